This design comes from an exercise in tuning for small area and a short achievable clock period on the open sky130 flow, not from production work.
At most, simulation tests tie the RTL to the original design; equivalence was not proved.
Order is by start time. A run may have started before the one above it ended, and the first run may already hold edits.
Some runs may be left out. An edit can pass the tests and still lose a function that they never use.
The RTL of runs 2 to 4 was laid out without a check of its function.
Power is estimated from default activity; no workload was simulated.

===== flow/run.sh =====
#!/bin/bash
# synth_recipe.tcl (not shown) runs the flow's synth.tcl, then flattens the netlist and writes it again
# the make line also repeats each setting of config.mk as NAME=value (left out here)
make -C /OpenROAD-flow-scripts/flow DESIGN_CONFIG=/design/flow/config.mk WORK_HOME=/design/flow/orfs CLKGATE_MAP_FILE= SYNTH_SCRIPT=/design/flow/synth_recipe.tcl finish

===== flow/config.mk =====
export PLATFORM = sky130hd
export DESIGN_NAME = dac_engine
export DESIGN_NICKNAME = dac_engine
export VERILOG_FILES = /design/flow/design.v
export SDC_FILE = /design/flow/constraint.sdc
export NUM_CORES = 4
export LEC_CHECK = 0
export CAP_MARGIN = 20
export CORE_MARGIN = 2
export CORE_UTILIZATION = 50
export SLEW_MARGIN = 20

===== flow/constraint.sdc =====
create_clock -name core_clock -period 5.0 [get_ports {adc_clk}]
set_input_delay 1.0000 -clock core_clock [delete_from_list [all_inputs] [get_ports {adc_clk}]]
set_output_delay 1.0000 -clock core_clock [all_outputs]
set_load 0.01 [all_outputs]

===== flow/design.v =====
`default_nettype none
package dac_engine_pkg;
    localparam int DATA_W     = 16;   
    localparam int LUT_ADDR_W = 8;    
    localparam int PERIOD_W   = 32;   
    localparam int REG_ADDR_W = 5;    
    localparam int SEL_W      = 2;
    localparam logic [REG_ADDR_W-1:0] REG_ID         = 5'h00;   
    localparam logic [REG_ADDR_W-1:0] REG_CTRL       = 5'h04;   
    localparam logic [REG_ADDR_W-1:0] REG_TRIG       = 5'h08;   
    localparam logic [REG_ADDR_W-1:0] REG_LUT        = 5'h0C;   
    localparam logic [REG_ADDR_W-1:0] REG_PULSE_LOW  = 5'h10;
    localparam logic [REG_ADDR_W-1:0] REG_PULSE_HIGH = 5'h14;
    localparam logic [REG_ADDR_W-1:0] REG_PULSE_VAL  = 5'h18;
    localparam logic [SEL_W-1:0] SEL_A_PULSE = 2'd0;
    localparam logic [SEL_W-1:0] SEL_A_LUT   = 2'd1;
    localparam logic [SEL_W-1:0] SEL_A_HIGH  = 2'd2;
    localparam logic [SEL_W-1:0] SEL_A_LOW   = 2'd3;
    localparam logic [SEL_W-1:0] SEL_B_LUT   = 2'd0;
    localparam logic [SEL_W-1:0] SEL_B_PULSE = 2'd1;
    localparam logic [SEL_W-1:0] SEL_B_LOW   = 2'd2;
    localparam logic [SEL_W-1:0] SEL_B_HIGH  = 2'd3;
    localparam logic [DATA_W-1:0] LEVEL_HIGH = 16'h4000;   
    localparam logic [DATA_W-1:0] LEVEL_LOW  = 16'hC000;   
    localparam logic [15:0] FPGA_TYPE = 16'hABCD;
    localparam logic [15:0] FPGA_REV  = 16'h1237;
endpackage
`default_nettype wire
`timescale 1ns/100ps
`default_nettype none
import dac_engine_pkg::*;
module dac_engine_regs (
    input  wire                                    adc_clk,
    input  wire                                    reset,
    input  wire  [dac_engine_pkg::REG_ADDR_W-1:0]  awaddr,
    input  wire                                    awvalid,
    output logic                                   awready,
    input  wire  [31:0]                            wdata,
    input  wire                                    wvalid,
    output logic                                   wready,
    output logic                                   bvalid,
    output logic [1:0]                             bresp,
    input  wire                                    bready,
    input  wire  [dac_engine_pkg::REG_ADDR_W-1:0]  araddr,
    input  wire                                    arvalid,
    output logic                                   arready,
    output logic [31:0]                            rdata,
    output logic                                   rvalid,
    output logic [1:0]                             rresp,
    input  wire                                    rready,
    output logic [dac_engine_pkg::SEL_W-1:0]       dac_a_select,
    output logic [dac_engine_pkg::SEL_W-1:0]       dac_b_select,
    output logic                                   lut_run_once,
    output logic                                   trig_pulse,
    output logic                                   lut_wr_en,
    output logic [dac_engine_pkg::LUT_ADDR_W-1:0]  lut_wr_addr,
    output logic [dac_engine_pkg::DATA_W-1:0]      lut_wr_data,
    output logic [dac_engine_pkg::PERIOD_W-1:0]    pulse_low,
    output logic [dac_engine_pkg::PERIOD_W-1:0]    pulse_high,
    output logic [dac_engine_pkg::DATA_W-1:0]      pulse_val
);
    logic        wr_accept;   
    logic        rd_accept;   
    logic [31:0] lut_reg;     
    logic [31:0] rd_word;     
    assign wr_accept = awready && awvalid && wvalid;
    assign rd_accept = arready && arvalid;
    assign bresp = 2'b00;   
    assign rresp = 2'b00;
    assign lut_wr_addr = lut_reg[16 +: LUT_ADDR_W];
    assign lut_wr_data = lut_reg[DATA_W-1:0];
    always_ff @(posedge adc_clk or posedge reset) begin
        if (reset) begin
            awready <= 1'b0;
            wready  <= 1'b0;
            bvalid  <= 1'b0;
        end else begin
            awready <= awvalid && wvalid && !awready && !bvalid;   
            wready  <= awvalid && wvalid && !awready && !bvalid;
            if (wr_accept) begin
                bvalid <= 1'b1;
            end else if (bready) begin
                bvalid <= 1'b0;   
            end
        end
    end
    always_ff @(posedge adc_clk or posedge reset) begin
        if (reset) begin
            dac_a_select <= '0;
            dac_b_select <= '0;
            lut_run_once <= 1'b0;
            trig_pulse   <= 1'b0;
            lut_wr_en    <= 1'b0;
            lut_reg      <= '0;
            pulse_low    <= '0;
            pulse_high   <= '0;
            pulse_val    <= '0;
        end else begin
            trig_pulse <= 1'b0;   
            lut_wr_en  <= 1'b0;
            if (wr_accept) begin
                case (awaddr)
                    REG_CTRL: begin
                        dac_a_select <= wdata[0 +: SEL_W];
                        dac_b_select <= wdata[4 +: SEL_W];
                        lut_run_once <= wdata[8];
                    end
                    REG_TRIG: trig_pulse <= wdata[0];   
                    REG_LUT: begin
                        lut_reg   <= wdata;
                        lut_wr_en <= 1'b1;   
                    end
                    REG_PULSE_LOW:  pulse_low  <= wdata;
                    REG_PULSE_HIGH: pulse_high <= wdata;
                    REG_PULSE_VAL:  pulse_val  <= wdata[DATA_W-1:0];
                    default: ;   
                endcase
            end
        end
    end
    always_comb begin
        case (araddr)
            REG_ID:         rd_word = {FPGA_REV, FPGA_TYPE};
            REG_CTRL:       rd_word = {23'b0, lut_run_once, 2'b0, dac_b_select,
                                       2'b0, dac_a_select};
            REG_LUT:        rd_word = lut_reg;
            REG_PULSE_LOW:  rd_word = pulse_low;
            REG_PULSE_HIGH: rd_word = pulse_high;
            REG_PULSE_VAL:  rd_word = {16'b0, pulse_val};
            default:        rd_word = 32'b0;   
        endcase
    end
    always_ff @(posedge adc_clk or posedge reset) begin
        if (reset) begin
            arready <= 1'b0;
            rvalid  <= 1'b0;
        end else begin
            arready <= arvalid && !arready && !rvalid;
            if (rd_accept) begin
                rvalid <= 1'b1;
            end else if (rready) begin
                rvalid <= 1'b0;
            end
        end
    end
    always_ff @(posedge adc_clk) begin
        if (rd_accept) begin
            rdata <= rd_word;
        end
    end
endmodule
`default_nettype wire
`timescale 1ns/100ps
`default_nettype none
import dac_engine_pkg::*;
module lut_player (
    input  wire                                    adc_clk,
    input  wire                                    reset,
    input  wire                                    lut_run_once,
    input  wire                                    trig_pulse,
    input  wire                                    lut_wr_en,
    input  wire  [dac_engine_pkg::LUT_ADDR_W-1:0]  lut_wr_addr,
    input  wire  [dac_engine_pkg::DATA_W-1:0]      lut_wr_data,
    output logic [dac_engine_pkg::DATA_W-1:0]      lut_sample
);
    logic [DATA_W-1:0]     pattern_ram [2**LUT_ADDR_W];
    logic [LUT_ADDR_W-1:0] rd_addr;     
    logic                  addr_last;   
    logic                  addr_en;
    assign addr_last = &rd_addr;
    assign addr_en = !addr_last || !lut_run_once || trig_pulse;
    always_ff @(posedge adc_clk or posedge reset) begin
        if (reset) begin
            rd_addr <= '0;
        end else if (addr_en) begin
            rd_addr <= rd_addr + LUT_ADDR_W'(1);   
        end
    end
    always_ff @(posedge adc_clk) begin
        if (lut_wr_en) begin
            pattern_ram[lut_wr_addr] <= lut_wr_data;
        end
    end
    always_ff @(posedge adc_clk) begin
        lut_sample <= pattern_ram[rd_addr];
    end
endmodule
`default_nettype wire
`timescale 1ns/100ps
`default_nettype none
import dac_engine_pkg::*;
module pulse_gen (
    input  wire                                  adc_clk,
    input  wire                                  reset,
    input  wire                                  trig_pulse,
    input  wire  [dac_engine_pkg::PERIOD_W-1:0]  pulse_low,    
    input  wire  [dac_engine_pkg::PERIOD_W-1:0]  pulse_high,   
    input  wire  [dac_engine_pkg::DATA_W-1:0]    pulse_val,
    output logic [dac_engine_pkg::DATA_W-1:0]    pulse_sample
);
    logic                in_low;      
    logic                in_high;     
    logic [PERIOD_W-1:0] phase_cnt;   
    always_ff @(posedge adc_clk or posedge reset) begin
        if (reset) begin
            in_low    <= 1'b0;
            in_high   <= 1'b0;
            phase_cnt <= '0;
        end else if (trig_pulse) begin
            in_low    <= (pulse_low != '0);
            in_high   <= (pulse_low == '0) && (pulse_high != '0);
            phase_cnt <= (pulse_low != '0) ? pulse_low : pulse_high;
        end else if (in_low) begin
            if (phase_cnt == PERIOD_W'(1)) begin
                in_low    <= 1'b0;
                in_high   <= (pulse_high != '0);
                phase_cnt <= pulse_high;   
            end else begin
                phase_cnt <= phase_cnt - PERIOD_W'(1);
            end
        end else if (in_high) begin
            if (phase_cnt == PERIOD_W'(1)) begin
                in_high   <= 1'b0;   
                phase_cnt <= '0;
            end else begin
                phase_cnt <= phase_cnt - PERIOD_W'(1);
            end
        end
    end
    assign pulse_sample = in_high ? pulse_val : '0;
endmodule
`default_nettype wire
`timescale 1ns/100ps
`default_nettype none
import dac_engine_pkg::*;
module dac_output_mux (
    input  wire                                adc_clk,
    input  wire                                reset,
    input  wire  [dac_engine_pkg::SEL_W-1:0]   dac_a_select,
    input  wire  [dac_engine_pkg::SEL_W-1:0]   dac_b_select,
    input  wire  [dac_engine_pkg::DATA_W-1:0]  lut_sample,
    input  wire  [dac_engine_pkg::DATA_W-1:0]  pulse_sample,
    output logic [dac_engine_pkg::DATA_W-1:0]  dac_a,   
    output logic [dac_engine_pkg::DATA_W-1:0]  dac_b
);
    logic [DATA_W-1:0] a_signed;   
    logic [DATA_W-1:0] b_signed;
    always_ff @(posedge adc_clk or posedge reset) begin
        if (reset) begin
            a_signed <= '0;
            b_signed <= '0;
        end else begin
            case (dac_a_select)
                SEL_A_PULSE: a_signed <= pulse_sample;
                SEL_A_LUT:   a_signed <= lut_sample;
                SEL_A_HIGH:  a_signed <= LEVEL_HIGH;
                default:     a_signed <= LEVEL_LOW;    
            endcase
            case (dac_b_select)
                SEL_B_LUT:   b_signed <= lut_sample;
                SEL_B_PULSE: b_signed <= pulse_sample;
                SEL_B_LOW:   b_signed <= LEVEL_LOW;
                default:     b_signed <= LEVEL_HIGH;   
            endcase
        end
    end
    always_ff @(posedge adc_clk or posedge reset) begin
        if (reset) begin
            dac_a <= {1'b1, {(DATA_W-1){1'b0}}};
            dac_b <= {1'b1, {(DATA_W-1){1'b0}}};
        end else begin
            dac_a <= {~a_signed[DATA_W-1], a_signed[DATA_W-2:0]};
            dac_b <= {~b_signed[DATA_W-1], b_signed[DATA_W-2:0]};
        end
    end
endmodule
`default_nettype wire
`timescale 1ns/100ps
`default_nettype none
import dac_engine_pkg::*;
module dac_engine (
    input  wire                                    adc_clk,
    input  wire                                    reset,
    input  wire  [dac_engine_pkg::REG_ADDR_W-1:0]  awaddr,
    input  wire                                    awvalid,
    output logic                                   awready,
    input  wire  [31:0]                            wdata,
    input  wire                                    wvalid,
    output logic                                   wready,
    output logic                                   bvalid,
    output logic [1:0]                             bresp,
    input  wire                                    bready,
    input  wire  [dac_engine_pkg::REG_ADDR_W-1:0]  araddr,
    input  wire                                    arvalid,
    output logic                                   arready,
    output logic [31:0]                            rdata,
    output logic                                   rvalid,
    output logic [1:0]                             rresp,
    input  wire                                    rready,
    output logic [dac_engine_pkg::DATA_W-1:0]      dac_a,
    output logic [dac_engine_pkg::DATA_W-1:0]      dac_b
);
    logic [SEL_W-1:0]      dac_a_select;
    logic [SEL_W-1:0]      dac_b_select;
    logic                  lut_run_once;
    logic                  trig_pulse;    
    logic                  lut_wr_en;
    logic [LUT_ADDR_W-1:0] lut_wr_addr;
    logic [DATA_W-1:0]     lut_wr_data;
    logic [PERIOD_W-1:0]   pulse_low;
    logic [PERIOD_W-1:0]   pulse_high;
    logic [DATA_W-1:0]     pulse_val;
    logic [DATA_W-1:0]     lut_sample;
    logic [DATA_W-1:0]     pulse_sample;
    dac_engine_regs i_regs (
        .*
    );
    lut_player i_lut_player (
        .*
    );
    pulse_gen i_pulse_gen (
        .*
    );
    dac_output_mux i_dac_output_mux (
        .*
    );
endmodule
`default_nettype wire

==> flow_summary_export.csv, run 1 <==
group,metric,value,unit
clock_tree,clockRootBuffer,"clkbuf_16",
cells_and_area,largest_register,"i_lut_player.pattern_ram",
setup_path,critPathArrivalTime,5.59,ns
setup_path,crit_fanout,34,
clock_tree,clock_latency,0.99,ns
outcome,status,"complete, no violations",
global_route,grt_max_degree,194,
pwr,power_leakage,62.5,nW
setup_path,cp-startpoint,"i_lut_player.rd_addr[0]",
yosys,synth_ff_type,"edfxtp_1",
pwr,p_int,60.0,mW
placement,portBuffers,117,
placement,place.gp.congestion,0.893,
drt,drtPass1Iterations,9,
cells_and_area,area_delta_synth_final,14.8,%
drt,viasPerCell,6.50,
yosys,synth_cell_types,83,
setup_path,required,5.86,ns
global_route,track_usage,29.1,%
floorplanning,ios,122,
pwr,ir_drop,0.313,mV
pwr,p_clk_share,44.3,%
floorplanning,die_height,586,um
yosys,ys_warn_count,4,
sta,finClkSkew,0.0562,ns
drt,wl,500000,um
cells_and_area,multi_input_area,0.0371,sq mm
clock_tree,ctsHoldBuffers,0,
clock_tree,cts_tree,"built",
drt,remaining_drc_errors,0,
global_route,grt-ovfl-total,0,
setup_path,r2r_start,"i_lut_player.rd_addr[0]",
clock_tree,cts-buffers-inserted,443,
floorplanning,fp.dieArea,0.344,sq mm
floorplanning,initial_core_util,50.3,%
yosys,synth_edf_count,4128,
clock_tree,cts_buffer_depth,4,
cells_and_area,finish.utilization,57.7,%
cells_and_area,largest_register_ffs,4096,
sta,fmax,0.211,GHz
sta,finalSetupViolCount,0,
pwr,sequentialPowerShare,53.6,%
hold_path,hold_path_class,"reg2reg",
setup_path,endpoint,"i_lut_player.lut_sample[9]",
pwr,p_sw_share,20.3,%
sta,maxSlewHeadroom,16.3,%
setup_path,r2r_end,"i_lut_player.lut_sample[9]",
setup_path,crit_type,"reg2reg",
sta,fin_tns_setup,0,ns
setup_path,crit_path_end_kind,"register",
yosys,seq_area_frac_synth,76.7,%
hold_path,min_from,"i_dac_output_mux.a_signed[10]",
pwr,combPwrFrac,2.1,%
clock_tree,cts-htree-levels,5,
floorplanning,num_rows,213,
global_route,grt_pass1_vias,88500,
pwr,p_per_area,387,mW/mm^2
sta,hold-worst-slack,0.348,ns
drt,ant_nets,0,
clock_tree,cts_resized,0,
sta,finalHoldViolCount,0,
placement,dpl_worst_slack,0.428,ns
clock_tree,cts_setup_buffers,0,
run,cap_violations,0,
clock_tree,numClockSinks,4373,
pwr,power.switching,15.3,mW
yosys,async_flop_share,5.24,%
setup_path,rrSetupSlack,0.27,ns
floorplanning,core,0.337,sq mm
sta,setup_ws,0.267,ns
yosys,ys_seq_elements,4373,
sta,tightest_slew,1.26,ns
drt,wl_per_cell,35.9,um
sta,drv_slew,0,
drt,vias,90500,
clock_tree,clk_pin_slew,0.06,ns
global_route,grt_pass1_wl,697000,um
sta,fin_crit,4.73,ns
yosys,synthCells,8321,
yosys,netlist_area,0.170,sq mm
placement,dp_hpwl,301000,um
setup_path,cp-start-kind,"register",
cells_and_area,fill_cells,24500,
drt,drt-initial-drc-count,13100,
yosys,syn_area_per_cell,20.4,sq um
setup_path,r2r_cells,9,
global_route,antenna_found_initial,23,
cells_and_area,regArea,0.130,sq mm
sta,rsz0062_at_grt,"false",
sta,min_period_over_period,94.7,%
floorplanning,fp.dieW,586,um
cells_and_area,nNetsFinal,9071,
cells_and_area,drive_gt1_share,26.1,%
## cell type report
class / instances / area share (%)
flip-flops and latches: 4373 / 66.9
multi-input cells: 3414 / 19.1
clock buffers: 575 / 6.21
repair buffers: 762 / 3.56
well taps: 4515 / 2.90
clock inverters: 251 / 1.31
inverters: 25 / 0.0572
diodes: 9 / 0.0116
## cells in the final DEF, fill, tap and decap left out, types with 20 or more instances in the layout
master,count
edfxtp_1,4128
mux4_2,868
buf_4,572
mux2i_1,511
clkbuf_16,455
nand2_1,323
nor2_1,279
dfrtp_1,203
o21ai_0,186
a21oi_1,178
a221oi_1,127
clkdlybuf4s50_1,117
nor2_2,114
mux2_2,110
o221ai_1,99
clkbuf_1,95
clkinv_1,88
clkinv_2,83
buf_12,72
a211oi_1,61
nand3_1,57
o22ai_1,55
bufinv_16,47
a22oi_1,46
nor3_1,35
nand2b_1,28
nor2b_1,26
nor4_1,25
clkbuf_8,25
a222oi_1,22
dfrtp_4,22
inv_1,20
o211ai_1,20
## through the flow
stage          instances  power, mW  cell area [sq um]
6_report           13900       75.3             195000
5_1_grt            13900       77.2             195000
4_1_cts            13900       75.6             195000
3_5_place_dp       13100       42.7             180000
3_3_place_gp       13100       42.6             180000
2_1_floorplan       8324       42.0             170000
## synth_stat cells (all sizes together), types with 20 or more instances
master	number	area [sq um]
dfrtp	227	5680
mux4	868	19500
inv	24	90.1
a222oi	22	220
buf	284	1890
edfxtp	4128	124000
o221ai	99	867
a21oi	178	891
nor3	37	185
mux2i	511	5110
a22oi	46	345
nor4	26	178
nand2b	28	175
clkbuf	228	856
nor2	397	1490
nor2b	29	181
a211oi	63	473
mux2	110	1240
a221oi	129	1130
nand2	325	1220
nand3	67	335
o22ai	55	344
o21ai	203	1020
o211ai	20	150
## power groups by stage
stage                     clock [mW]  combinational [mW]  sequential, mW
final                           33.4                1.57            40.3
after global routing            35.2                1.70            40.3
after CTS                       33.8                1.54            40.3
after detailed placement           0                1.54            41.1
after global placement             0                1.48            41.1
after floorplan                    0               0.780            41.3
## routing by layer
metal	up-vias	routed length, um	track usage [%]
met2	5278	234000	45.3
li1	35900	-	-
met1	48400	195000	41.5
met4	8	19100	9.73
met3	845	51900	5.70
met5	-	52	0
## cell families (layout without fill, tap and decap cells)
logic type / count (synthesis) / after routing / synth area share, %
AOI/OAI and AO/OA: 934 / 934 / 3.80
xor gates and xnor gates: 8 / 8 / 0.0413
adders and majority gates: 3 / 3 / 0.0221
buffers and inverters: 537 / 1613 / 1.67
DFF: 4373 / 4373 / 76.7
muxes: 1489 / 1489 / 15.3
other: 1 / 13 / 0.00221
and+or+nand+nor: 976 / 976 / 2.49
## worst max-delay path: stages, from the launching register on
cell	delay [ns]
dfrtp_4	1.15
buf_12	0.27
or3b_4	0.49
buf_12	0.31
o22ai_1	0.15
a21oi_1	0.12
o21ai_0	0.38
a22oi_1	0.76
a21oi_1	0.44
a211o_1	0.37
## worst min path at each step
stage | to | slack, ns | cells past startpoint
finish | i_dac_output_mux.dac_a[10] | 0.35 | 0
global route | i_dac_output_mux.dac_b[12] | 0.35 | 0
CTS | i_dac_output_mux.dac_b[14] | 0.35 | 0
detailed placement | i_dac_output_mux.dac_a[0] | 0.33 | 0
global placement | i_dac_output_mux.dac_b[13] | 0.34 | 0
floorplan | i_dac_output_mux.dac_a[0] | 0.33 | 0
==> inputs of run 2 (changes only) <==
--- a/flow/design.v
+++ b/flow/design.v
@@ -55,6 +55,8 @@
     output logic                                   lut_wr_en,
     output logic [dac_engine_pkg::LUT_ADDR_W-1:0]  lut_wr_addr,
     output logic [dac_engine_pkg::DATA_W-1:0]      lut_wr_data,
+    output logic                                   lut_hold,        
+    output logic [dac_engine_pkg::LUT_ADDR_W-1:0]  lut_hold_addr,   
     output logic [dac_engine_pkg::PERIOD_W-1:0]    pulse_low,
     output logic [dac_engine_pkg::PERIOD_W-1:0]    pulse_high,
     output logic [dac_engine_pkg::DATA_W-1:0]      pulse_val
@@ -63,8 +65,9 @@
     logic        rd_accept;   
     logic [31:0] lut_reg;     
     logic [31:0] rd_word;     
-    assign wr_accept = awready && awvalid && wvalid;
-    assign rd_accept = arready && arvalid;
+    assign wr_accept = awready;
+    assign rd_accept = arready;
+    assign wready = awready;   
     assign bresp = 2'b00;   
     assign rresp = 2'b00;
     assign lut_wr_addr = lut_reg[16 +: LUT_ADDR_W];
@@ -72,11 +75,9 @@
     always_ff @(posedge adc_clk or posedge reset) begin
         if (reset) begin
             awready <= 1'b0;
-            wready  <= 1'b0;
             bvalid  <= 1'b0;
         end else begin
             awready <= awvalid && wvalid && !awready && !bvalid;   
-            wready  <= awvalid && wvalid && !awready && !bvalid;
             if (wr_accept) begin
                 bvalid <= 1'b1;
             end else if (bready) begin
@@ -92,12 +93,15 @@
             trig_pulse   <= 1'b0;
             lut_wr_en    <= 1'b0;
             lut_reg      <= '0;
+            lut_hold     <= 1'b1;
+            lut_hold_addr <= '1;
             pulse_low    <= '0;
             pulse_high   <= '0;
             pulse_val    <= '0;
         end else begin
             trig_pulse <= 1'b0;   
             lut_wr_en  <= 1'b0;
+            lut_hold   <= 1'b1;
             if (wr_accept) begin
                 case (awaddr)
                     REG_CTRL: begin
@@ -109,6 +113,8 @@
                     REG_LUT: begin
                         lut_reg   <= wdata;
                         lut_wr_en <= 1'b1;   
+                        lut_hold      <= 1'b0;
+                        lut_hold_addr <= ~wdata[16 +: LUT_ADDR_W];
                     end
                     REG_PULSE_LOW:  pulse_low  <= wdata;
                     REG_PULSE_HIGH: pulse_high <= wdata;
@@ -161,9 +167,11 @@
     input  wire                                    lut_wr_en,
     input  wire  [dac_engine_pkg::LUT_ADDR_W-1:0]  lut_wr_addr,
     input  wire  [dac_engine_pkg::DATA_W-1:0]      lut_wr_data,
+    input  wire                                    lut_hold,        
+    input  wire  [dac_engine_pkg::LUT_ADDR_W-1:0]  lut_hold_addr,   
     output logic [dac_engine_pkg::DATA_W-1:0]      lut_sample
 );
-    logic [DATA_W-1:0]     pattern_ram [2**LUT_ADDR_W];
+    localparam int N = 2**LUT_ADDR_W;
     logic [LUT_ADDR_W-1:0] rd_addr;     
     logic                  addr_last;   
     logic                  addr_en;
@@ -176,13 +184,38 @@
             rd_addr <= rd_addr + LUT_ADDR_W'(1);   
         end
     end
-    always_ff @(posedge adc_clk) begin
-        if (lut_wr_en) begin
-            pattern_ram[lut_wr_addr] <= lut_wr_data;
+    logic [15:0] wr_lo, wr_hi;    
+    logic [15:0] hd_lo, hd_hi;    
+    logic [N-1:0] rd_sel;         
+    always_comb begin
+        for (int k = 0; k < 16; k++) begin
+            wr_lo[k] = lut_wr_en && (lut_wr_addr[3:0] == 4'(k));
+            wr_hi[k] = (lut_wr_addr[7:4] == 4'(k));
+            hd_lo[k] = !lut_hold && (lut_hold_addr[3:0] == ~4'(k));
+            hd_hi[k] = (lut_hold_addr[7:4] == ~4'(k));
+        end
+        for (int e = 0; e < N; e++) begin
+            rd_sel[e] = (rd_addr == LUT_ADDR_W'(e));
+        end
+    end
+    logic [DATA_W-1:0] pattern_ram [N];
+    for (genvar e = 0; e < N; e++) begin : g_word
+        logic we, hold;
+        assign we   = wr_hi[e / 16] && wr_lo[e % 16];
+        assign hold = !(hd_hi[e / 16] && hd_lo[e % 16]);
+        always_ff @(posedge adc_clk) begin
+            pattern_ram[e] <= ({DATA_W{we}} & lut_wr_data) | ({DATA_W{hold}} & pattern_ram[e]);
+        end
+    end
+    logic [DATA_W-1:0] rd_word;
+    always_comb begin
+        rd_word = '0;
+        for (int e = 0; e < N; e++) begin
+            rd_word = rd_word | ({DATA_W{rd_sel[e]}} & pattern_ram[e]);
         end
     end
     always_ff @(posedge adc_clk) begin
-        lut_sample <= pattern_ram[rd_addr];
+        lut_sample <= rd_word;
     end
 endmodule
 `default_nettype wire
@@ -307,6 +340,8 @@
     logic                  lut_wr_en;
     logic [LUT_ADDR_W-1:0] lut_wr_addr;
     logic [DATA_W-1:0]     lut_wr_data;
+    logic                  lut_hold;
+    logic [LUT_ADDR_W-1:0] lut_hold_addr;
     logic [PERIOD_W-1:0]   pulse_low;
     logic [PERIOD_W-1:0]   pulse_high;
     logic [DATA_W-1:0]     pulse_val;
==> run 2 against run 1 <==
Against the previous run:
- the flow now stops in global routing
- area after synthesis is 4.0% lower
- synthesized cell count up 80%
==> flow_summary_export.csv, run 2 <==
group,metric,value,unit
global_route,track_usage,106,%
yosys,ys_warn_count,5,
yosys,synth_xor_area_share,0.0807,%
yosys,synth_top_cell_by_area,"dfxtp_1",
outcome,status,"did not finish",
floorplanning,initial_core_util,50.2,%
clock_tree,ctsHoldBuffers,0,
floorplanning,num_rows,209,
yosys,yosysMostFrequentCell,"a22o_1",
clock_tree,clockRootBuffer,"clkbuf_16",
yosys,synthCells,15000,
yosys,synth_cell_types,86,
clock_tree,numClockSinks,4382,
yosys,synthTopCellsByArea,"dfxtp_1 51%, a22o_1 23%, a22oi_1 6.4%, dfrtp_1 3.5%, clkbuf_1 3.2%",
floorplanning,ios,122,
yosys,yosysTopAreaCellShare,50.6,%
global_route,grt_pass1_wl,2390000,um
clock_tree,cts-buffers-inserted,448,
floorplanning,fp.dieW,575,um
placement,portBuffers,117,
outcome,stop_stage,"global routing",
placement,dp_hpwl,1130000,um
yosys,async_flop_share,5.43,%
yosys,netlist_area,0.163,sq mm
clock_tree,cts_buffer_depth,4,
yosys,synth_commonest_cells,"4273 x a22o_1, 4112 x dfxtp_1, 1387 x a22oi_1",
placement,dpl_worst_slack,-0.0375,ns
yosys,seq_area_frac_synth,54.8,%
yosys,synthAdderAreaFrac,0.0461,%
placement,place.gp.congestion,1.64,
yosys,syn_area_per_cell,10.9,sq um
outcome,error,"[ERROR GRT-0116] Global routing finished with congestion. Check the congestion regions in the DRC Viewer.",
yosys,ys_seq_elements,4382,
yosys,synth.area.mux_share,1.04,%
clock_tree,cts-htree-levels,5,
global_route,grt_pass1_vias,209000,
global_route,grt_max_degree,129,
yosys,synth-compound-area-share,32.8,%
yosys,synthSimpleGateAreaFrac,7.29,%
yosys,synth_comb_area_leader,"compound AO/OA/AOI/OAI gates",
global_route,grt-ovfl-total,32000,
floorplanning,die_height,575,um
yosys,synth_edf_count,32,
yosys,synth_ff_type,"dfxtp_1",
==> run 2: cells by family after synthesis <==
group,Yosys count
compound gates,6404
xor+xnor,15
fa+ha+maj,6
buf+inv,1595
flops,4382
mux,156
other cells,1
simple gates,2420
==> run 2: through the flow <==
step	std cells	cell area, sq um	util (%)
floorplan	15000	163000	-
global placement	19500	180000	55.5
detailed placement	19500	181000	55.9
CTS	20400	196000	60.6
==> run 2: power by group through the flow <==
stage          logic (mW)  registers [mW]  clock network [mW]
2_1_floorplan        1.47            36.2                   0
3_3_place_gp         3.10            36.6                   0
3_5_place_dp         3.14            36.6                   0
4_1_cts              3.15            35.9                35.1
==> run 2: how the worst max path moves through the flow <==
stage | startpoint | endpoint | slack (ns)
floorplan | reset | i_dac_output_mux.a_signed[0] | 0.89
global placement | i_lut_player.rd_addr[2] | i_lut_player.lut_sample[10] | -0.39
detailed placement | i_lut_player.rd_addr[7] | i_lut_player.lut_sample[6] | -0.04
CTS | i_lut_player.rd_addr[1] | i_lut_player.lut_sample[7] | 0.007
==> run 2: what timing repair did <==
action                                  CTS
gates resized for setup                   1
setup buffers                             0
endpoints found under the setup margin    1
pin swaps                                 1
==> run 2: layer usage <==
metal  global-route usage, %  overflow
met1                     102      6130
met2                     121     16600
met3                    98.7      4238
met4                     103      4574
met5                    87.7       437
==> inputs of run 3 (changes only) <==
--- a/flow/design.v
+++ b/flow/design.v
@@ -172,16 +172,20 @@
     output logic [dac_engine_pkg::DATA_W-1:0]      lut_sample
 );
     localparam int N = 2**LUT_ADDR_W;
-    logic [LUT_ADDR_W-1:0] rd_addr;     
-    logic                  addr_last;   
-    logic                  addr_en;
-    assign addr_last = &rd_addr;
+    logic [15:0] rd_lo, rd_hi;
+    logic        addr_last;   
+    logic        addr_en;
+    assign addr_last = rd_lo[15] && rd_hi[15];
     assign addr_en = !addr_last || !lut_run_once || trig_pulse;
     always_ff @(posedge adc_clk or posedge reset) begin
         if (reset) begin
-            rd_addr <= '0;
+            rd_lo <= 16'h0001;
+            rd_hi <= 16'h0001;
         end else if (addr_en) begin
-            rd_addr <= rd_addr + LUT_ADDR_W'(1);   
+            rd_lo <= {rd_lo[14:0], rd_lo[15]};
+            if (rd_lo[15]) begin
+                rd_hi <= {rd_hi[14:0], rd_hi[15]};   
+            end
         end
     end
     logic [15:0] wr_lo, wr_hi;    
@@ -195,7 +199,7 @@
             hd_hi[k] = (lut_hold_addr[7:4] == ~4'(k));
         end
         for (int e = 0; e < N; e++) begin
-            rd_sel[e] = (rd_addr == LUT_ADDR_W'(e));
+            rd_sel[e] = rd_hi[e / 16] && rd_lo[e % 16];
         end
     end
     logic [DATA_W-1:0] pattern_ram [N];
@@ -208,11 +212,12 @@
         end
     end
     logic [DATA_W-1:0] rd_word;
-    always_comb begin
-        rd_word = '0;
-        for (int e = 0; e < N; e++) begin
-            rd_word = rd_word | ({DATA_W{rd_sel[e]}} & pattern_ram[e]);
+    for (genvar b = 0; b < DATA_W; b++) begin : g_rd_bit
+        logic [N-1:0] hit;
+        for (genvar e = 0; e < N; e++) begin : g_hit
+            assign hit[e] = rd_sel[e] && pattern_ram[e][b];
         end
+        assign rd_word[b] = |hit;
     end
     always_ff @(posedge adc_clk) begin
         lut_sample <= rd_word;
--- a/flow/config.mk
+++ b/flow/config.mk
@@ -7,5 +7,5 @@
 export LEC_CHECK = 0
 export CAP_MARGIN = 20
 export CORE_MARGIN = 2
-export CORE_UTILIZATION = 50
+export CORE_UTILIZATION = 40
 export SLEW_MARGIN = 20
==> run 3 against run 2 <==
Against the previous run:
- the run again fails in global routing
- synthesized cell count shrank 0.31%
- area after synthesis increased by 0.47%
==> flow_summary_export.csv, run 3 <==
group,metric,value,unit
yosys,ys_warn_count,5,
yosys,ys_seq_elements,4406,
yosys,async_flop_share,5.95,%
yosys,syn_area_per_cell,11.0,sq um
yosys,synthSimpleGateAreaFrac,6.60,%
yosys,synth_xor_area_share,0.118,%
placement,dp_hpwl,1270000,um
placement,place.gp.congestion,1.39,
yosys,seq_area_frac_synth,54.9,%
global_route,grt_pass1_wl,2620000,um
global_route,grt-ovfl-total,6959,
yosys,netlist_area,0.164,sq mm
floorplanning,die_height,643,um
floorplanning,initial_core_util,40.2,%
floorplanning,num_rows,234,
yosys,synthAdderAreaFrac,0.0153,%
yosys,synth_comb_area_leader,"compound AO/OA/AOI/OAI gates",
clock_tree,clockRootBuffer,"clkbuf_16",
outcome,status,"did not finish",
yosys,yosysTopAreaCellShare,50.3,%
clock_tree,cts-buffers-inserted,474,
yosys,synth_edf_count,32,
clock_tree,cts_buffer_depth,4,
global_route,grt_pass1_vias,212000,
outcome,error,"[ERROR GRT-0116] Global routing finished with congestion. Check the congestion regions in the DRC Viewer.",
global_route,grt_max_degree,102,
yosys,synth.area.mux_share,0.636,%
floorplanning,ios,122,
placement,portBuffers,117,
clock_tree,numClockSinks,4406,
yosys,synthTopCellsByArea,"dfxtp_1 50%, a22o_1 23%, a22oi_1 4.2%, dfrtp_1 3.8%, clkbuf_1 3.5%",
yosys,synth-compound-area-share,33.6,%
yosys,synth_ff_type,"dfxtp_1",
yosys,yosysMostFrequentCell,"a22o_1",
placement,place_area,0.182,sq mm
floorplanning,fp.dieW,643,um
yosys,synth_commonest_cells,"4329 x a22o_1, 4112 x dfxtp_1, 1545 x clkbuf_1",
yosys,synth_top_cell_by_area,"dfxtp_1",
yosys,synth_cell_types,79,
clock_tree,cts-htree-levels,5,
clock_tree,ctsHoldBuffers,0,
outcome,stop_stage,"global routing",
global_route,track_usage,93.6,%
yosys,synthCells,14900,
## run 3: changes by cell type after synthesis, sizes merged, moves of 59 or more
cell / before / now
a22oi: 1387 / 914
nor2: 639 / 387
and2: 4 / 195
clkbuf: 1375 / 1549
a32oi: 85 / 242
a221oi: 86 / 209
a32o: 13 / 106
nand2: 646 / 565
a21oi: 148 / 79
nand3: 259 / 320
o22ai: 86 / 145
## run 3: power by group through the flow
stage                     clock [mW]  sequential [mW]  combinational [mW]
after floorplan                    0             36.4                1.71
after global placement             0             36.9                3.48
after detailed placement           0             36.9                3.45
after CTS                       38.0             36.2                3.45
## run 3: what timing repair did
item | CTS
pin swaps | 1
hold endpoints to repair | 0
resized for setup | 3
endpoints found under the setup margin | 1
setup buffers | 0
## run 3: kinds of logic after synthesis
logic type	count (synthesis)
XOR/XNOR	22
other	1
AND/OR/NAND/NOR	2151
buffers and inverters	1768
flip-flops	4406
AO/OA/AOI/OAI	6489
multiplexers	93
adder cells (fa/ha/maj)	2
## run 3: how the worst max path moves through the flow
stage,from,slack (ns),cells past startpoint,end
floorplan,reset,0.56,1,i_dac_output_mux.a_signed[0]
global placement,i_lut_player.rd_lo[14],-0.82,9,i_lut_player.lut_sample[11]
detailed placement,i_lut_player.rd_hi[0],-0.39,9,i_lut_player.lut_sample[3]
CTS,i_lut_player.rd_hi[11],0.12,10,i_lut_player.lut_sample[2]
## run 3: stage by stage
stage / hold WS, ns / setup slack (ns) / std cells / setup TNS (ns)
3_3_place_gp: 0.333 / -0.820 / 20400 / -2.19
4_1_cts: 0.348 / 0.115 / 21300 / 0
3_5_place_dp: 0.335 / -0.390 / 20400 / -0.390
2_1_floorplan: 0.331 / 0.555 / 14900 / 0
## run 3: per-layer routing
layer | GRT usage [%] | overflow
met1 | 94.5 | 995
met2 | 98.0 | 3028
met3 | 91.0 | 1129
met4 | 89.3 | 1705
met5 | 80.3 | 102
==> inputs of run 4 (changes only) <==
--- a/flow/config.mk
+++ b/flow/config.mk
@@ -8,4 +8,5 @@
 export CAP_MARGIN = 20
 export CORE_MARGIN = 2
 export CORE_UTILIZATION = 40
+export SETUP_SLACK_MARGIN = 2.0
 export SLEW_MARGIN = 20
==> run 4 against run 3 <==
Against the previous run:
- the run again fails in global routing
- area after synthesis unchanged
- synthesized cell count unchanged
==> flow_summary_export.csv, run 4 <==
group,metric,value,unit
yosys,synth_cell_types,79,
floorplanning,fp.dieW,643,um
yosys,synth_top_cell_by_area,"dfxtp_1",
global_route,grt_pass1_wl,2660000,um
global_route,grt_max_degree,102,
yosys,synthCells,14900,
outcome,status,"did not finish",
yosys,ys_warn_count,5,
yosys,syn_area_per_cell,11.0,sq um
global_route,grt_pass1_vias,217000,
outcome,stop_stage,"global routing",
clock_tree,clockRootBuffer,"clkbuf_16",
yosys,synth_commonest_cells,"4329 x a22o_1, 4112 x dfxtp_1, 1545 x clkbuf_1",
placement,dp_hpwl,1270000,um
floorplanning,initial_core_util,40.2,%
clock_tree,numClockSinks,4406,
floorplanning,die_height,643,um
global_route,track_usage,95.2,%
placement,place_inst,20400,
floorplanning,num_rows,234,
yosys,synthTopCellsByArea,"dfxtp_1 50%, a22o_1 23%, a22oi_1 4.2%, dfrtp_1 3.8%, clkbuf_1 3.5%",
yosys,yosysMostFrequentCell,"a22o_1",
placement,place.gp.congestion,1.39,
yosys,ys_seq_elements,4406,
yosys,yosysTopAreaCellShare,50.3,%
floorplanning,ios,122,
placement,dpl_worst_slack,-0.390,ns
clock_tree,cts-htree-levels,5,
placement,portBuffers,117,
clock_tree,cts_buffer_depth,4,
outcome,error,"[ERROR GRT-0116] Global routing finished with congestion. Check the congestion regions in the DRC Viewer.",
yosys,seq_area_frac_synth,54.9,%
global_route,grt-ovfl-total,9810,
placement,place_area,0.182,sq mm
yosys,async_flop_share,5.95,%
yosys,netlist_area,0.164,sq mm
yosys,synth_edf_count,32,
yosys,synth_ff_type,"dfxtp_1",
clock_tree,cts-buffers-inserted,474,
==> run 4: cell counts after synthesis <==
No cell type changed its count.
==> run 4: timing repair <==
action / CTS
hold buffers: 0
cloned: 5
resized for setup: 681
setup buffers: 207
setup endpoints to repair: 2122
pin swaps: 145
==> run 4: kinds of logic after synthesis <==
| family | Yosys count | synth area share, % |
|---|---|---|
| AO/OA/AOI/OAI | 6489 | 33.6 |
| XOR/XNOR | 22 | 0.118 |
| adder cells (fa/ha/maj) | 2 | 0.0153 |
| buffers and inverters | 1768 | 4.10 |
| flip-flops | 4406 | 54.9 |
| multiplexers | 93 | 0.636 |
| other | 1 | 0.00229 |
| AND/OR/NAND/NOR | 2151 | 6.60 |
==> run 4: power by group through the flow <==
stage          Sequential, mW  Combinational (mW)  Clock, mW
2_1_floorplan            36.4                1.71          0
3_3_place_gp             36.9                3.48          0
3_5_place_dp             36.9                3.45          0
4_1_cts                  36.2                3.45       38.0
==> run 4: per-layer routing <==
metal  overflow  GRT usage (%)
met1       1461           95.3
met2       4370           99.8
met3       1445           92.6
met4       2366           91.9
met5        168           83.1
==> run 4: how the worst min path moves through the flow <==
stage / startpoint / endpoint / slack [ns] / cells past startpoint
2_1_floorplan: i_dac_output_mux.a_signed[0] / i_dac_output_mux.dac_a[0] / 0.33 / 0
3_3_place_gp: i_dac_output_mux.a_signed[13] / i_dac_output_mux.dac_a[13] / 0.33 / 0
3_5_place_dp: i_dac_output_mux.a_signed[6] / i_dac_output_mux.dac_a[6] / 0.33 / 0
4_1_cts: i_dac_output_mux.b_signed[7] / i_dac_output_mux.dac_b[7] / 0.35 / 0
==> run 4: through the flow <==
step	setup TNS, ns	hold WS, ns
after CTS	0	0.348
after detailed placement	-0.390	0.335
after global placement	-2.19	0.333
after floorplan	0	0.331
==> inputs of run 5 (changes only) <==
--- a/flow/design.v
+++ b/flow/design.v
@@ -55,8 +55,6 @@
     output logic                                   lut_wr_en,
     output logic [dac_engine_pkg::LUT_ADDR_W-1:0]  lut_wr_addr,
     output logic [dac_engine_pkg::DATA_W-1:0]      lut_wr_data,
-    output logic                                   lut_hold,        
-    output logic [dac_engine_pkg::LUT_ADDR_W-1:0]  lut_hold_addr,   
     output logic [dac_engine_pkg::PERIOD_W-1:0]    pulse_low,
     output logic [dac_engine_pkg::PERIOD_W-1:0]    pulse_high,
     output logic [dac_engine_pkg::DATA_W-1:0]      pulse_val
@@ -93,15 +91,12 @@
             trig_pulse   <= 1'b0;
             lut_wr_en    <= 1'b0;
             lut_reg      <= '0;
-            lut_hold     <= 1'b1;
-            lut_hold_addr <= '1;
             pulse_low    <= '0;
             pulse_high   <= '0;
             pulse_val    <= '0;
         end else begin
             trig_pulse <= 1'b0;   
             lut_wr_en  <= 1'b0;
-            lut_hold   <= 1'b1;
             if (wr_accept) begin
                 case (awaddr)
                     REG_CTRL: begin
@@ -113,8 +108,6 @@
                     REG_LUT: begin
                         lut_reg   <= wdata;
                         lut_wr_en <= 1'b1;   
-                        lut_hold      <= 1'b0;
-                        lut_hold_addr <= ~wdata[16 +: LUT_ADDR_W];
                     end
                     REG_PULSE_LOW:  pulse_low  <= wdata;
                     REG_PULSE_HIGH: pulse_high <= wdata;
@@ -159,6 +152,58 @@
 `timescale 1ns/100ps
 `default_nettype none
 import dac_engine_pkg::*;
+module lut_word (
+    input  wire                                adc_clk,
+    input  wire                                we,     
+    input  wire                                hold,   
+    input  wire  [dac_engine_pkg::DATA_W-1:0]  d,
+    output logic [dac_engine_pkg::DATA_W-1:0]  q
+);
+    always_ff @(posedge adc_clk) begin
+        q <= ({DATA_W{we}} & d) | ({DATA_W{hold}} & q);
+    end
+endmodule
+module lut_rd3 (
+    input  wire        s0, s1, s2,   
+    input  wire        b0, b1, b2,   
+    output logic       y_n           
+);
+    assign y_n = !((s0 && b0) || (s1 && b1) || (s2 && b2));
+endmodule
+module lut_row (
+    input  wire                                adc_clk,
+    input  wire                                wr_row,   
+    input  wire  [15:0]                        wr_lo,    
+    input  wire  [dac_engine_pkg::DATA_W-1:0]  wr_data,
+    input  wire                                rd_row,   
+    input  wire  [15:0]                        rd_lo,    
+    output logic [dac_engine_pkg::DATA_W-1:0]  rd_data   
+);
+    logic [DATA_W-1:0] q [16];
+    for (genvar k = 0; k < 16; k++) begin : g_w
+        logic we;
+        assign we = wr_row && wr_lo[k];
+        lut_word u_word (
+            .adc_clk (adc_clk),
+            .we      (we),
+            .hold    (!we),
+            .d       (wr_data),
+            .q       (q[k])
+        );
+    end
+    for (genvar b = 0; b < DATA_W; b++) begin : g_rd
+        logic [5:0] miss;   
+        for (genvar i = 0; i < 5; i++) begin : g_rd3
+            lut_rd3 u_rd3 (
+                .s0  (rd_lo[3*i]),   .s1 (rd_lo[3*i+1]),   .s2 (rd_lo[3*i+2]),
+                .b0  (q[3*i][b]),    .b1 (q[3*i+1][b]),    .b2 (q[3*i+2][b]),
+                .y_n (miss[i])
+            );
+        end
+        assign miss[5] = !(rd_lo[15] && q[15][b]);
+        assign rd_data[b] = rd_row && !(&miss);
+    end
+endmodule
 module lut_player (
     input  wire                                    adc_clk,
     input  wire                                    reset,
@@ -167,11 +212,8 @@
     input  wire                                    lut_wr_en,
     input  wire  [dac_engine_pkg::LUT_ADDR_W-1:0]  lut_wr_addr,
     input  wire  [dac_engine_pkg::DATA_W-1:0]      lut_wr_data,
-    input  wire                                    lut_hold,        
-    input  wire  [dac_engine_pkg::LUT_ADDR_W-1:0]  lut_hold_addr,   
     output logic [dac_engine_pkg::DATA_W-1:0]      lut_sample
 );
-    localparam int N = 2**LUT_ADDR_W;
     logic [15:0] rd_lo, rd_hi;
     logic        addr_last;   
     logic        addr_en;
@@ -188,36 +230,31 @@
             end
         end
     end
-    logic [15:0] wr_lo, wr_hi;    
-    logic [15:0] hd_lo, hd_hi;    
-    logic [N-1:0] rd_sel;         
+    logic [15:0] wr_lo, wr_hi;
     always_comb begin
         for (int k = 0; k < 16; k++) begin
-            wr_lo[k] = lut_wr_en && (lut_wr_addr[3:0] == 4'(k));
-            wr_hi[k] = (lut_wr_addr[7:4] == 4'(k));
-            hd_lo[k] = !lut_hold && (lut_hold_addr[3:0] == ~4'(k));
-            hd_hi[k] = (lut_hold_addr[7:4] == ~4'(k));
-        end
-        for (int e = 0; e < N; e++) begin
-            rd_sel[e] = rd_hi[e / 16] && rd_lo[e % 16];
-        end
-    end
-    logic [DATA_W-1:0] pattern_ram [N];
-    for (genvar e = 0; e < N; e++) begin : g_word
-        logic we, hold;
-        assign we   = wr_hi[e / 16] && wr_lo[e % 16];
-        assign hold = !(hd_hi[e / 16] && hd_lo[e % 16]);
-        always_ff @(posedge adc_clk) begin
-            pattern_ram[e] <= ({DATA_W{we}} & lut_wr_data) | ({DATA_W{hold}} & pattern_ram[e]);
+            wr_lo[k] = (lut_wr_addr[3:0] == 4'(k));
+            wr_hi[k] = lut_wr_en && (lut_wr_addr[7:4] == 4'(k));
         end
     end
+    logic [DATA_W-1:0] row_data [16];
+    for (genvar j = 0; j < 16; j++) begin : g_row
+        lut_row u_row (
+            .adc_clk (adc_clk),
+            .wr_row  (wr_hi[j]),
+            .wr_lo   (wr_lo),
+            .wr_data (lut_wr_data),
+            .rd_row  (rd_hi[j]),
+            .rd_lo   (rd_lo),
+            .rd_data (row_data[j])
+        );
+    end
     logic [DATA_W-1:0] rd_word;
-    for (genvar b = 0; b < DATA_W; b++) begin : g_rd_bit
-        logic [N-1:0] hit;
-        for (genvar e = 0; e < N; e++) begin : g_hit
-            assign hit[e] = rd_sel[e] && pattern_ram[e][b];
+    always_comb begin
+        rd_word = '0;
+        for (int j = 0; j < 16; j++) begin
+            rd_word = rd_word | row_data[j];
         end
-        assign rd_word[b] = |hit;
     end
     always_ff @(posedge adc_clk) begin
         lut_sample <= rd_word;
@@ -345,8 +382,6 @@
     logic                  lut_wr_en;
     logic [LUT_ADDR_W-1:0] lut_wr_addr;
     logic [DATA_W-1:0]     lut_wr_data;
-    logic                  lut_hold;
-    logic [LUT_ADDR_W-1:0] lut_hold_addr;
     logic [PERIOD_W-1:0]   pulse_low;
     logic [PERIOD_W-1:0]   pulse_high;
     logic [DATA_W-1:0]     pulse_val;
--- a/flow/config.mk
+++ b/flow/config.mk
@@ -7,6 +7,7 @@
 export LEC_CHECK = 0
 export CAP_MARGIN = 20
 export CORE_MARGIN = 2
-export CORE_UTILIZATION = 40
-export SETUP_SLACK_MARGIN = 2.0
+export CORE_UTILIZATION = 45
 export SLEW_MARGIN = 20
+export SYNTH_HIERARCHICAL = 1
+export SYNTH_MINIMUM_KEEP_SIZE = 0
==> run 5 against run 4 <==
Against the previous run:
- now clean on timing, DRC and antenna
- area after synthesis increased by 1.3%
- synthesized cell count shrank 12%
==> flow_summary_export.csv, run 5 <==
group,metric,value,unit
sta,tightest_slew,1.28,ns
setup_path,max_stage_delay,1.10,ns
clock_tree,cts_tree,"built",
placement,portBuffers,117,
yosys,ys_seq_elements,4397,
floorplanning,initial_core_util,45.2,%
placement,dp_hpwl,355000,um
cells_and_area,largest_register_ffs,4096,
yosys,synth_top_cell_by_area,"dfxtp_1",
sta,fin_tns_setup,0,ns
yosys,syn_area_per_cell,12.6,sq um
drt,wl_per_cell,32.7,um
clock_tree,cts-htree-levels,5,
floorplanning,core,0.366,sq mm
setup_path,path_cells,"buf_4 -> a222oi_1 -> and4_1 -> a31oi_2 -> nor4_1 -> buf_4 -> nand4_1",
global_route,grt_pass1_wl,861000,um
yosys,yosysMostFrequentCell,"dfxtp_1",
floorplanning,fp.dieArea,0.373,sq mm
pwr,combPwrFrac,3.6,%
yosys,seq_area_frac_synth,54.1,%
cells_and_area,largest_register,"i_lut_player.g_row.u_row.g_w.u_word.q",
cells_and_area,stdcell_count,18100,
floorplanning,die_height,611,um
placement,place.gp.congestion,0.895,
yosys,synth_cell_types,88,
sta,rsz0062_at_grt,"false",
setup_path,cp-start-kind,"register",
global_route,track_usage,30.1,%
setup_path,path_buf_inv,2,
pwr,ir_drop,0.327,mV
yosys,synthCells,13100,
yosys,async_flop_share,5.75,%
drt,drtPass1Iterations,12,
cells_and_area,fill_cells,31500,
clock_tree,clock_latency,1.01,ns
pwr,p_int,56.7,mW
sta,drv_slew,0,
yosys,synth_edf_count,32,
clock_tree,cts-buffers-inserted,449,
drt,remaining_drc_errors,0,
outcome,status,"complete, no violations",
global_route,grt_max_degree,146,
cells_and_area,nNetsFinal,12900,
floorplanning,fp.dieW,611,um
pwr,power_leakage,66.6,nW
sta,maxSlewHeadroom,13.9,%
setup_path,crit_path_end_kind,"register",
sta,fmax,0.236,GHz
drt,ant_nets,0,
clock_tree,cts_setup_buffers,0,
clock_tree,cts_buffer_depth,4,
clock_tree,cts_resized,0,
yosys,synth_ff_type,"dfxtp_1",
drt,viasPerCell,7.09,
clock_tree,clockRootBuffer,"clkbuf_16",
pwr,p_clk_share,47.9,%
clock_tree,numClockSinks,4397,
yosys,netlist_area,0.166,sq mm
floorplanning,num_rows,222,
sta,finalSetupViolCount,0,
yosys,yosysTopAreaCellShare,49.7,%
drt,vias,128000,
run,cap_violations,0,
sta,min_period_over_period,84.6,%
sta,finClkSkew,0.0625,ns
clock_tree,ctsHoldBuffers,0,
sta,fin_crit,4.23,ns
setup_path,path_common_cell,"buf_4",
yosys,ys_warn_count,14,
setup_path,required,5.82,ns
pwr,p_sw_share,23.5,%
drt,drt-initial-drc-count,21500,
pwr,power.switching,17.4,mW
cells_and_area,final_cell_mix,"4112 x dfxtp_1, 4099 x a22o_1, 1280 x a222oi_1",
cells_and_area,area_delta_synth_final,8.61,%
hold_path,hold_path_class,"reg2reg",
floorplanning,ios,122,
setup_path,crit_type,"reg2reg",
global_route,grt_pass1_vias,123000,
drt,wl,591000,um
sta,finalHoldViolCount,0,
global_route,grt-ovfl-total,0,
setup_path,critPathArrivalTime,5.05,ns
setup_path,crit_family,"simple AND/OR/NAND/NOR gates",
placement,place_inst,17200,
clock_tree,clk_pin_slew,0.06,ns
global_route,antenna_found_initial,20,
setup_path,crit_fanout,52,
cells_and_area,drive_gt1_share,13.2,%
setup_path,critical_path.slowest_cell,"nor4_1",
yosys,synthTopCellsByArea,"dfxtp_1 50%, a22o_1 22%, a222oi_1 7.7%, buf_6 7.1%, dfrtp_1 3.8%",
pwr,p_per_area,412,mW/mm^2
pwr,sequentialPowerShare,48.5,%
cells_and_area,layout_commonest_cell,"dfxtp_1",
yosys,synth_commonest_cells,"4112 x dfxtp_1, 4099 x a22o_1, 1280 x a222oi_1",
==> run 5: cell types whose count changed after synthesis, sizes merged, moves of 239 or more <==
cell and delta:
clkbuf -1502, nand3 -257, and4 +245, a22oi -898
a31oi +251, nor2 -313, a222oi +1135, inv +245
a32oi -239, buf +1000
==> run 5: per-module statistics from Yosys (local to each module, per instance), a selection <==
module,cell area (sq um),times used
lut_word,505,256
lut_rd3,10.0,1280
dac_output_mux,2150,1
lut_player,2310,1
lut_row,563,16
pulse_gen,3070,1
dac_engine_regs,6840,1
==> run 5: worst paths after layout <==
check                                             start                          to  slack (ns)  depth (start not counted)
setup / recovery                  i_lut_player.rd_lo[9]  i_lut_player.lut_sample[8]        0.77                          7
hold / removal             i_dac_output_mux.b_signed[5]   i_dac_output_mux.dac_b[5]        0.34                          0
setup reg to reg                  i_lut_player.rd_lo[9]  i_lut_player.lut_sample[8]        0.77                          7
hold reg to reg            i_dac_output_mux.b_signed[5]   i_dac_output_mux.dac_b[5]        0.34                          0
max in group asynchronous                         reset         i_regs.pulse_low[1]        3.19                          3
min in group asynchronous                         reset       i_lut_player.rd_lo[8]        0.87                          2
==> run 5: power groups by stage <==
stage	logic, mW	clock network, mW	registers, mW
finish	2.69	35.5	35.9
global route	2.73	37.2	35.9
CTS	2.60	35.8	35.9
detailed placement	2.59	0	36.7
global placement	2.52	0	36.7
floorplan	1.31	0	36.3
==> run 5: metrics by stage <==
step | setup slack, ns | total power [mW] | hold slack, ns | instance area (sq um) | util, %
6_report | 0.770 | 74.1 | 0.342 | 180000 | 49.1
5_1_grt | 0.736 | 75.9 | 0.359 | 180000 | 49.1
4_1_cts | 0.921 | 74.3 | 0.347 | 180000 | 49.1
3_5_place_dp | 0.937 | 39.3 | 0.335 | 164000 | 44.8
3_3_place_gp | 0.480 | 39.2 | 0.340 | 164000 | 44.8
2_1_floorplan | 0.0206 | 37.6 | 0.331 | 166000 | -
==> run 5: logic make-up after synthesis <==
kind of cell	Yosys count	share of synthesized area, %
fa+ha+maj	2	0.0151
simple gates	1219	4.37
compound gates	5798	31.7
buf+inv	1500	8.52
flops	4397	54.1
xor+xnor	10	0.0529
mux	177	1.20
other cells	1	0.00226
==> run 5: routing by layer <==
| metal | GRT usage [%] | share of wire [%] | vias up |
|---|---|---|---|
| met1 | 41.4 | 41 | 64900 |
| li1 | - | - | 53500 |
| met2 | 45.4 | 43 | 8453 |
| met4 | 13.2 | 4.8 | 23 |
| met3 | 6.38 | 11 | 1320 |
| met5 | 0 | 0.033 | - |
==> run 5: cell type report <==
| class | instances | area, sq um | share of cell area (%) |
|---|---|---|---|
| flip-flops and latches | 4397 | 89700 | 49.9 |
| multi-input cells | 7210 | 62200 | 34.6 |
| clock buffers | 661 | 13500 | 7.48 |
| well taps | 4816 | 6030 | 3.35 |
| repair buffers | 530 | 5010 | 2.79 |
| clock inverters | 172 | 2280 | 1.27 |
| inverters | 295 | 1110 | 0.618 |
| diodes | 9 | 22.5 | 0.0125 |
==> inputs of run 6 (changes only) <==
--- a/flow/config.mk
+++ b/flow/config.mk
@@ -8,6 +8,7 @@
 export CAP_MARGIN = 20
 export CORE_MARGIN = 2
 export CORE_UTILIZATION = 45
+export SETUP_SLACK_MARGIN = 2.2
 export SLEW_MARGIN = 20
 export SYNTH_HIERARCHICAL = 1
 export SYNTH_MINIMUM_KEEP_SIZE = 0
==> run 6 against run 5 <==
Against the previous run:
- register-to-register slack better by 1.0 ns
- largest power group unchanged
- clock skew rose by 0.043 ns
- critical path depth is the same
- area after synthesis unchanged
- still clean on timing, DRC and antenna
- sequential power barely moved
==> flow_summary_export.csv, run 6 <==
group,metric,value,unit
outcome,status,"complete, no violations",
cells_and_area,nNetsFinal,13300,
drt,ant_nets,0,
drt,wl_per_cell,34.3,um
yosys,synth_cell_types,88,
placement,portBuffers,117,
yosys,synth_xor_area_share,0.0529,%
setup_path,crit_fanout,25,
drt,remaining_drc_errors,0,
yosys,yosysMostFrequentCell,"dfxtp_1",
sta,min_period_over_period,64.5,%
setup_path,cp-start-kind,"register",
sta,fin_crit,3.23,ns
global_route,grt-ovfl-total,0,
yosys,syn_area_per_cell,12.6,sq um
sta,hold-worst-slack,0.312,ns
clock_tree,cts_buffer_depth,4,
clock_tree,ctsHoldBuffers,0,
sta,drv_slew,0,
yosys,synth.area.mux_share,1.20,%
drt,wl,631000,um
cells_and_area,largest_register_ffs,4096,
sta,fin_tns_setup,0,ns
yosys,netlist_area,0.166,sq mm
global_route,antenna_found_initial,30,
yosys,synthSimpleGateAreaFrac,4.37,%
sta,tightest_slew,1.27,ns
clock_tree,cts-htree-levels,5,
floorplanning,num_rows,222,
yosys,ys_warn_count,14,
yosys,synth_edf_count,32,
clock_tree,clk_pin_slew,0.06,ns
floorplanning,ios,122,
yosys,yosysTopAreaCellShare,49.7,%
yosys,synth_ff_type,"dfxtp_1",
global_route,grt_pass1_wl,900000,um
drt,vias,132000,
cells_and_area,final_area,0.187,sq mm
cells_and_area,final_cell_mix,"4112 x dfxtp_1, 4099 x a22o_1, 1280 x a222oi_1",
cells_and_area,fill_cells,30800,
setup_path,crit_type,"reg2reg",
yosys,ys_seq_elements,4397,
sta,fmax,0.310,GHz
cells_and_area,layout_commonest_cell,"dfxtp_1",
yosys,synthTopCellsByArea,"dfxtp_1 50%, a22o_1 22%, a222oi_1 7.7%, buf_6 7.1%, dfrtp_1 3.8%",
sta,rsz0062_at_grt,"true",
cells_and_area,largest_register,"i_lut_player.g_row.u_row.g_w.u_word.q",
drt,drtPass1Iterations,13,
placement,place_area,0.164,sq mm
drt,viasPerCell,7.16,
pwr,ir_drop,0.314,mV
placement,place.gp.congestion,0.889,
yosys,async_flop_share,5.75,%
clock_tree,cts-buffers-inserted,443,
setup_path,critPathArrivalTime,4.05,ns
cells_and_area,area_delta_synth_final,13.2,%
placement,dp_hpwl,354000,um
hold_path,hold_path_class,"reg2reg",
sta,finalHoldViolCount,0,
setup_path,crit_path_end_kind,"register",
floorplanning,core,0.366,sq mm
pwr,power_leakage,68.0,nW
sta,finalSetupViolCount,0,
global_route,grt_max_degree,152,
run,cap_violations,0,
yosys,seq_area_frac_synth,54.1,%
clock_tree,numClockSinks,4397,
floorplanning,fp.dieW,611,um
drt,drt-initial-drc-count,24000,
clock_tree,cts_tree,"built",
clock_tree,clock_latency,1.03,ns
yosys,synth_commonest_cells,"4112 x dfxtp_1, 4099 x a22o_1, 1280 x a222oi_1",
global_route,track_usage,31.9,%
yosys,synthAdderAreaFrac,0.0151,%
yosys,synthCells,13100,
clock_tree,clockRootBuffer,"clkbuf_16",
sta,maxSlewHeadroom,15.0,%
pwr,power.total,73.5,mW
yosys,synth_comb_area_leader,"compound AO/OA/AOI/OAI gates",
global_route,grt_pass1_vias,125000,
setup_path,required,5.82,ns
floorplanning,initial_core_util,45.2,%
sta,finClkSkew,0.105,ns
pwr,p_per_area,392,mW/mm^2
floorplanning,fp.dieArea,0.373,sq mm
floorplanning,die_height,611,um
yosys,synth_top_cell_by_area,"dfxtp_1",
cells_and_area,drive_gt1_share,19.1,%
yosys,synth-compound-area-share,31.7,%
-- run 6: cell counts after synthesis --
Identical to the previous run, type by type.
-- run 6: kinds of logic after synthesis --
family / after synthesis
buffers and inverters: 1500
other: 1
adder cells (fa/ha/maj): 2
flip-flops: 4397
XOR/XNOR: 10
AO/OA/AOI/OAI: 5798
AND/OR/NAND/NOR: 1219
multiplexers: 177
-- run 6: area by class of cell --
type | instances | area, sq um | share of cell area (%)
antenna | 20 | 50.0 | 0.0267
clock buffer | 656 | 13200 | 7.04
clock inverter | 169 | 2200 | 1.17
inverter | 295 | 1840 | 0.979
multi-input combinational | 7210 | 64100 | 34.2
sequential | 4397 | 89700 | 47.9
tap | 4816 | 6030 | 3.21
timing repair buffer | 852 | 10300 | 5.52
timing repair inverter | 2 | 15.0 | 0.00801
-- run 6: report_power, final --
| group | switching, mW | total (mW) | internal, mW |
|---|---|---|---|
| logic | 2.13 | 2.63 | 0.492 |
| registers | 0.627 | 35.9 | 35.3 |
| clock network | 14.6 | 35.0 | 20.3 |
-- run 6: per-stage QoR --
step	setup WS (ns)	cells	utilization, %
after floorplan	2.41	13100	-
after global placement	0.748	17200	44.8
after detailed placement	1.10	17200	44.8
after CTS	1.77	18300	50.8
after global routing	1.84	18400	51.2
final	1.77	18400	51.2
-- run 6: what timing repair did --
action	in CTS	in global routing
setup buffers	197	79
cloned	46	8
hold endpoints to repair	0	0
pin swaps	322	121
setup endpoints to repair	3537	2562
resized for setup	824	158
-- run 6: layer usage --
metal  GRT usage (%)  share of wire, %
met1            43.6                39
met4            16.0               5.8
met5               0             0.045
met2            46.6                42
met3            7.90                13
-- run 6: modules after synthesis (local to each module, per instance), excerpt --
module,times used,flops+latches,cell area [sq um],cells
dac_output_mux,1,64,2150,141
lut_word,256,16,505,36
lut_rd3,1280,0,10.0,1
lut_player,1,48,2310,216
dac_engine_regs,1,155,6840,501
pulse_gen,1,34,3070,374
lut_row,16,0,563,86
-- run 6: worst paths after layout --
path | to | start | cells after the start | slack (ns)
worst max-delay path | i_lut_player.lut_sample[9] | i_lut_player.rd_lo[4] | 7 | 1.77
worst min-delay path | i_dac_output_mux.dac_b[13] | i_dac_output_mux.b_signed[13] | 0 | 0.31
worst max register to register | i_lut_player.lut_sample[9] | i_lut_player.rd_lo[4] | 7 | 1.77
worst min register to register | i_dac_output_mux.dac_b[13] | i_dac_output_mux.b_signed[13] | 0 | 0.31
max in group asynchronous | i_lut_player.rd_lo[11] | reset | 2 | 3.20
min in group asynchronous | i_regs.lut_reg[7] | reset | 2 | 0.64
-- run 6: worst max-delay path, stage by stage (launching register included) --
cell	delay [ns]
dfrtp_4	0.59
buf_12	0.20
buf_8	0.18
a222oi_1	0.49
and4_4	0.36
a31oi_4	0.11
nor4_4	0.86
nand4_1	0.21
==> inputs of run 7 (changes only) <==
--- a/flow/design.v
+++ b/flow/design.v
@@ -52,9 +52,9 @@
     output logic [dac_engine_pkg::SEL_W-1:0]       dac_b_select,
     output logic                                   lut_run_once,
     output logic                                   trig_pulse,
-    output logic                                   lut_wr_en,
-    output logic [dac_engine_pkg::LUT_ADDR_W-1:0]  lut_wr_addr,
     output logic [dac_engine_pkg::DATA_W-1:0]      lut_wr_data,
+    output logic [15:0]                            lut_wr_hi,   
+    output logic [15:0]                            lut_wr_lo,   
     output logic [dac_engine_pkg::PERIOD_W-1:0]    pulse_low,
     output logic [dac_engine_pkg::PERIOD_W-1:0]    pulse_high,
     output logic [dac_engine_pkg::DATA_W-1:0]      pulse_val
@@ -63,24 +63,33 @@
     logic        rd_accept;   
     logic [31:0] lut_reg;     
     logic [31:0] rd_word;     
-    assign wr_accept = awready;
-    assign rd_accept = arready;
+    logic aw_int, bv_int;   
+    logic ar_int, rv_int;   
+    assign wr_accept = aw_int;
+    assign rd_accept = ar_int;
     assign wready = awready;   
     assign bresp = 2'b00;   
     assign rresp = 2'b00;
-    assign lut_wr_addr = lut_reg[16 +: LUT_ADDR_W];
     assign lut_wr_data = lut_reg[DATA_W-1:0];
     always_ff @(posedge adc_clk or posedge reset) begin
         if (reset) begin
             awready <= 1'b0;
             bvalid  <= 1'b0;
+            aw_int  <= 1'b0;
+            bv_int  <= 1'b0;
         end else begin
             awready <= awvalid && wvalid && !awready && !bvalid;   
-            if (wr_accept) begin
+            aw_int  <= awvalid && wvalid && !aw_int && !bv_int;
+            if (awready) begin
                 bvalid <= 1'b1;
             end else if (bready) begin
                 bvalid <= 1'b0;   
             end
+            if (aw_int) begin
+                bv_int <= 1'b1;
+            end else if (bready) begin
+                bv_int <= 1'b0;
+            end
         end
     end
     always_ff @(posedge adc_clk or posedge reset) begin
@@ -89,14 +98,12 @@
             dac_b_select <= '0;
             lut_run_once <= 1'b0;
             trig_pulse   <= 1'b0;
-            lut_wr_en    <= 1'b0;
             lut_reg      <= '0;
             pulse_low    <= '0;
             pulse_high   <= '0;
             pulse_val    <= '0;
         end else begin
             trig_pulse <= 1'b0;   
-            lut_wr_en  <= 1'b0;
             if (wr_accept) begin
                 case (awaddr)
                     REG_CTRL: begin
@@ -105,10 +112,7 @@
                         lut_run_once <= wdata[8];
                     end
                     REG_TRIG: trig_pulse <= wdata[0];   
-                    REG_LUT: begin
-                        lut_reg   <= wdata;
-                        lut_wr_en <= 1'b1;   
-                    end
+                    REG_LUT:        lut_reg    <= wdata;   
                     REG_PULSE_LOW:  pulse_low  <= wdata;
                     REG_PULSE_HIGH: pulse_high <= wdata;
                     REG_PULSE_VAL:  pulse_val  <= wdata[DATA_W-1:0];
@@ -117,6 +121,20 @@
             end
         end
     end
+    always_ff @(posedge adc_clk or posedge reset) begin
+        if (reset) begin
+            lut_wr_hi <= '0;
+        end else begin
+            for (int j = 0; j < 16; j++) begin
+                lut_wr_hi[j] <= wr_accept && (awaddr == REG_LUT) && (wdata[23:20] == 4'(j));
+            end
+        end
+    end
+    always_ff @(posedge adc_clk) begin
+        for (int k = 0; k < 16; k++) begin
+            lut_wr_lo[k] <= (wdata[19:16] == 4'(k));
+        end
+    end
     always_comb begin
         case (araddr)
             REG_ID:         rd_word = {FPGA_REV, FPGA_TYPE};
@@ -133,13 +151,21 @@
         if (reset) begin
             arready <= 1'b0;
             rvalid  <= 1'b0;
+            ar_int  <= 1'b0;
+            rv_int  <= 1'b0;
         end else begin
             arready <= arvalid && !arready && !rvalid;
-            if (rd_accept) begin
+            ar_int  <= arvalid && !ar_int && !rv_int;
+            if (arready) begin
                 rvalid <= 1'b1;
             end else if (rready) begin
                 rvalid <= 1'b0;
             end
+            if (ar_int) begin
+                rv_int <= 1'b1;
+            end else if (rready) begin
+                rv_int <= 1'b0;
+            end
         end
     end
     always_ff @(posedge adc_clk) begin
@@ -191,17 +217,19 @@
             .q       (q[k])
         );
     end
+    logic [15:0] rd_sel;
+    assign rd_sel = rd_lo & {16{rd_row}};
     for (genvar b = 0; b < DATA_W; b++) begin : g_rd
         logic [5:0] miss;   
         for (genvar i = 0; i < 5; i++) begin : g_rd3
             lut_rd3 u_rd3 (
-                .s0  (rd_lo[3*i]),   .s1 (rd_lo[3*i+1]),   .s2 (rd_lo[3*i+2]),
+                .s0  (rd_sel[3*i]),  .s1 (rd_sel[3*i+1]),  .s2 (rd_sel[3*i+2]),
                 .b0  (q[3*i][b]),    .b1 (q[3*i+1][b]),    .b2 (q[3*i+2][b]),
                 .y_n (miss[i])
             );
         end
-        assign miss[5] = !(rd_lo[15] && q[15][b]);
-        assign rd_data[b] = rd_row && !(&miss);
+        assign miss[5] = !(rd_sel[15] && q[15][b]);
+        assign rd_data[b] = !(&miss);
     end
 endmodule
 module lut_player (
@@ -209,10 +237,10 @@
     input  wire                                    reset,
     input  wire                                    lut_run_once,
     input  wire                                    trig_pulse,
-    input  wire                                    lut_wr_en,
-    input  wire  [dac_engine_pkg::LUT_ADDR_W-1:0]  lut_wr_addr,
+    input  wire  [15:0]                            lut_wr_hi,   
+    input  wire  [15:0]                            lut_wr_lo,   
     input  wire  [dac_engine_pkg::DATA_W-1:0]      lut_wr_data,
-    output logic [dac_engine_pkg::DATA_W-1:0]      lut_sample
+    output logic [4*dac_engine_pkg::DATA_W-1:0]    lut_part
 );
     logic [15:0] rd_lo, rd_hi;
     logic        addr_last;   
@@ -230,34 +258,23 @@
             end
         end
     end
-    logic [15:0] wr_lo, wr_hi;
-    always_comb begin
-        for (int k = 0; k < 16; k++) begin
-            wr_lo[k] = (lut_wr_addr[3:0] == 4'(k));
-            wr_hi[k] = lut_wr_en && (lut_wr_addr[7:4] == 4'(k));
-        end
-    end
     logic [DATA_W-1:0] row_data [16];
     for (genvar j = 0; j < 16; j++) begin : g_row
         lut_row u_row (
             .adc_clk (adc_clk),
-            .wr_row  (wr_hi[j]),
-            .wr_lo   (wr_lo),
+            .wr_row  (lut_wr_hi[j]),
+            .wr_lo   (lut_wr_lo),
             .wr_data (lut_wr_data),
             .rd_row  (rd_hi[j]),
             .rd_lo   (rd_lo),
             .rd_data (row_data[j])
         );
     end
-    logic [DATA_W-1:0] rd_word;
-    always_comb begin
-        rd_word = '0;
-        for (int j = 0; j < 16; j++) begin
-            rd_word = rd_word | row_data[j];
-        end
-    end
     always_ff @(posedge adc_clk) begin
-        lut_sample <= rd_word;
+        for (int g = 0; g < 4; g++) begin
+            lut_part[g*DATA_W +: DATA_W] <= row_data[4*g] | row_data[4*g+1]
+                                          | row_data[4*g+2] | row_data[4*g+3];
+        end
     end
 endmodule
 `default_nettype wire
@@ -276,29 +293,32 @@
     logic                in_low;      
     logic                in_high;     
     logic [PERIOD_W-1:0] phase_cnt;   
+    logic                cnt_one;     
+    logic low_zero, high_zero, low_one, high_one;
+    assign low_zero  = (pulse_low == '0);
+    assign high_zero = (pulse_high == '0);
+    assign low_one   = (pulse_low == PERIOD_W'(1));
+    assign high_one  = (pulse_high == PERIOD_W'(1));
     always_ff @(posedge adc_clk or posedge reset) begin
         if (reset) begin
             in_low    <= 1'b0;
             in_high   <= 1'b0;
             phase_cnt <= '0;
+            cnt_one   <= 1'b0;
         end else if (trig_pulse) begin
-            in_low    <= (pulse_low != '0);
-            in_high   <= (pulse_low == '0) && (pulse_high != '0);
-            phase_cnt <= (pulse_low != '0) ? pulse_low : pulse_high;
-        end else if (in_low) begin
-            if (phase_cnt == PERIOD_W'(1)) begin
+            in_low    <= !low_zero;
+            in_high   <= low_zero && !high_zero;
+            phase_cnt <= !low_zero ? pulse_low : pulse_high;
+            cnt_one   <= !low_zero ? low_one : high_one;
+        end else if (in_low || in_high) begin
+            if (cnt_one) begin
                 in_low    <= 1'b0;
-                in_high   <= (pulse_high != '0);
-                phase_cnt <= pulse_high;   
-            end else begin
-                phase_cnt <= phase_cnt - PERIOD_W'(1);
-            end
-        end else if (in_high) begin
-            if (phase_cnt == PERIOD_W'(1)) begin
-                in_high   <= 1'b0;   
-                phase_cnt <= '0;
+                in_high   <= in_low && !high_zero;   
+                phase_cnt <= in_low ? pulse_high : '0;
+                cnt_one   <= in_low && high_one;
             end else begin
                 phase_cnt <= phase_cnt - PERIOD_W'(1);
+                cnt_one   <= (phase_cnt == PERIOD_W'(2));
             end
         end
     end
@@ -313,13 +333,16 @@
     input  wire                                reset,
     input  wire  [dac_engine_pkg::SEL_W-1:0]   dac_a_select,
     input  wire  [dac_engine_pkg::SEL_W-1:0]   dac_b_select,
-    input  wire  [dac_engine_pkg::DATA_W-1:0]  lut_sample,
+    input  wire  [4*dac_engine_pkg::DATA_W-1:0] lut_part,   
     input  wire  [dac_engine_pkg::DATA_W-1:0]  pulse_sample,
     output logic [dac_engine_pkg::DATA_W-1:0]  dac_a,   
     output logic [dac_engine_pkg::DATA_W-1:0]  dac_b
 );
     logic [DATA_W-1:0] a_signed;   
     logic [DATA_W-1:0] b_signed;
+    logic [DATA_W-1:0] lut_sample;
+    assign lut_sample = lut_part[0 +: DATA_W] | lut_part[DATA_W +: DATA_W]
+                      | lut_part[2*DATA_W +: DATA_W] | lut_part[3*DATA_W +: DATA_W];
     always_ff @(posedge adc_clk or posedge reset) begin
         if (reset) begin
             a_signed <= '0;
@@ -379,13 +402,13 @@
     logic [SEL_W-1:0]      dac_b_select;
     logic                  lut_run_once;
     logic                  trig_pulse;    
-    logic                  lut_wr_en;
-    logic [LUT_ADDR_W-1:0] lut_wr_addr;
     logic [DATA_W-1:0]     lut_wr_data;
+    logic [15:0]           lut_wr_hi;
+    logic [15:0]           lut_wr_lo;
     logic [PERIOD_W-1:0]   pulse_low;
     logic [PERIOD_W-1:0]   pulse_high;
     logic [DATA_W-1:0]     pulse_val;
-    logic [DATA_W-1:0]     lut_sample;
+    logic [4*DATA_W-1:0]   lut_part;
     logic [DATA_W-1:0]     pulse_sample;
     dac_engine_regs i_regs (
         .*
==> flow/flow/run.sh (new file) <==
#!/bin/bash
# The standard layout (standard.sh, ORFS) with two changes:
#  - clock tree synthesis without dummy loads and with larger sink clusters
#  - plain buf_4 cells as the port buffers instead of the default delay cells
# The make output goes to standard.log; ORFS writes each step's log under orfs/logs/.
set -euo pipefail
export CTS_ARGS="-sink_clustering_enable -repair_clock_nets -dont_use_dummy_load -sink_clustering_size 25 -sink_clustering_max_diameter 80"
export BUFFER_PORTS_ARGS="-buffer_cell sky130_fd_sc_hd__buf_4"
bash standard.sh > standard.log 2>&1
==> flow/standard.sh (new file) <==
#!/bin/bash
# synth_recipe.tcl (not shown) runs the flow's synth.tcl, then flattens the netlist and writes it again
# the make line also repeats each setting of config.mk as NAME=value (left out here)
make -C /OpenROAD-flow-scripts/flow DESIGN_CONFIG=/design/flow/config.mk WORK_HOME=/design/flow/orfs CLKGATE_MAP_FILE= SYNTH_SCRIPT=/design/flow/synth_recipe.tcl "${@:-finish}"
--- a/flow/config.mk
+++ b/flow/config.mk
@@ -7,8 +7,8 @@
 export LEC_CHECK = 0
 export CAP_MARGIN = 20
 export CORE_MARGIN = 2
-export CORE_UTILIZATION = 45
-export SETUP_SLACK_MARGIN = 2.2
+export CORE_UTILIZATION = 60
+export SETUP_SLACK_MARGIN = 2.6
 export SLEW_MARGIN = 20
 export SYNTH_HIERARCHICAL = 1
 export SYNTH_MINIMUM_KEEP_SIZE = 0
removed: flow/run.sh
==> run 7 against run 6 <==
Against the previous run:
- sequential share of layout area grew 5.1 points
- routed wire length is 3.7% lower
- fmax up 3.6%
- synthesized cell count grew 2.5%
- core utilization increased by 11 points
- register-to-register slack improved by 0.11 ns
- clock skew decreased by 0.047 ns
- sequential cell count rose by 84
- cell count fell by 8.8%
- critical path type unchanged
- highest routed layer unchanged
==> flow_summary_export.csv, run 7 <==
group,metric,value,unit
yosys,async_flop_share,6.09,%
drt,ant_nets,0,
yosys,ys_seq_elements,4481,
clock_tree,cts_tree,"built",
yosys,synth_top_cell_by_area,"dfxtp_1",
setup_path,path_common_cell,"buf_12",
clock_tree,cts-buffers-inserted,207,
setup_path,crit_path_end_kind,"register",
sta,maxSlewHeadroom,15.9,%
floorplanning,core,0.279,sq mm
global_route,grt_pass1_wl,873000,um
setup_path,max_stage_delay,0.75,ns
yosys,synth_commonest_cells,"4176 x dfxtp_1, 4099 x a22o_1, 1285 x a222oi_1",
floorplanning,die_height,533,um
cells_and_area,nNetsFinal,13100,
run,cap_violations,0,
drt,wl_per_cell,36.2,um
pwr,power_leakage,64.7,nW
setup_path,critPathArrivalTime,3.96,ns
sta,finalSetupViolCount,0,
drt,viasPerCell,7.74,
global_route,grt-ovfl-total,0,
global_route,grt_pass1_vias,121000,
yosys,seq_area_frac_synth,54.4,%
yosys,synthCells,13400,
sta,finClkSkew,0.0581,ns
drt,drtPass1Iterations,14,
yosys,synth_ff_type,"dfxtp_1",
sta,finalHoldViolCount,0,
drt,vias,130000,
pwr,ir_drop,0.311,mV
clock_tree,cts_buffer_depth,4,
clock_tree,cts-htree-levels,4,
placement,portBuffers,117,
setup_path,crit_fanout,8,
sta,min_period_over_period,62.3,%
cells_and_area,final_cell_mix,"4160 x dfxtp_1, 4099 x a22o_1, 1285 x a222oi_1",
cells_and_area,drive_gt1_share,13.9,%
yosys,netlist_area,0.168,sq mm
cells_and_area,largest_registers,"i_lut_player.g_row.u_row.g_w.u_word.q x4096, i_lut_player.lut_part x64",
pwr,p_per_area,340,mW/mm^2
setup_path,crit_family,"simple AND/OR/NAND/NOR gates",
sta,drv_slew,0,
sta,fmax,0.321,GHz
setup_path,critical_path.slowest_cell,"a222oi_1",
yosys,ys_warn_count,14,
setup_path,required,5.85,ns
setup_path,crit_type,"reg2reg",
setup_path,path_buf_inv,3,
yosys,synthTopCellsByArea,"dfxtp_1 50%, a22o_1 21%, a222oi_1 7.7%, buf_6 7.2%, dfrtp_1 4.0%",
cells_and_area,final_area,0.173,sq mm
cells_and_area,layout_commonest_cell,"dfxtp_1",
outcome,status,"complete, no violations",
floorplanning,fp.dieArea,0.284,sq mm
yosys,synth_edf_count,32,
drt,wl,608000,um
setup_path,cp-start-kind,"register",
floorplanning,num_rows,194,
global_route,grt_max_degree,137,
clock_tree,numClockSinks,4481,
drt,remaining_drc_errors,0,
cells_and_area,fill_cells,21700,
setup_path,path_cells,"buf_6 -> buf_12 -> and2_4 -> buf_12 -> a222oi_1 -> and3_1 -> nand4_1 -> or4_1",
cells_and_area,largest_register_ffs,4096,
floorplanning,initial_core_util,60.2,%
sta,rsz0062_at_grt,"true",
yosys,synth_cell_types,81,
yosys,syn_area_per_cell,12.5,sq um
sta,fin_crit,3.12,ns
yosys,yosysTopAreaCellShare,49.8,%
sta,fin_tns_setup,0,ns
placement,dp_hpwl,372000,um
yosys,yosysMostFrequentCell,"dfxtp_1",
hold_path,hold_path_class,"in2async",
cells_and_area,area_delta_synth_final,3.02,%
sta,tightest_slew,1.26,ns
clock_tree,clock_latency,0.96,ns
cells_and_area,largest_register,"i_lut_player.g_row.u_row.g_w.u_word.q",
floorplanning,ios,122,
setup_path,rrSetupSlack,1.88,ns
floorplanning,fp.dieW,533,um
global_route,track_usage,40.5,%
clock_tree,clockRootBuffer,"clkbuf_16",
placement,place_area,0.162,sq mm
clock_tree,clk_pin_slew,0.10,ns
global_route,antenna_found_initial,57,
drt,drt-initial-drc-count,23800,
placement,place.gp.congestion,0.972,
run 7: cell count changes in the layout (fill, tap and decap cells not counted), sizes merged, moves of 71 or more:
cell	change
and3	+256
clkbuf	-454
and4	-257
buf	-93
clkinv	-110
nand3	+256
and2	+262
clkinvlp	-71
a31oi	-253
nand2	-242
nand4	+230
run 7: layout make-up:
class	count	area [sq um]	area share [%]
clock buffers	207	5180	2.99
inverters	270	1510	0.873
well taps	3724	4660	2.69
diodes	27	67.6	0.0390
repair buffers	622	6340	3.66
multi-input cells	7472	63700	36.8
flip-flops and latches	4481	91600	52.9
run 7: power breakdown:
part | internal (mW) | total, mW | switching [mW]
clock network | 7.41 | 18.7 | 11.3
registers | 36.1 | 36.7 | 0.629
logic | 0.814 | 3.43 | 2.61
total | 44.3 | 58.8 | 14.5
run 7: Yosys stat by module, one instance, submodules excluded, a selection:
module,flip-flops and latches,times used
lut_player,96,1
pulse_gen,35,1
lut_rd3,0,1280
dac_output_mux,64,1
lut_word,16,256
dac_engine_regs,190,1
lut_row,0,16
run 7: metal layers:
metal  GRT usage (%)  share of wire [%]  routed length [um]  vias to the layer above
met4            21.9                6.5               39600                       24
met1            56.2                 39              237000                    65500
li1                -                  -                   -                    53800
met3            8.79                 12               74100                     1530
met5               0              0.028                 173                        -
met2            59.0                 42              257000                     9271
run 7: worst paths after layout:
path,start,endpoint,cells past startpoint
max reg2reg,i_lut_player.rd_lo[0],i_lut_player.lut_part[50],8
min,reset,i_pulse_gen.phase_cnt[25],2
min reg2reg,i_dac_output_mux.a_signed[4],i_dac_output_mux.dac_a[4],0
min in group core_clock,wdata[26],i_regs.lut_reg[26],2
max in group asynchronous,reset,i_regs.lut_reg[10],4
max,i_lut_player.rd_lo[0],i_lut_player.lut_part[50],8
run 7: timing repair:
item | CTS | global route
setup buffers | 232 | 67
hold buffers | 0 | 0
endpoints found under the setup margin | 3295 | 1066
pin swaps | 400 | 235
gates resized for setup | 731 | 212
gates cloned | 15 | 9
run 7: kinds of logic after synthesis:
logic type / after synthesis / synth area share [%]
mux: 150 / 1.02
xor+xnor: 12 / 0.0626
flops: 4481 / 54.4
compound gates: 5563 / 29.8
other cells: 1 / 0.00223
buf+inv: 1502 / 8.51
fa+ha+maj: 2 / 0.0149
simple gates: 1718 / 6.19
run 7: metrics by stage:
| step | setup slack [ns] | utilization (%) | std cells | hold WS, ns | power, mW |
|---|---|---|---|---|---|
| 3_5_place_dp | 1.36 | 58.2 | 16200 | 0.336 | 40.5 |
| 6_report | 1.88 | 62.1 | 16800 | 0.134 | 58.8 |
| 4_1_cts | 1.99 | 61.6 | 16700 | 0.124 | 58.7 |
| 5_1_grt | 1.96 | 62.0 | 16800 | 0.159 | 60.2 |
| 3_3_place_gp | 1.34 | 58.2 | 16200 | 0.333 | 40.5 |
| 2_1_floorplan | 2.22 | - | 13400 | 0.331 | 38.7 |
==> inputs of run 8 (changes only) <==
--- a/flow/design.v
+++ b/flow/design.v
@@ -55,9 +55,15 @@
     output logic [dac_engine_pkg::DATA_W-1:0]      lut_wr_data,
     output logic [15:0]                            lut_wr_hi,   
     output logic [15:0]                            lut_wr_lo,   
+    output logic [15:0]                            lut_wr_hn,   
+    output logic [15:0]                            lut_wr_ln,   
     output logic [dac_engine_pkg::PERIOD_W-1:0]    pulse_low,
     output logic [dac_engine_pkg::PERIOD_W-1:0]    pulse_high,
-    output logic [dac_engine_pkg::DATA_W-1:0]      pulse_val
+    output logic [dac_engine_pkg::DATA_W-1:0]      pulse_val,
+    output logic                                   low_zero,
+    output logic                                   low_one,
+    output logic                                   high_zero,
+    output logic                                   high_one
 );
     logic        wr_accept;   
     logic        rd_accept;   
@@ -102,6 +108,10 @@
             pulse_low    <= '0;
             pulse_high   <= '0;
             pulse_val    <= '0;
+            low_zero     <= 1'b1;
+            low_one      <= 1'b0;
+            high_zero    <= 1'b1;
+            high_one     <= 1'b0;
         end else begin
             trig_pulse <= 1'b0;   
             if (wr_accept) begin
@@ -113,8 +123,16 @@
                     end
                     REG_TRIG: trig_pulse <= wdata[0];   
                     REG_LUT:        lut_reg    <= wdata;   
-                    REG_PULSE_LOW:  pulse_low  <= wdata;
-                    REG_PULSE_HIGH: pulse_high <= wdata;
+                    REG_PULSE_LOW: begin
+                        pulse_low <= wdata;
+                        low_zero  <= (wdata == 32'd0);
+                        low_one   <= (wdata == 32'd1);
+                    end
+                    REG_PULSE_HIGH: begin
+                        pulse_high <= wdata;
+                        high_zero  <= (wdata == 32'd0);
+                        high_one   <= (wdata == 32'd1);
+                    end
                     REG_PULSE_VAL:  pulse_val  <= wdata[DATA_W-1:0];
                     default: ;   
                 endcase
@@ -124,15 +142,18 @@
     always_ff @(posedge adc_clk or posedge reset) begin
         if (reset) begin
             lut_wr_hi <= '0;
+            lut_wr_hn <= '1;
         end else begin
             for (int j = 0; j < 16; j++) begin
                 lut_wr_hi[j] <= wr_accept && (awaddr == REG_LUT) && (wdata[23:20] == 4'(j));
+                lut_wr_hn[j] <= !(wr_accept && (awaddr == REG_LUT) && (wdata[23:20] == 4'(j)));
             end
         end
     end
     always_ff @(posedge adc_clk) begin
         for (int k = 0; k < 16; k++) begin
             lut_wr_lo[k] <= (wdata[19:16] == 4'(k));
+            lut_wr_ln[k] <= (wdata[19:16] != 4'(k));
         end
     end
     always_comb begin
@@ -189,30 +210,26 @@
         q <= ({DATA_W{we}} & d) | ({DATA_W{hold}} & q);
     end
 endmodule
-module lut_rd3 (
-    input  wire        s0, s1, s2,   
-    input  wire        b0, b1, b2,   
-    output logic       y_n           
-);
-    assign y_n = !((s0 && b0) || (s1 && b1) || (s2 && b2));
-endmodule
 module lut_row (
     input  wire                                adc_clk,
     input  wire                                wr_row,   
     input  wire  [15:0]                        wr_lo,    
+    input  wire                                wr_row_n,   
+    input  wire  [15:0]                        wr_lo_n,    
     input  wire  [dac_engine_pkg::DATA_W-1:0]  wr_data,
     input  wire                                rd_row,   
     input  wire  [15:0]                        rd_lo,    
-    output logic [dac_engine_pkg::DATA_W-1:0]  rd_data   
+    output logic [2*dac_engine_pkg::DATA_W-1:0] rd_data   
 );
     logic [DATA_W-1:0] q [16];
     for (genvar k = 0; k < 16; k++) begin : g_w
-        logic we;
-        assign we = wr_row && wr_lo[k];
+        logic we, hold;
+        assign we   = wr_row && wr_lo[k];
+        assign hold = wr_row_n || wr_lo_n[k];   
         lut_word u_word (
             .adc_clk (adc_clk),
             .we      (we),
-            .hold    (!we),
+            .hold    (hold),
             .d       (wr_data),
             .q       (q[k])
         );
@@ -220,16 +237,12 @@
     logic [15:0] rd_sel;
     assign rd_sel = rd_lo & {16{rd_row}};
     for (genvar b = 0; b < DATA_W; b++) begin : g_rd
-        logic [5:0] miss;   
-        for (genvar i = 0; i < 5; i++) begin : g_rd3
-            lut_rd3 u_rd3 (
-                .s0  (rd_sel[3*i]),  .s1 (rd_sel[3*i+1]),  .s2 (rd_sel[3*i+2]),
-                .b0  (q[3*i][b]),    .b1 (q[3*i+1][b]),    .b2 (q[3*i+2][b]),
-                .y_n (miss[i])
-            );
+        logic [15:0] hit;
+        for (genvar k = 0; k < 16; k++) begin : g_hit
+            assign hit[k] = rd_sel[k] && q[k][b];
         end
-        assign miss[5] = !(rd_sel[15] && q[15][b]);
-        assign rd_data[b] = !(&miss);
+        assign rd_data[b]          = |hit[7:0];
+        assign rd_data[DATA_W + b] = |hit[15:8];
     end
 endmodule
 module lut_player (
@@ -239,31 +252,36 @@
     input  wire                                    trig_pulse,
     input  wire  [15:0]                            lut_wr_hi,   
     input  wire  [15:0]                            lut_wr_lo,   
+    input  wire  [15:0]                            lut_wr_hn,   
+    input  wire  [15:0]                            lut_wr_ln,   
     input  wire  [dac_engine_pkg::DATA_W-1:0]      lut_wr_data,
     output logic [4*dac_engine_pkg::DATA_W-1:0]    lut_part
 );
     logic [15:0] rd_lo, rd_hi;
     logic        addr_last;   
     logic        addr_en;
-    assign addr_last = rd_lo[15] && rd_hi[15];
     assign addr_en = !addr_last || !lut_run_once || trig_pulse;
     always_ff @(posedge adc_clk or posedge reset) begin
         if (reset) begin
-            rd_lo <= 16'h0001;
-            rd_hi <= 16'h0001;
+            rd_lo     <= 16'h0001;
+            rd_hi     <= 16'h0001;
+            addr_last <= 1'b0;
         end else if (addr_en) begin
+            addr_last <= rd_lo[14] && rd_hi[15];   
             rd_lo <= {rd_lo[14:0], rd_lo[15]};
             if (rd_lo[15]) begin
                 rd_hi <= {rd_hi[14:0], rd_hi[15]};   
             end
         end
     end
-    logic [DATA_W-1:0] row_data [16];
+    logic [2*DATA_W-1:0] row_data [16];
     for (genvar j = 0; j < 16; j++) begin : g_row
         lut_row u_row (
             .adc_clk (adc_clk),
             .wr_row  (lut_wr_hi[j]),
             .wr_lo   (lut_wr_lo),
+            .wr_row_n(lut_wr_hn[j]),
+            .wr_lo_n (lut_wr_ln),
             .wr_data (lut_wr_data),
             .rd_row  (rd_hi[j]),
             .rd_lo   (rd_lo),
@@ -272,8 +290,11 @@
     end
     always_ff @(posedge adc_clk) begin
         for (int g = 0; g < 4; g++) begin
-            lut_part[g*DATA_W +: DATA_W] <= row_data[4*g] | row_data[4*g+1]
-                                          | row_data[4*g+2] | row_data[4*g+3];
+            lut_part[g*DATA_W +: DATA_W] <=
+                row_data[4*g][0 +: DATA_W]   | row_data[4*g][DATA_W +: DATA_W]
+              | row_data[4*g+1][0 +: DATA_W] | row_data[4*g+1][DATA_W +: DATA_W]
+              | row_data[4*g+2][0 +: DATA_W] | row_data[4*g+2][DATA_W +: DATA_W]
+              | row_data[4*g+3][0 +: DATA_W] | row_data[4*g+3][DATA_W +: DATA_W];
         end
     end
 endmodule
@@ -288,17 +309,16 @@
     input  wire  [dac_engine_pkg::PERIOD_W-1:0]  pulse_low,    
     input  wire  [dac_engine_pkg::PERIOD_W-1:0]  pulse_high,   
     input  wire  [dac_engine_pkg::DATA_W-1:0]    pulse_val,
+    input  wire                                  low_zero,     
+    input  wire                                  low_one,      
+    input  wire                                  high_zero,    
+    input  wire                                  high_one,     
     output logic [dac_engine_pkg::DATA_W-1:0]    pulse_sample
 );
     logic                in_low;      
     logic                in_high;     
     logic [PERIOD_W-1:0] phase_cnt;   
     logic                cnt_one;     
-    logic low_zero, high_zero, low_one, high_one;
-    assign low_zero  = (pulse_low == '0);
-    assign high_zero = (pulse_high == '0);
-    assign low_one   = (pulse_low == PERIOD_W'(1));
-    assign high_one  = (pulse_high == PERIOD_W'(1));
     always_ff @(posedge adc_clk or posedge reset) begin
         if (reset) begin
             in_low    <= 1'b0;
@@ -405,9 +425,12 @@
     logic [DATA_W-1:0]     lut_wr_data;
     logic [15:0]           lut_wr_hi;
     logic [15:0]           lut_wr_lo;
+    logic [15:0]           lut_wr_hn;
+    logic [15:0]           lut_wr_ln;
     logic [PERIOD_W-1:0]   pulse_low;
     logic [PERIOD_W-1:0]   pulse_high;
     logic [DATA_W-1:0]     pulse_val;
+    logic                  low_zero, low_one, high_zero, high_one;
     logic [4*DATA_W-1:0]   lut_part;
     logic [DATA_W-1:0]     pulse_sample;
     dac_engine_regs i_regs (
==> run 8 against run 7 <==
Against the previous run:
- still clean on timing, DRC and antenna
- cell count up 5.1%
- sequential power up 1%
- sequential share of layout area down 1.3 points
- register-to-register slack better by 0.57 ns
- synthesized cell count up 8.3%
- clock-buffer cell count unchanged
- via count up 5.2%
- core utilization down 1.1 points
- largest cell class unchanged
==> flow_summary_export.csv, run 8 <==
group,metric,value,unit
setup_path,path_buf_inv,1,
yosys,syn_area_per_cell,12.2,sq um
yosys,seq_area_frac_synth,52.1,%
clock_tree,cts-htree-levels,4,
sta,min_period_over_period,54.5,%
pwr,combPwrFrac,4.8,%
yosys,async_flop_share,6.51,%
global_route,track_usage,42.7,%
floorplanning,die_height,547,um
clock_tree,clk_pin_slew,0.10,ns
drt,wl_per_cell,38.4,um
global_route,antenna_found_initial,60,
pwr,p_sw_share,24.7,%
clock_tree,clock_latency,0.98,ns
sta,fmax,0.367,GHz
clock_tree,ctsHoldBuffers,0,
yosys,synthCells,14500,
drt,remaining_drc_errors,0,
yosys,synth_top_cell_by_area,"dfxtp_1",
drt,ant_nets,0,
floorplanning,initial_core_util,60.3,%
yosys,synthTopCellsByArea,"dfxtp_1 47%, a22o_1 20%, buf_6 9.0%, a22oi_1 8.3%, dfrtp_1 3.8%",
sta,finalHoldViolCount,0,
sta,tightest_slew,1.33,ns
setup_path,critPathArrivalTime,1.73,ns
floorplanning,fp.dieArea,0.300,sq mm
drt,drt-initial-drc-count,21200,
setup_path,cp-start-kind,"register",
pwr,p_clk_share,32.2,%
drt,dr_wl_met2,281000,um
clock_tree,cts_tree,"built",
placement,place.gp.congestion,0.946,
setup_path,max_stage_delay,0.59,ns
placement,portBuffers,117,
clock_tree,cts_buffer_depth,4,
floorplanning,core,0.294,sq mm
cells_and_area,largest_register_ffs,4096,
hold_path,hold_path_class,"in2async",
yosys,synth_comb_area_leader,"compound AO/OA/AOI/OAI gates",
setup_path,critical_path.slowest_cell,"edfxtp_1",
cells_and_area,nNetsFinal,13600,
yosys,ys_seq_elements,4518,
cells_and_area,final_area,0.179,sq mm
global_route,grt_max_degree,137,
sta,rsz0062_at_grt,"true",
drt,routed.top_layer,"met5",
yosys,synth-compound-area-share,32.9,%
setup_path,crit_type,"reg2out",
yosys,ys_warn_count,14,
run,cap_violations,0,
sta,finClkSkew,0.0639,ns
outcome,status,"complete, no violations",
cells_and_area,largest_registers,"i_lut_player.g_row.u_row.g_w.u_word.q x4096, i_lut_player.lut_part x64",
sta,drv_slew,0,
pwr,power_leakage,61.8,nW
yosys,yosysTopAreaCellShare,47.4,%
setup_path,crit_family,"flip-flops",
cells_and_area,area_delta_synth_final,1.07,%
yosys,yosysMostFrequentCell,"dfxtp_1",
setup_path,crit_path_end_kind,"primary output",
placement,place_area,0.168,sq mm
setup_path,path_cells,"buf_6",
cells_and_area,drive_gt1_share,12.9,%
cells_and_area,largest_register,"i_lut_player.g_row.u_row.g_w.u_word.q",
global_route,grt_pass1_vias,126000,
drt,drtPass1Iterations,7,
drt,viasPerCell,7.75,
drt,vias,137000,
yosys,synth.area.mux_share,0.611,%
pwr,p_int,44.4,mW
sta,setup_ws,2.27,ns
cells_and_area,layout_commonest_cell,"dfxtp_1",
drt,wl_met1,260000,um
clock_tree,numClockSinks,4518,
floorplanning,num_rows,199,
setup_path,required,4.00,ns
yosys,synth_edf_count,32,
global_route,grt-ovfl-total,0,
pwr,power.switching,14.6,mW
pwr,ir_drop,0.270,mV
clock_tree,clockRootBuffer,"clkbuf_16",
yosys,synthSimpleGateAreaFrac,3.95,%
cells_and_area,final_cell_mix,"4160 x dfxtp_1, 4099 x a22o_1, 1794 x a22oi_1",
floorplanning,fp.dieW,547,um
floorplanning,ios,122,
sta,fin_tns_setup,0,ns
pwr,sequentialPowerShare,62.9,%
pwr,p_per_area,329,mW/mm^2
drt,dr_wl_met3,90300,um
global_route,grt_pass1_wl,951000,um
sta,maxSlewHeadroom,11.1,%
placement,dp_hpwl,399000,um
yosys,synthAdderAreaFrac,0.0141,%
yosys,netlist_area,0.177,sq mm
yosys,synth_cell_types,81,
setup_path,crit_fanout,1,
sta,fin_crit,2.73,ns
yosys,synth_commonest_cells,"4192 x dfxtp_1, 4099 x a22o_1, 1952 x a22oi_1",
sta,finalSetupViolCount,0,
drt,wl,678000,um
yosys,synth_xor_area_share,0.00494,%
yosys,synth_ff_type,"dfxtp_1",
placement,dpl_worst_slack,1.49,ns
clock_tree,cts-buffers-inserted,207,
[run 8: cell count changes after synthesis, sizes merged, moves of 74 or more]
| cell | delta |
|---|---|
| buf | +418 |
| a22oi | +2075 |
| a222oi | -1265 |
| clkbuf | +74 |
| nor4 | +124 |
| nand3 | -286 |
| nand4 | -264 |
| a41oi | +513 |
| mux2 | -77 |
| and3 | -271 |
| inv | -206 |
| or2 | +255 |
[run 8: per-layer routing]
| layer | track usage, % | up-vias |
|---|---|---|
| met2 | 60.6 | 10100 |
| met1 | 57.2 | 69300 |
| met5 | 0 | - |
| met3 | 13.2 | 1974 |
| li1 | - | 55400 |
| met4 | 25.0 | 32 |
[run 8: final cells by class]
type	instances	area, sq um
fill	23400	115000
sequential	4518	92400
multi-input combinational	8236	69600
timing repair buffer	520	6210
clock buffer	207	5180
tap	3919	4900
antenna	200	500
inverter	64	267
[run 8: logic make-up after synthesis]
| group | count (synthesis) |
|---|---|
| DFF | 4518 |
| muxes | 82 |
| other | 1 |
| buffers and inverters | 1788 |
| xor gates and xnor gates | 1 |
| AOI/OAI and AO/OA | 6883 |
| and+or+nand+nor | 1264 |
| adders and majority gates | 2 |
[run 8: power groups by stage]
stage	logic (mW)	clock network (mW)	registers (mW)
finish	2.84	19.0	37.1
global route	2.89	20.2	37.1
CTS	2.72	19.0	37.0
detailed placement	2.65	0	37.8
global placement	2.59	0	37.8
floorplan	1.36	0	37.4
[run 8: per-stage QoR]
step,hold slack (ns),power [mW],std cells,utilization (%)
finish,0.0721,58.9,17700,61.0
global route,0.0917,60.2,17600,60.9
CTS,0.0485,58.8,17400,60.2
detailed placement,0.335,40.5,17100,57.1
global placement,0.334,40.4,17100,57.0
floorplan,0.331,38.7,14500,-
[run 8: final timing paths]
check	start	end	slack [ns]	cells after the start
max	i_regs.rdata[9]	rdata[9]	2.27	1
min	reset	i_dac_output_mux.dac_b[14]	0.07	2
max reg2reg	i_regs.lut_wr_lo[12]	i_lut_player.g_row[8].u_row.g_w[12].u_word.q[12]	2.45	3
min reg2reg	i_dac_output_mux.a_signed[7]	i_dac_output_mux.dac_a[7]	0.35	0
max in group asynchronous	reset	i_regs.high_one	3.61	3
min in group core_clock	arvalid	i_regs.arready	0.30	2
[run 8: modules after synthesis (local to each module, per instance), a selection]
| module | times used | cells | flops+latches |
|---|---|---|---|
| pulse_gen | 1 | 332 | 35 |
| dac_output_mux | 1 | 159 | 64 |
| dac_engine_regs | 1 | 766 | 226 |
| lut_player | 1 | 386 | 97 |
| lut_word | 256 | 36 | 16 |
| lut_row | 16 | 230 | 0 |
[run 8: what timing repair did]
| item | CTS | global route |
|---|---|---|
| gates cloned | 6 | 14 |
| setup buffers | 92 | 23 |
| pin swaps | 64 | 70 |
| resized for setup | 417 | 214 |
| endpoints found under the setup margin | 183 | 171 |
==> inputs of run 9 (changes only) <==
==> flow/design.v: back to that of run 7 <==
==> flow/run.sh (new file) <==
#!/bin/bash
# synth_recipe.tcl (not shown) runs the flow's synth.tcl, then flattens the netlist and writes it again
# the make line also repeats each setting of config.mk as NAME=value (left out here)
make -C /OpenROAD-flow-scripts/flow DESIGN_CONFIG=/design/flow/config.mk WORK_HOME=/design/flow/orfs CLKGATE_MAP_FILE= SYNTH_SCRIPT=/design/flow/synth_recipe.tcl finish
--- a/flow/config.mk
+++ b/flow/config.mk
@@ -8,6 +8,8 @@
 export CAP_MARGIN = 20
 export CORE_MARGIN = 2
 export CORE_UTILIZATION = 60
+export CTS_CLUSTER_DIAMETER = 80
+export CTS_CLUSTER_SIZE = 25
 export SETUP_SLACK_MARGIN = 2.6
 export SLEW_MARGIN = 20
 export SYNTH_HIERARCHICAL = 1
removed: flow/flow/run.sh
removed: flow/standard.sh
==> run 9 against run 8 <==
Against the previous run:
- critical endpoint is now i_lut_player.lut_part[61]
- largest power group unchanged
- routed wire length is 12% lower
- still clean
- first-iteration DRC count is 11% higher
- global-route usage is 2.9 points lower
- sequential cell count is 37 lower
- clock-buffer cell count is 50 higher
- fmax is 11% lower
- via count is 5.2% lower
- highest routed layer unchanged
==> flow_summary_export.csv, run 9 <==
group,metric,value,unit
cells_and_area,largest_register,"i_lut_player.g_row.u_row.g_w.u_word.q",
cells_and_area,nNetsFinal,13000,
yosys,ys_seq_elements,4481,
global_route,grt_pass1_wl,862000,um
global_route,antenna_found_initial,56,
yosys,synth_edf_count,32,
yosys,seq_area_frac_synth,54.4,%
sta,finalSetupViolCount,0,
clock_tree,cts_buffer_depth,4,
drt,remaining_drc_errors,0,
setup_path,path_common_cell,"buf_12",
pwr,power_leakage,64.3,nW
yosys,synth_top_cell_by_area,"dfxtp_1",
yosys,synthCells,13400,
drt,drtPass1Iterations,12,
sta,maxSlewHeadroom,10.8,%
clock_tree,clock_latency,0.96,ns
yosys,synth_cell_types,81,
clock_tree,cts-buffers-inserted,207,
clock_tree,clk_pin_slew,0.11,ns
drt,wl_per_cell,35.5,um
drt,viasPerCell,7.73,
sta,tightest_slew,1.34,ns
sta,finClkSkew,0.0369,ns
placement,dp_hpwl,363000,um
yosys,synth_commonest_cells,"4176 x dfxtp_1, 4099 x a22o_1, 1285 x a222oi_1",
placement,portBuffers,117,
floorplanning,ios,122,
yosys,netlist_area,0.168,sq mm
hold_path,hold_path_class,"reg2reg",
global_route,track_usage,39.8,%
floorplanning,fp.dieW,533,um
clock_tree,numClockSinks,4481,
sta,finalHoldViolCount,0,
yosys,yosysTopAreaCellShare,49.8,%
setup_path,required,5.82,ns
outcome,status,"complete, no violations",
drt,ant_nets,0,
drt,vias,130000,
sta,fmax,0.326,GHz
placement,place.gp.congestion,0.966,
floorplanning,initial_core_util,60.2,%
setup_path,crit_path_end_kind,"register",
cells_and_area,area_delta_synth_final,2.96,%
cells_and_area,layout_commonest_cell,"dfxtp_1",
run,cap_violations,0,
cells_and_area,largest_register_ffs,4096,
yosys,synthTopCellsByArea,"dfxtp_1 50%, a22o_1 21%, a222oi_1 7.7%, buf_6 7.2%, dfrtp_1 4.0%",
setup_path,critPathArrivalTime,3.89,ns
cells_and_area,largest_registers,"i_lut_player.g_row.u_row.g_w.u_word.q x4096, i_lut_player.lut_part x64",
cells_and_area,drive_gt1_share,13.2,%
setup_path,crit_fanout,7,
setup_path,max_stage_delay,0.69,ns
floorplanning,die_height,533,um
floorplanning,core,0.279,sq mm
cells_and_area,finish.utilization,62.0,%
sta,min_period_over_period,61.3,%
sta,fin_tns_setup,0,ns
setup_path,critical_path.slowest_cell,"a222oi_1",
yosys,synth_ff_type,"dfxtp_1",
drt,wl,596000,um
clock_tree,cts-htree-levels,4,
cells_and_area,fill_cells,21800,
clock_tree,cts_tree,"built",
setup_path,cp-start-kind,"register",
setup_path,path_cells,"buf_12 -> and2_4 -> buf_12 -> buf_4 -> a222oi_1 -> and3_1 -> nand4_1 -> or4_1",
yosys,ys_warn_count,14,
drt,drt-initial-drc-count,23700,
global_route,grt-ovfl-total,0,
yosys,syn_area_per_cell,12.5,sq um
yosys,async_flop_share,6.09,%
cells_and_area,final_cell_mix,"4160 x dfxtp_1, 4099 x a22o_1, 1285 x a222oi_1",
sta,drv_slew,0,
sta,rsz0062_at_grt,"true",
pwr,power.total,59.9,mW
yosys,yosysMostFrequentCell,"dfxtp_1",
global_route,grt_max_degree,140,
floorplanning,num_rows,194,
pwr,p_per_area,346,mW/mm^2
clock_tree,clockRootBuffer,"clkbuf_16",
global_route,grt_pass1_vias,120000,
sta,fin_crit,3.06,ns
setup_path,crit_type,"reg2reg",
floorplanning,fp.dieArea,0.284,sq mm
pwr,ir_drop,0.400,mV
run 9: changes by cell type in the layout (fill, tap and decap cells not counted), sizes merged, moves of 55 or more:
cell,previous run,this run
nor4,166,42
diode,200,35
nand4,11,275
mux2,72,150
a22oi,2080,5
and3,4,275
a222oi,20,1285
nand3,33,319
clkinvlp,7,147
inv,55,133
a41oi,513,0
or4,5,69
or2,258,3
nand2,355,300
run 9: cell type report:
class	instances	area [sq um]	area share [%]
diodes	35	87.6	0.0506
clock inverters	27	364	0.210
clock buffers	257	5560	3.21
inverters	270	1550	0.898
flip-flops and latches	4481	91600	53.0
well taps	3724	4660	2.69
multi-input cells	7469	63700	36.8
repair buffers	516	5440	3.14
run 9: logic make-up after synthesis:
logic type | after synthesis | synth area share (%)
muxes | 150 | 1.02
xor gates and xnor gates | 12 | 0.0626
other | 1 | 0.00223
adders and majority gates | 2 | 0.0149
DFF | 4481 | 54.4
buffers and inverters | 1502 | 8.51
AOI/OAI and AO/OA | 5563 | 29.8
and+or+nand+nor | 1718 | 6.19
run 9: final timing paths:
path	depth (start not counted)	endpoint	slack, ns	start
worst max-delay path	8	i_lut_player.lut_part[61]	1.94	i_lut_player.rd_lo[9]
worst max register to register	8	i_lut_player.lut_part[61]	1.94	i_lut_player.rd_lo[9]
min in group asynchronous	2	i_dac_output_mux.b_signed[15]	0.97	reset
max in group asynchronous	3	i_regs.lut_reg[9]	2.96	reset
worst min register to register	0	i_dac_output_mux.dac_b[12]	0.34	i_dac_output_mux.b_signed[12]
worst min-delay path	0	i_dac_output_mux.dac_b[12]	0.34	i_dac_output_mux.b_signed[12]
run 9: stage by stage:
step / worst slack, ns / hold slack [ns] / std cells / cell area (sq um)
2_1_floorplan: 2.22 / 0.331 / 13400 / 168000
3_3_place_gp: 1.30 / 0.333 / 16200 / 163000
3_5_place_dp: 1.33 / 0.335 / 16200 / 163000
4_1_cts: 2.03 / 0.345 / 16700 / 172000
5_1_grt: 1.97 / 0.356 / 16800 / 173000
6_report: 1.94 / 0.335 / 16800 / 173000
run 9: power breakdown:
group	internal (mW)	switching, mW
combinational	0.813	2.55
sequential	36.1	0.621
clock	8.22	11.6
run 9: routing by layer:
layer  global-route usage, %  vias to the layer above  part of all wire, %
met5                       0                        -                0.037
met4                    19.2                       30                  5.4
met3                    9.69                     1388                   12
met2                    58.2                     9060                   43
met1                    55.3                    65500                   39
li1                        -                    53700                    -
run 9: modules after synthesis, one instance, submodules excluded, excerpt:
| module | area (sq um) | flip-flops and latches | times used | cells |
|---|---|---|---|---|
| lut_word | 505 | 16 | 256 | 36 |
| pulse_gen | 2810 | 35 | 1 | 357 |
| lut_rd3 | 10.0 | 0 | 1280 | 1 |
| dac_engine_regs | 7840 | 190 | 1 | 582 |
| dac_output_mux | 2230 | 64 | 1 | 159 |
| lut_player | 3040 | 96 | 1 | 203 |
| lut_row | 618 | 0 | 16 | 102 |
run 9: timing repair:
item                       4_1_cts  5_1_grt
setup endpoints to repair     3348     1546
gates cloned                    18        4
setup buffers                  157       40
hold buffers                     0        0
pin swaps                      402      188
resized for setup              993      210
run 9: critical path, delay by kind of cell, from the launching register on:
| kind | cells | cell delay, ns |
|---|---|---|
| buffers and inverters | 3 | 0.44 |
| flip-flops | 1 | 0.52 |
| AO/OA/AOI/OAI | 1 | 0.69 |
| AND/OR/NAND/NOR | 4 | 1.26 |
==> inputs of run 10 (changes only) <==
==> flow/design.v: back to that of run 8 <==
--- a/flow/config.mk
+++ b/flow/config.mk
@@ -10,7 +10,7 @@
 export CORE_UTILIZATION = 60
 export CTS_CLUSTER_DIAMETER = 80
 export CTS_CLUSTER_SIZE = 25
-export SETUP_SLACK_MARGIN = 2.6
+export SETUP_SLACK_MARGIN = 2.5
 export SLEW_MARGIN = 20
 export SYNTH_HIERARCHICAL = 1
 export SYNTH_MINIMUM_KEEP_SIZE = 0
==> run 10 against run 9 <==
Against the previous run:
- still clean on timing, DRC and antenna
- routed wire length up 13%
- clock-buffer cell count increased by 7
- clock power rose by 4%
- cell count up 5.8%
- non-clock buffer count rose by 13
- largest cell class unchanged
==> flow_summary_export.csv, run 10 <==
group,metric,value,unit
outcome,status,"complete, no violations",
cells_and_area,largest_register,"i_lut_player.g_row.u_row.g_w.u_word.q",
cells_and_area,largest_registers,"i_lut_player.g_row.u_row.g_w.u_word.q x4096, i_lut_player.lut_part x64",
drt,wl_per_cell,37.8,um
setup_path,crit_family,"flip-flops",
setup_path,max_stage_delay,0.62,ns
drt,drtPass1Iterations,9,
clock_tree,cts_buffer_depth,4,
hold_path,min_from,"i_dac_output_mux.a_signed[13]",
setup_path,path_cells,"buf_2",
cells_and_area,area_delta_synth_final,0.450,%
floorplanning,fp.dieW,547,um
floorplanning,fp.dieArea,0.300,sq mm
yosys,yosysMostFrequentCell,"dfxtp_1",
yosys,synth_top_cell_by_area,"dfxtp_1",
yosys,yosysTopAreaCellShare,47.4,%
cells_and_area,largest_register_ffs,4096,
yosys,ys_warn_count,14,
drt,vias,137000,
global_route,grt_pass1_wl,948000,um
floorplanning,num_rows,199,
setup_path,cp-start-kind,"register",
clock_tree,numClockSinks,4518,
global_route,grt_pass1_vias,126000,
sta,fin_crit,2.79,ns
sta,tightest_slew,1.26,ns
hold_path,whs_path_depth,0,
clock_tree,cts-htree-levels,4,
sta,fmax,0.358,GHz
sta,finClkSkew,0.0489,ns
setup_path,rrSetupSlack,2.34,ns
placement,dpl_worst_slack,1.45,ns
setup_path,crit_path_end_kind,"primary output",
placement,place.gp.congestion,0.939,
yosys,synthTopCellsByArea,"dfxtp_1 47%, a22o_1 20%, buf_6 9.0%, a22oi_1 8.3%, dfrtp_1 3.8%",
cells_and_area,layout_commonest_cell,"dfxtp_1",
cells_and_area,final_cell_mix,"4160 x dfxtp_1, 4099 x a22o_1, 1903 x a22oi_1",
yosys,syn_area_per_cell,12.2,sq um
placement,place_inst,17100,
floorplanning,initial_core_util,60.3,%
setup_path,required,4.00,ns
setup_path,cp.depth,1,
yosys,synth_ff_type,"dfxtp_1",
yosys,synth_commonest_cells,"4192 x dfxtp_1, 4099 x a22o_1, 1952 x a22oi_1",
clock_tree,clk_pin_slew,0.10,ns
cells_and_area,final_area,0.178,sq mm
yosys,synth_cell_types,81,
sta,hold-worst-slack,0.350,ns
global_route,grt-ovfl-total,0,
yosys,seq_area_frac_synth,52.1,%
global_route,antenna_found_initial,63,
sta,rsz0062_at_grt,"true",
drt,wl,671000,um
global_route,grt_max_degree,133,
setup_path,r2r_end,"i_lut_player.lut_part[5]",
pwr,ir_drop,0.303,mV
floorplanning,core,0.294,sq mm
cells_and_area,stdcell_count,17700,
drt,remaining_drc_errors,0,
setup_path,r2r_cells,7,
setup_path,crit_type,"reg2out",
cells_and_area,drive_gt1_share,11.5,%
sta,min_period_over_period,55.8,%
clock_tree,clock_latency,0.99,ns
pwr,power_leakage,61.9,nW
hold_path,hold_path_class,"reg2reg",
clock_tree,cts-buffers-inserted,210,
clock_tree,cts_tree,"built",
setup_path,path_buf_inv,1,
sta,maxSlewHeadroom,15.7,%
cells_and_area,nNetsFinal,13600,
setup_path,crit_fanout,1,
floorplanning,die_height,547,um
pwr,power.total,60.5,mW
cells_and_area,finish.utilization,60.6,%
global_route,track_usage,42.6,%
placement,portBuffers,117,
setup_path,r2r_start,"i_lut_player.rd_lo[2]",
yosys,synthCells,14500,
sta,finalHoldViolCount,0,
sta,finalSetupViolCount,0,
clock_tree,clockRootBuffer,"clkbuf_16",
pwr,p_per_area,340,mW/mm^2
drt,drt-initial-drc-count,22100,
clock_tree,ctsHoldBuffers,0,
sta,drv_slew,0,
yosys,netlist_area,0.177,sq mm
sta,setup_ws,2.21,ns
placement,dp_hpwl,399000,um
drt,ant_nets,0,
yosys,synth_edf_count,32,
sta,fin_tns_setup,0,ns
run,cap_violations,0,
setup_path,critPathArrivalTime,1.79,ns
yosys,ys_seq_elements,4518,
floorplanning,ios,122,
drt,viasPerCell,7.74,
setup_path,critical_path.slowest_cell,"edfxtp_1",
placement,place_area,0.168,sq mm
yosys,async_flop_share,6.51,%
hold_path,min_to,"i_dac_output_mux.dac_a[13]",
run 10: changes by cell type after synthesis, moves of 125 or more:
cell,before,now
or2_2,3,257
a22oi_1,4,1952
a41oi_1,0,481
and3_1,274,4
inv_1,269,62
nand3_2,162,1
nand3_1,157,32
a222oi_1,1285,20
a22oi_2,1,128
buf_6,1080,1418
nand4_1,275,11
run 10: what timing repair did:
item | 4_1_cts | 5_1_grt
gates resized for setup | 464 | 118
hold endpoints to repair | 0 | 0
pin swaps | 28 | 31
cloned | 1 | 5
endpoints found under the setup margin | 228 | 136
setup buffers | 83 | 28
run 10: modules after synthesis (local to each module, per instance), a selection:
module / area [sq um] / times used
lut_row: 1880 / 16
dac_engine_regs: 8810 / 1
lut_player: 3920 / 1
dac_output_mux: 2230 / 1
lut_word: 505 / 256
pulse_gen: 2710 / 1
run 10: report_power, final:
part | switching (mW) | internal, mW | total, mW
Clock | 12.0 | 8.64 | 20.6
Sequential | 0.693 | 36.3 | 37.0
Combinational | 2.30 | 0.593 | 2.89
run 10: routing by layer:
layer	vias up	part of all wire [%]	global-route usage [%]
met5	-	0.022	0
met4	16	5.9	22.1
met3	1744	13	12.0
met2	10500	42	60.6
met1	69700	39	58.6
li1	55500	-	-
run 10: cell families (layout without fill, tap and decap cells):
| kind of cell | Yosys count | in the layout | synth area share (%) |
|---|---|---|---|
| flops | 4518 | 4518 | 52.1 |
| fa+ha+maj | 2 | 2 | 0.0141 |
| other cells | 1 | 188 | 0.00212 |
| buf+inv | 1788 | 891 | 10.5 |
| simple gates | 1264 | 1264 | 3.95 |
| xor+xnor | 1 | 1 | 0.00494 |
| compound gates | 6883 | 6883 | 32.9 |
| mux | 82 | 82 | 0.611 |
run 10: layout make-up:
cell class	count	area, sq um
clock inverters	33	504
fillers	23500	116000
well taps	3919	4900
flip-flops and latches	4518	92400
repair inverters	1	7.51
repair buffers	529	5550
clock buffers	264	5710
inverters	64	274
multi-input cells	8236	68200
diodes	184	460
run 10: how the worst max path moves through the flow:
stage / startpoint / endpoint / slack, ns
after floorplan: reset / i_regs.ar_int / 1.96
after global placement: i_lut_player.rd_lo[2] / i_lut_player.lut_part[43] / 1.16
after detailed placement: awaddr[1] / i_regs.lut_wr_hn[11] / 1.45
after CTS: i_regs.rdata[7] / rdata[7] / 2.19
after global routing: i_regs.rdata[7] / rdata[7] / 2.21
final: i_regs.rdata[7] / rdata[7] / 2.21
==> inputs of run 11 (changes only) <==
--- a/flow/config.mk
+++ b/flow/config.mk
@@ -7,7 +7,7 @@
 export LEC_CHECK = 0
 export CAP_MARGIN = 20
 export CORE_MARGIN = 2
-export CORE_UTILIZATION = 60
+export CORE_UTILIZATION = 70
 export CTS_CLUSTER_DIAMETER = 80
 export CTS_CLUSTER_SIZE = 25
 export SETUP_SLACK_MARGIN = 2.5
==> run 11 against run 10 <==
Against the previous run:
- the layout now fails its checks (antenna violations)
- worst hold slack gained 0.0019 ns
- design area shrank 0.84%
- total power shrank 2.0%
- first-iteration DRC count grew 12%
- synthesized cell count is the same
- clock skew shrank 0.014 ns
- sequential cell count is the same
- via count grew 1.4%
- clock-buffer cell count shrank 19
- critical path type is now reg2reg
- critical endpoint is now i_lut_player.lut_part[56]
- largest cell class unchanged
- highest routed layer unchanged
==> flow_summary_export.csv, run 11 <==
group,metric,value,unit
yosys,synthCells,14500,
setup_path,max_stage_delay,0.72,ns
yosys,seq_area_frac_synth,52.1,%
cells_and_area,largest_register,"i_lut_player.g_row.u_row.g_w.u_word.q",
drt,wl,637000,um
sta,fin_crit,2.70,ns
setup_path,required,5.78,ns
yosys,synth_ff_type,"dfxtp_1",
drt,ant_nets,1,
clock_tree,cts_tree,"built",
clock_tree,cts-htree-levels,4,
floorplanning,core,0.252,sq mm
yosys,synth_top_cell_by_area,"dfxtp_1",
placement,place.gp.congestion,0.971,
drt,remaining_drc_errors,0,
global_route,grt_pass1_vias,128000,
outcome,status,"failed layout checks",
setup_path,critPathArrivalTime,3.48,ns
cells_and_area,nNetsFinal,13500,
setup_path,path_common_cell,"buf_4",
sta,fmax,0.370,GHz
floorplanning,num_rows,184,
cells_and_area,area_delta_synth_final,-0.395,%
yosys,synth_cell_types,81,
pwr,p_per_area,336,mW/mm^2
sta,fin_tns_setup,0,ns
drt,viasPerCell,8.15,
clock_tree,clk_pin_slew,0.11,ns
clock_tree,cts_buffer_depth,3,
setup_path,cp-startpoint,"i_lut_player.rd_lo[1]",
floorplanning,die_height,507,um
hold_path,hold_path_class,"reg2reg",
clock_tree,cts-buffers-inserted,201,
yosys,ys_seq_elements,4518,
yosys,netlist_area,0.177,sq mm
global_route,antenna_found_initial,65,
floorplanning,fp.dieArea,0.257,sq mm
floorplanning,ios,122,
setup_path,r2r_start,"i_lut_player.rd_lo[1]",
cells_and_area,largest_registers,"i_lut_player.g_row.u_row.g_w.u_word.q x4096, i_lut_player.lut_part x64",
setup_path,path_cells,"buf_12 -> buf_4 -> buf_4 -> a22oi_1 -> a41oi_1 -> nor4_2 -> nand2_1",
run,cap_violations,0,
clock_tree,clock_latency,0.92,ns
global_route,grt_max_degree,153,
sta,tightest_slew,1.31,ns
yosys,synth_commonest_cells,"4192 x dfxtp_1, 4099 x a22o_1, 1952 x a22oi_1",
sta,maxSlewHeadroom,12.9,%
yosys,async_flop_share,6.51,%
yosys,ys_warn_count,14,
sta,finalSetupViolCount,0,
sta,drv_slew,0,
drt,drt-initial-drc-count,24800,
yosys,yosysTopAreaCellShare,47.4,%
hold_path,min_from,"i_dac_output_mux.b_signed[0]",
global_route,track_usage,47.2,%
drt,vias,139000,
drt,drtPass1Iterations,7,
floorplanning,fp.dieW,507,um
cells_and_area,drive_gt1_share,11.2,%
pwr,power_leakage,61.3,nW
yosys,synthTopCellsByArea,"dfxtp_1 47%, a22o_1 20%, buf_6 9.0%, a22oi_1 8.3%, dfrtp_1 3.8%",
global_route,grt-ovfl-total,0,
clock_tree,clockRootBuffer,"clkbuf_16",
outcome,violations,"antenna violations",
setup_path,crit_path_end_kind,"register",
placement,dp_hpwl,375000,um
cells_and_area,largest_register_ffs,4096,
global_route,grt_pass1_wl,911000,um
clock_tree,numClockSinks,4518,
setup_path,cp-start-kind,"register",
cells_and_area,final_cell_mix,"4160 x dfxtp_1, 4099 x a22o_1, 1870 x a22oi_1",
drt,wl_per_cell,37.3,um
pwr,ir_drop,0.419,mV
setup_path,crit_fanout,21,
placement,portBuffers,117,
yosys,syn_area_per_cell,12.2,sq um
setup_path,crit_type,"reg2reg",
cells_and_area,layout_commonest_cell,"dfxtp_1",
floorplanning,initial_core_util,70.4,%
cells_and_area,finish.utilization,70.1,%
setup_path,critical_path.slowest_cell,"nor4_2",
yosys,yosysMostFrequentCell,"dfxtp_1",
sta,finClkSkew,0.0354,ns
sta,rsz0062_at_grt,"true",
sta,min_period_over_period,54.0,%
yosys,synth_edf_count,32,
sta,finalHoldViolCount,0,
-- run 11: cell counts after synthesis --
Identical to the previous run, type by type.
-- run 11: final timing paths --
path,slack [ns],depth (start not counted),to
hold reg to reg,0.35,0,i_dac_output_mux.dac_b[0]
setup / recovery,2.30,7,i_lut_player.lut_part[56]
max in group asynchronous,3.20,3,i_regs.trig_pulse
setup reg to reg,2.30,7,i_lut_player.lut_part[56]
min in group asynchronous,0.85,3,i_pulse_gen.phase_cnt[0]
hold / removal,0.35,0,i_dac_output_mux.dac_b[0]
-- run 11: power breakdown --
group          internal [mW]  total [mW]  switching (mW)
Combinational          0.556        2.79            2.24
Sequential              36.3        37.0           0.698
Clock                   7.95        19.5            11.5
-- run 11: area by class of cell --
type | instances | area (sq um)
multi-input cells | 8236 | 68400
repair buffers | 455 | 4910
well taps | 3348 | 4190
clock inverters | 18 | 289
fillers | 18100 | 75100
clock buffers | 245 | 5420
flip-flops and latches | 4518 | 92400
inverters | 64 | 270
diodes | 222 | 556
repair inverters | 1 | 5.00
-- run 11: cell families (layout without fill, tap and decap cells) --
logic type               Yosys count  after routing  share of synthesized area (%)
adder cells (fa/ha/maj)            2              2                         0.0141
buffers and inverters           1788            783                           10.5
other                              1            226                        0.00212
AND/OR/NAND/NOR                 1264           1264                           3.95
multiplexers                      82             82                          0.611
AO/OA/AOI/OAI                   6883           6883                           32.9
XOR/XNOR                           1              1                        0.00494
flip-flops                      4518           4518                           52.1
-- run 11: worst max-delay path, delay by kind of cell (launching register included) --
kind / cells / cell delay, ns
buffers and inverters: 3 / 0.58
and+or+nand+nor: 2 / 0.83
DFF: 1 / 0.64
AOI/OAI and AO/OA: 2 / 0.51
-- run 11: stage by stage --
step | std cells | hold WS [ns] | power, mW | worst slack (ns) | area, sq um
2_1_floorplan | 14500 | 0.331 | 38.7 | 1.96 | 177000
3_3_place_gp | 16500 | 0.333 | 40.4 | 1.30 | 167000
3_5_place_dp | 16500 | 0.335 | 40.4 | 1.52 | 167000
4_1_cts | 16900 | 0.356 | 58.9 | 2.32 | 175000
5_1_grt | 16900 | 0.364 | 60.5 | 2.33 | 176000
6_report | 17100 | 0.352 | 59.3 | 2.30 | 177000
-- run 11: per-module statistics from Yosys (local to each module, per instance), a selection --
module / times used / cells inside
lut_player: 1 / 386
dac_engine_regs: 1 / 766
dac_output_mux: 1 / 159
lut_word: 256 / 36
pulse_gen: 1 / 332
lut_row: 16 / 230
-- run 11: metal layers --
metal	share of wire, %	track usage [%]	vias up	routed length, um
met5	0.057	0.130	-	366
met4	7.3	29.9	28	46800
met3	15	15.3	2358	93800
met2	41	65.5	12300	263000
met1	37	63.3	69400	234000
li1	-	-	55400	-
-- run 11: timing repair --
action / CTS / global route
cloned: 1 / 3
pin swaps: 21 / 46
setup buffers: 74 / 22
resized for setup: 463 / 145
hold buffers: 0 / 0
endpoints found under the setup margin: 148 / 132
==> inputs of run 12 (changes only) <==
--- a/flow/design.v
+++ b/flow/design.v
@@ -71,6 +71,7 @@
     logic [31:0] rd_word;     
     logic aw_int, bv_int;   
     logic ar_int, rv_int;   
+    logic ar_hold;          
     assign wr_accept = aw_int;
     assign rd_accept = ar_int;
     assign wready = awready;   
@@ -174,9 +175,11 @@
             rvalid  <= 1'b0;
             ar_int  <= 1'b0;
             rv_int  <= 1'b0;
+            ar_hold <= 1'b0;
         end else begin
             arready <= arvalid && !arready && !rvalid;
             ar_int  <= arvalid && !ar_int && !rv_int;
+            ar_hold <= arvalid && !ar_hold && !rv_int;
             if (arready) begin
                 rvalid <= 1'b1;
             end else if (rready) begin
@@ -190,9 +193,7 @@
         end
     end
     always_ff @(posedge adc_clk) begin
-        if (rd_accept) begin
-            rdata <= rd_word;
-        end
+        rdata <= ({32{rd_accept}} & rd_word) | ({32{!ar_hold}} & rdata);
     end
 endmodule
 `default_nettype wire
--- a/flow/config.mk
+++ b/flow/config.mk
@@ -7,7 +7,7 @@
 export LEC_CHECK = 0
 export CAP_MARGIN = 20
 export CORE_MARGIN = 2
-export CORE_UTILIZATION = 70
+export CORE_UTILIZATION = 60
 export CTS_CLUSTER_DIAMETER = 80
 export CTS_CLUSTER_SIZE = 25
 export SETUP_SLACK_MARGIN = 2.5
==> run 12 against run 11 <==
Against the previous run:
- the layout still fails its checks (antenna violations)
- synthesized cell count is 0.52% higher
- combinational power barely moved
- register-to-register slack worse by 0.21 ns
- worst setup slack got worse by 0.21 ns
==> flow_summary_export.csv, run 12 <==
group,metric,value,unit
clock_tree,cts_buffer_depth,4,
sta,maxSlewHeadroom,11.2,%
yosys,synth_edf_count,0,
clock_tree,cts-buffers-inserted,209,
floorplanning,die_height,548,um
global_route,grt_pass1_vias,126000,
cells_and_area,stdcell_count,17800,
yosys,yosysTopAreaCellShare,47.7,%
yosys,synth_top_cell_by_area,"dfxtp_1",
cells_and_area,nNetsFinal,13600,
drt,drt-initial-drc-count,20900,
yosys,synthSimpleGateAreaFrac,3.91,%
sta,finClkSkew,0.0331,ns
clock_tree,clockRootBuffer,"clkbuf_16",
sta,hold-worst-slack,0.357,ns
yosys,yosysMostFrequentCell,"dfxtp_1",
yosys,synth.area.mux_share,0.728,%
setup_path,critical_path.slowest_cell,"dfrtp_4",
clock_tree,cts-htree-levels,4,
cells_and_area,drive_gt1_share,11.8,%
sta,drv_slew,0,
drt,remaining_drc_errors,0,
clock_tree,ctsHoldBuffers,0,
drt,drtPass1Iterations,6,
setup_path,r2r_start,"i_lut_player.rd_lo[6]",
yosys,syn_area_per_cell,12.1,sq um
outcome,status,"failed layout checks",
yosys,synth_ff_type,"dfxtp_1",
drt,ant_nets,3,
setup_path,path_cells,"buf_16 -> a22oi_2 -> a41oi_2 -> nor4_4 -> nand2_1",
setup_path,max_stage_delay,0.59,ns
yosys,ys_seq_elements,4519,
drt,viasPerCell,7.73,
cells_and_area,final_cell_mix,"4163 x dfxtp_1, 4099 x a22o_1, 1853 x a22oi_1",
clock_tree,clock_latency,0.98,ns
cells_and_area,area_delta_synth_final,0.643,%
yosys,ys_warn_count,14,
placement,dp_hpwl,392000,um
floorplanning,fp.dieW,548,um
setup_path,crit_path_end_kind,"register",
sta,setup_ws,2.08,ns
clock_tree,cts_tree,"built",
sta,fmax,0.343,GHz
cells_and_area,largest_register_ffs,4096,
yosys,seq_area_frac_synth,51.8,%
yosys,synthTopCellsByArea,"dfxtp_1 48%, a22o_1 20%, buf_6 9.0%, a22oi_1 8.2%, dfrtp_1 3.9%",
cells_and_area,layout_commonest_cell,"dfxtp_1",
floorplanning,core,0.294,sq mm
global_route,grt_pass1_wl,944000,um
global_route,grt_max_degree,133,
sta,min_period_over_period,58.3,%
floorplanning,num_rows,199,
yosys,netlist_area,0.177,sq mm
run,cap_violations,0,
floorplanning,ios,122,
placement,dpl_worst_slack,1.24,ns
clock_tree,clk_pin_slew,0.11,ns
sta,fin_crit,2.92,ns
setup_path,cp-start-kind,"register",
setup_path,required,5.78,ns
drt,wl_per_cell,37.5,um
placement,place_inst,17200,
setup_path,crit_fanout,97,
clock_tree,numClockSinks,4519,
pwr,power_leakage,61.5,nW
sta,fin_tns_setup,0,ns
yosys,synth-compound-area-share,33.0,%
yosys,synth_xor_area_share,0.00987,%
yosys,synth_commonest_cells,"4224 x dfxtp_1, 4099 x a22o_1, 1941 x a22oi_1",
outcome,violations,"antenna violations",
yosys,synthAdderAreaFrac,0.0141,%
pwr,power.total,59.9,mW
hold_path,hold_path_class,"reg2reg",
global_route,antenna_found_initial,66,
sta,finalSetupViolCount,0,
drt,vias,138000,
global_route,track_usage,42.3,%
sta,rsz0062_at_grt,"true",
hold_path,min_from,"i_dac_output_mux.a_signed[9]",
setup_path,critPathArrivalTime,3.69,ns
floorplanning,initial_core_util,60.3,%
sta,finalHoldViolCount,0,
sta,tightest_slew,1.32,ns
pwr,p_per_area,335,mW/mm^2
yosys,synth_comb_area_leader,"compound AO/OA/AOI/OAI gates",
cells_and_area,largest_register,"i_lut_player.g_row.u_row.g_w.u_word.q",
pwr,ir_drop,0.316,mV
drt,wl,667000,um
placement,place.gp.congestion,0.952,
setup_path,crit_type,"reg2reg",
yosys,synthCells,14600,
placement,portBuffers,117,
global_route,grt-ovfl-total,0,
floorplanning,fp.dieArea,0.300,sq mm
setup_path,cp-startpoint,"i_lut_player.rd_lo[6]",
yosys,synth_cell_types,77,
yosys,async_flop_share,6.53,%
cells_and_area,largest_registers,"i_lut_player.g_row.u_row.g_w.u_word.q x4096, i_lut_player.lut_part x64",
==> run 12: metrics by stage <==
step           util (%)  area, sq um
4_1_cts            60.1       177000
3_3_place_gp       57.2       168000
5_1_grt            60.6       178000
6_report           60.7       179000
2_1_floorplan         -       177000
3_5_place_dp       57.2       168000
==> run 12: path summary, 6_finish.rpt <==
kind | endpoint | slack (ns) | depth (start not counted)
max | i_lut_player.lut_part[21] | 2.08 | 5
max reg2reg | i_lut_player.lut_part[21] | 2.08 | 5
min reg2reg | i_dac_output_mux.dac_a[9] | 0.36 | 0
max in group asynchronous | i_regs.lut_wr_hn[4] | 3.14 | 3
min | i_dac_output_mux.dac_a[9] | 0.36 | 0
min in group asynchronous | i_pulse_gen.cnt_one | 0.84 | 3
==> run 12: kinds of logic (layout without fill, tap and decap cells) <==
kind of cell / after synthesis / count (layout)
compound gates: 6919 / 6919
flops: 4519 / 4519
buf+inv: 1819 / 837
simple gates: 1248 / 1248
mux: 104 / 104
fa+ha+maj: 2 / 2
xor+xnor: 2 / 2
other cells: 1 / 247
==> run 12: report_power, final <==
| part | total (mW) | internal, mW | switching [mW] |
|---|---|---|---|
| clock network | 20.1 | 8.24 | 11.8 |
| registers | 37.0 | 36.3 | 0.736 |
| logic | 2.79 | 0.578 | 2.22 |
==> run 12: layout make-up <==
| class | count | area, sq um |
|---|---|---|
| fillers | 23500 | 116000 |
| clock buffers | 254 | 5600 |
| repair buffers | 467 | 5390 |
| multi-input cells | 8279 | 69100 |
| diodes | 243 | 608 |
| inverters | 85 | 345 |
| clock inverters | 29 | 328 |
| repair inverters | 2 | 15.0 |
| flip-flops and latches | 4519 | 92200 |
| well taps | 3919 | 4900 |
==> run 12: per-layer routing <==
metal	global-route usage, %	up-vias	share of wire [%]
met3	11.4	1714	13
met2	60.4	10500	42
met4	23.5	46	6.0
met5	0	-	0.049
li1	-	55700	-
met1	57.9	69600	39
==> run 12: modules after synthesis, one instance, submodules excluded, a selection <==
module | cells | cell area, sq um | flops+latches
lut_player | 386 | 3920 | 97
lut_word | 36 | 505 | 16
dac_output_mux | 159 | 2230 | 64
dac_engine_regs | 841 | 8990 | 227
lut_row | 230 | 1880 | 0
pulse_gen | 332 | 2710 | 35
==> run 12: critical path, delay by kind of cell, from the launching register on <==
kind / cells / cell delay (ns)
AND/OR/NAND/NOR: 2 / 0.80
flip-flops: 1 / 0.59
buffers and inverters: 1 / 0.21
AO/OA/AOI/OAI: 2 / 0.67
==> run 12: what timing repair did <==
item                                   CTS  global route
cloned                                   3             5
pin swaps                               38            46
endpoints found under the hold margin    0             0
setup endpoints to repair              201           115
setup buffers                           84            12
gates resized for setup                599           141
==> inputs of run 13 (changes only) <==
--- a/flow/config.mk
+++ b/flow/config.mk
@@ -7,7 +7,7 @@
 export LEC_CHECK = 0
 export CAP_MARGIN = 20
 export CORE_MARGIN = 2
-export CORE_UTILIZATION = 60
+export CORE_UTILIZATION = 70
 export CTS_CLUSTER_DIAMETER = 80
 export CTS_CLUSTER_SIZE = 25
 export SETUP_SLACK_MARGIN = 2.5
==> run 13 against run 12 <==
Against the previous run:
- the layout still fails its checks (antenna violations)
- critical path type unchanged
- sequential cell count stayed put
- fmax grew 5.8%
- highest routed layer unchanged
- largest cell class unchanged
- combinational power increased by 2%
- worst hold slack got worse by 0.0030 ns
==> flow_summary_export.csv, run 13 <==
group,metric,value,unit
outcome,status,"failed layout checks",
outcome,violations,"antenna violations",
yosys,async_flop_share,6.53,%
yosys,synth_ff_type,"dfxtp_1",
clock_tree,cts_tree,"built",
sta,tightest_slew,1.25,ns
cells_and_area,finish.utilization,70.1,%
cells_and_area,drive_gt1_share,10.9,%
sta,hold-worst-slack,0.354,ns
yosys,ys_seq_elements,4519,
pwr,p_per_area,335,mW/mm^2
setup_path,rrSetupSlack,2.25,ns
sta,finClkSkew,0.0503,ns
cells_and_area,multi_input_area,0.0684,sq mm
cells_and_area,largest_registers,"i_lut_player.g_row.u_row.g_w.u_word.q x4096, i_lut_player.lut_part x64",
clock_tree,clk_pin_slew,0.10,ns
cells_and_area,area_delta_synth_final,-0.555,%
placement,place.gp.congestion,0.986,
cells_and_area,largest_register,"i_lut_player.g_row.u_row.g_w.u_word.q",
setup_path,crit_path_end_kind,"register",
sta,drv_slew,0,
yosys,yosysTopAreaCellShare,47.7,%
hold_path,hold_path_class,"reg2reg",
sta,setup_ws,2.25,ns
sta,fmax,0.363,GHz
yosys,synth_top_cell_by_area,"dfxtp_1",
clock_tree,cts-htree-levels,4,
clock_tree,clock_latency,0.92,ns
floorplanning,die_height,507,um
yosys,synthCells,14600,
drt,ant_nets,3,
yosys,netlist_area,0.177,sq mm
global_route,grt_max_degree,143,
clock_tree,cts_buffer_depth,3,
placement,dp_hpwl,375000,um
drt,wl_per_cell,36.7,um
sta,min_period_over_period,55.1,%
yosys,synth_edf_count,0,
drt,drtPass1Iterations,7,
pwr,ir_drop,0.399,mV
setup_path,required,5.77,ns
cells_and_area,nNetsFinal,13600,
yosys,synth_cell_types,77,
setup_path,crit_fanout,70,
drt,wl,631000,um
cells_and_area,largest_register_ffs,4096,
pwr,power.total,59.1,mW
sta,rsz0062_at_grt,"true",
drt,vias,140000,
drt,drt-initial-drc-count,23700,
sta,maxSlewHeadroom,16.8,%
clock_tree,cts-buffers-inserted,202,
placement,portBuffers,117,
global_route,grt_pass1_vias,127000,
global_route,grt_pass1_wl,904000,um
run,cap_violations,0,
yosys,synthTopCellsByArea,"dfxtp_1 48%, a22o_1 20%, buf_6 9.0%, a22oi_1 8.2%, dfrtp_1 3.9%",
cells_and_area,final_cell_mix,"4161 x dfxtp_1, 4099 x a22o_1, 1911 x a22oi_1",
setup_path,cp-start-kind,"register",
yosys,ys_warn_count,14,
sta,finalHoldViolCount,0,
floorplanning,num_rows,184,
clock_tree,clockRootBuffer,"clkbuf_16",
sta,finalSetupViolCount,0,
setup_path,critPathArrivalTime,3.53,ns
cells_and_area,regArea,0.0922,sq mm
yosys,yosysMostFrequentCell,"dfxtp_1",
global_route,grt-ovfl-total,0,
yosys,synth_commonest_cells,"4224 x dfxtp_1, 4099 x a22o_1, 1941 x a22oi_1",
placement,dpl_worst_slack,1.39,ns
floorplanning,ios,122,
setup_path,crit_type,"reg2reg",
drt,viasPerCell,8.13,
cells_and_area,fill_cells,17900,
floorplanning,initial_core_util,70.5,%
floorplanning,core,0.252,sq mm
drt,remaining_drc_errors,0,
sta,fin_crit,2.75,ns
global_route,track_usage,46.8,%
yosys,syn_area_per_cell,12.1,sq um
pwr,power_leakage,61.4,nW
cells_and_area,layout_commonest_cell,"dfxtp_1",
global_route,antenna_found_initial,63,
floorplanning,fp.dieArea,0.257,sq mm
yosys,seq_area_frac_synth,51.8,%
clock_tree,numClockSinks,4519,
floorplanning,fp.dieW,507,um
sta,fin_tns_setup,0,ns
==> run 13: final timing paths <==
path                            depth (start not counted)                         end                           from
worst max-delay path                                    6   i_lut_player.lut_part[56]          i_lut_player.rd_lo[7]
worst min-delay path                                    0  i_dac_output_mux.dac_b[13]  i_dac_output_mux.b_signed[13]
worst max register to register                          6   i_lut_player.lut_part[56]          i_lut_player.rd_lo[7]
worst min register to register                          0  i_dac_output_mux.dac_b[13]  i_dac_output_mux.b_signed[13]
max in group asynchronous                               3          i_regs.lut_reg[15]                          reset
min in group asynchronous                               2   i_dac_output_mux.dac_b[1]                          reset
==> run 13: critical path: stages, from the launching register on <==
cell and delay [ns]:
dfrtp_4 0.64, buf_12 0.24, buf_4 0.37, a22oi_1 0.29
a41oi_1 0.34, nor4_4 0.44, nand2_1 0.10
==> run 13: routing by layer <==
layer  share of wire [%]  global-route usage (%)  vias to the layer above
met1                  37                    62.5                    69300
met5               0.035                       0                        -
met3                  15                    16.7                     2357
met2                  41                    64.6                    12400
met4                 7.0                    28.3                       33
li1                    -                       -                    55600
==> run 13: kinds of logic (layout without fill, tap and decap cells) <==
kind of cell | count (synthesis) | in the layout | share of synthesized area [%]
AO/OA/AOI/OAI | 6919 | 6919 | 33.0
flip-flops | 4519 | 4519 | 51.8
buffers and inverters | 1819 | 834 | 10.5
AND/OR/NAND/NOR | 1248 | 1248 | 3.91
multiplexers | 104 | 104 | 0.728
adder cells (fa/ha/maj) | 2 | 2 | 0.0141
XOR/XNOR | 2 | 2 | 0.00988
other | 1 | 213 | 0.00211
==> run 13: stage by stage <==
stage,instance area (sq um),std cells
6_report,176000,17200
3_3_place_gp,167000,16600
4_1_cts,175000,17000
5_1_grt,176000,17000
2_1_floorplan,177000,14600
3_5_place_dp,167000,16600
==> run 13: modules after synthesis (local to each module, per instance), a selection <==
module	cell area, sq um	flip-flops and latches	times used
dac_engine_regs	8990	227	1
lut_player	3920	97	1
pulse_gen	2710	35	1
dac_output_mux	2230	64	1
lut_row	1880	0	16
lut_word	505	16	256
==> run 13: final cells by class <==
class | count | share of cell area, %
flip-flops and latches | 4519 | 52.3
diodes | 209 | 0.296
clock inverters | 19 | 0.138
inverters | 85 | 0.198
multi-input cells | 8279 | 38.8
clock buffers | 251 | 3.08
well taps | 3348 | 2.37
repair buffers | 479 | 2.86
==> run 13: what timing repair did <==
action / in CTS / in global routing
hold buffers: 0 / 0
gates cloned: 2 / 0
setup endpoints to repair: 194 / 183
gates resized for setup: 460 / 123
setup buffers: 72 / 13
pin swaps: 17 / 38
==> run 13: power by group <==
group | total, mW | internal [mW] | switching [mW]
Sequential | 36.9 | 36.3 | 0.647
Combinational | 2.84 | 0.582 | 2.26
Clock | 19.3 | 7.83 | 11.5
Total | 59.1 | 44.7 | 14.4
==> inputs of run 14 (changes only) <==
--- a/flow/design.v
+++ b/flow/design.v
@@ -54,9 +54,9 @@
     output logic                                   trig_pulse,
     output logic [dac_engine_pkg::DATA_W-1:0]      lut_wr_data,
     output logic [15:0]                            lut_wr_hi,   
-    output logic [15:0]                            lut_wr_lo,   
+    output logic [63:0]                            lut_wr_lo,   
     output logic [15:0]                            lut_wr_hn,   
-    output logic [15:0]                            lut_wr_ln,   
+    output logic [63:0]                            lut_wr_ln,   
     output logic [dac_engine_pkg::PERIOD_W-1:0]    pulse_low,
     output logic [dac_engine_pkg::PERIOD_W-1:0]    pulse_high,
     output logic [dac_engine_pkg::DATA_W-1:0]      pulse_val,
@@ -152,9 +152,11 @@
         end
     end
     always_ff @(posedge adc_clk) begin
-        for (int k = 0; k < 16; k++) begin
-            lut_wr_lo[k] <= (wdata[19:16] == 4'(k));
-            lut_wr_ln[k] <= (wdata[19:16] != 4'(k));
+        for (int g = 0; g < 4; g++) begin
+            for (int k = 0; k < 16; k++) begin
+                lut_wr_lo[16*g + k] <= (wdata[23:22] == 2'(g)) && (wdata[19:16] == 4'(k));
+                lut_wr_ln[16*g + k] <= !((wdata[23:22] == 2'(g)) && (wdata[19:16] == 4'(k)));
+            end
         end
     end
     always_comb begin
@@ -252,9 +254,9 @@
     input  wire                                    lut_run_once,
     input  wire                                    trig_pulse,
     input  wire  [15:0]                            lut_wr_hi,   
-    input  wire  [15:0]                            lut_wr_lo,   
+    input  wire  [63:0]                            lut_wr_lo,   
     input  wire  [15:0]                            lut_wr_hn,   
-    input  wire  [15:0]                            lut_wr_ln,   
+    input  wire  [63:0]                            lut_wr_ln,   
     input  wire  [dac_engine_pkg::DATA_W-1:0]      lut_wr_data,
     output logic [4*dac_engine_pkg::DATA_W-1:0]    lut_part
 );
@@ -280,9 +282,9 @@
         lut_row u_row (
             .adc_clk (adc_clk),
             .wr_row  (lut_wr_hi[j]),
-            .wr_lo   (lut_wr_lo),
+            .wr_lo   (lut_wr_lo[16*(j/4) +: 16]),
             .wr_row_n(lut_wr_hn[j]),
-            .wr_lo_n (lut_wr_ln),
+            .wr_lo_n (lut_wr_ln[16*(j/4) +: 16]),
             .wr_data (lut_wr_data),
             .rd_row  (rd_hi[j]),
             .rd_lo   (rd_lo),
@@ -425,9 +427,9 @@
     logic                  trig_pulse;    
     logic [DATA_W-1:0]     lut_wr_data;
     logic [15:0]           lut_wr_hi;
-    logic [15:0]           lut_wr_lo;
+    logic [63:0]           lut_wr_lo;
     logic [15:0]           lut_wr_hn;
-    logic [15:0]           lut_wr_ln;
+    logic [63:0]           lut_wr_ln;
     logic [PERIOD_W-1:0]   pulse_low;
     logic [PERIOD_W-1:0]   pulse_high;
     logic [DATA_W-1:0]     pulse_val;
--- a/flow/config.mk
+++ b/flow/config.mk
@@ -7,7 +7,7 @@
 export LEC_CHECK = 0
 export CAP_MARGIN = 20
 export CORE_MARGIN = 2
-export CORE_UTILIZATION = 70
+export CORE_UTILIZATION = 60
 export CTS_CLUSTER_DIAMETER = 80
 export CTS_CLUSTER_SIZE = 25
 export SETUP_SLACK_MARGIN = 2.5
==> run 14 against run 13 <==
Against the previous run:
- global-route usage decreased by 5.5 points
- sequential power is 2% higher
- critical path type is now reg2out
- clock-buffer cell count increased by 17
- total power increased by 3.1%
- first-iteration DRC count down 20%
- the run now finishes clean
- combinational power increased by 2%
- clock power up 5%
- routed wire length increased by 3.5%
- die area is 18% higher
- critical path depth shrank 5
- worst setup slack gained 0.081 ns
- synthesized cell count increased by 1.5%
- largest power group unchanged
==> flow_summary_export.csv, run 14 <==
group,metric,value,unit
floorplanning,fp.dieW,551,um
drt,vias,136000,
yosys,synthCells,14800,
cells_and_area,drive_gt1_share,10.5,%
cells_and_area,largest_register_ffs,4096,
floorplanning,core,0.298,sq mm
drt,ant_nets,0,
clock_tree,clockRootBuffer,"clkbuf_16",
yosys,async_flop_share,6.39,%
yosys,yosysMostFrequentCell,"dfxtp_1",
clock_tree,cts-htree-levels,4,
global_route,grt_pass1_wl,934000,um
yosys,synth_edf_count,0,
floorplanning,die_height,551,um
setup_path,path_cells,"buf_6",
pwr,sequentialPowerShare,61.9,%
setup_path,critPathArrivalTime,1.67,ns
run,cap_violations,0,
drt,viasPerCell,7.62,
drt,drtPass1Iterations,9,
pwr,combPwrFrac,4.8,%
clock_tree,numClockSinks,4615,
sta,min_period_over_period,53.5,%
pwr,p_int,46.1,mW
global_route,track_usage,41.3,%
placement,place.gp.congestion,0.952,
pwr,p_clk_share,33.4,%
sta,fin_tns_setup,0,ns
yosys,synth_commonest_cells,"4320 x dfxtp_1, 4124 x a22o_1, 1949 x a22oi_1",
cells_and_area,layout_commonest_cell,"dfxtp_1",
cells_and_area,nNetsFinal,13800,
clock_tree,clock_latency,0.98,ns
sta,maxSlewHeadroom,10.0,%
cells_and_area,fill_cells,23900,
setup_path,crit_path_end_kind,"primary output",
yosys,synth_top_cell_by_area,"dfxtp_1",
setup_path,crit_family,"flip-flops",
sta,tightest_slew,1.35,ns
drt,remaining_drc_errors,0,
setup_path,crit_fanout,1,
sta,fin_crit,2.67,ns
clock_tree,cts_tree,"built",
cells_and_area,largest_register,"i_lut_player.g_row.u_row.g_w.u_word.q",
sta,fmax,0.374,GHz
global_route,grt-ovfl-total,0,
placement,dp_hpwl,395000,um
pwr,power.switching,14.9,mW
yosys,synthTopCellsByArea,"dfxtp_1 48%, a22o_1 20%, buf_6 8.9%, a22oi_1 8.1%, dfrtp_1 3.8%",
pwr,ir_drop,0.275,mV
cells_and_area,finish.utilization,60.3,%
floorplanning,initial_core_util,60.4,%
yosys,syn_area_per_cell,12.1,sq um
drt,drt-initial-drc-count,18900,
clock_tree,clk_pin_slew,0.10,ns
pwr,power_leakage,62.7,nW
setup_path,crit_type,"reg2out",
yosys,ys_seq_elements,4615,
drt,wl,654000,um
clock_tree,cts_buffer_depth,4,
pwr,p_sw_share,24.4,%
sta,finClkSkew,0.0568,ns
setup_path,max_stage_delay,0.60,ns
yosys,seq_area_frac_synth,52.2,%
clock_tree,cts-buffers-inserted,211,
hold_path,hold_path_class,"reg2reg",
sta,rsz0062_at_grt,"true",
floorplanning,num_rows,200,
setup_path,required,4.00,ns
sta,finalSetupViolCount,0,
yosys,synth_cell_types,87,
cells_and_area,area_delta_synth_final,-0.195,%
yosys,synth_ff_type,"dfxtp_1",
setup_path,cp-start-kind,"register",
outcome,status,"complete, no violations",
yosys,yosysTopAreaCellShare,48.1,%
drt,wl_per_cell,36.8,um
floorplanning,ios,122,
cells_and_area,final_cell_mix,"4288 x dfxtp_1, 4124 x a22o_1, 1923 x a22oi_1",
sta,finalHoldViolCount,0,
placement,portBuffers,117,
yosys,netlist_area,0.180,sq mm
global_route,antenna_found_initial,41,
sta,drv_slew,0,
setup_path,critical_path.slowest_cell,"dfstp_2",
floorplanning,fp.dieArea,0.304,sq mm
pwr,p_per_area,340,mW/mm^2
setup_path,path_buf_inv,1,
yosys,ys_warn_count,14,
global_route,grt_pass1_vias,127000,
global_route,grt_max_degree,142,
==> run 14: Yosys stat by module (local to each module, per instance), a selection <==
module           cells inside  flops+latches
lut_player                386             97
dac_engine_regs          1043            323
lut_word                   36             16
pulse_gen                 345             35
dac_output_mux            159             64
lut_row                   230              0
==> run 14: layout make-up <==
type / count / area (sq um) / share of cell area (%)
flip-flops and latches: 4615 / 94100 / 52.5
diodes: 38 / 95.1 / 0.0530
inverters: 126 / 498 / 0.278
multi-input cells: 8348 / 68700 / 38.3
well taps: 3939 / 4930 / 2.75
clock buffers: 268 / 5750 / 3.21
repair buffers: 427 / 5020 / 2.80
clock inverters: 18 / 251 / 0.140
==> run 14: kinds of logic after synthesis <==
group	share of synthesized area, %
buffers and inverters	10.5
multiplexers	0.633
AND/OR/NAND/NOR	3.98
adder cells (fa/ha/maj)	0.0139
XOR/XNOR	0.0195
flip-flops	52.2
other	0.00209
AO/OA/AOI/OAI	32.7
==> run 14: stage by stage <==
stage               hold slack, ns  worst slack (ns)  cells  power [mW]  instance area (sq um)
CTS                          0.355              2.28  17700        60.9                 178000
global placement             0.335              1.21  17400        41.2                 170000
global route                 0.362              2.32  17800        62.4                 179000
finish                       0.355              2.33  17800        60.9                 179000
detailed placement           0.335              1.22  17400        41.3                 170000
floorplan                    0.331              1.94  14800        39.7                 180000
==> run 14: path summary, 6_finish.rpt <==
check / startpoint / end / slack (ns) / depth (start not counted)
worst max-delay path: i_dac_output_mux.dac_b[15] / dac_b[15] / 2.33 / 1
worst min-delay path: i_dac_output_mux.b_signed[15] / i_dac_output_mux.dac_b[15] / 0.35 / 1
worst max register to register: i_lut_player.rd_lo[6] / i_lut_player.lut_part[33] / 2.34 / 5
worst min register to register: i_dac_output_mux.b_signed[15] / i_dac_output_mux.dac_b[15] / 0.35 / 1
max in group asynchronous: reset / i_regs.lut_reg[12] / 3.14 / 3
min in group asynchronous: reset / i_dac_output_mux.a_signed[2] / 0.89 / 2
==> run 14: what timing repair did <==
action | CTS | global route
hold endpoints to repair | 0 | 0
resized for setup | 504 | 112
endpoints found under the setup margin | 149 | 108
gates cloned | 0 | 2
hold buffers | 0 | 0
pin swaps | 9 | 19
setup buffers | 73 | 8
==> run 14: routing by layer <==
metal  track usage, %  share of wire [%]
met5            0.235              0.030
met4             22.5                6.2
met3             10.6                 12
met2             59.1                 42
met1             56.7                 40
==> run 14: power by group through the flow <==
stage	combinational, mW	clock (mW)	sequential (mW)
floorplan	1.60	0	38.1
global placement	2.72	0	38.5
detailed placement	2.79	0	38.5
CTS	2.78	20.4	37.7
global route	2.99	21.7	37.7
finish	2.90	20.3	37.7

[afterwards: timing with drivers on the ports]
No port has a modelled driver above. Below, the same layouts with a new extraction and two added sets of constraints. Step 1: set_driving_cell puts a clkbuf_16 on adc_clk and a buf_2 on each other input, an assumption about the parent block. Step 2 adds t to the input delays and takes it off the output delays; t is the mean of the earliest and latest rising clock arrival at the registers after step 1. Input paths then give back, and output paths get back, about the clock's delay inside the block. Slacks: no drivers / after step 1 / after step 2; pairs: no drivers / after step 1.
run	shift t [ns]	setup WS [ns]	worst hold slack (ns)	worst setup path at the end	worst data-port slew with drivers (ns)
run 1	1.067	0.267 / 0.267 / 0.267	0.348 / 0.348 / 0.348	register to register	0.08
run 5	1.091	0.770 / 0.770 / 0.770	0.342 / 0.342 / 0.342	register to register	0.08
run 6	1.083	1.773 / 1.773 / 1.337	0.312 / 0.312 / 0.312	input to register	0.09
run 7	1.052	1.885 / 1.885 / 1.760	0.134 / 0.040 / 0.354	input to register	0.13
run 8	1.049	2.273 / 2.163 / 2.047	0.072 / -0.018 / 0.350	input to register	0.08
run 9	1.061	1.936 / 1.936 / 1.767	0.335 / 0.335 / 0.335	input to register	0.13
run 10	1.069	2.209 / 2.104 / 1.608	0.350 / 0.350 / 0.350	input to register	0.07
run 11	1.003	2.299 / 2.231 / 1.658	0.352 / 0.352 / 0.352	input to register	0.09
run 12	1.068	2.085 / 2.085 / 1.596	0.357 / 0.357 / 0.357	input to register	0.33
run 13	0.999	2.245 / 2.245 / 1.668	0.354 / 0.354 / 0.354	input to register	0.06
run 14	1.057	2.326 / 2.218 / 1.407	0.355 / 0.355 / 0.355	input to register	0.26
The setup slack of run 14, which loses most, moves by -0.108 ns with the drivers and by -0.919 ns with both steps.
